Background: an optimization exercise with open tools, aiming at a short achievable clock period and few clock cycles. Do not read the settings as production practice. RTL that was checked went through simulation tests only; none was proved equivalent to the original. The runs stand in the order in which they began. Some may have run side by side, so a run need not build on the results above it, and the first need not be the original design. Not every run is shown, and edits may drop behaviour that the tests do not exercise. For run 2, only the layout was checked, not whether the RTL still works. Power and IR drop assume default switching activity.

==> design/flow/design.v <==
`default_nettype none
package isaPkg;
  localparam int NUM_REGS = 32;
  typedef logic [4:0] regAddrT;
  typedef enum logic [5:0] {
    OP_RTYPE = 6'b000000,
    OP_J     = 6'b000010,
    OP_BEQ   = 6'b000100,
    OP_BNE   = 6'b000101,
    OP_ADDI  = 6'b001000,
    OP_ADDIU = 6'b001001,
    OP_SLTI  = 6'b001010,
    OP_SLTIU = 6'b001011,
    OP_ANDI  = 6'b001100,
    OP_ORI   = 6'b001101,
    OP_XORI  = 6'b001110,
    OP_LW    = 6'b100011,
    OP_SW    = 6'b101011
  } opcodeT;
  typedef enum logic [5:0] {
    FN_ADD  = 6'b100000,
    FN_ADDU = 6'b100001,
    FN_SUB  = 6'b100010,
    FN_SUBU = 6'b100011,
    FN_AND  = 6'b100100,
    FN_OR   = 6'b100101,
    FN_XOR  = 6'b100110,
    FN_NOR  = 6'b100111,
    FN_SLT  = 6'b101010,
    FN_SLTU = 6'b101011
  } functT;
  typedef enum logic [2:0] {
    ALU_AND  = 3'b000,
    ALU_OR   = 3'b001,
    ALU_ADD  = 3'b010,
    ALU_SLTU = 3'b011,
    ALU_XOR  = 3'b100,
    ALU_NOR  = 3'b101,
    ALU_SUB  = 3'b110,
    ALU_SLT  = 3'b111
  } aluOpT;
  typedef struct packed {
    opcodeT     op;
    regAddrT    rs;
    regAddrT    rt;
    regAddrT    rd;
    logic [4:0] shamt;
    functT      funct;
  } rFieldsT;
  typedef struct packed {
    opcodeT      op;
    regAddrT     rs;
    regAddrT     rt;
    logic [15:0] imm;
  } iFieldsT;
  typedef struct packed {
    opcodeT      op;
    logic [25:0] target;
  } jFieldsT;
  typedef union packed {
    rFieldsT rFields;
    iFieldsT iFields;
    jFieldsT jFields;
  } instrWord;
endpackage
`default_nettype wire
`default_nettype none
package pipePkg;
  localparam int WORD_WIDTH = 32;
  typedef struct packed {
    logic  regWrite;
    logic  regDst;     
    logic  aluSrc;     
    logic  memWrite;
    logic  memToReg;
    logic [2:0] aluOp;     
  } ctrlT;
  typedef struct packed {
    logic regWrite;
    logic memWrite;
    logic memToReg;
  } memCtrlT;
  typedef struct packed {
    logic regWrite;
    logic memToReg;
  } wbCtrlT;
  typedef struct packed {
    ctrlT                  ctrl;
    logic [WORD_WIDTH-1:0] srcA;
    logic [WORD_WIDTH-1:0] srcB;
    logic [WORD_WIDTH-1:0] imm;
    logic [4:0]            rs;
    logic [4:0]            rt;
    logic [4:0]            rd;
  } decExT;
  typedef enum logic [1:0] {
    FWD_NONE = 2'b00,
    FWD_WB   = 2'b01,
    FWD_MEM  = 2'b10
  } fwdSelT;
endpackage
`default_nettype wire
`timescale 1ns/1ps
`default_nettype none
module controlDecoder
(
  input  isaPkg::instrWord instr,
  output pipePkg::ctrlT     ctrl,
  output logic     zeroExt,
  output logic     branch,
  output logic     branchNe,
  output logic     jump
);
  always_comb begin
    ctrl       = '0;             
    ctrl.aluOp = isaPkg::ALU_ADD;
    zeroExt    = 1'b0;
    branch     = 1'b0;
    branchNe   = 1'b0;
    jump       = 1'b0;
    case (instr.rFields.op)
      isaPkg::OP_RTYPE: begin
        ctrl.regWrite = 1'b1;
        ctrl.regDst   = 1'b1;
        case (instr.rFields.funct)
          isaPkg::FN_ADD, isaPkg::FN_ADDU: ctrl.aluOp = isaPkg::ALU_ADD;
          isaPkg::FN_SUB, isaPkg::FN_SUBU: ctrl.aluOp = isaPkg::ALU_SUB;
          isaPkg::FN_AND:          ctrl.aluOp = isaPkg::ALU_AND;
          isaPkg::FN_OR:           ctrl.aluOp = isaPkg::ALU_OR;
          isaPkg::FN_XOR:          ctrl.aluOp = isaPkg::ALU_XOR;
          isaPkg::FN_NOR:          ctrl.aluOp = isaPkg::ALU_NOR;
          isaPkg::FN_SLT:          ctrl.aluOp = isaPkg::ALU_SLT;
          isaPkg::FN_SLTU:         ctrl.aluOp = isaPkg::ALU_SLTU;
          default:         ctrl.regWrite = 1'b0;   
        endcase
      end
      isaPkg::OP_LW: begin
        ctrl.regWrite = 1'b1;
        ctrl.aluSrc   = 1'b1;
        ctrl.memToReg = 1'b1;
      end
      isaPkg::OP_SW: begin
        ctrl.aluSrc   = 1'b1;
        ctrl.memWrite = 1'b1;
      end
      isaPkg::OP_BEQ: branch = 1'b1;
      isaPkg::OP_BNE: begin
        branch   = 1'b1;
        branchNe = 1'b1;
      end
      isaPkg::OP_J: jump = 1'b1;
      isaPkg::OP_ADDI, isaPkg::OP_ADDIU, isaPkg::OP_SLTI, isaPkg::OP_SLTIU, isaPkg::OP_ANDI, isaPkg::OP_ORI, isaPkg::OP_XORI: begin
        ctrl.regWrite = 1'b1;
        ctrl.aluSrc   = 1'b1;
        case (instr.iFields.op)
          isaPkg::OP_SLTI:  ctrl.aluOp = isaPkg::ALU_SLT;
          isaPkg::OP_SLTIU: ctrl.aluOp = isaPkg::ALU_SLTU;
          isaPkg::OP_ANDI:  ctrl.aluOp = isaPkg::ALU_AND;
          isaPkg::OP_ORI:   ctrl.aluOp = isaPkg::ALU_OR;
          isaPkg::OP_XORI:  ctrl.aluOp = isaPkg::ALU_XOR;
          default:  ctrl.aluOp = isaPkg::ALU_ADD;
        endcase
        zeroExt = (instr.iFields.op == isaPkg::OP_ANDI) || (instr.iFields.op == isaPkg::OP_ORI) ||
                  (instr.iFields.op == isaPkg::OP_XORI);   
      end
      default: ;
    endcase
  end
endmodule
`default_nettype wire
`timescale 1ns/1ps
`default_nettype none
module hazardUnit
(
  input  isaPkg::regAddrT rsD,
  input  isaPkg::regAddrT rtD,
  input  isaPkg::regAddrT rsE,
  input  isaPkg::regAddrT rtE,
  input  isaPkg::regAddrT writeRegE,
  input  isaPkg::regAddrT writeRegM,
  input  isaPkg::regAddrT writeRegW,
  input  logic    regWriteE,
  input  logic    regWriteM,
  input  logic    regWriteW,
  input  logic    memToRegE,
  input  logic    memToRegM,
  input  logic    branchD,
  output logic    forwardAD,
  output logic    forwardBD,
  output pipePkg::fwdSelT  forwardAE,
  output pipePkg::fwdSelT  forwardBE,
  output logic    stall,
  output logic    flushE
);
  logic loadUseStall;
  logic branchStall;
  assign forwardAD = (rsD != '0) && (rsD == writeRegM) && regWriteM;
  assign forwardBD = (rtD != '0) && (rtD == writeRegM) && regWriteM;
  always_comb begin
    forwardAE = pipePkg::FWD_NONE;
    forwardBE = pipePkg::FWD_NONE;
    if (rsE != '0) begin
      if (regWriteM && (rsE == writeRegM))      forwardAE = pipePkg::FWD_MEM;
      else if (regWriteW && (rsE == writeRegW)) forwardAE = pipePkg::FWD_WB;
    end
    if (rtE != '0) begin
      if (regWriteM && (rtE == writeRegM))      forwardBE = pipePkg::FWD_MEM;
      else if (regWriteW && (rtE == writeRegW)) forwardBE = pipePkg::FWD_WB;
    end
  end
  assign loadUseStall = memToRegE && ((rtE == rsD) || (rtE == rtD));
  assign branchStall = branchD &&
      ((regWriteE && (writeRegE != '0) && ((writeRegE == rsD) || (writeRegE == rtD))) ||
       (memToRegM && (writeRegM != '0) && ((writeRegM == rsD) || (writeRegM == rtD))));
  assign stall  = loadUseStall || branchStall;
  assign flushE = stall;   
endmodule
`default_nettype wire
`timescale 1ns/1ps
`default_nettype none
module regFile
#(
  parameter int DATA_WIDTH = 32
) (
  input  logic                  clk,
  input  logic                  we,
  input  isaPkg::regAddrT               ra1,
  input  isaPkg::regAddrT               ra2,
  input  isaPkg::regAddrT               wa,
  input  logic [DATA_WIDTH-1:0] wd,
  output logic [DATA_WIDTH-1:0] rd1,
  output logic [DATA_WIDTH-1:0] rd2
);
  logic [DATA_WIDTH-1:0] regs [isaPkg::NUM_REGS];
  always_ff @(posedge clk) begin
    if (we) regs[wa] <= wd;
  end
  assign rd1 = (ra1 == '0) ? '0 : (we && (wa == ra1)) ? wd : regs[ra1];
  assign rd2 = (ra2 == '0) ? '0 : (we && (wa == ra2)) ? wd : regs[ra2];
endmodule
`default_nettype wire
`timescale 1ns/1ps
`default_nettype none
module aluUnit
#(
  parameter int DATA_WIDTH = 32
) (
  input  logic [DATA_WIDTH-1:0] srcA,
  input  logic [DATA_WIDTH-1:0] srcB,
  input  logic [DATA_WIDTH-1:0] imm,
  input  logic [DATA_WIDTH-1:0] resultW,
  input  logic [DATA_WIDTH-1:0] aluOutM,
  input  pipePkg::fwdSelT                forwardA,
  input  pipePkg::fwdSelT                forwardB,
  input  logic                  aluSrc,
  input  isaPkg::aluOpT                 aluOp,
  output logic [DATA_WIDTH-1:0] aluResult,
  output logic [DATA_WIDTH-1:0] storeData
);
  localparam int MSB = DATA_WIDTH - 1;
  logic [DATA_WIDTH-1:0] opA, opB, bInv, sum;
  logic                  subtract, overflow, lessSigned, lessUnsigned;
  always_comb begin
    case (forwardA)
      pipePkg::FWD_MEM: opA = aluOutM;
      pipePkg::FWD_WB:  opA = resultW;
      default: opA = srcA;
    endcase
    case (forwardB)
      pipePkg::FWD_MEM: storeData = aluOutM;
      pipePkg::FWD_WB:  storeData = resultW;
      default: storeData = srcB;
    endcase
  end
  assign opB = aluSrc ? imm : storeData;
  assign subtract     = (aluOp == isaPkg::ALU_SUB) || (aluOp == isaPkg::ALU_SLT);
  assign bInv         = subtract ? ~opB : opB;
  assign sum          = opA + bInv + DATA_WIDTH'(subtract);   
  assign overflow     = (opA[MSB] == bInv[MSB]) && (sum[MSB] != opA[MSB]);
  assign lessSigned   = sum[MSB] ^ overflow;
  assign lessUnsigned = opA < opB;
  always_comb begin
    case (aluOp)
      isaPkg::ALU_AND:  aluResult = opA & opB;
      isaPkg::ALU_OR:   aluResult = opA | opB;
      isaPkg::ALU_XOR:  aluResult = opA ^ opB;
      isaPkg::ALU_NOR:  aluResult = ~(opA | opB);
      isaPkg::ALU_SLT:  aluResult = DATA_WIDTH'(lessSigned);
      isaPkg::ALU_SLTU: aluResult = DATA_WIDTH'(lessUnsigned);
      default:  aluResult = sum;      
    endcase
  end
endmodule
`default_nettype wire
`timescale 1ns/1ps
`default_nettype none
module branchUnit
#(
  parameter int DATA_WIDTH = 32
) (
  input  logic [DATA_WIDTH-1:0] pcPlus4D,
  input  logic [DATA_WIDTH-1:0] regA,
  input  logic [DATA_WIDTH-1:0] regB,
  input  logic [DATA_WIDTH-1:0] aluOutM,
  input  logic                  forwardA,
  input  logic                  forwardB,
  input  isaPkg::instrWord              instr,
  input  logic                  branch,
  input  logic                  branchNe,
  input  logic                  jump,
  output logic                  pcSrc,
  output logic [DATA_WIDTH-1:0] pcTarget
);
  localparam int LOW_WIDTH = DATA_WIDTH - 4;
  logic [DATA_WIDTH-1:0] cmpA, cmpB, branchTarget, jumpTarget;
  logic                  equal;
  assign cmpA  = forwardA ? aluOutM : regA;
  assign cmpB  = forwardB ? aluOutM : regB;
  assign equal = (cmpA == cmpB);
  assign branchTarget = pcPlus4D +
                        DATA_WIDTH'(signed'({instr.iFields.imm, 2'b00}));
  assign jumpTarget   = {pcPlus4D[DATA_WIDTH-1 -: 4],
                         LOW_WIDTH'({instr.jFields.target, 2'b00})};
  assign pcSrc    = jump || (branch && (equal ^ branchNe));
  assign pcTarget = jump ? jumpTarget : branchTarget;
endmodule
`default_nettype wire
`timescale 1ns/1ps
`default_nettype none
module mipsCore
#(
  parameter int DATA_WIDTH = 32
) (
  input  logic                  clk,
  input  logic                  reset,
  output logic [DATA_WIDTH-1:0] pc,
  input  logic [31:0]           instr,
  output logic                  memWrite,
  output logic [DATA_WIDTH-1:0] aluOut,
  output logic [DATA_WIDTH-1:0] writeData,
  input  logic [DATA_WIDTH-1:0] readData
);
  logic [DATA_WIDTH-1:0] pcPlus4F, pcNextF, pcPlus4D, pcTargetD;
  logic [DATA_WIDTH-1:0] regAD, regBD, immD;
  logic [DATA_WIDTH-1:0] aluResultE, storeDataE;
  logic [DATA_WIDTH-1:0] aluOutM, writeDataM;
  logic [DATA_WIDTH-1:0] aluOutW, readDataW, resultW;
  isaPkg::instrWord              instrD;
  pipePkg::ctrlT                  ctrlD;
  pipePkg::decExT                 decExD, decExE;
  pipePkg::memCtrlT               memCtrlM;
  pipePkg::wbCtrlT                wbCtrlW;
  isaPkg::regAddrT               writeRegE, writeRegM, writeRegW;
  logic                  zeroExtD, branchD, branchNeD, jumpD, pcSrcD;
  logic                  forwardAD, forwardBD, stall, flushE;
  pipePkg::fwdSelT                forwardAE, forwardBE;
  assign pcPlus4F = pc + DATA_WIDTH'(4);
  assign pcNextF  = pcSrcD ? pcTargetD : pcPlus4F;
  always_ff @(posedge clk or posedge reset) begin
    if (reset)       pc <= '0;
    else if (!stall) pc <= pcNextF;
  end
  always_ff @(posedge clk or posedge reset) begin
    if (reset) begin
      instrD   <= '0;
      pcPlus4D <= '0;
    end else if (!stall) begin
      instrD   <= isaPkg::instrWord'(instr);
      pcPlus4D <= pcPlus4F;
    end
  end
  controlDecoder u_dec (.instr(instrD), .ctrl(ctrlD), .zeroExt(zeroExtD),
                        .branch(branchD), .branchNe(branchNeD), .jump(jumpD));
  regFile #(.DATA_WIDTH(DATA_WIDTH)) u_rf (
    .clk(clk), .we(wbCtrlW.regWrite), .ra1(instrD.rFields.rs), .ra2(instrD.rFields.rt),
    .wa(writeRegW), .wd(resultW), .rd1(regAD), .rd2(regBD)
  );
  assign immD = zeroExtD ? DATA_WIDTH'(instrD.iFields.imm)
                         : DATA_WIDTH'(signed'(instrD.iFields.imm));
  branchUnit #(.DATA_WIDTH(DATA_WIDTH)) u_br (
    .pcPlus4D(pcPlus4D), .regA(regAD), .regB(regBD), .aluOutM(aluOutM),
    .forwardA(forwardAD), .forwardB(forwardBD), .instr(instrD), .branch(branchD),
    .branchNe(branchNeD), .jump(jumpD), .pcSrc(pcSrcD), .pcTarget(pcTargetD)
  );
  always_comb begin
    decExD.ctrl = ctrlD;
    decExD.srcA = pipePkg::WORD_WIDTH'(regAD);
    decExD.srcB = pipePkg::WORD_WIDTH'(regBD);
    decExD.imm  = pipePkg::WORD_WIDTH'(immD);
    decExD.rs   = instrD.rFields.rs;
    decExD.rt   = instrD.rFields.rt;
    decExD.rd   = instrD.rFields.rd;
  end
  always_ff @(posedge clk or posedge reset) begin
    if (reset)       decExE <= '0;
    else if (flushE) decExE <= '0;    
    else             decExE <= decExD;
  end
  aluUnit #(.DATA_WIDTH(DATA_WIDTH)) u_alu (
    .srcA(DATA_WIDTH'(decExE.srcA)), .srcB(DATA_WIDTH'(decExE.srcB)),
    .imm(DATA_WIDTH'(decExE.imm)), .resultW(resultW), .aluOutM(aluOutM),
    .forwardA(forwardAE), .forwardB(forwardBE), .aluSrc(decExE.ctrl.aluSrc),
    .aluOp(isaPkg::aluOpT'(decExE.ctrl.aluOp)), .aluResult(aluResultE), .storeData(storeDataE)
  );
  assign writeRegE = decExE.ctrl.regDst ? decExE.rd : decExE.rt;
  hazardUnit u_haz (
    .rsD(instrD.rFields.rs), .rtD(instrD.rFields.rt), .rsE(decExE.rs), .rtE(decExE.rt),
    .writeRegE(writeRegE), .writeRegM(writeRegM), .writeRegW(writeRegW),
    .regWriteE(decExE.ctrl.regWrite), .regWriteM(memCtrlM.regWrite),
    .regWriteW(wbCtrlW.regWrite), .memToRegE(decExE.ctrl.memToReg),
    .memToRegM(memCtrlM.memToReg), .branchD(branchD), .forwardAD(forwardAD),
    .forwardBD(forwardBD), .forwardAE(forwardAE), .forwardBE(forwardBE),
    .stall(stall), .flushE(flushE)
  );
  always_ff @(posedge clk or posedge reset) begin
    if (reset) begin
      memCtrlM   <= '0;
      aluOutM    <= '0;
      writeDataM <= '0;
      writeRegM  <= '0;
    end else begin
      memCtrlM   <= {decExE.ctrl.regWrite, decExE.ctrl.memWrite,   
                     decExE.ctrl.memToReg};                        
      aluOutM    <= aluResultE;
      writeDataM <= storeDataE;
      writeRegM  <= writeRegE;
    end
  end
  assign memWrite  = memCtrlM.memWrite;
  assign aluOut    = aluOutM;
  assign writeData = writeDataM;
  always_ff @(posedge clk or posedge reset) begin
    if (reset) begin
      wbCtrlW   <= '0;
      aluOutW   <= '0;
      readDataW <= '0;
      writeRegW <= '0;
    end else begin
      wbCtrlW   <= {memCtrlM.regWrite, memCtrlM.memToReg};   
      aluOutW   <= aluOutM;
      readDataW <= readData;
      writeRegW <= writeRegM;
    end
  end
  assign resultW = wbCtrlW.memToReg ? readDataW : aluOutW;
endmodule
`default_nettype wire
==> design/flow/run.sh <==
#!/bin/bash
# synth_recipe.tcl (not shown) runs the flow's synth.tcl, then flattens the netlist and writes it again
# the make line also repeats each setting of config.mk as NAME=value (left out here)
make -C /OpenROAD-flow-scripts/flow DESIGN_CONFIG=/design/flow/config.mk WORK_HOME=/design/flow/orfs CLKGATE_MAP_FILE= SYNTH_SCRIPT=/design/flow/synth_recipe.tcl finish
==> design/flow/config.mk <==
export PLATFORM = sky130hd
export DESIGN_NAME = mipsCore
export DESIGN_NICKNAME = mipsCore
export VERILOG_FILES = /design/flow/design.v
export SDC_FILE = /design/flow/constraint.sdc
export NUM_CORES = 4
export LEC_CHECK = 0
export CAP_MARGIN = 20
export CORE_MARGIN = 2
export CORE_UTILIZATION = 40
export SLEW_MARGIN = 20
==> design/flow/constraint.sdc <==
create_clock -name core_clock -period 8.0 [get_ports {clk}]
set_input_delay 1.6000 -clock core_clock [delete_from_list [all_inputs] [get_ports {clk}]]
set_output_delay 1.6000 -clock core_clock [all_outputs]
set_load 0.01 [all_outputs]
==> qor.txt, run 1 <==
path depth of the worst reg2reg path: 16
area of the multi-input gates: 0.0297 mm^2
critical path launch point: instrD[23]
hold_ws: 0.353 ns
largest net degree at the start of global routing: 128
CP Data Arrival Time: 7.45 ns
async set-reset flop share out of synthesis: 24.8%
dpl cell area: 0.0757 mm^2
Power Density: 263 mW/mm^2
Boundary Pins: 163
CTS H-tree lvls: 4
total track usage: 28.8%
CTS Root Cell: clkbuf_16
Congestion Overflow GR: 0
Slew Viols, Final: 0
hold crit path type: flop to flop
CP Capture Point: pc[19]
CTS sink cnt: 1,362
Worst-Skew Late Latency: 0.83 ns
dpl cells: 7,542
Netlist Area Pre-Place: 0.0711 mm^2
minimum clock period: 6.74 ns
Slew HR: 18.0%
number of synthesized flops with an enable pin: 1,024
endpoints failing setup: 0
CP endpoint kind: flop
filler instances: 15,500
Inserted Clock Buffers: 149
initial antenna violation count: 8
Seq cells post-synth: 1,362
combinational share of power: 22.4%
Peak supply drop: 224 uV
placeable core region: 0.176 mm^2
Resized Gates After CTS: 0
reg-to-reg endpoint: pc[19]
RSZ-0062 raised after global routing: false
Routed Antenna Nets: 0
leakage: 0.0287 uW
Syn Inst Count: 5,222
worst slew pin tran: 1.23 ns
Starting Density: 40.3%
Avg Inst Size Synth: 13.6 um^2
worst setup path category: flop to flop
WP data required: 8.71 ns
sequential share of the synthesized area: 55.2%
global-route wire length before repair: 370,000 um
CTS tree: done
pre-CTS WS: 1.39 ns
post-route setup slack: 1.26 ns
Crit Path Max Fanout: 33
vias in the first global route: 48,900
setup TNS: 0 ns
Top FF cell, synth: edfxtp_1
NetSw: 6810 uW
Worst R2R Start: instrD[23]
Net Sw Frac: 32.1%
Ys Warns: 5
R2R Setup Slk: 1.26 ns
vias: 50,300
Clock Power Share: 32.7%
sequential share of power: 44.9%
post-DP HPWL: 175,000 um
wirelength, routed: 264,000 um
Non-Filler Instances: 7,824
PortBufs: 162
vias per cell: 6.43
Hold-fix buffers, CTS: 0
Final Cycle Share: 84.3%
Startpoint Class: flop
Distinct cells, synth: 85
final hold vios: 0
layout net count: 5,581
Die H: 426 um
fin area: 0.0806 mm^2
# Post-CTS Setup Buffers: 0
clk buf depth: 3
Rows: 154
WL/cell: 33.8 um
DRT iter0 DRCs: 6,952
GPL Wtd Cong: 0.981
clk slew on worst S/H paths: 0.06 ns
max_cap viols: 0
Area Overhead vs Synth: 13.4%
Achievable Freq: 0.148 GHz
outcome: complete, no violations
Setup Skew: 0.0551 ns
1st-pass router iterations: 7
die area: 0.181 mm^2
share of cells above drive strength 1: 17.7%
Int Power: 14,400 uW
# DRC: 0
Die Wd: 426 um
sequential cell area: 0.0392 mm^2
## critical path, stage by stage, from the launching register on
cell and delay [ns]:
dfrtp_4 0.83, xnor2_1 0.12, nand4_1 0.60, or2_2 0.77, buf_4 0.39, nor2_1 0.07, a31oi_1 0.82, o221ai_1 0.26
o2bb2ai_1 0.23, o2111ai_1 0.13, nor4_1 0.46, nand4_1 0.46, mux2i_4 0.36, nor2_4 0.11, buf_4 0.43, o21ai_0 0.19
a32o_1 0.29
## sequential cells by signal (all words and copies together), names as in the netlist
| name | count |
|---|---|
| readDataW | 32 |
| aluOutW | 32 |
| instrD | 32 |
| writeRegM | 5 |
| memCtrlM | 3 |
| writeDataM | 32 |
| pcPlus4D | 32 |
| u_rf.regs | 1024 |
| wbCtrlW | 2 |
| writeRegW | 5 |
| decExE | 99 |
| pc | 32 |
| aluOutM | 32 |
## final cells by class
class,count,share of cell area [%]
Sequential cell,1362,48.7
Multi-Input combinational cell,3329,36.9
Clock buffer,187,4.89
Timing Repair Buffer,338,3.88
Tap cell,2340,3.63
Clock inverter,91,1.17
Inverter,173,0.810
Antenna cell,4,0.0124
## layout by cell type (no fill, tap or decap), types with 44 or more instances in the layout
cell type	netlist	routed
nor2_1	299	264
clkbuf_16	0	150
inv_1	169	168
xor2_1	62	62
a21oi_1	173	173
o22ai_1	56	56
ha_1	160	158
mux2i_1	382	382
nand2_1	286	285
mux2_2	88	88
nand3_1	98	98
nor3_1	86	84
edfxtp_1	1024	1024
mux4_2	381	381
clkdlybuf4s50_1	0	162
buf_4	39	161
o21ai_0	209	208
a22oi_1	176	175
xnor2_1	142	142
nor2b_1	46	44
dfrtp_1	338	325
and3_1	48	48
## metal layers
| metal | vias up | wire length (um) | GRT usage (%) |
|---|---|---|---|
| met3 | 677 | 28400 | 6.68 |
| met2 | 3212 | 122000 | 45.5 |
| met5 | - | 35 | 0 |
| li1 | 20600 | - | - |
| met4 | 6 | 14200 | 13.8 |
| met1 | 25800 | 99200 | 37.4 |
## how the worst min path moves through the flow
stage	cells after the start	slack, ns	from	end
floorplan	0	0.33	decExE[115]	memCtrlM[1]
global placement	0	0.34	decExE[115]	memCtrlM[1]
detailed placement	0	0.34	decExE[115]	memCtrlM[1]
CTS	0	0.35	decExE[115]	memCtrlM[1]
global route	0	0.37	decExE[115]	memCtrlM[1]
finish	0	0.35	decExE[115]	memCtrlM[1]
## cells in the mapped netlist, types with 96 or more instances
cell / instances / area [um^2]
mux2i_1: 382 / 3820
o21ai_0: 209 / 1050
buf_2: 96 / 480
nor2_1: 299 / 1120
clkbuf_1: 171 / 642
a22oi_1: 176 / 1320
nand2_1: 286 / 1070
xnor2_1: 142 / 1240
mux4_2: 381 / 8580
ha_1: 160 / 2000
dfrtp_1: 338 / 8460
edfxtp_1: 1024 / 30700
inv_1: 169 / 634
a21oi_1: 173 / 866
nand3_1: 98 / 490
## logic make-up after synthesis
group | Yosys count | synth area share [%]
flip-flops | 1362 | 55.2
AND/OR/NAND/NOR | 1089 | 7.36
AO/OA/AOI/OAI | 1020 | 9.69
multiplexers | 854 | 18.9
buffers and inverters | 531 | 3.52
XOR/XNOR | 204 | 2.51
adder cells (fa/ha/maj) | 162 | 2.87
## stage by stage
stage	util (%)	total power, uW
floorplan	-	12100
finish	45.7	21200
detailed placement	42.9	14300
CTS	45.7	21100
global placement	42.9	14200
global route	45.7	21900
## power groups by stage
stage          sequential [uW]  combinational (uW)  clock (uW)
3_3_place_gp              9630                4580           0
3_5_place_dp              9640                4640           0
4_1_cts                   9500                4650        7000
5_1_grt                   9540                5060        7280
6_report                  9510                4750        6930
2_1_floorplan             9320                2750           0
Testbench counts, summed over its fixed seeds: cycles 162,816.
==> run 2, diff against run 1 <==
==> design/flow/design.v (replaced) <==
`default_nettype none
package isaPkg;
  localparam logic [5:0] OP_RTYPE = 6'b000000;
  localparam logic [5:0] OP_J     = 6'b000010;
  localparam logic [5:0] OP_BEQ   = 6'b000100;
  localparam logic [5:0] OP_BNE   = 6'b000101;
  localparam logic [5:0] OP_ADDI  = 6'b001000;
  localparam logic [5:0] OP_ADDIU = 6'b001001;
  localparam logic [5:0] OP_SLTI  = 6'b001010;
  localparam logic [5:0] OP_SLTIU = 6'b001011;
  localparam logic [5:0] OP_ANDI  = 6'b001100;
  localparam logic [5:0] OP_ORI   = 6'b001101;
  localparam logic [5:0] OP_XORI  = 6'b001110;
  localparam logic [5:0] OP_LW    = 6'b100011;
  localparam logic [5:0] OP_SW    = 6'b101011;
  localparam logic [5:0] FN_ADD  = 6'b100000;
  localparam logic [5:0] FN_ADDU = 6'b100001;
  localparam logic [5:0] FN_SUB  = 6'b100010;
  localparam logic [5:0] FN_SUBU = 6'b100011;
  localparam logic [5:0] FN_AND  = 6'b100100;
  localparam logic [5:0] FN_OR   = 6'b100101;
  localparam logic [5:0] FN_XOR  = 6'b100110;
  localparam logic [5:0] FN_NOR  = 6'b100111;
  localparam logic [5:0] FN_SLT  = 6'b101010;
  localparam logic [5:0] FN_SLTU = 6'b101011;
endpackage
`default_nettype wire
`default_nettype none
package pipePkg;
  typedef struct packed {
    logic add;
    logic sub;
    logic andOp;
    logic orOp;
    logic xorOp;
    logic norOp;
    logic slt;
    logic sltu;
  } aluSelT;
endpackage
`default_nettype wire
`timescale 1ns/1ps
`default_nettype none
module controlDecoder
(
  input  logic [31:0]     instr,
  output logic [4:0]      dest,       
  output logic            usesRs,
  output logic            usesRt,
  output logic            aluSrc,     
  output logic [31:0]     imm,        
  output pipePkg::aluSelT alu,
  output logic            isLoad,
  output logic            isStore,
  output logic            branch,
  output logic            branchNe,
  output logic            jump
);
  logic [5:0] op, funct;
  logic       rType, iAlu, writeRd, writeRt;
  assign op    = instr[31:26];
  assign funct = instr[5:0];
  always_comb begin
    alu     = '0;
    rType   = 1'b0;
    iAlu    = 1'b0;
    if (op == isaPkg::OP_RTYPE) begin
      rType = 1'b1;
      case (funct)
        isaPkg::FN_ADD, isaPkg::FN_ADDU: alu.add   = 1'b1;
        isaPkg::FN_SUB, isaPkg::FN_SUBU: alu.sub   = 1'b1;
        isaPkg::FN_AND:                  alu.andOp = 1'b1;
        isaPkg::FN_OR:                   alu.orOp  = 1'b1;
        isaPkg::FN_XOR:                  alu.xorOp = 1'b1;
        isaPkg::FN_NOR:                  alu.norOp = 1'b1;
        isaPkg::FN_SLT:                  alu.slt   = 1'b1;
        isaPkg::FN_SLTU:                 alu.sltu  = 1'b1;
        default:                         rType     = 1'b0;   
      endcase
    end else begin
      iAlu = 1'b1;
      case (op)
        isaPkg::OP_ADDI, isaPkg::OP_ADDIU: alu.add   = 1'b1;
        isaPkg::OP_SLTI:                   alu.slt   = 1'b1;
        isaPkg::OP_SLTIU:                  alu.sltu  = 1'b1;
        isaPkg::OP_ANDI:                   alu.andOp = 1'b1;
        isaPkg::OP_ORI:                    alu.orOp  = 1'b1;
        isaPkg::OP_XORI:                   alu.xorOp = 1'b1;
        isaPkg::OP_LW, isaPkg::OP_SW: begin
          alu.add = 1'b1;                   
          iAlu    = 1'b0;
        end
        default:                           iAlu      = 1'b0;
      endcase
    end
  end
  assign isLoad   = (op == isaPkg::OP_LW);
  assign isStore  = (op == isaPkg::OP_SW);
  assign branch   = (op == isaPkg::OP_BEQ) || (op == isaPkg::OP_BNE);
  assign branchNe = (op == isaPkg::OP_BNE);
  assign jump     = (op == isaPkg::OP_J);
  assign writeRd = rType;
  assign writeRt = iAlu || isLoad;
  assign dest    = writeRd ? instr[15:11] : writeRt ? instr[20:16] : 5'd0;
  assign usesRs  = rType || iAlu || isLoad || isStore || branch;
  assign usesRt  = rType || isStore || branch;
  assign aluSrc  = iAlu || isLoad || isStore;
  assign imm = {(op[5:2] == 4'b0011) ? 16'h0000 : {16{instr[15]}}, instr[15:0]};
endmodule
`default_nettype wire
`timescale 1ns/1ps
`default_nettype none
module hazardUnit
(
  input  logic [4:0] rsD,
  input  logic [4:0] rtD,
  input  logic       usesRsD,
  input  logic       usesRtD,
  input  logic       branchD,
  input  logic [4:0] destE,
  input  logic       wrE,         
  input  logic       slowE,       
  input  logic [4:0] destM,
  input  logic       wrM,         
  output logic       depEA,       
  output logic       depEB,
  output logic       depMA,       
  output logic       depMB,
  output logic       stall
);
  assign depEA = wrE && (rsD == destE);
  assign depEB = wrE && (rtD == destE);
  assign depMA = wrM && (rsD == destM);
  assign depMB = wrM && (rtD == destM);
  assign stall = branchD && slowE && (depEA != depEB);
endmodule
`default_nettype wire
`timescale 1ns/1ps
`default_nettype none
module regFile
(
  input  logic        clk,
  input  logic        we,
  input  logic [4:0]  ra1,
  input  logic [4:0]  ra2,
  input  logic [4:0]  wa,
  input  logic [31:0] wd,
  output logic [31:0] rd1,
  output logic [31:0] rd2
);
  logic [31:0] regs [1:31];
  always_ff @(posedge clk) begin
    if (we && (wa != 5'd0)) regs[wa] <= wd;
  end
  assign rd1 = (ra1 == 5'd0) ? 32'd0 : (we && (wa == ra1)) ? wd : regs[ra1];
  assign rd2 = (ra2 == 5'd0) ? 32'd0 : (we && (wa == ra2)) ? wd : regs[ra2];
endmodule
`default_nettype wire
`timescale 1ns/1ps
`default_nettype none
module aluUnit
(
  input  logic [31:0]     a,
  input  logic [31:0]     b,
  input  pipePkg::aluSelT alu,
  output logic [31:0]     bAdd,       
  output logic            carryIn,
  output logic [31:0]     result
);
  logic [32:0] sum;
  logic        lessSigned, lessUnsigned;
  assign carryIn = alu.sub || alu.slt || alu.sltu;
  assign bAdd    = carryIn ? ~b : b;
  assign sum     = {1'b0, a} + {1'b0, bAdd} + 33'(carryIn);
  assign lessSigned   = (a[31] != b[31]) ? a[31] : sum[31];
  assign lessUnsigned = !sum[32];
  always_comb begin
    result = ({32{alu.add | alu.sub}} & sum[31:0])
           | ({32{alu.andOp}} & (a & b))
           | ({32{alu.orOp}}  & (a | b))
           | ({32{alu.xorOp}} & (a ^ b))
           | ({32{alu.norOp}} & ~(a | b));
    result[0] = result[0] | (alu.slt & lessSigned) | (alu.sltu & lessUnsigned);
  end
endmodule
`default_nettype wire
`timescale 1ns/1ps
`default_nettype none
module branchUnit
(
  input  logic [31:0]     a,          
  input  logic [31:0]     b,
  input  logic [31:0]     bAdd,       
  input  logic            carryIn,
  input  pipePkg::aluSelT alu,
  input  logic [31:0]     k,
  output logic            equal
);
  logic [31:0] cNeed, logicRes;
  logic [32:0] cOut;
  logic        addEq, logicEq;
  assign cNeed = a ^ bAdd ^ k;
  assign cOut  = {(a & bAdd) | ((a | bAdd) & cNeed), carryIn};
  assign addEq = (cNeed == cOut[31:0]);
  assign logicRes = ({32{alu.andOp}} & (a & b))
                  | ({32{alu.orOp}}  & (a | b))
                  | ({32{alu.xorOp}} & (a ^ b))
                  | ({32{alu.norOp}} & ~(a | b));
  assign logicEq  = (logicRes == k);
  assign equal = (alu.add || alu.sub) ? addEq : logicEq;
endmodule
`default_nettype wire
`timescale 1ns/1ps
`default_nettype none
module mipsCore
#(
  parameter int DATA_WIDTH = 32
) (
  input  logic                  clk,
  input  logic                  reset,
  output logic [DATA_WIDTH-1:0] pc,
  input  logic [31:0]           instr,
  output logic                  memWrite,
  output logic [DATA_WIDTH-1:0] aluOut,
  output logic [DATA_WIDTH-1:0] writeData,
  input  logic [DATA_WIDTH-1:0] readData
);
  logic [4:0]      destF;
  logic            usesRsF, usesRtF, aluSrcF, isLoadF, isStoreF, branchF, branchNeF, jumpF;
  logic [31:0]     immF, rdAF, rdBF;
  pipePkg::aluSelT aluF;
  logic [4:0]      destM;
  logic            wrM, isLoadM;
  logic [31:0]     aluOutM, writeDataM, valM;
  logic            memWriteM;
  controlDecoder u_dec (
    .instr(instr), .dest(destF), .usesRs(usesRsF), .usesRt(usesRtF), .aluSrc(aluSrcF),
    .imm(immF), .alu(aluF), .isLoad(isLoadF), .isStore(isStoreF), .branch(branchF),
    .branchNe(branchNeF), .jump(jumpF)
  );
  assign valM = isLoadM ? readData : aluOutM;
  regFile u_rf (
    .clk(clk), .we(wrM), .ra1(instr[25:21]), .ra2(instr[20:16]), .wa(destM), .wd(valM),
    .rd1(rdAF), .rd2(rdBF)
  );
  logic [4:0]      rsD, rtD, destD;
  logic            usesRsD, usesRtD, aluSrcD, isLoadD, isStoreD, branchD, branchNeD, jumpD;
  logic [31:0]     immD, regAD, regBD;
  logic [25:0]     targetD;
  pipePkg::aluSelT aluD;
  logic            stall, takenD;
  logic [31:0]     opAD, opBD;
  always_ff @(posedge clk or posedge reset) begin
    if (reset) begin
      destD     <= '0;
      usesRsD   <= 1'b0;
      usesRtD   <= 1'b0;
      isStoreD  <= 1'b0;
      branchD   <= 1'b0;
      jumpD     <= 1'b0;
    end else if (!stall) begin
      destD     <= destF;
      usesRsD   <= usesRsF;
      usesRtD   <= usesRtF;
      isStoreD  <= isStoreF;
      branchD   <= branchF;
      jumpD     <= jumpF;
    end
  end
  always_ff @(posedge clk) begin
    if (!stall) begin
      rsD       <= instr[25:21];
      rtD       <= instr[20:16];
      aluSrcD   <= aluSrcF;
      isLoadD   <= isLoadF;
      branchNeD <= branchNeF;
      immD      <= immF;
      targetD   <= instr[25:0];
      aluD      <= aluF;
      regAD     <= rdAF;
      regBD     <= rdBF;
    end else begin
      regAD     <= opAD;
      regBD     <= opBD;
    end
  end
  logic [4:0]      destE;
  logic            wrE, slowE;
  logic            depEA, depEB, depMA, depMB;
  logic [31:0]     opAE, opBE, bAddE, aluResE, kD;
  logic            carryInE, eqE, eqD, equalD;
  pipePkg::aluSelT aluE;
  logic [31:0]     pcPlus4, branchTarget, jumpTarget;
  hazardUnit u_haz (
    .rsD(rsD), .rtD(rtD), .usesRsD(usesRsD), .usesRtD(usesRtD), .branchD(branchD),
    .destE(destE), .wrE(wrE), .slowE(slowE), .destM(destM), .wrM(wrM),
    .depEA(depEA), .depEB(depEB), .depMA(depMA), .depMB(depMB), .stall(stall)
  );
  assign opAD = depMA ? valM : regAD;
  assign opBD = depMB ? valM : regBD;
  assign kD = depEA ? opBD : opAD;
  branchUnit u_br (
    .a(opAE), .b(opBE), .bAdd(bAddE), .carryIn(carryInE), .alu(aluE), .k(kD), .equal(eqE)
  );
  assign eqD    = (opAD == opBD);
  assign equalD = (depEA && depEB) ? 1'b1 : (depEA || depEB) ? eqE : eqD;
  assign takenD = jumpD || (branchD && (equalD ^ branchNeD));
  assign pcPlus4      = pc + 32'd4;
  assign branchTarget = pc + {{14{immD[15]}}, immD[15:0], 2'b00};
  assign jumpTarget   = {pc[31:28], targetD, 2'b00};
  always_ff @(posedge clk or posedge reset) begin
    if (reset)       pc <= '0;
    else if (!stall) pc <= takenD ? (jumpD ? jumpTarget : branchTarget) : pcPlus4;
  end
  logic            isLoadE, isStoreE, aluSrcE;
  logic            fwdAluAE, fwdLdAE, fwdAluBE, fwdLdBE;
  logic [31:0]     srcAE, srcBE, immE, storeDataE;
  always_ff @(posedge clk or posedge reset) begin
    if (reset) begin
      destE    <= '0;
      wrE      <= 1'b0;
      isLoadE  <= 1'b0;
      isStoreE <= 1'b0;
      slowE    <= 1'b0;
      aluE     <= '0;
    end else if (stall) begin
      destE    <= '0;    
      wrE      <= 1'b0;
      isLoadE  <= 1'b0;
      isStoreE <= 1'b0;
      slowE    <= 1'b0;
      aluE     <= '0;
    end else begin
      destE    <= destD;
      wrE      <= (destD != 5'd0);
      isLoadE  <= isLoadD;
      isStoreE <= isStoreD;
      slowE    <= isLoadD || aluD.slt || aluD.sltu;
      aluE     <= aluD;
    end
  end
  always_ff @(posedge clk) begin
    srcAE    <= opAD;
    srcBE    <= opBD;
    immE     <= immD;
    aluSrcE  <= aluSrcD;
    fwdAluAE <= depEA && !isLoadE;
    fwdLdAE  <= depEA && isLoadE;
    fwdAluBE <= depEB && !isLoadE;
    fwdLdBE  <= depEB && isLoadE;
  end
  assign opAE       = fwdAluAE ? aluOutM : fwdLdAE ? readData : srcAE;
  assign storeDataE = fwdAluBE ? aluOutM : fwdLdBE ? readData : srcBE;
  assign opBE       = aluSrcE ? immE : storeDataE;
  aluUnit u_alu (
    .a(opAE), .b(opBE), .alu(aluE), .bAdd(bAddE), .carryIn(carryInE), .result(aluResE)
  );
  always_ff @(posedge clk or posedge reset) begin
    if (reset) begin
      destM     <= '0;
      wrM       <= 1'b0;
      isLoadM   <= 1'b0;
      memWriteM <= 1'b0;
    end else begin
      destM     <= destE;
      wrM       <= wrE;
      isLoadM   <= isLoadE;
      memWriteM <= isStoreE;
    end
  end
  always_ff @(posedge clk) begin
    aluOutM    <= aluResE;
    writeDataM <= storeDataE;
  end
  assign memWrite  = memWriteM;
  assign aluOut    = aluOutM;
  assign writeData = writeDataM;
endmodule
`default_nettype wire
--- a/design/flow/config.mk
+++ b/design/flow/config.mk
@@ -5,7 +5,10 @@
 export SDC_FILE = /design/flow/constraint.sdc
 export NUM_CORES = 4
 export LEC_CHECK = 0
+export ABC_CLOCK_PERIOD_IN_PS = 2500
 export CAP_MARGIN = 20
 export CORE_MARGIN = 2
 export CORE_UTILIZATION = 40
+export SETUP_SLACK_MARGIN = 5
 export SLEW_MARGIN = 20
+export TNS_END_PERCENT = 100
==> run 2 against run 1 <==
Net effect:
- combinational power shrank 6.3%
- worst setup slack gained 1.8 ns
- via count grew 1.5%
- utilization grew 5.6 points
- total power shrank 11%
- final cell count grew 1.4%
- hold slack lost 0.0092 ns
- critical endpoint is now pc[29]
- largest power group unchanged
- clock skew shrank 0.022 ns
==> qor.txt, run 2 <==
placeable core region: 0.169 mm^2 (was 0.176 mm^2)
most frequent cells in the layout: 1,030 x edfxtp_1, 421 x mux4_2, 378 x buf_4 (was 1,024 x edfxtp_1, 382 x mux2i_1, 381 x mux4_2)
# DRC: 0 (unchanged)
clk buf depth: 3 (unchanged)
Synth top area share: 45.5% (was 43.3%)
number of synthesized flops with an enable pin: 1,030 (was 1,024)
Ys Warns: 4 (was 5)
post-DP HPWL: 142,000 um (was 175,000 um)
outcome: complete, no violations (unchanged)
vias: 51,100 (was 50,300)
critical path launch point: targetD[24] (was instrD[23])
crit path cell chain: xor2_2, nor4_4, buf_4, and2_4, buf_12, inv_8, nor3_2, a21oi_4, fa_1, xor2_1, nand4_1, nor4_4, o2111ai_4, a21oi_2, a31oi_4, o31ai_4, buf_6, nor2_4, buf_12, buf_12, mux2i_1, a22oi_1 (was xnor2_1, nand4_1, or2_2, buf_4, nor2_1, a31oi_1, o221ai_1, o2bb2ai_1, o2111ai_1, nor4_1, nand4_1, mux2i_4, nor2_4, buf_4, o21ai_0, a32o_1)
DRT iter0 DRCs: 7,343 (was 6,952)
Inserted Clock Buffers: 144 (was 149)
Netlist Area Pre-Place: 0.0680 mm^2 (was 0.0711 mm^2)
Slew Viols, Final: 0 (unchanged)
Final Cycle Share: 61.5% (was 84.3%)
worst slew pin tran: 1.05 ns (was 1.23 ns)
commonest non-fill, non-tap cell in the layout: edfxtp_1 (unchanged)
async set-reset flop share out of synthesis: 4.82% (was 24.8%)
Setup Skew: 0.0336 ns (was 0.0551 ns)
worst setup path category: flop to flop (unchanged)
Seq cells post-synth: 1,307 (was 1,362)
WP buf/inv: 6 (was 2)
RSZ-0062 raised after global routing: true (was false)
minimum clock period: 4.92 ns (was 6.74 ns)
max_cap viols: 0 (unchanged)
Layout Utilization: 51.3% (was 45.7%)
WL/cell: 32.9 um (was 33.8 um)
DR WL met3: 28,200 um (was 28,400 um)
dpl cell area: 0.0730 mm^2 (was 0.0757 mm^2)
CP endpoint kind: flop (unchanged)
Achievable Freq: 0.203 GHz (was 0.148 GHz)
count leader, synth: edfxtp_1 (unchanged)
max incr delay on CP: 0.60 ns (was 0.83 ns)
Power Density: 217 mW/mm^2 (was 263 mW/mm^2)
Congestion Overflow GR: 0 (unchanged)
WL met1: 96,600 um (was 99,200 um)
CP Data Arrival Time: 5.57 ns (was 7.45 ns)
Worst R2R Start: targetD[24] (was instrD[23])
Avg Inst Size Synth: 13.5 um^2 (was 13.6 um^2)
Starting Density: 40.2% (was 40.3%)
Syn Inst Count: 5,038 (was 5,222)
CTS sink cnt: 1,307 (was 1,362)
layout net count: 5,851 (was 5,581)
global-route wire length before repair: 365,000 um (was 370,000 um)
CTS tree: done (unchanged)
WP data required: 8.65 ns (was 8.71 ns)
Crit Path Max Fanout: 9 (was 33)
vias per cell: 6.44 (was 6.43)
fin area: 0.0867 mm^2 (was 0.0806 mm^2)
hold_sp: immD[16] (was decExE[115])
cell mode on critical path: buf_12
Worst-Skew Late Latency: 0.82 ns (was 0.83 ns)
top sig layer: met5 (unchanged)
Largest Register: u_rf.regs (unchanged)
Routed Antenna Nets: 0 (unchanged)
slowest cell on the critical path: fa_1 (was dfrtp_4)
die area: 0.173 mm^2 (was 0.181 mm^2)
Synth area leader: edfxtp_1 (unchanged)
Worst path top cell family by delay: simple AND/OR/NAND/NOR gates (unchanged)
Die Wd: 416 um (was 426 um)
pre-CTS WS: 0.882 ns (was 1.39 ns)
Die H: 416 um (was 426 um)
Largest register FFs: 992 (was 1,024)
largest net degree at the start of global routing: 68 (was 128)
Slew HR: 30.0% (was 18.0%)
endpoints failing setup: 0 (unchanged)
synth top area cells: edfxtp_1 45%, mux4_2 14%, dfxtp_1 6.3%, mux2i_1 5.2%, ha_1 2.9% (was edfxtp_1 43%, mux4_2 12%, dfrtp_1 12%, mux2i_1 5.4%, ha_1 2.8%)
CTS Root Cell: clkbuf_16 (unchanged)
initial antenna violation count: 13 (was 8)
share of cells above drive strength 1: 35.6% (was 17.7%)
Boundary Pins: 163 (unchanged)
Rows: 151 (was 154)
setup TNS: 0 ns (unchanged)
Peak supply drop: 200 uV (was 224 uV)
wirelength, routed: 261,000 um (was 264,000 um)
1st-pass router iterations: 6 (was 7)
sequential share of the synthesized area: 54.1% (was 55.2%)
met2 WL post-DR: 118,000 um (was 122,000 um)
Top FF cell, synth: edfxtp_1 (unchanged)
post-route setup slack: 3.08 ns (was 1.26 ns)
vias in the first global route: 49,500 (was 48,900)
total track usage: 29.4% (was 28.8%)
PortBufs: 160 (was 162)
Distinct cells, synth: 88 (was 85)
CTS H-tree lvls: 4 (unchanged)
GPL Wtd Cong: 0.994 (was 0.981)
clk slew on worst S/H paths: 0.06 ns (about the same)
hold crit path type: flop to flop (unchanged)
Area Overhead vs Synth: 27.5% (was 13.4%)
final hold vios: 0 (unchanged)
leakage: 0.0312 uW (was 0.0287 uW)
Startpoint Class: flop (unchanged)
top cells by count, synth: 1,030 x edfxtp_1, 421 x mux4_2, 353 x mux2i_1, 332 x nor2_1, 289 x a21oi_1 (was 1,024 x edfxtp_1, 382 x mux2i_1, 381 x mux4_2, 338 x dfrtp_1, 299 x nor2_1)
[run 2: what timing repair did]
action | CTS | global route
hold buffers | 0 | 0
gates cloned | 54 | 8
endpoints found under the setup margin | 572 | 274
gates resized for setup | 1221 | 221
setup buffers | 359 | 53
pin swaps | 214 | 86
[run 2: final timing paths]
| path | end | slack (ns) | depth (start not counted) |
|---|---|---|---|
| worst max-delay path | pc[29] | 3.08 | 22 |
| worst min register to register | immE[16] | 0.34 | 0 |
| worst max register to register | pc[29] | 3.08 | 22 |
| min in group asynchronous | pc[31] | 1.19 | 2 |
| worst min-delay path | immE[16] | 0.34 | 0 |
| max in group asynchronous | isLoadM | 5.76 | 3 |
[run 2: kinds of logic (layout without fill, tap and decap cells)]
kind of cell             Yosys count  count (layout)  share of synthesized area [%]
XOR/XNOR                         180             180                           2.32
AND/OR/NAND/NOR                  898             906                           6.28
buffers and inverters            550            1207                           3.21
other                              1              11                        0.00551
AO/OA/AOI/OAI                   1103            1104                           10.5
adder cells (fa/ha/maj)          191             191                           3.88
flip-flops                      1307            1307                           54.1
multiplexers                     808             811                           19.7
[run 2: power by group]
part | switching (uW) | leakage, uW | internal (uW)
clock network | 2910 | 0.00225 | 3700
logic | 2530 | 0.0168 | 1920
registers | 174 | 0.0122 | 7600
[run 2: cell type report]
class                           count  area, um^2
Tap cell                         2218        2780
Inverter                          198         820
Multi-Input combinational cell   3194       33300
Sequential cell                  1307       37000
Clock buffer                      184        3850
Fill cell                       13800       82400
Antenna cell                        9        22.5
Timing Repair Buffer              741        8170
Clock inverter                     76         762
Timing Repair inverter              8        52.6
[run 2: stage by stage]
step           total power (uW)  hold slack (ns)  std cells
6_report                  18800            0.344       7935
5_1_grt                   19400            0.358       7935
4_1_cts                   18600            0.348       7865
3_5_place_dp              11100            0.334       7192
3_3_place_gp              11100            0.326       7192
2_1_floorplan             10000            0.323       5039
[run 2: per-layer routing]
metal  up-vias  GRT usage (%)
met3       799           6.54
met5         -              0
met4         6           18.0
met2      3408           45.1
li1      20800              -
met1     26100           37.9
==> run 3, diff against run 2 <==
--- a/design/flow/design.v
+++ b/design/flow/design.v
@@ -112,27 +112,21 @@
 `default_nettype none
 module hazardUnit
 (
-  input  logic [4:0] rsD,
-  input  logic [4:0] rtD,
-  input  logic       usesRsD,
-  input  logic       usesRtD,
-  input  logic       branchD,
+  input  logic [4:0] rsF,
+  input  logic [4:0] rtF,
+  input  logic [4:0] destD,
+  input  logic       wrD,         
   input  logic [4:0] destE,
   input  logic       wrE,         
-  input  logic       slowE,       
-  input  logic [4:0] destM,
-  input  logic       wrM,         
   output logic       depEA,       
   output logic       depEB,
   output logic       depMA,       
-  output logic       depMB,
-  output logic       stall
+  output logic       depMB
 );
-  assign depEA = wrE && (rsD == destE);
-  assign depEB = wrE && (rtD == destE);
-  assign depMA = wrM && (rsD == destM);
-  assign depMB = wrM && (rtD == destM);
-  assign stall = branchD && slowE && (depEA != depEB);
+  assign depEA = wrD && (rsF == destD);
+  assign depEB = wrD && (rtF == destD);
+  assign depMA = wrE && (rsF == destE);
+  assign depMB = wrE && (rtF == destE);
 endmodule
 `default_nettype wire
 `timescale 1ns/1ps
@@ -243,7 +237,7 @@
     .clk(clk), .we(wrM), .ra1(instr[25:21]), .ra2(instr[20:16]), .wa(destM), .wd(valM),
     .rd1(rdAF), .rd2(rdBF)
   );
-  logic [4:0]      rsD, rtD, destD;
+  logic [4:0]      destD;
   logic            usesRsD, usesRtD, aluSrcD, isLoadD, isStoreD, branchD, branchNeD, jumpD;
   logic [31:0]     immD, regAD, regBD;
   logic [25:0]     targetD;
@@ -269,8 +263,6 @@
   end
   always_ff @(posedge clk) begin
     if (!stall) begin
-      rsD       <= instr[25:21];
-      rtD       <= instr[20:16];
       aluSrcD   <= aluSrcF;
       isLoadD   <= isLoadF;
       branchNeD <= branchNeF;
@@ -286,18 +278,40 @@
   end
   logic [4:0]      destE;
   logic            wrE, slowE;
-  logic            depEA, depEB, depMA, depMB;
+  logic            depEA, depEB, depMAF, depMBF;
   logic [31:0]     opAE, opBE, bAddE, aluResE, kD;
   logic            carryInE, eqE, eqD, equalD;
   pipePkg::aluSelT aluE;
   logic [31:0]     pcPlus4, branchTarget, jumpTarget;
+  logic            wrD, dEA, dEB, dMAluA, dMAluB, dMLdA, dMLdB, depEAF, depEBF;
+  assign wrD = (destD != 5'd0);
   hazardUnit u_haz (
-    .rsD(rsD), .rtD(rtD), .usesRsD(usesRsD), .usesRtD(usesRtD), .branchD(branchD),
-    .destE(destE), .wrE(wrE), .slowE(slowE), .destM(destM), .wrM(wrM),
-    .depEA(depEA), .depEB(depEB), .depMA(depMA), .depMB(depMB), .stall(stall)
+    .rsF(instr[25:21]), .rtF(instr[20:16]), .destD(destD), .wrD(wrD),
+    .destE(destE), .wrE(wrE), .depEA(depEAF), .depEB(depEBF), .depMA(depMAF),
+    .depMB(depMBF)
   );
-  assign opAD = depMA ? valM : regAD;
-  assign opBD = depMB ? valM : regBD;
+  always_ff @(posedge clk or posedge reset) begin
+    if (reset) begin
+      dEA    <= 1'b0;
+      dEB    <= 1'b0;
+      dMAluA <= 1'b0;
+      dMAluB <= 1'b0;
+      dMLdA  <= 1'b0;
+      dMLdB  <= 1'b0;
+    end else begin
+      dEA    <= depEAF && !stall;
+      dEB    <= depEBF && !stall;
+      dMAluA <= (stall ? dEA : depMAF) && !isLoadE;
+      dMAluB <= (stall ? dEB : depMBF) && !isLoadE;
+      dMLdA  <= (stall ? dEA : depMAF) && isLoadE;
+      dMLdB  <= (stall ? dEB : depMBF) && isLoadE;
+    end
+  end
+  assign depEA = dEA;
+  assign depEB = dEB;
+  assign stall = branchD && slowE && (dEA != dEB);
+  assign opAD = dMAluA ? aluOutM : dMLdA ? readData : regAD;
+  assign opBD = dMAluB ? aluOutM : dMLdB ? readData : regBD;
   assign kD = depEA ? opBD : opAD;
   branchUnit u_br (
     .a(opAE), .b(opBE), .bAdd(bAddE), .carryIn(carryInE), .alu(aluE), .k(kD), .equal(eqE)
==> run 3 against run 2 <==
Net effect:
- critical endpoint is now pc[27]
- worst setup slack better by 0.018 ns
- largest cell class unchanged
- register-to-register slack better by 0.21 ns
- sequential power barely moved
- still clean
==> qor.txt, run 3 <==
Top FF cell, synth: edfxtp_1 (unchanged)
Starting Density: 40.2% (about the same)
Die H: 419 um (was 416 um)
CTS sink cnt: 1,313 (was 1,307)
die area: 0.176 mm^2 (was 0.173 mm^2)
GPL Wtd Cong: 0.938 (was 0.994)
Slew HR: 31.3% (was 30.0%)
vias per cell: 6.25 (was 6.44)
path depth of the worst reg2reg path: 18 (was 22)
Largest register FFs: 992 (unchanged)
# DRC: 0 (unchanged)
post-DP HPWL: 143,000 um (was 142,000 um)
endpoints failing setup: 0 (unchanged)
total power draw: 19,200 uW (was 18,800 uW)
count leader, synth: edfxtp_1 (unchanged)
Inserted Clock Buffers: 146 (was 144)
WL/cell: 31.7 um (was 32.9 um)
Boundary Pins: 163 (unchanged)
Largest Register: u_rf.regs (unchanged)
Die Wd: 419 um (was 416 um)
sequential cell area: 0.0371 mm^2 (was 0.0370 mm^2)
synth top area cells: edfxtp_1 45%, mux4_2 15%, dfxtp_1 6.2%, mux2i_1 5.5%, ha_1 2.6% (was edfxtp_1 45%, mux4_2 14%, dfxtp_1 6.3%, mux2i_1 5.2%, ha_1 2.9%)
Congestion Overflow GR: 0 (unchanged)
async set-reset flop share out of synthesis: 5.26% (was 4.82%)
CP endpoint kind: flop (unchanged)
Worst-Skew Late Latency: 0.81 ns (was 0.82 ns)
dpl cell area: 0.0738 mm^2 (was 0.0730 mm^2)
wirelength, routed: 250,000 um (was 261,000 um)
worst setup path category: input pin to flop (was flop to flop)
setup TNS: 0 ns (unchanged)
Setup Skew: 0.0388 ns (was 0.0336 ns)
filler instances: 14,500 (was 13,800)
total track usage: 27.6% (was 29.4%)
placeable core region: 0.172 mm^2 (was 0.169 mm^2)
share of cells above drive strength 1: 35.1% (was 35.6%)
Slew Viols, Final: 0 (unchanged)
initial antenna violation count: 11 (was 13)
clk slew on worst S/H paths: 0.06 ns (about the same)
Synth top area share: 44.8% (was 45.5%)
minimum clock period: 4.90 ns (was 4.92 ns)
layout net count: 5,671 (was 5,851)
Hold-fix buffers, CTS: 0 (unchanged)
Rows: 152 (was 151)
most frequent cells in the layout: 1,030 x edfxtp_1, 459 x mux4_2, 339 x mux2i_1 (was 1,030 x edfxtp_1, 421 x mux4_2, 378 x buf_4)
Startpoint Class: input pin (was flop)
Netlist Area Pre-Place: 0.0690 mm^2 (was 0.0680 mm^2)
Synth area leader: edfxtp_1 (unchanged)
DRT iter0 DRCs: 6,253 (was 7,343)
Routed Antenna Nets: 0 (unchanged)
vias in the first global route: 47,400 (was 49,500)
1st-pass router iterations: 6 (unchanged)
number of synthesized flops with an enable pin: 1,030 (unchanged)
largest net degree at the start of global routing: 99 (was 68)
Achievable Freq: 0.204 GHz (was 0.203 GHz)
CTS H-tree lvls: 4 (unchanged)
leakage: 0.0314 uW (was 0.0312 uW)
Syn Inst Count: 4,975 (was 5,038)
CTS Root Cell: clkbuf_16 (unchanged)
hold crit path type: flop to flop (unchanged)
Power Density: 223 mW/mm^2 (was 217 mW/mm^2)
final hold vios: 0 (unchanged)
max_cap viols: 0 (unchanged)
worst slew pin tran: 1.03 ns (was 1.05 ns)
vias: 49,400 (was 51,100)
RSZ-0062 raised after global routing: true (unchanged)
Ys Warns: 4 (unchanged)
Avg Inst Size Synth: 13.9 um^2 (was 13.5 um^2)
outcome: complete, no violations (unchanged)
Area Overhead vs Synth: 24.9% (was 27.5%)
area of the multi-input gates: 0.0328 mm^2 (was 0.0333 mm^2)
Crit Path Max Fanout: 6 (was 9)
WP data required: 8.71 ns (was 8.65 ns)
Distinct cells, synth: 87 (was 88)
Worst Hold Depth: 0 (unchanged)
PortBufs: 160 (unchanged)
clk buf depth: 3 (unchanged)
CTS tree: done (unchanged)
Final Cycle Share: 61.3% (was 61.5%)
commonest non-fill, non-tap cell in the layout: edfxtp_1 (unchanged)
CP Data Arrival Time: 5.61 ns (was 5.57 ns)
fin area: 0.0862 mm^2 (was 0.0867 mm^2)
Peak supply drop: 216 uV (was 200 uV)
global-route wire length before repair: 347,000 um (was 365,000 um)
sequential share of the synthesized area: 53.5% (was 54.1%)
top cells by count, synth: 1,030 x edfxtp_1, 459 x mux4_2, 380 x mux2i_1, 295 x a21oi_1, 295 x nor2_1 (was 1,030 x edfxtp_1, 421 x mux4_2, 353 x mux2i_1, 332 x nor2_1, 289 x a21oi_1)
Seq cells post-synth: 1,313 (was 1,307)
==> run 3: changes by cell type in the layout (fill, tap and decap cells not counted), moves of 39 or more <==
| cell | delta |
|---|---|
| a211oi_1 | -49 |
| a211oi_2 | -39 |
| buf_4 | -63 |
| mux2_2 | +107 |
| nand2_1 | -73 |
| xnor2_1 | +96 |
| xor2_2 | -39 |
==> run 3: routing by layer <==
layer  global-route usage (%)  share of wire, %
met1                     36.4                39
met3                     4.86               8.7
met4                     12.1               5.0
met2                     44.7                48
met5                        0             0.022
==> run 3: layout make-up <==
class                           count  share of cell area (%)
Antenna cell                        9                  0.0261
Inverter                          209                   0.939
Clock inverter                     93                    1.09
Sequential cell                  1313                    43.1
Timing Repair Buffer              673                    9.07
Tap cell                         2310                    3.35
Clock buffer                      177                    4.42
Multi-Input combinational cell   3119                    38.0
==> run 3: kinds of logic after synthesis <==
family	synth area share, %
flip-flops	53.5
multiplexers	23.0
AO/OA/AOI/OAI	9.16
AND/OR/NAND/NOR	5.38
buffers and inverters	3.20
XOR/XNOR	3.12
adder cells (fa/ha/maj)	2.60
other	0.00544
==> run 3: path summary, 6_finish.rpt <==
check                              from  endpoint  slack [ns]
max in group asynchronous         reset    dMAluB        5.64
setup reg to reg               fwdAluBE    pc[27]        3.29
min in group asynchronous         reset    pc[31]        1.09
hold reg to reg                immD[16]  immE[16]        0.35
hold / removal                 immD[16]  immE[16]        0.35
setup / recovery           readData[20]    pc[27]        3.10
==> run 3: what timing repair did <==
| action | CTS | global route |
|---|---|---|
| gates cloned | 47 | 19 |
| resized for setup | 1001 | 223 |
| endpoints found under the hold margin | 0 | 0 |
| pin swaps | 118 | 57 |
| setup endpoints to repair | 303 | 515 |
| setup buffers | 233 | 118 |
==> run 3: where the power goes <==
part / internal [uW] / total [uW] / leakage, uW / switching (uW)
combinational: 2150 / 4700 / 0.0168 / 2550
clock: 3830 / 6770 / 0.00233 / 2940
sequential: 7620 / 7760 / 0.0123 / 142
==> run 3: per-stage QoR <==
step	instances	utilization [%]	setup WS, ns	hold WS [ns]
after floorplan	4976	-	3.00	0.323
after global placement	7207	43.0	1.24	0.333
after detailed placement	7207	43.0	1.25	0.336
after CTS	7757	49.0	3.31	0.353
after global routing	7900	50.2	3.10	0.360
final	7903	50.2	3.10	0.351
==> run 3: critical path, stage by stage <==
cell	delay [ns]
dlygate4sd2_1	0.25
buf_6	0.12
buf_4	0.15
mux2_2	0.26
mux2i_1	0.67
xnor2_1	0.31
nand4_1	0.17
nor4_1	0.38
a31oi_1	0.36
mux2i_1	0.21
a41oi_2	0.25
nand4_4	0.12
buf_12	0.18
buf_6	0.12
or3_1	0.31
a31oi_1	0.15
Testbench counts for the RTL of run 3, summed over its fixed seeds: cycles 146,016.
==> run 4, diff against run 3 <==
--- a/design/flow/design.v
+++ b/design/flow/design.v
@@ -45,8 +45,6 @@
 (
   input  logic [31:0]     instr,
   output logic [4:0]      dest,       
-  output logic            usesRs,
-  output logic            usesRt,
   output logic            aluSrc,     
   output logic [31:0]     imm,        
   output pipePkg::aluSelT alu,
@@ -102,8 +100,6 @@
   assign writeRd = rType;
   assign writeRt = iAlu || isLoad;
   assign dest    = writeRd ? instr[15:11] : writeRt ? instr[20:16] : 5'd0;
-  assign usesRs  = rType || iAlu || isLoad || isStore || branch;
-  assign usesRt  = rType || isStore || branch;
   assign aluSrc  = iAlu || isLoad || isStore;
   assign imm = {(op[5:2] == 4'b0011) ? 16'h0000 : {16{instr[15]}}, instr[15:0]};
 endmodule
@@ -154,54 +150,76 @@
 `default_nettype none
 module aluUnit
 (
-  input  logic [31:0]     a,
-  input  logic [31:0]     b,
+  input  logic [31:0]     srcA,       
+  input  logic [31:0]     bx,         
+  input  logic [31:0]     aluOutM,    
+  input  logic [31:0]     readData,   
+  input  logic            fAA,        
+  input  logic            fAL,        
+  input  logic            fBA,        
+  input  logic            fBL,        
+  input  logic            inv,        
   input  pipePkg::aluSelT alu,
-  output logic [31:0]     bAdd,       
-  output logic            carryIn,
   output logic [31:0]     result
 );
-  logic [32:0] sum;
-  logic        lessSigned, lessUnsigned;
-  assign carryIn = alu.sub || alu.slt || alu.sltu;
-  assign bAdd    = carryIn ? ~b : b;
-  assign sum     = {1'b0, a} + {1'b0, bAdd} + 33'(carryIn);
-  assign lessSigned   = (a[31] != b[31]) ? a[31] : sum[31];
-  assign lessUnsigned = !sum[32];
+  localparam int NADD = 5;
+  logic [31:0] aIn [NADD];
+  logic [31:0] bIn [NADD];
+  logic [31:0] arith [NADD];
+  logic [NADD-1:0] sel;
+  logic [31:0] invMask, fwdX, bothRes, opA, opB, logicRes, arithRes;
+  logic        isArith;
+  assign invMask = {32{inv}};
+  assign aIn[0] = srcA;     assign bIn[0] = bx;
+  assign aIn[1] = aluOutM;  assign bIn[1] = bx;
+  assign aIn[2] = readData; assign bIn[2] = bx;
+  assign aIn[3] = srcA;     assign bIn[3] = aluOutM ^ invMask;
+  assign aIn[4] = srcA;     assign bIn[4] = readData ^ invMask;
+  assign sel[0] = !fAA && !fAL && !fBA && !fBL;
+  assign sel[1] = fAA && !fBA;
+  assign sel[2] = fAL && !fBL;
+  assign sel[3] = fBA && !fAA;
+  assign sel[4] = fBL && !fAL;
+  for (genvar i = 0; i < NADD; i++) begin : g_add
+    logic [32:0] sum;
+    logic        lessSigned, lessUnsigned;
+    assign sum          = {1'b0, aIn[i]} + {1'b0, bIn[i]} + 33'(inv);
+    assign lessSigned   = (aIn[i][31] == bIn[i][31]) ? aIn[i][31] : sum[31];
+    assign lessUnsigned = !sum[32];
+    assign arith[i] = ({32{alu.add | alu.sub}} & sum[31:0])
+                    | {31'd0, (alu.slt & lessSigned) | (alu.sltu & lessUnsigned)};
+  end
+  assign fwdX    = fAA ? aluOutM : readData;
+  assign bothRes = {32{alu.add}} & {fwdX[30:0], 1'b0};
   always_comb begin
-    result = ({32{alu.add | alu.sub}} & sum[31:0])
-           | ({32{alu.andOp}} & (a & b))
-           | ({32{alu.orOp}}  & (a | b))
-           | ({32{alu.xorOp}} & (a ^ b))
-           | ({32{alu.norOp}} & ~(a | b));
-    result[0] = result[0] | (alu.slt & lessSigned) | (alu.sltu & lessUnsigned);
+    arithRes = ((fAA || fAL) && (fBA || fBL)) ? bothRes : '0;
+    for (int i = 0; i < NADD; i++) arithRes = arithRes | ({32{sel[i]}} & arith[i]);
   end
+  assign opA = fAA ? aluOutM : fAL ? readData : srcA;
+  assign opB = fBA ? aluOutM : fBL ? readData : bx;
+  assign logicRes = ({32{alu.andOp}} & (opA & opB))
+                  | ({32{alu.orOp}}  & (opA | opB))
+                  | ({32{alu.xorOp}} & (opA ^ opB))
+                  | ({32{alu.norOp}} & ~(opA | opB));
+  assign isArith = alu.add || alu.sub || alu.slt || alu.sltu;
+  assign result  = isArith ? arithRes : logicRes;
 endmodule
 `default_nettype wire
 `timescale 1ns/1ps
 `default_nettype none
 module branchUnit
 (
-  input  logic [31:0]     a,          
-  input  logic [31:0]     b,
-  input  logic [31:0]     bAdd,       
-  input  logic            carryIn,
-  input  pipePkg::aluSelT alu,
-  input  logic [31:0]     k,
-  output logic            equal
+  input  logic [31:0] p,          
+  input  logic [31:0] g,          
+  input  logic        carryIn,
+  input  logic        isAdd,      
+  input  logic [31:0] logicRes,   
+  input  logic [31:0] k,
+  output logic [31:0] ok          
 );
-  logic [31:0] cNeed, logicRes;
-  logic [32:0] cOut;
-  logic        addEq, logicEq;
-  assign cNeed = a ^ bAdd ^ k;
-  assign cOut  = {(a & bAdd) | ((a | bAdd) & cNeed), carryIn};
-  assign addEq = (cNeed == cOut[31:0]);
-  assign logicRes = ({32{alu.andOp}} & (a & b))
-                  | ({32{alu.orOp}}  & (a | b))
-                  | ({32{alu.xorOp}} & (a ^ b))
-                  | ({32{alu.norOp}} & ~(a | b));
-  assign logicEq  = (logicRes == k);
-  assign equal = (alu.add || alu.sub) ? addEq : logicEq;
+  logic [31:0] cIn;
+  assign cIn = {g[30:0] | (p[30:0] & ~k[30:0]), carryIn};
+  assign ok  = isAdd ? ~(p ^ k ^ cIn) : ~(logicRes ^ k);
 endmodule
 `default_nettype wire
 `timescale 1ns/1ps
@@ -220,7 +238,7 @@
   input  logic [DATA_WIDTH-1:0] readData
 );
   logic [4:0]      destF;
-  logic            usesRsF, usesRtF, aluSrcF, isLoadF, isStoreF, branchF, branchNeF, jumpF;
+  logic            aluSrcF, isLoadF, isStoreF, branchF, branchNeF, jumpF;
   logic [31:0]     immF, rdAF, rdBF;
   pipePkg::aluSelT aluF;
   logic [4:0]      destM;
@@ -228,9 +246,8 @@
   logic [31:0]     aluOutM, writeDataM, valM;
   logic            memWriteM;
   controlDecoder u_dec (
-    .instr(instr), .dest(destF), .usesRs(usesRsF), .usesRt(usesRtF), .aluSrc(aluSrcF),
-    .imm(immF), .alu(aluF), .isLoad(isLoadF), .isStore(isStoreF), .branch(branchF),
-    .branchNe(branchNeF), .jump(jumpF)
+    .instr(instr), .dest(destF), .aluSrc(aluSrcF), .imm(immF), .alu(aluF), .isLoad(isLoadF),
+    .isStore(isStoreF), .branch(branchF), .branchNe(branchNeF), .jump(jumpF)
   );
   assign valM = isLoadM ? readData : aluOutM;
   regFile u_rf (
@@ -238,24 +255,22 @@
     .rd1(rdAF), .rd2(rdBF)
   );
   logic [4:0]      destD;
-  logic            usesRsD, usesRtD, aluSrcD, isLoadD, isStoreD, branchD, branchNeD, jumpD;
+  logic            wrD, aluSrcD, isLoadD, isStoreD, branchD, branchNeD, jumpD;
   logic [31:0]     immD, regAD, regBD;
   logic [25:0]     targetD;
   pipePkg::aluSelT aluD;
-  logic            stall, takenD;
+  logic            stall;
   logic [31:0]     opAD, opBD;
   always_ff @(posedge clk or posedge reset) begin
     if (reset) begin
       destD     <= '0;
-      usesRsD   <= 1'b0;
-      usesRtD   <= 1'b0;
+      wrD       <= 1'b0;
       isStoreD  <= 1'b0;
       branchD   <= 1'b0;
       jumpD     <= 1'b0;
     end else if (!stall) begin
       destD     <= destF;
-      usesRsD   <= usesRsF;
-      usesRtD   <= usesRtF;
+      wrD       <= (destF != 5'd0);
       isStoreD  <= isStoreF;
       branchD   <= branchF;
       jumpD     <= jumpF;
@@ -277,14 +292,11 @@
     end
   end
   logic [4:0]      destE;
-  logic            wrE, slowE;
-  logic            depEA, depEB, depMAF, depMBF;
-  logic [31:0]     opAE, opBE, bAddE, aluResE, kD;
-  logic            carryInE, eqE, eqD, equalD;
+  logic            wrE, slowE, isLoadE, isStoreE, aluSrcE, invE;
+  logic            fAAE, fALE, fBAE, fBLE, fSAE, fSLE;
+  logic            dEA, dEB, dMAluA, dMAluB, dMLdA, dMLdB, depEAF, depEBF, depMAF, depMBF;
   pipePkg::aluSelT aluE;
-  logic [31:0]     pcPlus4, branchTarget, jumpTarget;
-  logic            wrD, dEA, dEB, dMAluA, dMAluB, dMLdA, dMLdB, depEAF, depEBF;
-  assign wrD = (destD != 5'd0);
+  logic [31:0]     srcAE, bxE, storeE;
   hazardUnit u_haz (
     .rsF(instr[25:21]), .rtF(instr[20:16]), .destD(destD), .wrD(wrD),
     .destE(destE), .wrE(wrE), .depEA(depEAF), .depEB(depEBF), .depMA(depMAF),
@@ -307,28 +319,48 @@
       dMLdB  <= (stall ? dEB : depMBF) && isLoadE;
     end
   end
-  assign depEA = dEA;
-  assign depEB = dEB;
-  assign stall = branchD && slowE && (dEA != dEB);
+  assign stall = branchD && (((dEA != dEB) && (slowE || fALE || fBLE)) ||
+                             (!dEA && dMLdA) || (!dEB && dMLdB));
   assign opAD = dMAluA ? aluOutM : dMLdA ? readData : regAD;
   assign opBD = dMAluB ? aluOutM : dMLdB ? readData : regBD;
-  assign kD = depEA ? opBD : opAD;
-  branchUnit u_br (
-    .a(opAE), .b(opBE), .bAdd(bAddE), .carryIn(carryInE), .alu(aluE), .k(kD), .equal(eqE)
+  logic [31:0]     brAD, brBD, brAE, brBE, pE, gE, logicE, okEA, okEB, okD, okAll;
+  logic            isAddE, equalD, redirect;
+  logic [31:0]     pcPlus4, pcSeq, pcTarget, branchTarget, jumpTarget;
+  assign brAD = dMAluA ? aluOutM : regAD;
+  assign brBD = dMAluB ? aluOutM : regBD;
+  assign brAE = fAAE ? aluOutM : srcAE;
+  assign brBE = fBAE ? (aluOutM ^ {32{invE}}) : bxE;
+  assign pE     = brAE ^ brBE;
+  assign gE     = brAE & brBE;
+  assign isAddE = aluE.add || aluE.sub;
+  assign logicE = ({32{aluE.andOp}} & (brAE & brBE))
+                | ({32{aluE.orOp}}  & (brAE | brBE))
+                | ({32{aluE.xorOp}} & (brAE ^ brBE))
+                | ({32{aluE.norOp}} & ~(brAE | brBE));
+  branchUnit u_brA (
+    .p(pE), .g(gE), .carryIn(invE), .isAdd(isAddE), .logicRes(logicE), .k(brBD), .ok(okEB)
+  );
+  branchUnit u_brB (
+    .p(pE), .g(gE), .carryIn(invE), .isAdd(isAddE), .logicRes(logicE), .k(brAD), .ok(okEA)
   );
-  assign eqD    = (opAD == opBD);
-  assign equalD = (depEA && depEB) ? 1'b1 : (depEA || depEB) ? eqE : eqD;
-  assign takenD = jumpD || (branchD && (equalD ^ branchNeD));
-  assign pcPlus4      = pc + 32'd4;
-  assign branchTarget = pc + {{14{immD[15]}}, immD[15:0], 2'b00};
+  assign okD   = ~(brAD ^ brBD);
+  assign okAll = {32{dEA && dEB}}
+               | ({32{dEA && !dEB}} & okEB)
+               | ({32{!dEA && dEB}} & okEA)
+               | ({32{!dEA && !dEB}} & okD);
+  assign equalD   = &okAll;
+  assign redirect = jumpD || (branchD && !stall && (equalD ^ branchNeD));
+  assign pcPlus4      = {pc[31:2] + 30'd1, 2'b00};
+  assign pcSeq        = stall ? pc : pcPlus4;
+  assign branchTarget = {pc[31:2] + {{14{immD[15]}}, immD[15:0]}, 2'b00};
   assign jumpTarget   = {pc[31:28], targetD, 2'b00};
+  assign pcTarget     = jumpD ? jumpTarget : branchTarget;
   always_ff @(posedge clk or posedge reset) begin
-    if (reset)       pc <= '0;
-    else if (!stall) pc <= takenD ? (jumpD ? jumpTarget : branchTarget) : pcPlus4;
+    if (reset) pc <= '0;
+    else       pc <= redirect ? pcTarget : pcSeq;
   end
-  logic            isLoadE, isStoreE, aluSrcE;
-  logic            fwdAluAE, fwdLdAE, fwdAluBE, fwdLdBE;
-  logic [31:0]     srcAE, srcBE, immE, storeDataE;
+  logic invD;
+  assign invD = aluD.sub || aluD.slt || aluD.sltu;
   always_ff @(posedge clk or posedge reset) begin
     if (reset) begin
       destE    <= '0;
@@ -346,7 +378,7 @@
       aluE     <= '0;
     end else begin
       destE    <= destD;
-      wrE      <= (destD != 5'd0);
+      wrE      <= wrD;
       isLoadE  <= isLoadD;
       isStoreE <= isStoreD;
       slowE    <= isLoadD || aluD.slt || aluD.sltu;
@@ -354,21 +386,24 @@
     end
   end
   always_ff @(posedge clk) begin
-    srcAE    <= opAD;
-    srcBE    <= opBD;
-    immE     <= immD;
-    aluSrcE  <= aluSrcD;
-    fwdAluAE <= depEA && !isLoadE;
-    fwdLdAE  <= depEA && isLoadE;
-    fwdAluBE <= depEB && !isLoadE;
-    fwdLdBE  <= depEB && isLoadE;
+    srcAE   <= opAD;
+    bxE     <= (aluSrcD ? immD : opBD) ^ {32{invD}};
+    storeE  <= opBD;
+    invE    <= invD;
+    aluSrcE <= aluSrcD;
+    fAAE    <= dEA && !isLoadE;
+    fALE    <= dEA && isLoadE;
+    fBAE    <= dEB && !aluSrcD && !isLoadE;
+    fBLE    <= dEB && !aluSrcD && isLoadE;
+    fSAE    <= dEB && !isLoadE;
+    fSLE    <= dEB && isLoadE;
   end
-  assign opAE       = fwdAluAE ? aluOutM : fwdLdAE ? readData : srcAE;
-  assign storeDataE = fwdAluBE ? aluOutM : fwdLdBE ? readData : srcBE;
-  assign opBE       = aluSrcE ? immE : storeDataE;
+  logic [31:0] aluResE, storeDataE;
   aluUnit u_alu (
-    .a(opAE), .b(opBE), .alu(aluE), .bAdd(bAddE), .carryIn(carryInE), .result(aluResE)
+    .srcA(srcAE), .bx(bxE), .aluOutM(aluOutM), .readData(readData), .fAA(fAAE), .fAL(fALE),
+    .fBA(fBAE), .fBL(fBLE), .inv(invE), .alu(aluE), .result(aluResE)
   );
+  assign storeDataE = fSAE ? aluOutM : fSLE ? readData : storeE;
   always_ff @(posedge clk or posedge reset) begin
     if (reset) begin
       destM     <= '0;
==> run 4 against run 3 <==
Net effect:
- register-to-register slack better by 0.29 ns
- sequential power up 4.3%
- hold slack about the same
- clock skew about the same
- clock power up 4.4%
- critical path type is now flop to flop
- critical endpoint is now pc[26]
==> qor.txt, run 4 <==
max_cap viols: 0 (unchanged)
area of the multi-input gates: 0.0468 mm^2 (was 0.0328 mm^2)
# DRC: 0 (unchanged)
max incr delay on CP: 0.41 ns (was 0.67 ns)
layout net count: 8,012 (was 5,671)
WP data required: 8.69 ns (was 8.71 ns)
hold crit path type: flop to flop (unchanged)
GPL Wtd Cong: 0.965 (was 0.938)
top cells by count, synth: 1,030 x edfxtp_1, 558 x mux2i_1, 490 x a21oi_1, 481 x nor2_1, 472 x mux4_2 (was 1,030 x edfxtp_1, 459 x mux4_2, 380 x mux2i_1, 295 x a21oi_1, 295 x nor2_1)
async set-reset flop share out of synthesis: 5.26% (about the same)
Worst-Skew Late Latency: 0.82 ns (was 0.81 ns)
Slew HR: 25.7% (was 31.3%)
slowest cell on the critical path: ha_1 (was mux2i_1)
Synth top area share: 37.1% (was 44.8%)
final hold vios: 0 (unchanged)
synth top area cells: edfxtp_1 37%, mux4_2 13%, mux2i_1 6.7%, dfxtp_1 5.5%, ha_1 4.8% (was edfxtp_1 45%, mux4_2 15%, dfxtp_1 6.2%, mux2i_1 5.5%, ha_1 2.6%)
worst setup path category: flop to flop (was input pin to flop)
outcome: complete, no violations (unchanged)
Rows: 167 (was 152)
worst slew pin tran: 1.10 ns (was 1.03 ns)
Largest Register: u_rf.regs (unchanged)
count leader, synth: edfxtp_1 (unchanged)
filler instances: 17,600 (was 14,500)
Achievable Freq: 0.226 GHz (was 0.204 GHz)
Syn Inst Count: 7,095 (was 4,975)
global-route wire length before repair: 452,000 um (was 347,000 um)
Die Wd: 460 um (was 419 um)
Routed Antenna Nets: 0 (unchanged)
vias per cell: 6.25 (about the same)
CTS H-tree lvls: 4 (unchanged)
initial antenna violation count: 1 (was 11)
total track usage: 29.4% (was 27.6%)
Starting Density: 40.2% (about the same)
Slew Viols, Final: 0 (unchanged)
vias in the first global route: 63,300 (was 47,400)
Largest register FFs: 992 (unchanged)
share of cells above drive strength 1: 29.1% (was 35.1%)
cell mode on critical path: buf_12
placeable core region: 0.207 mm^2 (was 0.172 mm^2)
Ys Warns: 7 (was 4)
hold_ws: 0.351 ns (about the same)
post-route setup slack: 3.58 ns (was 3.10 ns)
post-DP HPWL: 195,000 um (was 143,000 um)
endpoints failing setup: 0 (unchanged)
DRT iter0 DRCs: 7,472 (was 6,253)
WL/cell: 31.1 um (was 31.7 um)
CTS sink cnt: 1,331 (was 1,313)
leakage: 0.0383 uW (was 0.0314 uW)
vias: 65,500 (was 49,400)
largest net degree at the start of global routing: 74 (was 99)
minimum clock period: 4.42 ns (was 4.90 ns)
CP Data Arrival Time: 5.11 ns (was 5.61 ns)
die area: 0.212 mm^2 (was 0.176 mm^2)
Area Overhead vs Synth: 24.7% (was 24.9%)
Seq cells post-synth: 1,331 (was 1,313)
CTS Root Cell: clkbuf_16 (unchanged)
most frequent cells in the layout: 1,030 x edfxtp_1, 481 x mux2i_1, 472 x mux4_2 (was 1,030 x edfxtp_1, 459 x mux4_2, 339 x mux2i_1)
Power Density: 206 mW/mm^2 (was 223 mW/mm^2)
PortBufs: 160 (unchanged)
clk buf depth: 3 (unchanged)
Layout Utilization: 50.2% (about the same)
Boundary Pins: 163 (unchanged)
number of synthesized flops with an enable pin: 1,030 (unchanged)
Crit Path Max Fanout: 16 (was 6)
Die H: 460 um (was 419 um)
Synth area leader: edfxtp_1 (unchanged)
clk slew on worst S/H paths: 0.06 ns (about the same)
RSZ-0062 raised after global routing: true (unchanged)
Inserted Clock Buffers: 149 (was 146)
Peak supply drop: 240 uV (was 216 uV)
wirelength, routed: 325,000 um (was 250,000 um)
1st-pass router iterations: 7 (was 6)
sequential share of the synthesized area: 44.8% (was 53.5%)
Final Cycle Share: 55.2% (was 61.3%)
CP endpoint kind: flop (unchanged)
Avg Inst Size Synth: 11.7 um^2 (was 13.9 um^2)
Top FF cell, synth: edfxtp_1 (unchanged)
dpl cells: 9,652 (was 7,207)
Netlist Area Pre-Place: 0.0833 mm^2 (was 0.0690 mm^2)
crit path cell chain: buf_12, xnor2_1, a21oi_1, ha_1, a211oi_1, nand3_2, buf_4, a311oi_4, nand2_2, o221a_1, and4_4, a21o_4, mux2i_4, buf_6, buf_12, and2_4, a221o_1 (was dlygate4sd2_1, buf_6, buf_4, mux2_2, mux2i_1, xnor2_1, nand4_1, nor4_1, a31oi_1, mux2i_1, a41oi_2, nand4_4, buf_12, buf_6, or3_1, a31oi_1)
Setup Skew: 0.0384 ns (was 0.0388 ns)
Non-Filler Instances: 10,500 (was 7,903)
CTS tree: done (unchanged)
pre-CTS WS: 1.70 ns (was 1.25 ns)
Distinct cells, synth: 92 (was 87)
sequential cell area: 0.0375 mm^2 (was 0.0371 mm^2)
setup TNS: 0 ns (unchanged)
commonest non-fill, non-tap cell in the layout: edfxtp_1 (unchanged)
Congestion Overflow GR: 0 (unchanged)
Startpoint Class: flop (was input pin)
==> run 4: cell types whose count changed in the layout (fill, tap and decap cells not counted), moves of 59 or more <==
cell     change
inv_1      +122
buf_4       +85
a22oi_1     +68
a21oi_1    +157
nor2_1     +153
mux2_2      -94
ha_1       +182
mux2i_1    +142
o21a_1      +85
xor2_1     +144
fa_1        +59
o21ai_0    +132
nand2_1    +286
==> run 4: per-stage QoR <==
step | instance area (um^2) | power (uW)
6_report | 104000 | 21400
5_1_grt | 104000 | 22100
4_1_cts | 100000 | 21000
3_5_place_dp | 88300 | 13200
3_3_place_gp | 88300 | 13200
2_1_floorplan | 84700 | 11600
==> run 4: layout make-up <==
cell class	count	area share, %
well taps	2788	3.36
diodes	3	0.00723
repair buffers	823	9.53
multi-input cells	4916	45.0
clock inverters	89	0.915
clock buffers	181	3.84
flip-flops and latches	1331	36.1
inverters	337	1.23
==> run 4: critical path: cells and delay by family (launching register included) <==
family                     cells  cell delay, ns
DFF                            1            0.35
AOI/OAI and AO/OA              6            1.52
xor gates and xnor gates       1            0.28
muxes                          1            0.20
adders and majority gates      1            0.41
buffers and inverters          4            0.68
and+or+nand+nor                4            0.79
==> run 4: kinds of logic (layout without fill, tap and decap cells) <==
logic type | after synthesis | after routing | synth area share [%]
xor gates and xnor gates | 434 | 434 | 4.56
AOI/OAI and AO/OA | 1696 | 1696 | 13.0
muxes | 1076 | 1077 | 20.1
other | 1 | 5 | 0.00450
and+or+nand+nor | 1309 | 1319 | 7.09
adders and majority gates | 388 | 388 | 6.47
buffers and inverters | 860 | 1430 | 4.01
DFF | 1331 | 1331 | 44.8
==> run 4: power by group <==
part / total [uW] / internal (uW) / switching, uW
clock network: 7070 / 4080 / 2990
logic: 6210 / 2710 / 3500
registers: 8090 / 7730 / 362
total: 21400 / 14500 / 6850
==> run 4: layer usage <==
| layer | track usage [%] | up-vias | share of wire [%] |
|---|---|---|---|
| li1 | - | 28000 | - |
| met1 | 38.1 | 33100 | 38 |
| met2 | 47.6 | 3609 | 47 |
| met3 | 4.30 | 793 | 8.5 |
| met4 | 15.5 | 0 | 6.5 |
| met5 | 0 | - | 0 |
==> run 4: final timing paths <==
check	start	end	slack, ns	cells past startpoint
max in group asynchronous	reset	dMAluB	5.77	3
hold reg to reg	isStoreE	memWriteM	0.35	0
setup / recovery	invE	pc[26]	3.58	17
setup reg to reg	invE	pc[26]	3.58	17
min in group asynchronous	reset	pc[29]	1.46	3
hold / removal	isStoreE	memWriteM	0.35	0
==> run 4: what timing repair did <==
item / in CTS / in global routing
setup buffers: 296 / 155
gates cloned: 65 / 27
hold buffers: 0 / 0
endpoints found under the setup margin: 322 / 587
gates resized for setup: 1224 / 375
pin swaps: 126 / 158
Testbench counts for the RTL of run 4, summed over its fixed seeds: cycles 146,896.
==> run 5, diff against run 4 <==
--- a/design/flow/design.v
+++ b/design/flow/design.v
@@ -153,6 +153,7 @@
   input  logic [31:0]     srcA,       
   input  logic [31:0]     bx,         
   input  logic [31:0]     aluOutM,    
+  input  logic [31:0]     aluOutMx,   
   input  logic [31:0]     readData,   
   input  logic            fAA,        
   input  logic            fAL,        
@@ -173,7 +174,7 @@
   assign aIn[0] = srcA;     assign bIn[0] = bx;
   assign aIn[1] = aluOutM;  assign bIn[1] = bx;
   assign aIn[2] = readData; assign bIn[2] = bx;
-  assign aIn[3] = srcA;     assign bIn[3] = aluOutM ^ invMask;
+  assign aIn[3] = srcA;     assign bIn[3] = aluOutMx;
   assign aIn[4] = srcA;     assign bIn[4] = readData ^ invMask;
   assign sel[0] = !fAA && !fAL && !fBA && !fBL;
   assign sel[1] = fAA && !fBA;
@@ -181,9 +182,11 @@
   assign sel[3] = fBA && !fAA;
   assign sel[4] = fBL && !fAL;
   for (genvar i = 0; i < NADD; i++) begin : g_add
+    logic [33:0] wide;
     logic [32:0] sum;
     logic        lessSigned, lessUnsigned;
-    assign sum          = {1'b0, aIn[i]} + {1'b0, bIn[i]} + 33'(inv);
+    assign wide         = {1'b0, aIn[i], 1'b1} + {1'b0, bIn[i], inv};
+    assign sum          = wide[33:1];
     assign lessSigned   = (aIn[i][31] == bIn[i][31]) ? aIn[i][31] : sum[31];
     assign lessUnsigned = !sum[32];
     assign arith[i] = ({32{alu.add | alu.sub}} & sum[31:0])
@@ -209,17 +212,16 @@
 `default_nettype none
 module branchUnit
 (
-  input  logic [31:0] p,          
-  input  logic [31:0] g,          
-  input  logic        carryIn,
-  input  logic        isAdd,      
-  input  logic [31:0] logicRes,   
+  input  logic [31:0] hiK,        
+  input  logic [31:0] loK,        
   input  logic [31:0] k,
   output logic [31:0] ok          
 );
-  logic [31:0] cIn;
-  assign cIn = {g[30:0] | (p[30:0] & ~k[30:0]), carryIn};
-  assign ok  = isAdd ? ~(p ^ k ^ cIn) : ~(logicRes ^ k);
+  logic [31:0] kPrev;
+  assign kPrev = {k[30:0], 1'b0};
+  for (genvar i = 0; i < 32; i++) begin : g_bit
+    assign ok[i] = kPrev[i] ? (k[i] ~^ hiK[i]) : (k[i] ~^ loK[i]);
+  end
 endmodule
 `default_nettype wire
 `timescale 1ns/1ps
@@ -323,13 +325,15 @@
                              (!dEA && dMLdA) || (!dEB && dMLdB));
   assign opAD = dMAluA ? aluOutM : dMLdA ? readData : regAD;
   assign opBD = dMAluB ? aluOutM : dMLdB ? readData : regBD;
-  logic [31:0]     brAD, brBD, brAE, brBE, pE, gE, logicE, okEA, okEB, okD, okAll;
-  logic            isAddE, equalD, redirect;
+  logic [31:0]     brAD, brBD, brAE, brBE, pE, gE, logicE, hiKE, loKE;
+  logic [31:0]     okEA, okEB, okD;
+  logic            isAddE, allEA, allEB, allD, equalD, goEq, goNe;
   logic [31:0]     pcPlus4, pcSeq, pcTarget, branchTarget, jumpTarget;
+  logic [31:0]     aluOutMx;
   assign brAD = dMAluA ? aluOutM : regAD;
   assign brBD = dMAluB ? aluOutM : regBD;
   assign brAE = fAAE ? aluOutM : srcAE;
-  assign brBE = fBAE ? (aluOutM ^ {32{invE}}) : bxE;
+  assign brBE = fBAE ? aluOutMx : bxE;
   assign pE     = brAE ^ brBE;
   assign gE     = brAE & brBE;
   assign isAddE = aluE.add || aluE.sub;
@@ -337,28 +341,38 @@
                 | ({32{aluE.orOp}}  & (brAE | brBE))
                 | ({32{aluE.xorOp}} & (brAE ^ brBE))
                 | ({32{aluE.norOp}} & ~(brAE | brBE));
-  branchUnit u_brA (
-    .p(pE), .g(gE), .carryIn(invE), .isAdd(isAddE), .logicRes(logicE), .k(brBD), .ok(okEB)
-  );
-  branchUnit u_brB (
-    .p(pE), .g(gE), .carryIn(invE), .isAdd(isAddE), .logicRes(logicE), .k(brAD), .ok(okEA)
-  );
+  assign hiKE   = isAddE ? (pE ^ {gE[30:0], invE}) : logicE;
+  assign loKE   = isAddE ? (pE ^ ({gE[30:0], invE} | {pE[30:0], invE})) : logicE;
+  branchUnit u_brA (.hiK(hiKE), .loK(loKE), .k(brBD), .ok(okEB));
+  branchUnit u_brB (.hiK(hiKE), .loK(loKE), .k(brAD), .ok(okEA));
   assign okD   = ~(brAD ^ brBD);
-  assign okAll = {32{dEA && dEB}}
-               | ({32{dEA && !dEB}} & okEB)
-               | ({32{!dEA && dEB}} & okEA)
-               | ({32{!dEA && !dEB}} & okD);
-  assign equalD   = &okAll;
-  assign redirect = jumpD || (branchD && !stall && (equalD ^ branchNeD));
+  assign allEA = &okEA;
+  assign allEB = &okEB;
+  assign allD  = &okD;
+  assign equalD = (dEA && dEB) || (dEA && !dEB && allEB) || (!dEA && dEB && allEA) ||
+                  (!dEA && !dEB && allD);
   assign pcPlus4      = {pc[31:2] + 30'd1, 2'b00};
   assign pcSeq        = stall ? pc : pcPlus4;
   assign branchTarget = {pc[31:2] + {{14{immD[15]}}, immD[15:0]}, 2'b00};
   assign jumpTarget   = {pc[31:28], targetD, 2'b00};
   assign pcTarget     = jumpD ? jumpTarget : branchTarget;
+  assign goEq   = jumpD || (branchD && !stall && !branchNeD);
+  assign goNe   = jumpD || (branchD && !stall && branchNeD);
+  logic [31:0] pcTgtR, pcSeqR;
+  logic        takenR;
   always_ff @(posedge clk or posedge reset) begin
-    if (reset) pc <= '0;
-    else       pc <= redirect ? pcTarget : pcSeq;
+    if (reset) begin
+      pcSeqR <= '0;
+      takenR <= 1'b0;
+    end else begin
+      pcSeqR <= pcSeq;
+      takenR <= equalD ? goEq : goNe;
+    end
+  end
+  always_ff @(posedge clk) begin
+    pcTgtR <= pcTarget;
   end
+  assign pc = takenR ? pcTgtR : pcSeqR;
   logic invD;
   assign invD = aluD.sub || aluD.slt || aluD.sltu;
   always_ff @(posedge clk or posedge reset) begin
@@ -400,7 +414,7 @@
   end
   logic [31:0] aluResE, storeDataE;
   aluUnit u_alu (
-    .srcA(srcAE), .bx(bxE), .aluOutM(aluOutM), .readData(readData), .fAA(fAAE), .fAL(fALE),
+    .srcA(srcAE), .bx(bxE), .aluOutM(aluOutM), .aluOutMx(aluOutMx), .readData(readData), .fAA(fAAE), .fAL(fALE),
     .fBA(fBAE), .fBL(fBLE), .inv(invE), .alu(aluE), .result(aluResE)
   );
   assign storeDataE = fSAE ? aluOutM : fSLE ? readData : storeE;
@@ -419,6 +433,7 @@
   end
   always_ff @(posedge clk) begin
     aluOutM    <= aluResE;
+    aluOutMx   <= aluResE ^ {32{invD}};    
     writeDataM <= storeDataE;
   end
   assign memWrite  = memWriteM;
==> run 5 against run 4 <==
Net effect:
- fmax grew 13%
- die area grew 0.56%
- utilization grew 0.070 points
- cell area grew 1.0%
- synthesized area grew 0.56%
- non-clock buffer count shrank 12
- largest cell class unchanged
- largest power group unchanged
- highest routed layer is now met5
==> qor.txt, run 5 <==
outcome: complete, no violations (unchanged)
Power Density: 222 mW/mm^2 (was 206 mW/mm^2)
placeable core region: 0.209 mm^2 (was 0.207 mm^2)
Syn Inst Count: 7,047 (was 7,095)
Crit Path Max Fanout: 3 (was 16)
dpl cell area: 0.0887 mm^2 (was 0.0883 mm^2)
Die Wd: 462 um (was 460 um)
global-route wire length before repair: 462,000 um (was 452,000 um)
endpoints failing setup: 0 (unchanged)
CP endpoint kind: flop (unchanged)
Achievable Freq: 0.257 GHz (was 0.226 GHz)
Congestion Overflow GR: 0 (unchanged)
total track usage: 30.2% (was 29.4%)
Ys Warns: 7 (unchanged)
hold crit path type: flop to flop (unchanged)
Hold-fix buffers, CTS: 0 (unchanged)
Die H: 462 um (was 460 um)
worst slew pin tran: 1.13 ns (was 1.10 ns)
Largest register FFs: 992 (unchanged)
GPL Wtd Cong: 1.01 (was 0.965)
vias: 65,300 (was 65,500)
Rows: 168 (was 167)
sequential cell area: 0.0388 mm^2 (was 0.0375 mm^2)
sequential share of the synthesized area: 46.1% (was 44.8%)
commonest non-fill, non-tap cell in the layout: edfxtp_1 (unchanged)
Inserted Clock Buffers: 158 (was 149)
synth top area cells: edfxtp_1 37%, mux4_2 13%, mux2i_1 8.0%, dfxtp_1 7.0%, ha_1 4.8% (was edfxtp_1 37%, mux4_2 13%, mux2i_1 6.7%, dfxtp_1 5.5%, ha_1 4.8%)
final hold vios: 0 (unchanged)
clk slew on worst S/H paths: 0.06 ns (about the same)
filler instances: 17,800 (was 17,600)
max_cap viols: 0 (unchanged)
minimum clock period: 3.90 ns (was 4.42 ns)
Final Cycle Share: 48.7% (was 55.2%)
CTS tree: done (unchanged)
post-DP HPWL: 201,000 um (was 195,000 um)
Worst-Skew Late Latency: 0.84 ns (was 0.82 ns)
Starting Density: 40.1% (was 40.2%)
worst setup path category: input pin to flop (was flop to flop)
initial antenna violation count: 5 (was 1)
Slew Viols, Final: 0 (unchanged)
PortBufs: 162 (was 160)
async set-reset flop share out of synthesis: 5.23% (was 5.26%)
CTS Root Cell: clkbuf_16 (unchanged)
number of synthesized flops with an enable pin: 1,030 (unchanged)
layout net count: 7,911 (was 8,012)
Avg Inst Size Synth: 11.9 um^2 (was 11.7 um^2)
CTS sink cnt: 1,396 (was 1,331)
setup TNS: 0 ns (unchanged)
Netlist Area Pre-Place: 0.0838 mm^2 (was 0.0833 mm^2)
share of cells above drive strength 1: 29.9% (was 29.1%)
Slew HR: 23.8% (was 25.7%)
Largest Register: u_rf.regs (unchanged)
total power draw: 23,300 uW (was 21,400 uW)
clk buf depth: 3 (unchanged)
WP data required: 8.69 ns (about the same)
RSZ-0062 raised after global routing: true (unchanged)
Peak supply drop: 185 uV (was 240 uV)
CTS H-tree lvls: 4 (unchanged)
Synth area leader: edfxtp_1 (unchanged)
DRT iter0 DRCs: 7,579 (was 7,472)
largest net degree at the start of global routing: 65 (was 74)
top cells by count, synth: 1,030 x edfxtp_1, 670 x mux2i_1, 480 x a21oi_1, 476 x mux4_2, 428 x nand2_1 (was 1,030 x edfxtp_1, 558 x mux2i_1, 490 x a21oi_1, 481 x nor2_1, 472 x mux4_2)
Area Overhead vs Synth: 25.3% (was 24.7%)
Setup Skew: 0.0309 ns (was 0.0384 ns)
1st-pass router iterations: 8 (was 7)
wirelength, routed: 334,000 um (was 325,000 um)
Startpoint Class: input pin (was flop)
Boundary Pins: 163 (unchanged)
Synth top area share: 36.9% (was 37.1%)
count leader, synth: edfxtp_1 (unchanged)
area of the multi-input gates: 0.0467 mm^2 (was 0.0468 mm^2)
vias in the first global route: 63,800 (was 63,300)
vias per cell: 6.24 (was 6.25)
most frequent cells in the layout: 1,030 x edfxtp_1, 565 x mux2i_1, 476 x mux4_2 (was 1,030 x edfxtp_1, 481 x mux2i_1, 472 x mux4_2)
Routed Antenna Nets: 0 (unchanged)
WL/cell: 31.9 um (was 31.1 um)
CP Data Arrival Time: 4.59 ns (was 5.11 ns)
leakage: 0.0383 uW (about the same)
die area: 0.213 mm^2 (was 0.212 mm^2)
# DRC: 0 (unchanged)
Top FF cell, synth: edfxtp_1 (unchanged)
fin area: 0.105 mm^2 (was 0.104 mm^2)
Distinct cells, synth: 106 (was 92)
Seq cells post-synth: 1,396 (was 1,331)
==> run 5: cell families (layout without fill, tap and decap cells) <==
family | after synthesis | count (layout) | synth area share [%]
compound gates | 1578 | 1578 | 12.0
xor+xnor | 430 | 430 | 4.49
fa+ha+maj | 327 | 327 | 4.93
buf+inv | 818 | 1415 | 3.78
flops | 1396 | 1396 | 46.1
mux | 1212 | 1212 | 21.7
other cells | 0 | 5 | 0
simple gates | 1286 | 1293 | 7.02
==> run 5: layer usage <==
layer,GRT usage [%],up-vias,wire length [um]
met3,4.69,841,27900
met4,16.7,6,21400
met5,0,-,34
li1,-,27800,-
met1,38.2,33000,126000
met2,49.5,3651,158000
==> run 5: where the power goes <==
group / switching, uW / internal [uW]
registers: 374 / 8190
logic: 4120 / 3300
clock network: 3190 / 4160
==> run 5: worst max-delay path, cell delays in order <==
cell and delay (ns):
buf_12 0.10, xor2_1 0.14, ha_2 0.35, o21ai_4 0.08, a2111oi_4 0.27, buf_4 0.20, a21oi_4 0.08, buf_12 0.14
a211oi_4 0.32, nor2_4 0.07, mux2i_2 0.24, o211ai_1 0.17, nor4_2 0.47, o22ai_1 0.19, xnor2_1 0.15
==> run 5: final timing paths <==
path | from | end | slack [ns] | cells after the start
worst max-delay path | readData[4] | aluOutMx[30] | 4.10 | 15
worst min-delay path | isStoreE | memWriteM | 0.37 | 0
worst max register to register | srcAE[7] | aluOutMx[30] | 4.19 | 12
worst min register to register | isStoreE | memWriteM | 0.37 | 0
max in group asynchronous | reset | aluE[4] | 5.61 | 3
min in group asynchronous | reset | pcSeqR[23] | 1.25 | 2
==> run 5: timing repair <==
| action | in CTS | in global routing |
|---|---|---|
| gates resized for setup | 1485 | 341 |
| setup buffers | 306 | 135 |
| pin swaps | 183 | 149 |
| cloned | 55 | 24 |
| setup endpoints to repair | 331 | 301 |
==> run 5: final cells by class <==
cell class	instances	area share, %
diodes	5	0.0119
inverters	311	1.12
repair buffers	811	9.17
clock buffers	190	4.04
flip-flops and latches	1396	36.9
well taps	2805	3.34
clock inverters	103	0.861
multi-input cells	4840	44.5
==> run 5: per-stage QoR <==
stage                     utilization (%)  cells  setup WS, ns  hold slack [ns]
final                                50.2  10500          4.10            0.371
after global routing                 50.2  10500          4.05            0.366
after CTS                            48.7  10300          4.15            0.360
after detailed placement             42.5   9643          2.07            0.356
after global placement               42.4   9643          2.01            0.358
after floorplan                         -   7047          3.64            0.331
Testbench counts for the RTL of run 5, summed over its fixed seeds: cycles 146,896.
==> run 6, diff against run 5 <==
==> design/flow/design.v (replaced) <==
`default_nettype none
package isaPkg;
  localparam logic [5:0] OP_RTYPE = 6'b000000;
  localparam logic [5:0] OP_J     = 6'b000010;
  localparam logic [5:0] OP_BEQ   = 6'b000100;
  localparam logic [5:0] OP_BNE   = 6'b000101;
  localparam logic [5:0] OP_ADDI  = 6'b001000;
  localparam logic [5:0] OP_ADDIU = 6'b001001;
  localparam logic [5:0] OP_SLTI  = 6'b001010;
  localparam logic [5:0] OP_SLTIU = 6'b001011;
  localparam logic [5:0] OP_ANDI  = 6'b001100;
  localparam logic [5:0] OP_ORI   = 6'b001101;
  localparam logic [5:0] OP_XORI  = 6'b001110;
  localparam logic [5:0] OP_LW    = 6'b100011;
  localparam logic [5:0] OP_SW    = 6'b101011;
  localparam logic [5:0] FN_ADD  = 6'b100000;
  localparam logic [5:0] FN_ADDU = 6'b100001;
  localparam logic [5:0] FN_SUB  = 6'b100010;
  localparam logic [5:0] FN_SUBU = 6'b100011;
  localparam logic [5:0] FN_AND  = 6'b100100;
  localparam logic [5:0] FN_OR   = 6'b100101;
  localparam logic [5:0] FN_XOR  = 6'b100110;
  localparam logic [5:0] FN_NOR  = 6'b100111;
  localparam logic [5:0] FN_SLT  = 6'b101010;
  localparam logic [5:0] FN_SLTU = 6'b101011;
endpackage
`default_nettype wire
`default_nettype none
package pipePkg;
  typedef struct packed {
    logic add;
    logic sub;
    logic andOp;
    logic orOp;
    logic xorOp;
    logic norOp;
    logic slt;
    logic sltu;
  } aluSelT;
endpackage
`default_nettype wire
`timescale 1ns/1ps
`default_nettype none
module controlDecoder
(
  input  logic [31:0]     instr,
  output logic [4:0]      dest,       
  output logic            aluSrc,     
  output logic [31:0]     imm,        
  output pipePkg::aluSelT alu,
  output logic            isLoad,
  output logic            isStore,
  output logic            branch,
  output logic            branchNe,
  output logic            jump
);
  logic [5:0] op, funct;
  logic       rType, iAlu, writeRd, writeRt;
  assign op    = instr[31:26];
  assign funct = instr[5:0];
  always_comb begin
    alu     = '0;
    rType   = 1'b0;
    iAlu    = 1'b0;
    if (op == isaPkg::OP_RTYPE) begin
      rType = 1'b1;
      case (funct)
        isaPkg::FN_ADD, isaPkg::FN_ADDU: alu.add   = 1'b1;
        isaPkg::FN_SUB, isaPkg::FN_SUBU: alu.sub   = 1'b1;
        isaPkg::FN_AND:                  alu.andOp = 1'b1;
        isaPkg::FN_OR:                   alu.orOp  = 1'b1;
        isaPkg::FN_XOR:                  alu.xorOp = 1'b1;
        isaPkg::FN_NOR:                  alu.norOp = 1'b1;
        isaPkg::FN_SLT:                  alu.slt   = 1'b1;
        isaPkg::FN_SLTU:                 alu.sltu  = 1'b1;
        default:                         rType     = 1'b0;   
      endcase
    end else begin
      iAlu = 1'b1;
      case (op)
        isaPkg::OP_ADDI, isaPkg::OP_ADDIU: alu.add   = 1'b1;
        isaPkg::OP_SLTI:                   alu.slt   = 1'b1;
        isaPkg::OP_SLTIU:                  alu.sltu  = 1'b1;
        isaPkg::OP_ANDI:                   alu.andOp = 1'b1;
        isaPkg::OP_ORI:                    alu.orOp  = 1'b1;
        isaPkg::OP_XORI:                   alu.xorOp = 1'b1;
        isaPkg::OP_LW, isaPkg::OP_SW: begin
          alu.add = 1'b1;                   
          iAlu    = 1'b0;
        end
        default:                           iAlu      = 1'b0;
      endcase
    end
  end
  assign isLoad   = (op == isaPkg::OP_LW);
  assign isStore  = (op == isaPkg::OP_SW);
  assign branch   = (op == isaPkg::OP_BEQ) || (op == isaPkg::OP_BNE);
  assign branchNe = (op == isaPkg::OP_BNE);
  assign jump     = (op == isaPkg::OP_J);
  assign writeRd = rType;
  assign writeRt = iAlu || isLoad;
  assign dest    = writeRd ? instr[15:11] : writeRt ? instr[20:16] : 5'd0;
  assign aluSrc  = iAlu || isLoad || isStore;
  assign imm = {(op[5:2] == 4'b0011) ? 16'h0000 : {16{instr[15]}}, instr[15:0]};
endmodule
`default_nettype wire
`timescale 1ns/1ps
`default_nettype none
module hazardUnit
(
  input  logic [4:0] rsF,
  input  logic [4:0] rtF,
  input  logic [4:0] destD,
  input  logic       wrD,         
  input  logic [4:0] destE,
  input  logic       wrE,         
  output logic       depEA,       
  output logic       depEB,
  output logic       depMA,       
  output logic       depMB
);
  assign depEA = wrD && (rsF == destD);
  assign depEB = wrD && (rtF == destD);
  assign depMA = wrE && (rsF == destE);
  assign depMB = wrE && (rtF == destE);
endmodule
`default_nettype wire
`timescale 1ns/1ps
`default_nettype none
module regFile
(
  input  logic        clk,
  input  logic        we,
  input  logic [4:0]  ra1,
  input  logic [4:0]  ra2,
  input  logic [4:0]  wa,
  input  logic [31:0] wd,
  output logic [31:0] rd1,
  output logic [31:0] rd2
);
  logic [31:0] regs [1:31];
  always_ff @(posedge clk) begin
    if (we && (wa != 5'd0)) regs[wa] <= wd;
  end
  assign rd1 = (ra1 == 5'd0) ? 32'd0 : (we && (wa == ra1)) ? wd : regs[ra1];
  assign rd2 = (ra2 == 5'd0) ? 32'd0 : (we && (wa == ra2)) ? wd : regs[ra2];
endmodule
`default_nettype wire
`timescale 1ns/1ps
`default_nettype none
module aluUnit
(
  input  logic [31:0] srcA,       
  input  logic [31:0] bx,         
  input  logic [31:0] aluOutM,    
  input  logic [31:0] aluOutMx,   
  input  logic [31:0] readData,   
  input  logic        fAA,        
  input  logic        fAL,        
  input  logic        fBA,        
  input  logic        fBL,        
  input  logic        inv,        
  input  logic [4:0]  selSum,     
  input  logic [4:0]  selSlt,     
  input  logic [4:0]  selSltu,    
  input  logic        selTwiceA,  
  input  logic        selTwiceL,  
  input  logic        selAnd,
  input  logic        selOr,
  input  logic        selXor,
  input  logic        selNor,
  output logic [31:0] result,
  output logic [31:0] addr        
);
  localparam int NADD = 5;
  logic [31:0] aIn [NADD];
  logic [31:0] bIn [NADD];
  logic [31:0] sum [NADD];
  logic [NADD-1:0] lessSigned, lessUnsigned;
  logic [31:0] opA, opB, logicRes, arithRes;
  assign aIn[0] = srcA;     assign bIn[0] = bx;
  assign aIn[1] = aluOutM;  assign bIn[1] = bx;
  assign aIn[2] = srcA;     assign bIn[2] = aluOutMx;
  assign aIn[3] = readData; assign bIn[3] = bx;
  assign aIn[4] = srcA;     assign bIn[4] = readData ^ {32{inv}};
  for (genvar i = 0; i < NADD; i++) begin : g_add
    logic [33:0] wide;
    assign wide            = {1'b0, aIn[i], 1'b1} + {1'b0, bIn[i], inv};
    assign sum[i]          = wide[32:1];
    assign lessSigned[i]   = (aIn[i][31] == bIn[i][31]) ? aIn[i][31] : wide[32];
    assign lessUnsigned[i] = !wide[33];
  end
  always_comb begin
    arithRes    = ({32{selTwiceA}} & {aluOutM[30:0], 1'b0})
                | ({32{selTwiceL}} & {readData[30:0], 1'b0});
    for (int i = 0; i < NADD; i++) arithRes = arithRes | ({32{selSum[i]}} & sum[i]);
    arithRes[0] = arithRes[0] | (|(selSlt & lessSigned)) | (|(selSltu & lessUnsigned));
  end
  assign opA = fAA ? aluOutM : fAL ? readData : srcA;
  assign opB = fBA ? aluOutM : fBL ? readData : bx;
  assign logicRes = ({32{selAnd}} & (opA & opB))
                  | ({32{selOr}}  & (opA | opB))
                  | ({32{selXor}} & (opA ^ opB))
                  | ({32{selNor}} & ~(opA | opB));
  assign result = arithRes | logicRes;
  assign addr = fAA ? sum[1] : fAL ? sum[3] : sum[0];
endmodule
`default_nettype wire
`timescale 1ns/1ps
`default_nettype none
module branchUnit
(
  input  logic [31:0] a,
  input  logic [31:0] b,
  output logic        equal
);
  assign equal = &(~(a ^ b));
endmodule
`default_nettype wire
`timescale 1ns/1ps
`default_nettype none
module mipsCore
#(
  parameter int DATA_WIDTH = 32
) (
  input  logic                  clk,
  input  logic                  reset,
  output logic [DATA_WIDTH-1:0] pc,
  input  logic [31:0]           instr,
  output logic                  memWrite,
  output logic [DATA_WIDTH-1:0] aluOut,
  output logic [DATA_WIDTH-1:0] writeData,
  input  logic [DATA_WIDTH-1:0] readData
);
  logic [4:0]      destF;
  logic            aluSrcF, isLoadF, isStoreF, branchF, branchNeF, jumpF;
  logic [31:0]     immF, rdAF, rdBF;
  pipePkg::aluSelT aluF;
  logic [4:0]      destM;
  logic            wrM, isLoadM;
  logic [31:0]     aluOutM, aluOutMx, addrM, writeDataM, valM;
  logic            memWriteM;
  controlDecoder u_dec (
    .instr(instr), .dest(destF), .aluSrc(aluSrcF), .imm(immF), .alu(aluF), .isLoad(isLoadF),
    .isStore(isStoreF), .branch(branchF), .branchNe(branchNeF), .jump(jumpF)
  );
  assign valM = isLoadM ? readData : aluOutM;
  regFile u_rf (
    .clk(clk), .we(wrM), .ra1(instr[25:21]), .ra2(instr[20:16]), .wa(destM), .wd(valM),
    .rd1(rdAF), .rd2(rdBF)
  );
  logic [4:0]      destD;
  logic            wrD, aluSrcD, isLoadD, isStoreD, branchD, branchNeD, jumpD;
  logic [31:0]     immD, regAD, regBD;
  logic [25:0]     targetD;
  pipePkg::aluSelT aluD;
  logic            mispE;
  logic [31:0]     opAD, opBD;
  always_ff @(posedge clk or posedge reset) begin
    if (reset) begin
      destD     <= '0;
      wrD       <= 1'b0;
      isStoreD  <= 1'b0;
      branchD   <= 1'b0;
      jumpD     <= 1'b0;
    end else if (mispE) begin
      destD     <= '0;
      wrD       <= 1'b0;
      isStoreD  <= 1'b0;
      branchD   <= 1'b0;
      jumpD     <= 1'b0;
    end else begin
      destD     <= destF;
      wrD       <= (destF != 5'd0);
      isStoreD  <= isStoreF;
      branchD   <= branchF;
      jumpD     <= jumpF;
    end
  end
  always_ff @(posedge clk) begin
    aluSrcD   <= aluSrcF;
    isLoadD   <= isLoadF;
    branchNeD <= branchNeF;
    immD      <= immF;
    targetD   <= instr[25:0];
    aluD      <= aluF;
    regAD     <= rdAF;
    regBD     <= rdBF;
  end
  logic [4:0]      destE;
  logic            wrE, isLoadE, isStoreE, invE;
  logic            fAAE, fALE, fBAE, fBLE, fSAE, fSLE;
  logic [4:0]      selSumE, selSltE, selSltuE;
  logic            selTwiceAE, selTwiceLE, selAndE, selOrE, selXorE, selNorE;
  logic            dEA, dEB, dMAluA, dMAluB, dMLdA, dMLdB, depEAF, depEBF, depMAF, depMBF;
  pipePkg::aluSelT aluE;
  logic [31:0]     srcAE, bxE, storeE;
  hazardUnit u_haz (
    .rsF(instr[25:21]), .rtF(instr[20:16]), .destD(destD), .wrD(wrD),
    .destE(destE), .wrE(wrE), .depEA(depEAF), .depEB(depEBF), .depMA(depMAF),
    .depMB(depMBF)
  );
  always_ff @(posedge clk or posedge reset) begin
    if (reset) begin
      dEA    <= 1'b0;
      dEB    <= 1'b0;
      dMAluA <= 1'b0;
      dMAluB <= 1'b0;
      dMLdA  <= 1'b0;
      dMLdB  <= 1'b0;
    end else begin
      dEA    <= depEAF;
      dEB    <= depEBF;
      dMAluA <= depMAF && !isLoadE;
      dMAluB <= depMBF && !isLoadE;
      dMLdA  <= depMAF && isLoadE;
      dMLdB  <= depMBF && isLoadE;
    end
  end
  assign opAD = dMAluA ? aluOutM : dMLdA ? readData : regAD;
  assign opBD = dMAluB ? aluOutM : dMLdB ? readData : regBD;
  logic            eqD, unresD, takenD, taken;
  logic            unresE, guessE, branchNeE, bAAE, bALE, bBAE, bBLE, eqE;
  logic [31:0]     brAE, brBE, altE;
  logic [31:0]     pcPlus4, pcTarget, nextTarget, branchTarget, jumpTarget;
  branchUnit u_brD (.a(opAD), .b(opBD), .equal(eqD));
  assign unresD = branchD && (dEA != dEB);
  assign takenD = jumpD || (unresD && immD[15]) ||
                  (branchD && !unresD && (((dEA && dEB) || eqD) ^ branchNeD));
  logic [31:0] pcTgtR, pcSeqR, pcCur;
  logic [7:0]  takeR, differs;
  logic        takenR;
  assign pcCur        = takenR ? pcTgtR : pcSeqR;
  assign pcPlus4      = takenR ? {pcTgtR[31:2] + 30'd1, 2'b00} : {pcSeqR[31:2] + 30'd1, 2'b00};
  assign branchTarget = takenR ? {pcTgtR[31:2] + {{14{immD[15]}}, immD[15:0]}, 2'b00}
                               : {pcSeqR[31:2] + {{14{immD[15]}}, immD[15:0]}, 2'b00};
  assign jumpTarget   = {pcCur[31:28], targetD, 2'b00};
  assign pcTarget     = jumpD ? jumpTarget : branchTarget;
  assign nextTarget = unresE ? altE : pcTarget;
  assign taken      = mispE || takenD;
  for (genvar gi = 0; gi < 8; gi++) begin : g_pcSel
    localparam int LO = 2 + 4 * gi;
    localparam int HI = (gi == 7) ? 31 : LO + 3;
    assign differs[gi] = (nextTarget[HI:LO] != pcPlus4[HI:LO]);
    assign pc[HI:LO]   = takeR[gi] ? pcTgtR[HI:LO] : pcSeqR[HI:LO];
  end
  assign pc[1:0] = 2'b00;
  always_ff @(posedge clk or posedge reset) begin
    if (reset) begin
      pcSeqR <= '0;
      takeR  <= '0;
      takenR <= 1'b0;
    end else begin
      pcSeqR <= pcPlus4;
      takenR <= taken;
      takeR  <= {8{taken}} & differs;
    end
  end
  always_ff @(posedge clk) begin
    pcTgtR <= nextTarget;
  end
  logic       invD, fAD, fALD, fBD, fBLD, fAnyA, fAnyB;
  logic [4:0] pairD;
  assign invD  = aluD.sub || aluD.slt || aluD.sltu;
  assign fAD   = dEA && !isLoadE;
  assign fALD  = dEA && isLoadE;
  assign fBD   = dEB && !aluSrcD && !isLoadE;
  assign fBLD  = dEB && !aluSrcD && isLoadE;
  assign fAnyA = dEA;
  assign fAnyB = dEB && !aluSrcD;
  assign pairD = {!fAnyA && fBLD, fALD && !fAnyB, !fAnyA && fBD, fAD && !fAnyB,
                  !fAnyA && !fAnyB};
  always_ff @(posedge clk or posedge reset) begin
    if (reset) begin
      destE      <= '0;
      wrE        <= 1'b0;
      isLoadE    <= 1'b0;
      isStoreE   <= 1'b0;
      unresE     <= 1'b0;
      aluE       <= '0;
      selSumE    <= '0;
      selSltE    <= '0;
      selSltuE   <= '0;
      selTwiceAE <= 1'b0;
      selTwiceLE <= 1'b0;
      selAndE    <= 1'b0;
      selOrE     <= 1'b0;
      selXorE    <= 1'b0;
      selNorE    <= 1'b0;
    end else begin
      destE      <= destD;
      wrE        <= wrD;
      isLoadE    <= isLoadD;
      isStoreE   <= isStoreD;
      unresE     <= unresD;
      aluE       <= aluD;
      selSumE    <= {5{aluD.add || aluD.sub}} & pairD;
      selSltE    <= {5{aluD.slt}} & pairD;
      selSltuE   <= {5{aluD.sltu}} & pairD;
      selTwiceAE <= aluD.add && fAD && fBD;
      selTwiceLE <= aluD.add && fALD && fBLD;
      selAndE    <= aluD.andOp;
      selOrE     <= aluD.orOp;
      selXorE    <= aluD.xorOp;
      selNorE    <= aluD.norOp;
    end
  end
  always_ff @(posedge clk) begin
    srcAE     <= opAD;
    bxE       <= (aluSrcD ? immD : opBD) ^ {32{invD}};
    storeE    <= opBD;
    invE      <= invD;
    fAAE      <= fAD;
    fALE      <= fALD;
    fBAE      <= fBD;
    fBLE      <= fBLD;
    fSAE      <= dEB && !isLoadE;
    fSLE      <= dEB && isLoadE;
    guessE    <= immD[15];
    branchNeE <= branchNeD;
    bAAE      <= branchD && dEA && !isLoadE;
    bALE      <= branchD && dEA && isLoadE;
    bBAE      <= branchD && dEB && !isLoadE;
    bBLE      <= branchD && dEB && isLoadE;
    altE      <= immD[15] ? pcPlus4 : branchTarget;
  end
  logic [31:0] aluResE, addrE, storeDataE;
  aluUnit u_alu (
    .srcA(srcAE), .bx(bxE), .aluOutM(aluOutM), .aluOutMx(aluOutMx), .readData(readData),
    .fAA(fAAE), .fAL(fALE), .fBA(fBAE), .fBL(fBLE), .inv(invE), .selSum(selSumE),
    .selSlt(selSltE), .selSltu(selSltuE), .selTwiceA(selTwiceAE), .selTwiceL(selTwiceLE),
    .selAnd(selAndE), .selOr(selOrE), .selXor(selXorE), .selNor(selNorE), .result(aluResE),
    .addr(addrE)
  );
  assign storeDataE = fSAE ? aluOutM : fSLE ? readData : storeE;
  assign brAE = bAAE ? aluOutM : bALE ? readData : srcAE;
  assign brBE = bBAE ? aluOutM : bBLE ? readData : storeE;
  branchUnit u_brE (.a(brAE), .b(brBE), .equal(eqE));
  assign mispE = unresE && ((eqE ^ branchNeE) != guessE);
  always_ff @(posedge clk or posedge reset) begin
    if (reset) begin
      destM     <= '0;
      wrM       <= 1'b0;
      isLoadM   <= 1'b0;
      memWriteM <= 1'b0;
    end else begin
      destM     <= destE;
      wrM       <= wrE;
      isLoadM   <= isLoadE;
      memWriteM <= isStoreE;
    end
  end
  always_ff @(posedge clk) begin
    aluOutM    <= aluResE;
    aluOutMx   <= aluResE ^ {32{invD}};    
    addrM      <= addrE;
    writeDataM <= storeDataE;
  end
  assign memWrite  = memWriteM;
  assign aluOut    = addrM;
  assign writeData = writeDataM;
endmodule
`default_nettype wire
==> run 6 against run 5 <==
Net effect:
- clock skew is 0.0040 ns higher
- hold slack got worse by 0.042 ns
- via count decreased by 5.1%
- cell area shrank 3.5%
- total power rose by 3.2%
- sequential power grew 7.1%
- utilization down 0.68 points
- synthesized cell count decreased by 5.0%
- first-iteration DRC count down 4.7%
- synthesized area down 1.9%
- critical path depth is the same
- count of clock-buffer cells in the layout rose by 21
- critical path type unchanged
- critical endpoint is now aluOutMx[0]
- largest cell class unchanged
- highest routed layer unchanged
==> qor.txt, run 6 <==
clk slew on worst S/H paths: 0.06 ns (about the same)
async set-reset flop share out of synthesis: 6.20% (was 5.23%)
vias per cell: 6.27 (was 6.24)
commonest non-fill, non-tap cell in the layout: edfxtp_1 (unchanged)
Inserted Clock Buffers: 163 (was 158)
Power Density: 238 mW/mm^2 (was 222 mW/mm^2)
CTS sink cnt: 1,483 (was 1,396)
reg-to-reg endpoint: aluOutMx[0] (was aluOutMx[30])
initial antenna violation count: 14 (was 5)
total track usage: 28.1% (was 30.2%)
critical path launch point: readData[4] (unchanged)
CP Data Arrival Time: 4.64 ns (was 4.59 ns)
largest net degree at the start of global routing: 65 (unchanged)
Top FF cell, synth: edfxtp_1 (unchanged)
die area: 0.209 mm^2 (was 0.213 mm^2)
Die H: 457 um (was 462 um)
R2R Setup Slk: 4.21 ns (was 4.19 ns)
worst slew pin tran: 1.10 ns (was 1.13 ns)
pre-CTS WS: 1.88 ns (was 2.07 ns)
vias: 62,000 (was 65,300)
Rows: 166 (was 168)
CTS Root Cell: clkbuf_16 (unchanged)
endpoints failing setup: 0 (unchanged)
Congestion Overflow GR: 0 (unchanged)
Routed Antenna Nets: 0 (unchanged)
sequential share of power: 38.1% (was 36.7%)
global-route wire length before repair: 430,000 um (was 462,000 um)
setup TNS: 0 ns (unchanged)
Clock Power Share: 31.6% (was 31.5%)
slowest cell on the critical path: or4_4 (was nor4_2)
sequential share of the synthesized area: 48.8% (was 46.1%)
NetSw: 7830 uW (was 7690 uW)
WP data required: 8.70 ns (was 8.69 ns)
GPL Wtd Cong: 0.968 (was 1.01)
Seq cells post-synth: 1,483 (was 1,396)
Setup Skew: 0.0349 ns (was 0.0309 ns)
max incr delay on CP: 0.53 ns (was 0.47 ns)
Achievable Freq: 0.254 GHz (was 0.257 GHz)
Net Sw Frac: 32.5% (was 32.9%)
count leader, synth: edfxtp_1 (unchanged)
Netlist Area Pre-Place: 0.0822 mm^2 (was 0.0838 mm^2)
post-DP HPWL: 190,000 um (was 201,000 um)
Worst-Skew Late Latency: 0.85 ns (was 0.84 ns)
minimum clock period: 3.94 ns (was 3.90 ns)
share of cells above drive strength 1: 31.6% (was 29.9%)
Int Power: 16,200 uW (was 15,600 uW)
Syn Inst Count: 6,694 (was 7,047)
filler instances: 17,500 (was 17,800)
Final Cycle Share: 49.3% (was 48.7%)
vias in the first global route: 61,100 (was 63,800)
DRT iter0 DRCs: 7,225 (was 7,579)
combinational share of power: 30.3% (was 31.8%)
Area Overhead vs Synth: 23.2% (was 25.3%)
RSZ-0062 raised after global routing: true (unchanged)
# DRC: 0 (unchanged)
PortBufs: 160 (was 162)
Hold-fix buffers, CTS: 0 (unchanged)
Slew Viols, Final: 0 (unchanged)
CTS tree: done (unchanged)
CP endpoint kind: flop (unchanged)
Peak supply drop: 183 uV (was 185 uV)
clk buf depth: 3 (unchanged)
most frequent cells in the layout: 992 x edfxtp_1, 482 x nand2_1, 446 x mux4_2 (was 1,030 x edfxtp_1, 565 x mux2i_1, 476 x mux4_2)
Starting Density: 40.2% (was 40.1%)
wirelength, routed: 306,000 um (was 334,000 um)
leakage: 0.0365 uW (was 0.0383 uW)
CP Capture Point: aluOutMx[0] (was aluOutMx[30])
Synth area leader: edfxtp_1 (unchanged)
Die Wd: 457 um (was 462 um)
cell mode on critical path: buf_6 (was buf_12)
Largest register FFs: 992 (unchanged)
Avg Inst Size Synth: 12.3 um^2 (was 11.9 um^2)
Levels on crit path: 15 (unchanged)
synth top area cells: edfxtp_1 36%, mux4_2 12%, dfxtp_1 9.7%, mux2i_1 5.6%, ha_1 3.9% (was edfxtp_1 37%, mux4_2 13%, mux2i_1 8.0%, dfxtp_1 7.0%, ha_1 4.8%)
outcome: complete, no violations (unchanged)
top cells by count, synth: 992 x edfxtp_1, 496 x nand2_1, 461 x mux2i_1, 446 x mux4_2, 399 x dfxtp_1 (was 1,030 x edfxtp_1, 670 x mux2i_1, 480 x a21oi_1, 476 x mux4_2, 428 x nand2_1)
WL/cell: 31.0 um (was 31.9 um)
path depth of the worst reg2reg path: 15 (was 12)
placeable core region: 0.204 mm^2 (was 0.209 mm^2)
CTS H-tree lvls: 4 (unchanged)
worst setup path category: input pin to flop (unchanged)
Worst R2R Start: fALE (was srcAE[7])
Distinct cells, synth: 113 (was 106)
Synth top area share: 36.2% (was 36.9%)
Non-Filler Instances: 9,882 (was 10,500)
WP buf/inv: 3 (unchanged)
Ys Warns: 7 (unchanged)
Slew HR: 26.1% (was 23.8%)
post-route setup slack: 4.06 ns (was 4.10 ns)
hold_ws: 0.329 ns (was 0.371 ns)
Startpoint Class: input pin (unchanged)
Largest Register: u_rf.regs (unchanged)
Boundary Pins: 163 (unchanged)
layout net count: 7,376 (was 7,911)
final hold vios: 0 (unchanged)
crit path cell chain: buf_6, buf_6, xor2_1, ha_2, o21a_4, a21oi_4, or4_4, a2111oi_4, buf_6, nor2_4, a311o_1, a21oi_2, nand4_1, or3_4, xnor2_2 (was buf_12, xor2_1, ha_2, o21ai_4, a2111oi_4, buf_4, a21oi_4, buf_12, a211oi_4, nor2_4, mux2i_2, o211ai_1, nor4_2, o22ai_1, xnor2_1)
max_cap viols: 0 (unchanged)
hold crit path type: flop to flop (unchanged)
Crit Path Max Fanout: 3 (unchanged)
dpl cells: 9,160 (was 9,643)
1st-pass router iterations: 5 (was 8)
number of synthesized flops with an enable pin: 992 (was 1,030)
Worst path top cell family by delay: simple AND/OR/NAND/NOR gates (was compound AO/OA/AOI/OAI gates)
==> run 6: cell count changes after synthesis, sizes merged, moves of 37 or more <==
cell    before  now
dfxtp      293  399
o21a       129   90
ha         322  255
nor2       421  285
inv        309  171
nand2      428  497
a21oi      482  359
mux2        64  181
o22ai       72   12
nor3        59   96
edfxtp    1030  992
mux2i      672  461
a22oi       44   90
a221oi      42  118
==> run 6: layer usage <==
| layer | vias up | GRT usage (%) | share of wire (%) |
|---|---|---|---|
| met3 | 726 | 4.92 | 8.8 |
| li1 | 26400 | - | - |
| met2 | 3326 | 45.0 | 46 |
| met4 | 6 | 14.9 | 6.3 |
| met1 | 31500 | 36.2 | 39 |
| met5 | - | 0 | 0.014 |
==> run 6: cell families after synthesis <==
| logic type | after synthesis | synth area share (%) |
|---|---|---|
| adders and majority gates | 260 | 4.00 |
| DFF | 1483 | 48.8 |
| muxes | 1088 | 20.3 |
| and+or+nand+nor | 1290 | 7.35 |
| AOI/OAI and AO/OA | 1456 | 11.6 |
| buffers and inverters | 686 | 3.35 |
| other | 1 | 0.00456 |
| xor gates and xnor gates | 430 | 4.63 |
==> run 6: cell type report <==
type / count / area, um^2 / share of cell area, %
Antenna cell: 6 / 15.0 / 0.0148
Clock buffer: 211 / 4450 / 4.40
Clock inverter: 92 / 867 / 0.856
Inverter: 172 / 672 / 0.663
Multi-Input combinational cell: 4529 / 44200 / 43.7
Sequential cell: 1483 / 40100 / 39.6
Tap cell: 2688 / 3360 / 3.32
Timing Repair Buffer: 695 / 7490 / 7.40
Timing Repair inverter: 6 / 35.0 / 0.0346
==> run 6: metrics by stage <==
stage	total power [uW]	cell area (um^2)	util [%]
after global routing	25000	101000	49.6
after global placement	14900	87700	42.9
after detailed placement	15000	87700	42.9
after CTS	23300	98300	48.1
after floorplan	13200	84500	-
final	24100	101000	49.6
==> run 6: power groups by stage <==
stage	clock, uW	sequential, uW	combinational (uW)
after global placement	0	9280	5600
after CTS	7690	9140	6510
after global routing	8000	9210	7760
final	7610	9170	7300
after detailed placement	0	9290	5660
after floorplan	0	9150	4030
==> run 6: repair_timing <==
item	CTS	global route
cloned	35	17
endpoints found under the setup margin	812	307
setup buffers	236	125
resized for setup	1132	372
pin swaps	206	167
==> run 6: how the worst min path moves through the flow <==
stage | start | to | slack (ns) | cells after the start
3_3_place_gp | aluD[2] | selNorE | 0.32 | 0
3_5_place_dp | aluD[3] | selXorE | 0.32 | 0
2_1_floorplan | isLoadD | isLoadE | 0.32 | 0
4_1_cts | aluD[3] | selXorE | 0.33 | 0
5_1_grt | aluD[2] | selNorE | 0.34 | 0
6_report | isLoadD | isLoadE | 0.33 | 0
Testbench counts for the RTL of run 6, summed over its fixed seeds: cycles 148,803.
==> run 7, diff against run 6 <==
--- a/design/flow/design.v
+++ b/design/flow/design.v
@@ -154,17 +154,13 @@
   input  logic [31:0] bx,         
   input  logic [31:0] aluOutM,    
   input  logic [31:0] aluOutMx,   
-  input  logic [31:0] readData,   
   input  logic        fAA,        
-  input  logic        fAL,        
   input  logic        fBA,        
-  input  logic        fBL,        
   input  logic        inv,        
-  input  logic [4:0]  selSum,     
-  input  logic [4:0]  selSlt,     
-  input  logic [4:0]  selSltu,    
-  input  logic        selTwiceA,  
-  input  logic        selTwiceL,  
+  input  logic [2:0]  selSum,     
+  input  logic [2:0]  selSlt,     
+  input  logic [2:0]  selSltu,    
+  input  logic        selTwice,   
   input  logic        selAnd,
   input  logic        selOr,
   input  logic        selXor,
@@ -172,7 +168,7 @@
   output logic [31:0] result,
   output logic [31:0] addr        
 );
-  localparam int NADD = 5;
+  localparam int NADD = 3;
   logic [31:0] aIn [NADD];
   logic [31:0] bIn [NADD];
   logic [31:0] sum [NADD];
@@ -181,8 +177,6 @@
   assign aIn[0] = srcA;     assign bIn[0] = bx;
   assign aIn[1] = aluOutM;  assign bIn[1] = bx;
   assign aIn[2] = srcA;     assign bIn[2] = aluOutMx;
-  assign aIn[3] = readData; assign bIn[3] = bx;
-  assign aIn[4] = srcA;     assign bIn[4] = readData ^ {32{inv}};
   for (genvar i = 0; i < NADD; i++) begin : g_add
     logic [33:0] wide;
     assign wide            = {1'b0, aIn[i], 1'b1} + {1'b0, bIn[i], inv};
@@ -191,19 +185,18 @@
     assign lessUnsigned[i] = !wide[33];
   end
   always_comb begin
-    arithRes    = ({32{selTwiceA}} & {aluOutM[30:0], 1'b0})
-                | ({32{selTwiceL}} & {readData[30:0], 1'b0});
+    arithRes    = {32{selTwice}} & {aluOutM[30:0], 1'b0};
     for (int i = 0; i < NADD; i++) arithRes = arithRes | ({32{selSum[i]}} & sum[i]);
     arithRes[0] = arithRes[0] | (|(selSlt & lessSigned)) | (|(selSltu & lessUnsigned));
   end
-  assign opA = fAA ? aluOutM : fAL ? readData : srcA;
-  assign opB = fBA ? aluOutM : fBL ? readData : bx;
+  assign opA = fAA ? aluOutM : srcA;
+  assign opB = fBA ? aluOutM : bx;
   assign logicRes = ({32{selAnd}} & (opA & opB))
                   | ({32{selOr}}  & (opA | opB))
                   | ({32{selXor}} & (opA ^ opB))
                   | ({32{selNor}} & ~(opA | opB));
   assign result = arithRes | logicRes;
-  assign addr = fAA ? sum[1] : fAL ? sum[3] : sum[0];
+  assign addr = fAA ? sum[1] : sum[0];
 endmodule
 `default_nettype wire
 `timescale 1ns/1ps
@@ -253,8 +246,9 @@
   logic            wrD, aluSrcD, isLoadD, isStoreD, branchD, branchNeD, jumpD;
   logic [31:0]     immD, regAD, regBD;
   logic [25:0]     targetD;
+  logic [31:2]     slotD;           
   pipePkg::aluSelT aluD;
-  logic            mispE;
+  logic            mispE, stall;
   logic [31:0]     opAD, opBD;
   always_ff @(posedge clk or posedge reset) begin
     if (reset) begin
@@ -269,7 +263,7 @@
       isStoreD  <= 1'b0;
       branchD   <= 1'b0;
       jumpD     <= 1'b0;
-    end else begin
+    end else if (!stall) begin
       destD     <= destF;
       wrD       <= (destF != 5'd0);
       isStoreD  <= isStoreF;
@@ -278,20 +272,26 @@
     end
   end
   always_ff @(posedge clk) begin
-    aluSrcD   <= aluSrcF;
-    isLoadD   <= isLoadF;
-    branchNeD <= branchNeF;
-    immD      <= immF;
-    targetD   <= instr[25:0];
-    aluD      <= aluF;
-    regAD     <= rdAF;
-    regBD     <= rdBF;
+    if (!stall) begin
+      aluSrcD   <= aluSrcF;
+      isLoadD   <= isLoadF;
+      branchNeD <= branchNeF;
+      immD      <= immF;
+      targetD   <= instr[25:0];
+      slotD     <= pcPlus4[31:2];
+      aluD      <= aluF;
+      regAD     <= rdAF;
+      regBD     <= rdBF;
+    end else begin
+      regAD     <= opAD;
+      regBD     <= opBD;
+    end
   end
   logic [4:0]      destE;
   logic            wrE, isLoadE, isStoreE, invE;
-  logic            fAAE, fALE, fBAE, fBLE, fSAE, fSLE;
-  logic [4:0]      selSumE, selSltE, selSltuE;
-  logic            selTwiceAE, selTwiceLE, selAndE, selOrE, selXorE, selNorE;
+  logic            fAAE, fBAE, fSAE, fSLE, loadUse, branchLoad;
+  logic [2:0]      selSumE, selSltE, selSltuE;
+  logic            selTwiceE, selAndE, selOrE, selXorE, selNorE;
   logic            dEA, dEB, dMAluA, dMAluB, dMLdA, dMLdB, depEAF, depEBF, depMAF, depMBF;
   pipePkg::aluSelT aluE;
   logic [31:0]     srcAE, bxE, storeE;
@@ -309,67 +309,70 @@
       dMLdA  <= 1'b0;
       dMLdB  <= 1'b0;
     end else begin
-      dEA    <= depEAF;
-      dEB    <= depEBF;
-      dMAluA <= depMAF && !isLoadE;
-      dMAluB <= depMBF && !isLoadE;
-      dMLdA  <= depMAF && isLoadE;
-      dMLdB  <= depMBF && isLoadE;
+      dEA    <= depEAF && !stall;
+      dEB    <= depEBF && !stall;
+      dMAluA <= (stall ? dEA : depMAF) && !isLoadE;
+      dMAluB <= (stall ? dEB : depMBF) && !isLoadE;
+      dMLdA  <= (stall ? dEA : depMAF) && isLoadE;
+      dMLdB  <= (stall ? dEB : depMBF) && isLoadE;
     end
   end
+  assign loadUse    = isLoadE && (|aluD) && (dEA || (dEB && !aluSrcD));
+  assign branchLoad = branchD && ((isLoadE && (dEA || dEB)) || (!dEA && dMLdA) ||
+                                  (!dEB && dMLdB));
+  assign stall      = loadUse || branchLoad;
   assign opAD = dMAluA ? aluOutM : dMLdA ? readData : regAD;
   assign opBD = dMAluB ? aluOutM : dMLdB ? readData : regBD;
   logic            eqD, unresD, takenD, taken;
-  logic            unresE, guessE, branchNeE, bAAE, bALE, bBAE, bBLE, eqE;
+  logic [31:0]     brAD, brBD;
+  logic            unresE, guessE, branchNeE, bAAE, bBAE, eqE;
   logic [31:0]     brAE, brBE, altE;
   logic [31:0]     pcPlus4, pcTarget, nextTarget, branchTarget, jumpTarget;
-  branchUnit u_brD (.a(opAD), .b(opBD), .equal(eqD));
-  assign unresD = branchD && (dEA != dEB);
+  assign brAD = dMAluA ? aluOutM : regAD;
+  assign brBD = dMAluB ? aluOutM : regBD;
+  branchUnit u_brD (.a(brAD), .b(brBD), .equal(eqD));
+  assign unresD = branchD && !branchLoad && (dEA != dEB);
   assign takenD = jumpD || (unresD && immD[15]) ||
-                  (branchD && !unresD && (((dEA && dEB) || eqD) ^ branchNeD));
+                  (branchD && !branchLoad && !unresD && (((dEA && dEB) || eqD) ^ branchNeD));
   logic [31:0] pcTgtR, pcSeqR, pcCur;
-  logic [7:0]  takeR, differs;
-  logic        takenR;
+  logic        takenR, takeA, takeB, keepC, keepD;
   assign pcCur        = takenR ? pcTgtR : pcSeqR;
   assign pcPlus4      = takenR ? {pcTgtR[31:2] + 30'd1, 2'b00} : {pcSeqR[31:2] + 30'd1, 2'b00};
-  assign branchTarget = takenR ? {pcTgtR[31:2] + {{14{immD[15]}}, immD[15:0]}, 2'b00}
-                               : {pcSeqR[31:2] + {{14{immD[15]}}, immD[15:0]}, 2'b00};
-  assign jumpTarget   = {pcCur[31:28], targetD, 2'b00};
+  assign branchTarget = {slotD + {{14{immD[15]}}, immD[15:0]}, 2'b00};
+  assign jumpTarget   = {slotD[31:28], targetD, 2'b00};
   assign pcTarget     = jumpD ? jumpTarget : branchTarget;
   assign nextTarget = unresE ? altE : pcTarget;
   assign taken      = mispE || takenD;
-  for (genvar gi = 0; gi < 8; gi++) begin : g_pcSel
-    localparam int LO = 2 + 4 * gi;
-    localparam int HI = (gi == 7) ? 31 : LO + 3;
-    assign differs[gi] = (nextTarget[HI:LO] != pcPlus4[HI:LO]);
-    assign pc[HI:LO]   = takeR[gi] ? pcTgtR[HI:LO] : pcSeqR[HI:LO];
-  end
-  assign pc[1:0] = 2'b00;
+  assign pc[9:2]   = takeA ? pcTgtR[9:2] : pcSeqR[9:2];
+  assign pc[17:10] = takeB ? pcTgtR[17:10] : pcSeqR[17:10];
+  assign pc[24:18] = keepC ? pcSeqR[24:18] : pcTgtR[24:18];
+  assign pc[31:25] = keepD ? pcSeqR[31:25] : pcTgtR[31:25];
+  assign pc[1:0]   = 2'b00;
   always_ff @(posedge clk or posedge reset) begin
     if (reset) begin
       pcSeqR <= '0;
-      takeR  <= '0;
-      takenR <= 1'b0;
+      pcTgtR <= '0;
+      takeA  <= 1'b0;
+      keepC  <= 1'b0;
+      takenR <= 1'b1;
     end else begin
-      pcSeqR <= pcPlus4;
+      pcSeqR <= stall ? pcCur : pcPlus4;
+      pcTgtR <= nextTarget;
+      takeA  <= taken;
+      keepC  <= !taken;
       takenR <= taken;
-      takeR  <= {8{taken}} & differs;
     end
   end
   always_ff @(posedge clk) begin
-    pcTgtR <= nextTarget;
+    takeB <= taken;
+    keepD <= !taken;
   end
-  logic       invD, fAD, fALD, fBD, fBLD, fAnyA, fAnyB;
-  logic [4:0] pairD;
+  logic       invD, fAD, fBD;
+  logic [2:0] pairD;
   assign invD  = aluD.sub || aluD.slt || aluD.sltu;
   assign fAD   = dEA && !isLoadE;
-  assign fALD  = dEA && isLoadE;
   assign fBD   = dEB && !aluSrcD && !isLoadE;
-  assign fBLD  = dEB && !aluSrcD && isLoadE;
-  assign fAnyA = dEA;
-  assign fAnyB = dEB && !aluSrcD;
-  assign pairD = {!fAnyA && fBLD, fALD && !fAnyB, !fAnyA && fBD, fAD && !fAnyB,
-                  !fAnyA && !fAnyB};
+  assign pairD = {!fAD && fBD, fAD && !fBD, !fAD && !fBD};
   always_ff @(posedge clk or posedge reset) begin
     if (reset) begin
       destE      <= '0;
@@ -381,8 +384,22 @@
       selSumE    <= '0;
       selSltE    <= '0;
       selSltuE   <= '0;
-      selTwiceAE <= 1'b0;
-      selTwiceLE <= 1'b0;
+      selTwiceE  <= 1'b0;
+      selAndE    <= 1'b0;
+      selOrE     <= 1'b0;
+      selXorE    <= 1'b0;
+      selNorE    <= 1'b0;
+    end else if (stall) begin
+      destE      <= '0;    
+      wrE        <= 1'b0;
+      isLoadE    <= 1'b0;
+      isStoreE   <= 1'b0;
+      unresE     <= 1'b0;
+      aluE       <= '0;
+      selSumE    <= '0;
+      selSltE    <= '0;
+      selSltuE   <= '0;
+      selTwiceE  <= 1'b0;
       selAndE    <= 1'b0;
       selOrE     <= 1'b0;
       selXorE    <= 1'b0;
@@ -394,11 +411,10 @@
       isStoreE   <= isStoreD;
       unresE     <= unresD;
       aluE       <= aluD;
-      selSumE    <= {5{aluD.add || aluD.sub}} & pairD;
-      selSltE    <= {5{aluD.slt}} & pairD;
-      selSltuE   <= {5{aluD.sltu}} & pairD;
-      selTwiceAE <= aluD.add && fAD && fBD;
-      selTwiceLE <= aluD.add && fALD && fBLD;
+      selSumE    <= {3{aluD.add || aluD.sub}} & pairD;
+      selSltE    <= {3{aluD.slt}} & pairD;
+      selSltuE   <= {3{aluD.sltu}} & pairD;
+      selTwiceE  <= aluD.add && fAD && fBD;
       selAndE    <= aluD.andOp;
       selOrE     <= aluD.orOp;
       selXorE    <= aluD.xorOp;
@@ -411,30 +427,25 @@
     storeE    <= opBD;
     invE      <= invD;
     fAAE      <= fAD;
-    fALE      <= fALD;
     fBAE      <= fBD;
-    fBLE      <= fBLD;
     fSAE      <= dEB && !isLoadE;
     fSLE      <= dEB && isLoadE;
     guessE    <= immD[15];
     branchNeE <= branchNeD;
-    bAAE      <= branchD && dEA && !isLoadE;
-    bALE      <= branchD && dEA && isLoadE;
-    bBAE      <= branchD && dEB && !isLoadE;
-    bBLE      <= branchD && dEB && isLoadE;
+    bAAE      <= branchD && dEA;
+    bBAE      <= branchD && dEB;
     altE      <= immD[15] ? pcPlus4 : branchTarget;
   end
   logic [31:0] aluResE, addrE, storeDataE;
   aluUnit u_alu (
-    .srcA(srcAE), .bx(bxE), .aluOutM(aluOutM), .aluOutMx(aluOutMx), .readData(readData),
-    .fAA(fAAE), .fAL(fALE), .fBA(fBAE), .fBL(fBLE), .inv(invE), .selSum(selSumE),
-    .selSlt(selSltE), .selSltu(selSltuE), .selTwiceA(selTwiceAE), .selTwiceL(selTwiceLE),
+    .srcA(srcAE), .bx(bxE), .aluOutM(aluOutM), .aluOutMx(aluOutMx), .fAA(fAAE), .fBA(fBAE),
+    .inv(invE), .selSum(selSumE), .selSlt(selSltE), .selSltu(selSltuE), .selTwice(selTwiceE),
     .selAnd(selAndE), .selOr(selOrE), .selXor(selXorE), .selNor(selNorE), .result(aluResE),
     .addr(addrE)
   );
   assign storeDataE = fSAE ? aluOutM : fSLE ? readData : storeE;
-  assign brAE = bAAE ? aluOutM : bALE ? readData : srcAE;
-  assign brBE = bBAE ? aluOutM : bBLE ? readData : storeE;
+  assign brAE = bAAE ? aluOutM : srcAE;
+  assign brBE = bBAE ? aluOutM : storeE;
   branchUnit u_brE (.a(brAE), .b(brBE), .equal(eqE));
   assign mispE = unresE && ((eqE ^ branchNeE) != guessE);
   always_ff @(posedge clk or posedge reset) begin
==> run 7 against run 6 <==
Net effect:
- still clean on timing, DRC and antenna
- total power shrank 2.4%
- flip-flop and latch count rose by 15
- clock skew is 0.060 ns higher
- final cell count shrank 7.9%
- die area fell by 4.4%
- hold slack gained 0.075 ns
- highest routed layer unchanged
==> qor.txt, run 7 <==
outcome: complete, no violations (unchanged)
DRT iter0 DRCs: 7,564 (was 7,225)
1st-pass router iterations: 8 (was 5)
Clock Power Share: 35.5% (was 31.6%)
GPL Wtd Cong: 0.917 (was 0.968)
CP endpoint kind: output pin (was flop)
CTS H-tree lvls: 4 (unchanged)
NetSw: 7040 uW (was 7830 uW)
worst slew pin tran: 1.17 ns (was 1.10 ns)
R2R Setup Slk: 4.66 ns (was 4.21 ns)
Distinct cells, synth: 96 (was 113)
Final Cycle Share: 44.0% (was 49.3%)
slowest cell on the critical path: dfrtp_2 (was or4_4)
Hold-fix buffers, CTS: 0 (unchanged)
final hold vios: 0 (unchanged)
Largest register FFs: 992 (unchanged)
Crit Path Max Fanout: 6 (was 3)
Int Power: 16,500 uW (was 16,200 uW)
Min-Delay Endpoint: branchNeE (was isLoadE)
leakage: 0.0341 uW (was 0.0365 uW)
Die Wd: 447 um (was 457 um)
Worst R2R Start: bAAE (was fALE)
WL/cell: 31.1 um (was 31.0 um)
Area Overhead vs Synth: 20.9% (was 23.2%)
sequential share of the synthesized area: 52.4% (was 48.8%)
most frequent cells in the layout: 1,060 x edfxtp_1, 480 x mux4_2, 467 x mux2i_1 (was 992 x edfxtp_1, 482 x nand2_1, 446 x mux4_2)
WP data required: 6.40 ns (was 8.70 ns)
wirelength, routed: 283,000 um (was 306,000 um)
Inserted Clock Buffers: 165 (was 163)
post-DP HPWL: 163,000 um (was 190,000 um)
initial antenna violation count: 21 (was 14)
Synth area leader: edfxtp_1 (unchanged)
Setup Skew: 0.0946 ns (was 0.0349 ns)
Slew HR: 21.0% (was 26.1%)
Power Density: 248 mW/mm^2 (was 238 mW/mm^2)
PortBufs: 160 (unchanged)
Ys Warns: 7 (unchanged)
total power draw: 23,500 uW (was 24,100 uW)
largest net degree at the start of global routing: 81 (was 65)
die area: 0.200 mm^2 (was 0.209 mm^2)
Worst Hold Depth: 0 (unchanged)
Slew Viols, Final: 0 (unchanged)
Top FF cell, synth: edfxtp_1 (unchanged)
commonest non-fill, non-tap cell in the layout: edfxtp_1 (unchanged)
Peak supply drop: 235 uV (was 183 uV)
vias: 57,100 (was 62,000)
layout net count: 6,587 (was 7,376)
clk slew on worst S/H paths: 0.06 ns (about the same)
Synth top area share: 40.5% (was 36.2%)
Syn Inst Count: 6,050 (was 6,694)
placeable core region: 0.195 mm^2 (was 0.204 mm^2)
path depth of the worst reg2reg path: 10 (was 15)
crit path cell chain: buf_6, mux2_4, buf_6 (was buf_6, buf_6, xor2_1, ha_2, o21a_4, a21oi_4, or4_4, a2111oi_4, buf_6, nor2_4, a311o_1, a21oi_2, nand4_1, or3_4, xnor2_2)
Routed Antenna Nets: 0 (unchanged)
CP Data Arrival Time: 1.92 ns (was 4.64 ns)
vias per cell: 6.27 (about the same)
cell mode on critical path: buf_6 (unchanged)
combinational share of power: 23.5% (was 30.3%)
CTS tree: done (unchanged)
# DRC: 0 (unchanged)
setup TNS: 0 ns (unchanged)
hold_sp: branchNeD (was isLoadD)
Starting Density: 40.3% (was 40.2%)
max incr delay on CP: 0.49 ns (was 0.53 ns)
worst setup path category: flop to output pin (was input pin to flop)
Largest Register: u_rf.regs (unchanged)
reg-to-reg endpoint: branchD (was aluOutMx[0])
synth top area cells: edfxtp_1 41%, mux4_2 14%, dfxtp_1 8.4%, mux2i_1 6.2%, dfrtp_1 3.4% (was edfxtp_1 36%, mux4_2 12%, dfxtp_1 9.7%, mux2i_1 5.6%, ha_1 3.9%)
max_cap viols: 0 (unchanged)
RSZ-0062 raised after global routing: true (unchanged)
Layout Utilization: 48.7% (was 49.6%)
number of synthesized flops with an enable pin: 1,060 (was 992)
CTS Root Cell: clkbuf_16 (unchanged)
Seq cells post-synth: 1,498 (was 1,483)
CTS sink cnt: 1,498 (was 1,483)
Die H: 447 um (was 457 um)
Avg Inst Size Synth: 13.0 um^2 (was 12.3 um^2)
Startpoint Class: flop (was input pin)
global-route wire length before repair: 389,000 um (was 430,000 um)
top cells by count, synth: 1,060 x edfxtp_1, 490 x mux2i_1, 480 x mux4_2, 423 x nand2_1, 399 x nor2_1 (was 992 x edfxtp_1, 496 x nand2_1, 461 x mux2i_1, 446 x mux4_2, 399 x dfxtp_1)
hold crit path type: flop to flop (unchanged)
Rows: 162 (was 166)
Congestion Overflow GR: 0 (unchanged)
Achievable Freq: 0.284 GHz (was 0.254 GHz)
sequential share of power: 41.0% (was 38.1%)
Net Sw Frac: 29.9% (was 32.5%)
Netlist Area Pre-Place: 0.0785 mm^2 (was 0.0822 mm^2)
Boundary Pins: 163 (unchanged)
minimum clock period: 3.52 ns (was 3.94 ns)
async set-reset flop share out of synthesis: 7.28% (was 6.20%)
endpoints failing setup: 0 (unchanged)
clk buf depth: 3 (unchanged)
hold_ws: 0.404 ns (was 0.329 ns)
share of cells above drive strength 1: 26.4% (was 31.6%)
vias in the first global route: 54,400 (was 61,100)
total track usage: 26.9% (was 28.1%)
count leader, synth: edfxtp_1 (unchanged)
Worst-Skew Late Latency: 0.88 ns (was 0.85 ns)
==> run 7: cell type report <==
type | count | area (um^2)
Fill cell | 16700 | 100000
Sequential cell | 1498 | 41300
Multi-Input combinational cell | 3986 | 37400
Timing Repair Buffer | 530 | 6390
Clock buffer | 217 | 4480
Tap cell | 2624 | 3280
Clock inverter | 90 | 1460
Inverter | 141 | 576
Timing Repair inverter | 3 | 26.3
Antenna cell | 10 | 25.0
==> run 7: cell families (layout without fill, tap and decap cells) <==
family / count (synthesis) / in the layout / share of synthesized area, %
other: 1 / 12 / 0.00478
adders and majority gates: 196 / 196 / 3.16
muxes: 1074 / 1074 / 21.5
DFF: 1498 / 1498 / 52.4
buffers and inverters: 570 / 981 / 2.82
xor gates and xnor gates: 329 / 329 / 3.67
and+or+nand+nor: 1089 / 1092 / 6.06
AOI/OAI and AO/OA: 1293 / 1293 / 10.4
==> run 7: worst max-delay path by stage <==
stage	startpoint	endpoint	slack [ns]	depth (start not counted)
after floorplan	instr[16]	regBD[24]	4.51	9
after global placement	instr[16]	regBD[15]	2.88	8
after detailed placement	instr[16]	regBD[15]	2.87	8
after CTS	takeA	pc[2]	4.40	3
after global routing	takeA	pc[2]	4.43	3
final	takeA	pc[2]	4.48	3
==> run 7: metal layers <==
metal	GRT usage (%)	up-vias	part of all wire, %
met5	0	-	0.029
met4	14.8	6	6.2
met3	5.21	694	10
met2	41.8	3403	46
met1	35.4	29000	38
li1	-	24000	-
==> run 7: critical path: cells and delay by family (launching register included) <==
kind,cells,cell delay (ns)
muxes,1,0.32
buffers and inverters,2,0.29
DFF,1,0.49
==> run 7: what timing repair did <==
item,CTS,global route
cloned,37,29
setup endpoints to repair,733,222
setup buffers,123,87
pin swaps,102,93
resized for setup,854,224
==> run 7: power groups by stage <==
stage                     Clock, uW  Sequential (uW)  Combinational, uW
after detailed placement          0             9740               4690
after global placement            0             9730               4630
after floorplan                   0             9520               3280
after global routing           8730             9680               5930
after CTS                      8440             9590               5090
final                          8360             9630               5520
==> run 7: per-stage QoR <==
stage	std cells	worst slack (ns)	area (um^2)
3_5_place_dp	8506	2.87	83000
5_1_grt	9098	4.43	94900
6_report	9099	4.48	94900
2_1_floorplan	6051	4.51	79300
4_1_cts	8973	4.40	92600
3_3_place_gp	8505	2.88	82900
Testbench counts for the RTL of run 7, summed over its fixed seeds: cycles 152,341.
==> run 8, diff against run 7 <==
--- a/design/flow/design.v
+++ b/design/flow/design.v
@@ -335,7 +335,7 @@
   assign takenD = jumpD || (unresD && immD[15]) ||
                   (branchD && !branchLoad && !unresD && (((dEA && dEB) || eqD) ^ branchNeD));
   logic [31:0] pcTgtR, pcSeqR, pcCur;
-  logic        takenR, takeA, takeB, keepC, keepD;
+  logic        takenR, takeA, takeB, keepC, keepD, keepE, takeF;
   assign pcCur        = takenR ? pcTgtR : pcSeqR;
   assign pcPlus4      = takenR ? {pcTgtR[31:2] + 30'd1, 2'b00} : {pcSeqR[31:2] + 30'd1, 2'b00};
   assign branchTarget = {slotD + {{14{immD[15]}}, immD[15:0]}, 2'b00};
@@ -343,10 +343,12 @@
   assign pcTarget     = jumpD ? jumpTarget : branchTarget;
   assign nextTarget = unresE ? altE : pcTarget;
   assign taken      = mispE || takenD;
-  assign pc[9:2]   = takeA ? pcTgtR[9:2] : pcSeqR[9:2];
-  assign pc[17:10] = takeB ? pcTgtR[17:10] : pcSeqR[17:10];
-  assign pc[24:18] = keepC ? pcSeqR[24:18] : pcTgtR[24:18];
-  assign pc[31:25] = keepD ? pcSeqR[31:25] : pcTgtR[31:25];
+  assign pc[6:2]   = takeA ? pcTgtR[6:2] : pcSeqR[6:2];
+  assign pc[11:7]  = takeB ? pcTgtR[11:7] : pcSeqR[11:7];
+  assign pc[16:12] = keepC ? pcSeqR[16:12] : pcTgtR[16:12];
+  assign pc[21:17] = keepD ? pcSeqR[21:17] : pcTgtR[21:17];
+  assign pc[26:22] = keepE ? pcSeqR[26:22] : pcTgtR[26:22];
+  assign pc[31:27] = takeF ? pcTgtR[31:27] : pcSeqR[31:27];
   assign pc[1:0]   = 2'b00;
   always_ff @(posedge clk or posedge reset) begin
     if (reset) begin
@@ -363,9 +365,14 @@
       takenR <= taken;
     end
   end
+  always_ff @(posedge clk or posedge reset) begin
+    if (reset)       keepE <= 1'b0;
+    else if (!stall) keepE <= !taken;
+  end
   always_ff @(posedge clk) begin
     takeB <= taken;
     keepD <= !taken;
+    if (!stall) takeF <= taken;
   end
   logic       invD, fAD, fBD;
   logic [2:0] pairD;
==> run 8 against run 7 <==
Net effect:
- non-clock buffer count shrank 34
- critical path depth grew 6
- hold slack worse by 0.040 ns
- register-to-register slack worse by 0.26 ns
- via count rose by 0.33%
- total power decreased by 2.0%
- sequential share of layout area up 0.16 points
- largest power group unchanged
==> qor.txt, run 8 <==
top cells by count, synth: 1,061 x edfxtp_1, 476 x mux4_2, 451 x mux2i_1, 392 x nand2_1, 387 x a21oi_1 (was 1,060 x edfxtp_1, 490 x mux2i_1, 480 x mux4_2, 423 x nand2_1, 399 x nor2_1)
Boundary Pins: 163 (unchanged)
layout net count: 6,639 (was 6,587)
leakage: 0.0339 uW (was 0.0341 uW)
Inserted Clock Buffers: 165 (unchanged)
Worst R2R Start: dMAluB (was bAAE)
Distinct cells, synth: 102 (was 96)
mux share of post-synthesis cell area: 21.0% (was 21.5%)
vias in the first global route: 55,200 (was 54,400)
clk buf depth: 3 (unchanged)
commonest non-fill, non-tap cell in the layout: edfxtp_1 (unchanged)
compound-gate portion of the synthesized area: 11.2% (was 10.4%)
combinational family with the most area after synthesis: multiplexers (unchanged)
synthesized-area fraction occupied by adder cells: 3.13% (was 3.16%)
Netlist Area Pre-Place: 0.0794 mm^2 (was 0.0785 mm^2)
Die Wd: 450 um (was 447 um)
max incr delay on CP: 0.58 ns (was 0.49 ns)
Top FF cell, synth: edfxtp_1 (unchanged)
CP endpoint kind: flop (was output pin)
Seq cells post-synth: 1,500 (was 1,498)
global-route wire length before repair: 401,000 um (was 389,000 um)
setup TNS: 0 ns (unchanged)
Area Overhead vs Synth: 19.3% (was 20.9%)
async set-reset flop share out of synthesis: 7.33% (was 7.28%)
Synth area leader: edfxtp_1 (unchanged)
CTS Root Cell: clkbuf_16 (unchanged)
GPL Wtd Cong: 0.971 (was 0.917)
sequential share of the synthesized area: 51.9% (was 52.4%)
final hold vios: 0 (unchanged)
Avg Inst Size Synth: 12.9 um^2 (was 13.0 um^2)
worst slew pin tran: 1.43 ns (was 1.17 ns)
minimum clock period: 3.60 ns (was 3.52 ns)
Setup Skew: 0.0759 ns (was 0.0946 ns)
path depth of the worst reg2reg path: 9 (was 10)
Routed Antenna Nets: 0 (unchanged)
Syn Inst Count: 6,154 (was 6,050)
Slew Viols, Final: 0 (unchanged)
hold_sp: isStoreE (was branchNeD)
Largest Register: u_rf.regs (unchanged)
# DRC: 0 (unchanged)
die area: 0.202 mm^2 (was 0.200 mm^2)
R2R Setup Slk: 4.40 ns (was 4.66 ns)
1st-pass router iterations: 7 (was 8)
CTS tree: done (unchanged)
wirelength, routed: 287,000 um (was 283,000 um)
PortBufs: 160 (unchanged)
Worst-Skew Late Latency: 0.87 ns (was 0.88 ns)
Final Cycle Share: 45.0% (was 44.0%)
CTS sink cnt: 1,500 (was 1,498)
CP Data Arrival Time: 4.20 ns (was 1.92 ns)
most frequent cells in the layout: 1,061 x edfxtp_1, 476 x mux4_2, 434 x mux2i_1 (was 1,060 x edfxtp_1, 480 x mux4_2, 467 x mux2i_1)
largest net degree at the start of global routing: 71 (was 81)
initial antenna violation count: 12 (was 21)
WL/cell: 31.3 um (was 31.1 um)
Slew HR: 3.66% (was 21.0%)
CTS H-tree lvls: 4 (unchanged)
Worst Hold Depth: 0 (unchanged)
Crit Path Max Fanout: 6 (unchanged)
slowest cell on the critical path: dfrtp_4 (was dfrtp_2)
Ys Warns: 7 (unchanged)
endpoints failing setup: 0 (unchanged)
outcome: complete, no violations (unchanged)
Congestion Overflow GR: 0 (unchanged)
post-DP HPWL: 168,000 um (was 163,000 um)
hold crit path type: flop to flop (unchanged)
hold_ws: 0.364 ns (was 0.404 ns)
max_cap viols: 0 (unchanged)
WP data required: 8.60 ns (was 6.40 ns)
Die H: 450 um (was 447 um)
count leader, synth: edfxtp_1 (unchanged)
vias per cell: 6.25 (was 6.27)
total track usage: 27.2% (was 26.9%)
share of cells above drive strength 1: 26.1% (was 26.4%)
Starting Density: 40.3% (about the same)
DRT iter0 DRCs: 6,982 (was 7,564)
Achievable Freq: 0.278 GHz (was 0.284 GHz)
placeable core region: 0.197 mm^2 (was 0.195 mm^2)
Power Density: 243 mW/mm^2 (was 248 mW/mm^2)
clk slew on worst S/H paths: 0.06 ns (about the same)
Min-Delay Endpoint: memWriteM (was branchNeE)
Hold-fix buffers, CTS: 0 (unchanged)
Largest register FFs: 992 (unchanged)
number of synthesized flops with an enable pin: 1,061 (was 1,060)
Synth top area share: 40.1% (was 40.5%)
Startpoint Class: flop (unchanged)
post-synthesis simple-gate area fraction: 6.14% (was 6.06%)
worst setup path category: flop to flop (was flop to output pin)
Peak supply drop: 213 uV (was 235 uV)
synth top area cells: edfxtp_1 40%, mux4_2 14%, dfxtp_1 8.3%, mux2i_1 5.7%, dfrtp_1 3.4% (was edfxtp_1 41%, mux4_2 14%, dfxtp_1 8.4%, mux2i_1 6.2%, dfrtp_1 3.4%)
XOR/XNOR share of the synthesized area: 3.46% (was 3.67%)
crit path cell chain: buf_16, mux2_4, a22oi_2, nand4_1, nand4b_1, or4_1, or3_4, o41a_1, o211ai_4 (was buf_6, mux2_4, buf_6)
Rows: 163 (was 162)
RSZ-0062 raised after global routing: true (unchanged)
vias: 57,300 (was 57,100)
reg-to-reg endpoint: takeF (was branchD)
run 8: cell types whose count changed after synthesis, sizes merged, moves of 39 or more:
cell	change
a21oi	+50
a221oi	+39
inv	+65
o22ai	-43
mux2i	-39
xor2	-46
nor2	-55
o211ai	-54
run 8: cell type report:
type | count | area [um^2]
diodes | 8 | 20.0
clock buffers | 218 | 4510
clock inverters | 90 | 1090
fillers | 17000 | 103000
inverters | 205 | 800
multi-input cells | 4008 | 37800
flip-flops and latches | 1500 | 41400
well taps | 2640 | 3300
repair buffers | 496 | 5810
repair inverters | 1 | 8.76
run 8: cell families (layout without fill, tap and decap cells):
family | after synthesis | after routing
AO/OA/AOI/OAI | 1370 | 1371
flip-flops | 1500 | 1500
multiplexers | 1053 | 1053
other | 1 | 10
adder cells (fa/ha/maj) | 196 | 196
buffers and inverters | 650 | 1010
AND/OR/NAND/NOR | 1070 | 1072
XOR/XNOR | 314 | 314
run 8: what timing repair did:
action                                  4_1_cts  5_1_grt
setup buffers                               100       73
pin swaps                                    46       74
resized for setup                           742      249
endpoints found under the setup margin      399      243
gates cloned                                 33       18
run 8: report_power, final:
| group | internal, uW | leakage, uW | switching, uW |
|---|---|---|---|
| sequential | 9020 | 0.0141 | 572 |
| combinational | 2450 | 0.0171 | 3130 |
| clock | 4470 | 0.00272 | 3390 |
| total | 15900 | 0.0339 | 7090 |
run 8: worst max-delay path: cells and delay by family, from the launching register on:
kind,cells,cell delay (ns)
compound gates,3,0.72
buf+inv,1,0.19
flops,1,0.58
mux,1,0.31
simple gates,4,1.53
run 8: per-layer routing:
layer	vias to the layer above	wire length [um]	track usage, %
li1	24300	-	-
met1	29400	110000	35.1
met2	2968	134000	43.6
met3	608	26500	5.53
met4	4	16600	13.8
met5	-	24	0
run 8: worst max-delay path by stage:
stage	from	depth (start not counted)	slack (ns)	to
floorplan	instr[16]	9	4.52	regBD[31]
global placement	instr[23]	12	3.05	regAD[31]
detailed placement	instr[23]	12	3.02	regAD[17]
CTS	takeA	3	4.46	pc[6]
global route	dMAluB	9	4.44	takeF
finish	dMAluB	9	4.40	takeF
run 8: through the flow:
| stage | power [uW] | instance area [um^2] | worst slack (ns) | util [%] | cells |
|---|---|---|---|---|---|
| floorplan | 12900 | 80500 | 4.52 | - | 6155 |
| finish | 23000 | 94700 | 4.40 | 48.0 | 9166 |
| global route | 23900 | 94700 | 4.44 | 48.0 | 9165 |
| global placement | 14600 | 84000 | 3.05 | 42.6 | 8625 |
| detailed placement | 14600 | 84000 | 3.02 | 42.6 | 8626 |
| CTS | 22700 | 92600 | 4.46 | 47.0 | 9067 |
Testbench counts for the RTL of run 8, summed over its fixed seeds: cycles 152,341.
==> run 9, diff against run 8 <==
--- a/design/flow/design.v
+++ b/design/flow/design.v
@@ -318,19 +318,26 @@
     end
   end
   assign loadUse    = isLoadE && (|aluD) && (dEA || (dEB && !aluSrcD));
-  assign branchLoad = branchD && ((isLoadE && (dEA || dEB)) || (!dEA && dMLdA) ||
-                                  (!dEB && dMLdB));
-  assign stall      = loadUse || branchLoad;
+  assign branchLoad = 1'b0;
+  assign stall      = loadUse;
   assign opAD = dMAluA ? aluOutM : dMLdA ? readData : regAD;
   assign opBD = dMAluB ? aluOutM : dMLdB ? readData : regBD;
   logic            eqD, unresD, takenD, taken;
-  logic [31:0]     brAD, brBD;
+  logic            eqRRD, eqMRD, eqRMD, eqLRD, eqRLD, eqRRE, eqMRE, eqRME, eqLRE, eqRLE;
+  logic            bALE, bBLE;
   logic            unresE, guessE, branchNeE, bAAE, bBAE, eqE;
-  logic [31:0]     brAE, brBE, altE;
+  logic [31:0]     altE;
   logic [31:0]     pcPlus4, pcTarget, nextTarget, branchTarget, jumpTarget;
-  assign brAD = dMAluA ? aluOutM : regAD;
-  assign brBD = dMAluB ? aluOutM : regBD;
-  branchUnit u_brD (.a(brAD), .b(brBD), .equal(eqD));
+  branchUnit u_brRRD (.a(regAD),   .b(regBD),   .equal(eqRRD));
+  branchUnit u_brMRD (.a(aluOutM), .b(regBD),   .equal(eqMRD));
+  branchUnit u_brRMD (.a(regAD),   .b(aluOutM), .equal(eqRMD));
+  branchUnit u_brLRD (.a(readData), .b(regBD),    .equal(eqLRD));
+  branchUnit u_brRLD (.a(regAD),    .b(readData), .equal(eqRLD));
+  logic mA, mB;
+  assign mA  = dMAluA || dMLdA;
+  assign mB  = dMAluB || dMLdB;
+  assign eqD = (mA && mB) || (dMAluA && !mB && eqMRD) || (!mA && dMAluB && eqRMD) ||
+               (dMLdA && !mB && eqLRD) || (!mA && dMLdB && eqRLD) || (!mA && !mB && eqRRD);
   assign unresD = branchD && !branchLoad && (dEA != dEB);
   assign takenD = jumpD || (unresD && immD[15]) ||
                   (branchD && !branchLoad && !unresD && (((dEA && dEB) || eqD) ^ branchNeD));
@@ -439,8 +446,10 @@
     fSLE      <= dEB && isLoadE;
     guessE    <= immD[15];
     branchNeE <= branchNeD;
-    bAAE      <= branchD && dEA;
-    bBAE      <= branchD && dEB;
+    bAAE      <= branchD && dEA && !isLoadE;
+    bBAE      <= branchD && dEB && !isLoadE;
+    bALE      <= branchD && dEA && isLoadE;
+    bBLE      <= branchD && dEB && isLoadE;
     altE      <= immD[15] ? pcPlus4 : branchTarget;
   end
   logic [31:0] aluResE, addrE, storeDataE;
@@ -451,9 +460,16 @@
     .addr(addrE)
   );
   assign storeDataE = fSAE ? aluOutM : fSLE ? readData : storeE;
-  assign brAE = bAAE ? aluOutM : srcAE;
-  assign brBE = bBAE ? aluOutM : storeE;
-  branchUnit u_brE (.a(brAE), .b(brBE), .equal(eqE));
+  branchUnit u_brRRE (.a(srcAE),   .b(storeE),  .equal(eqRRE));
+  branchUnit u_brMRE (.a(aluOutM), .b(storeE),  .equal(eqMRE));
+  branchUnit u_brRME (.a(srcAE),   .b(aluOutM), .equal(eqRME));
+  branchUnit u_brLRE (.a(readData), .b(storeE),   .equal(eqLRE));
+  branchUnit u_brRLE (.a(srcAE),    .b(readData), .equal(eqRLE));
+  logic eA, eB;
+  assign eA  = bAAE || bALE;
+  assign eB  = bBAE || bBLE;
+  assign eqE = (eA && eB) || (bAAE && !eB && eqMRE) || (!eA && bBAE && eqRME) ||
+               (bALE && !eB && eqLRE) || (!eA && bBLE && eqRLE) || (!eA && !eB && eqRRE);
   assign mispE = unresE && ((eqE ^ branchNeE) != guessE);
   always_ff @(posedge clk or posedge reset) begin
     if (reset) begin
==> run 9 against run 8 <==
Net effect:
- register-to-register slack better by 0.26 ns
- largest power group unchanged
- routed wire length increased by 1.7%
- via count down 1.6%
- non-clock buffer count grew 112
- utilization grew 1.3 points
- worst setup slack gained 0.097 ns
==> qor.txt, run 9 <==
Die H: 449 um (was 450 um)
Worst-Skew Late Latency: 0.85 ns (was 0.87 ns)
fin area: 0.0971 mm^2 (was 0.0947 mm^2)
most frequent cells in the layout: 1,061 x edfxtp_1, 474 x mux4_2, 451 x mux2i_1 (was 1,061 x edfxtp_1, 476 x mux4_2, 434 x mux2i_1)
Net Sw Frac: 31.2% (was 30.8%)
Seq cells post-synth: 1,502 (was 1,500)
Final Cycle Share: 43.7% (was 45.0%)
RSZ-0062 raised after global routing: true (unchanged)
CP endpoint kind: output pin (was flop)
Starting Density: 40.2% (was 40.3%)
DRT iter0 DRCs: 6,820 (was 6,982)
hold_sp: isStoreE (unchanged)
Ys Warns: 7 (unchanged)
global-route wire length before repair: 404,000 um (was 401,000 um)
GPL Wtd Cong: 0.964 (was 0.971)
Routed Antenna Nets: 0 (unchanged)
Largest register FFs: 992 (unchanged)
Crit Path Max Fanout: 3 (was 6)
slowest cell on the critical path: dfrtp_2 (was dfrtp_4)
CTS H-tree lvls: 4 (unchanged)
CP Capture Point: pc[5] (was takeF)
Levels on crit path: 3 (was 9)
vias per cell: 6.14 (was 6.25)
vias in the first global route: 55,000 (was 55,200)
Startpoint Class: flop (unchanged)
clk buf depth: 3 (unchanged)
setup TNS: 0 ns (unchanged)
count leader, synth: edfxtp_1 (unchanged)
Slew Viols, Final: 0 (unchanged)
reg-to-reg endpoint: takeF (unchanged)
final hold vios: 0 (unchanged)
worst slew pin tran: 1.08 ns (was 1.43 ns)
Die Wd: 449 um (was 450 um)
WL met1: 112,000 um (was 110,000 um)
crit path cell chain: buf_6, mux2_4, buf_6 (was buf_16, mux2_4, a22oi_2, nand4_1, nand4b_1, or4_1, or3_4, o41a_1, o211ai_4)
Rows: 163 (unchanged)
Int Power: 15,800 uW (was 15,900 uW)
max incr delay on CP: 0.46 ns (was 0.58 ns)
max_cap viols: 0 (unchanged)
Worst path top cell family by delay: flip-flops (was simple AND/OR/NAND/NOR gates)
critical path launch point: takeA (was dMAluB)
pre-CTS WS: 2.71 ns (was 3.02 ns)
worst setup path category: flop to output pin (was flop to flop)
leakage: 0.0350 uW (was 0.0339 uW)
hold crit path type: flop to flop (unchanged)
PortBufs: 160 (unchanged)
CTS sink cnt: 1,502 (was 1,500)
Clock Power Share: 32.9% (was 34.2%)
Peak supply drop: 213 uV (about the same)
placeable core region: 0.197 mm^2 (about the same)
wirelength, routed: 291,000 um (was 287,000 um)
layout net count: 6,648 (was 6,639)
top sig layer: met5 (unchanged)
CTS Root Cell: clkbuf_16 (unchanged)
sequential share of power: 41.9% (was 41.6%)
met2 WL post-DR: 139,000 um (was 134,000 um)
post-DP HPWL: 172,000 um (was 168,000 um)
Inserted Clock Buffers: 164 (was 165)
Congestion Overflow GR: 0 (unchanged)
share of cells above drive strength 1: 28.9% (was 26.1%)
Distinct cells, synth: 96 (was 102)
combinational share of power: 25.1% (was 24.2%)
total track usage: 27.6% (was 27.2%)
Avg Inst Size Synth: 13.1 um^2 (was 12.9 um^2)
Area Overhead vs Synth: 22.6% (was 19.3%)
CTS tree: done (unchanged)
Worst Hold Depth: 0 (unchanged)
Boundary Pins: 163 (unchanged)
minimum clock period: 3.50 ns (was 3.60 ns)
Synth area leader: edfxtp_1 (unchanged)
Hold-fix buffers, CTS: 0 (unchanged)
endpoints failing setup: 0 (unchanged)
async set-reset flop share out of synthesis: 7.32% (was 7.33%)
WP buf/inv: 2 (was 1)
top cells by count, synth: 1,061 x edfxtp_1, 505 x mux2i_1, 474 x mux4_2, 371 x nor2_1, 336 x nand2_1 (was 1,061 x edfxtp_1, 476 x mux4_2, 451 x mux2i_1, 392 x nand2_1, 387 x a21oi_1)
dpl cells: 8,513 (was 8,626)
Worst R2R Start: aluOutM[0] (was dMAluB)
commonest non-fill, non-tap cell in the layout: edfxtp_1 (unchanged)
outcome: complete, no violations (unchanged)
Achievable Freq: 0.286 GHz (was 0.278 GHz)
R2R Setup Slk: 4.66 ns (was 4.40 ns)
Top FF cell, synth: edfxtp_1 (unchanged)
Synth top area share: 40.2% (was 40.1%)
cell mode on critical path: buf_6
clk slew on worst S/H paths: 0.06 ns (about the same)
Power Density: 237 mW/mm^2 (was 243 mW/mm^2)
number of synthesized flops with an enable pin: 1,061 (unchanged)
WL/cell: 31.8 um (was 31.3 um)
total power draw: 23,000 uW (about the same)
Non-Filler Instances: 9,177 (was 9,166)
path depth of the worst reg2reg path: 11 (was 9)
sequential share of the synthesized area: 52.1% (was 51.9%)
Netlist Area Pre-Place: 0.0792 mm^2 (was 0.0794 mm^2)
NetSw: 7190 uW (was 7090 uW)
vias: 56,400 (was 57,300)
initial antenna violation count: 16 (was 12)
WP data required: 6.40 ns (was 8.60 ns)
largest net degree at the start of global routing: 76 (was 71)
synth top area cells: edfxtp_1 40%, mux4_2 13%, dfxtp_1 8.4%, mux2i_1 6.4%, dfrtp_1 3.4% (was edfxtp_1 40%, mux4_2 14%, dfxtp_1 8.3%, mux2i_1 5.7%, dfrtp_1 3.4%)
1st-pass router iterations: 7 (unchanged)
dpl cell area: 0.0839 mm^2 (was 0.0840 mm^2)
filler instances: 16,800 (was 17,000)
die area: 0.202 mm^2 (about the same)
Slew HR: 27.1% (was 3.66%)
post-route setup slack: 4.50 ns (was 4.40 ns)
CP Data Arrival Time: 1.90 ns (was 4.20 ns)
DR WL met3: 24,000 um (was 26,500 um)
Largest Register: u_rf.regs (unchanged)
Setup Skew: 0.0555 ns (was 0.0759 ns)
# DRC: 0 (unchanged)
Syn Inst Count: 6,025 (was 6,154)
## run 9: cell types whose count changed after synthesis, moves of 35 or more
| cell | delta |
|---|---|
| mux2_2 | -35 |
| xor2_1 | +186 |
| xnor2_1 | +82 |
| buf_2 | -37 |
| inv_1 | -85 |
| a221oi_1 | -48 |
| nand2_1 | -56 |
| a22oi_1 | -42 |
| mux2i_1 | +54 |
| nor4_1 | +51 |
| a21oi_1 | -64 |
| nand4_1 | +38 |
## run 9: metal layers
layer  track usage [%]  vias to the layer above
met4              13.3                        4
met1              35.5                    28800
met3              4.45                      707
met5                 0                        -
met2              45.6                     2950
li1                  -                    23900
## run 9: timing repair
item / CTS / global route
cloned: 52 / 19
endpoints found under the setup margin: 587 / 295
pin swaps: 144 / 128
gates resized for setup: 1155 / 271
setup buffers: 135 / 141
## run 9: kinds of logic after synthesis
logic type | Yosys count | share of synthesized area, %
muxes | 1071 | 21.2
other | 1 | 0.00474
and+or+nand+nor | 1089 | 6.44
AOI/OAI and AO/OA | 1044 | 8.11
xor gates and xnor gates | 582 | 6.44
DFF | 1502 | 52.1
buffers and inverters | 541 | 2.64
adders and majority gates | 195 | 3.12
## run 9: worst min path at each step
stage                     end  slack, ns
detailed placement  memWriteM       0.34
CTS                 memWriteM       0.35
global route        memWriteM       0.36
finish              memWriteM       0.35
floorplan           memWriteM       0.33
global placement    memWriteM       0.33
## run 9: layout make-up
type / instances / area [um^2] / area share, %
inverter: 121 / 470 / 0.484
clock inverter: 90 / 926 / 0.953
sequential: 1502 / 41400 / 42.7
timing repair buffer: 608 / 7360 / 7.58
antenna: 14 / 35.0 / 0.0361
multi-input combinational: 3990 / 39200 / 40.4
tap: 2640 / 3300 / 3.40
clock buffer: 212 / 4380 / 4.51
## run 9: through the flow
step | util [%] | hold slack, ns
floorplan | - | 0.331
global route | 49.3 | 0.358
CTS | 47.8 | 0.354
global placement | 42.6 | 0.333
finish | 49.3 | 0.352
detailed placement | 42.6 | 0.340
## run 9: worst reg2reg max path, delay by kind of cell, from the launching register on
kind | cells | cell delay [ns]
compound gates | 2 | 0.48
buf+inv | 2 | 0.30
xor+xnor | 2 | 0.32
simple gates | 5 | 1.64
flops | 1 | 0.36
## run 9: power groups by stage
stage          registers [uW]  clock network [uW]  logic (uW)
2_1_floorplan            9540                   0        3280
3_3_place_gp             9770                   0        4730
3_5_place_dp             9770                   0        4780
4_1_cts                  9630                7660        5330
5_1_grt                  9710                7970        6180
6_report                 9660                7590        5790
Testbench counts for the RTL of run 9, summed over its fixed seeds: cycles 151,261.
==> run 10, diff against run 9 <==
--- a/design/flow/design.v
+++ b/design/flow/design.v
@@ -342,7 +342,7 @@
   assign takenD = jumpD || (unresD && immD[15]) ||
                   (branchD && !branchLoad && !unresD && (((dEA && dEB) || eqD) ^ branchNeD));
   logic [31:0] pcTgtR, pcSeqR, pcCur;
-  logic        takenR, takeA, takeB, keepC, keepD, keepE, takeF;
+  logic        takenR;
   assign pcCur        = takenR ? pcTgtR : pcSeqR;
   assign pcPlus4      = takenR ? {pcTgtR[31:2] + 30'd1, 2'b00} : {pcSeqR[31:2] + 30'd1, 2'b00};
   assign branchTarget = {slotD + {{14{immD[15]}}, immD[15:0]}, 2'b00};
@@ -350,37 +350,22 @@
   assign pcTarget     = jumpD ? jumpTarget : branchTarget;
   assign nextTarget = unresE ? altE : pcTarget;
   assign taken      = mispE || takenD;
-  assign pc[6:2]   = takeA ? pcTgtR[6:2] : pcSeqR[6:2];
-  assign pc[11:7]  = takeB ? pcTgtR[11:7] : pcSeqR[11:7];
-  assign pc[16:12] = keepC ? pcSeqR[16:12] : pcTgtR[16:12];
-  assign pc[21:17] = keepD ? pcSeqR[21:17] : pcTgtR[21:17];
-  assign pc[26:22] = keepE ? pcSeqR[26:22] : pcTgtR[26:22];
-  assign pc[31:27] = takeF ? pcTgtR[31:27] : pcSeqR[31:27];
-  assign pc[1:0]   = 2'b00;
+  logic [31:2] nextSeq, flipR;
+  assign nextSeq = stall ? pcCur[31:2] : pcPlus4[31:2];
+  assign pc      = {pcSeqR[31:2] ^ flipR, 2'b00};
   always_ff @(posedge clk or posedge reset) begin
     if (reset) begin
       pcSeqR <= '0;
       pcTgtR <= '0;
-      takeA  <= 1'b0;
-      keepC  <= 1'b0;
-      takenR <= 1'b1;
+      flipR  <= '0;
+      takenR <= 1'b0;
     end else begin
-      pcSeqR <= stall ? pcCur : pcPlus4;
+      pcSeqR <= {nextSeq, 2'b00};
       pcTgtR <= nextTarget;
-      takeA  <= taken;
-      keepC  <= !taken;
+      flipR  <= {30{taken}} & (nextTarget[31:2] ^ nextSeq);
       takenR <= taken;
     end
   end
-  always_ff @(posedge clk or posedge reset) begin
-    if (reset)       keepE <= 1'b0;
-    else if (!stall) keepE <= !taken;
-  end
-  always_ff @(posedge clk) begin
-    takeB <= taken;
-    keepD <= !taken;
-    if (!stall) takeF <= taken;
-  end
   logic       invD, fAD, fBD;
   logic [2:0] pairD;
   assign invD  = aluD.sub || aluD.slt || aluD.sltu;
==> run 10 against run 9 <==
Net effect:
- synthesized area is 1.8% higher
- combinational power is 9.7% higher
- routed wire length is 0.99% higher
- critical path type is now input pin to flop
==> qor.txt, run 10 <==
outcome: complete, no violations (unchanged)
clk slew on worst S/H paths: 0.06 ns (about the same)
final hold vios: 0 (unchanged)
PortBufs: 160 (unchanged)
number of synthesized flops with an enable pin: 1,060 (was 1,061)
WL/cell: 31.2 um (was 31.8 um)
CTS sink cnt: 1,526 (was 1,502)
Startpoint Class: input pin (was flop)
Hold-fix buffers, CTS: 0 (unchanged)
setup TNS: 0 ns (unchanged)
async set-reset flop share out of synthesis: 8.98% (was 7.32%)
worst setup path category: input pin to flop (was flop to output pin)
vias per cell: 6.10 (was 6.14)
Peak supply drop: 205 uV (was 213 uV)
hold_sp: isStoreE (unchanged)
Worst-Skew Late Latency: 0.87 ns (was 0.85 ns)
sequential share of the synthesized area: 51.9% (was 52.1%)
Congestion Overflow GR: 0 (unchanged)
# DRC: 0 (unchanged)
Achievable Freq: 0.288 GHz (was 0.286 GHz)
Power Density: 243 mW/mm^2 (was 237 mW/mm^2)
Crit Path Max Fanout: 8 (was 3)
WP data required: 8.72 ns (was 6.40 ns)
Slew HR: 25.7% (was 27.1%)
hold crit path type: flop to flop (unchanged)
global-route wire length before repair: 406,000 um (was 404,000 um)
CP Data Arrival Time: 4.19 ns (was 1.90 ns)
Die Wd: 453 um (was 449 um)
Ys Warns: 7 (unchanged)
CTS Root Cell: clkbuf_16 (unchanged)
count leader, synth: edfxtp_1 (unchanged)
Layout Utilization: 49.2% (was 49.3%)
share of cells above drive strength 1: 28.4% (was 28.9%)
Distinct cells, synth: 93 (was 96)
CTS H-tree lvls: 4 (unchanged)
Area Overhead vs Synth: 21.9% (was 22.6%)
reg-to-reg endpoint: flipR[17] (was takeF)
Setup Skew: 0.0491 ns (was 0.0555 ns)
wirelength, routed: 294,000 um (was 291,000 um)
Top FF cell, synth: edfxtp_1 (unchanged)
Boundary Pins: 163 (unchanged)
post-DP HPWL: 174,000 um (was 172,000 um)
vias in the first global route: 56,100 (was 55,000)
clk buf depth: 3 (unchanged)
CTS tree: done (unchanged)
synth top area cells: edfxtp_1 39%, mux4_2 13%, dfxtp_1 8.2%, mux2i_1 6.2%, dfrtp_1 4.3% (was edfxtp_1 40%, mux4_2 13%, dfxtp_1 8.4%, mux2i_1 6.4%, dfrtp_1 3.4%)
endpoints failing setup: 0 (unchanged)
Rows: 164 (was 163)
Final Cycle Share: 43.5% (was 43.7%)
GPL Wtd Cong: 0.960 (was 0.964)
hold_ws: 0.350 ns (was 0.352 ns)
placeable core region: 0.200 mm^2 (was 0.197 mm^2)
Netlist Area Pre-Place: 0.0807 mm^2 (was 0.0792 mm^2)
top cells by count, synth: 1,060 x edfxtp_1, 496 x mux2i_1, 474 x mux4_2, 435 x nor2_1, 383 x nand2_1 (was 1,061 x edfxtp_1, 505 x mux2i_1, 474 x mux4_2, 371 x nor2_1, 336 x nand2_1)
Min-Delay Endpoint: memWriteM (unchanged)
leakage: 0.0355 uW (was 0.0350 uW)
Inserted Clock Buffers: 166 (was 164)
CP endpoint kind: flop (was output pin)
initial antenna violation count: 25 (was 16)
Synth top area share: 39.5% (was 40.2%)
Largest register FFs: 992 (unchanged)
Largest Register: u_rf.regs (unchanged)
total track usage: 27.4% (was 27.6%)
RSZ-0062 raised after global routing: true (unchanged)
Routed Antenna Nets: 0 (unchanged)
Worst R2R Start: aluOutM[13] (was aluOutM[0])
commonest non-fill, non-tap cell in the layout: edfxtp_1 (unchanged)
R2R Setup Slk: 4.57 ns (was 4.66 ns)
dpl cells: 8,767 (was 8,513)
max_cap viols: 0 (unchanged)
Worst Hold Depth: 0 (unchanged)
die area: 0.205 mm^2 (was 0.202 mm^2)
worst slew pin tran: 1.10 ns (was 1.08 ns)
Slew Viols, Final: 0 (unchanged)
Die H: 453 um (was 449 um)
largest net degree at the start of global routing: 67 (was 76)
vias: 57,400 (was 56,400)
Starting Density: 40.3% (was 40.2%)
Non-Filler Instances: 9,419 (was 9,177)
path depth of the worst reg2reg path: 14 (was 11)
1st-pass router iterations: 8 (was 7)
Synth area leader: edfxtp_1 (unchanged)
DRT iter0 DRCs: 6,716 (was 6,820)
Seq cells post-synth: 1,526 (was 1,502)
Syn Inst Count: 6,245 (was 6,025)
layout net count: 6,870 (was 6,648)
most frequent cells in the layout: 1,060 x edfxtp_1, 474 x mux4_2, 444 x mux2i_1 (was 1,061 x edfxtp_1, 474 x mux4_2, 451 x mux2i_1)
Avg Inst Size Synth: 12.9 um^2 (was 13.1 um^2)
minimum clock period: 3.48 ns (was 3.50 ns)
-- run 10: where the power goes --
group	leakage [uW]	internal (uW)	switching, uW
sequential	0.0144	9150	585
clock	0.00266	4430	3420
combinational	0.0184	2720	3630
-- run 10: worst max-delay path, cell delays in order --
cell and delay, ns:
buf_4 0.18, xor2_2 0.20, nor4_1 0.09, nand3_1 0.13, nor3_1 0.07, or4_4 0.57
or3_1 0.32, a21o_1 0.19, a311oi_4 0.29, buf_6 0.19, buf_6 0.11, buf_12 0.15
nor2_1 0.07
-- run 10: final cells by class --
type,instances,area (um^2)
flip-flops and latches,1526,42100
clock buffers,210,4430
repair buffers,611,6840
inverters,136,522
multi-input cells,4168,40000
diodes,18,45.0
fillers,17000,102000
clock inverters,94,1100
well taps,2656,3320
-- run 10: cells by family after synthesis --
group	Yosys count	share of synthesized area [%]
buf+inv	557	2.73
flops	1526	51.9
fa+ha+maj	195	3.06
xor+xnor	639	6.94
other cells	1	0.00465
simple gates	1217	6.93
mux	1032	20.3
compound gates	1078	8.19
-- run 10: metal layers --
metal  up-vias  global-route usage, %  part of all wire, %
li1      24500                      -                    -
met2      2881                   44.8                   48
met3       683                   4.08                  7.8
met4         6                   14.6                  5.7
met1     29300                   35.2                   38
met5         -                      0                0.012
-- run 10: through the flow --
step                      setup WS [ns]  cell area, um^2  power, uW
after floorplan                    4.29            81900      13200
after global placement             2.78            85400      15000
after detailed placement           2.70            85400      15100
after CTS                          4.61            94900      23400
after global routing               4.52            98300      24800
final                              4.52            98300      23900
-- run 10: repair_timing --
| action | in CTS | in global routing |
|---|---|---|
| setup endpoints to repair | 504 | 280 |
| pin swaps | 111 | 135 |
| gates cloned | 34 | 30 |
| hold endpoints to repair | 0 | 0 |
| gates resized for setup | 1134 | 327 |
| setup buffers | 134 | 132 |
-- run 10: how the worst max path moves through the flow --
stage	startpoint	endpoint	slack [ns]
after floorplan	readData[9]	flipR[10]	4.29
after global placement	readData[11]	flipR[10]	2.78
after detailed placement	readData[11]	flipR[19]	2.70
after CTS	readData[13]	flipR[30]	4.61
after global routing	readData[13]	flipR[17]	4.52
final	readData[6]	flipR[17]	4.52
Testbench counts for the RTL of run 10, summed over its fixed seeds: cycles 151,261.
==> run 11, diff against run 10 <==
--- a/design/flow/design.v
+++ b/design/flow/design.v
@@ -318,29 +318,27 @@
     end
   end
   assign loadUse    = isLoadE && (|aluD) && (dEA || (dEB && !aluSrcD));
-  assign branchLoad = 1'b0;
-  assign stall      = loadUse;
+  assign branchLoad = branchD && isLoadE && (dEA != dEB);
+  assign stall      = loadUse || branchLoad;
   assign opAD = dMAluA ? aluOutM : dMLdA ? readData : regAD;
   assign opBD = dMAluB ? aluOutM : dMLdB ? readData : regBD;
   logic            eqD, unresD, takenD, taken;
-  logic            eqRRD, eqMRD, eqRMD, eqLRD, eqRLD, eqRRE, eqMRE, eqRME, eqLRE, eqRLE;
-  logic            bALE, bBLE;
+  logic            eqRRD, eqMRD, eqRMD, eqRRE, eqMRE, eqRME;
   logic            unresE, guessE, branchNeE, bAAE, bBAE, eqE;
   logic [31:0]     altE;
   logic [31:0]     pcPlus4, pcTarget, nextTarget, branchTarget, jumpTarget;
   branchUnit u_brRRD (.a(regAD),   .b(regBD),   .equal(eqRRD));
   branchUnit u_brMRD (.a(aluOutM), .b(regBD),   .equal(eqMRD));
   branchUnit u_brRMD (.a(regAD),   .b(aluOutM), .equal(eqRMD));
-  branchUnit u_brLRD (.a(readData), .b(regBD),    .equal(eqLRD));
-  branchUnit u_brRLD (.a(regAD),    .b(readData), .equal(eqRLD));
-  logic mA, mB;
-  assign mA  = dMAluA || dMLdA;
-  assign mB  = dMAluB || dMLdB;
-  assign eqD = (mA && mB) || (dMAluA && !mB && eqMRD) || (!mA && dMAluB && eqRMD) ||
-               (dMLdA && !mB && eqLRD) || (!mA && dMLdB && eqRLD) || (!mA && !mB && eqRRD);
-  assign unresD = branchD && !branchLoad && (dEA != dEB);
+  assign eqD = (dMAluA && dMAluB) || (dMAluA && !dMAluB && eqMRD) ||
+               (!dMAluA && dMAluB && eqRMD) || (!dMAluA && !dMAluB && eqRRD);
+  logic ldA, ldB, sameD;
+  assign ldA    = dMLdA && !dEA;
+  assign ldB    = dMLdB && !dEB;
+  assign sameD  = (dEA && dEB) || (ldA && ldB);
+  assign unresD = branchD && !branchLoad && !sameD && (dEA || dEB || ldA || ldB);
   assign takenD = jumpD || (unresD && immD[15]) ||
-                  (branchD && !branchLoad && !unresD && (((dEA && dEB) || eqD) ^ branchNeD));
+                  (branchD && !branchLoad && !unresD && ((sameD || eqD) ^ branchNeD));
   logic [31:0] pcTgtR, pcSeqR, pcCur;
   logic        takenR;
   assign pcCur        = takenR ? pcTgtR : pcSeqR;
@@ -431,10 +429,8 @@
     fSLE      <= dEB && isLoadE;
     guessE    <= immD[15];
     branchNeE <= branchNeD;
-    bAAE      <= branchD && dEA && !isLoadE;
-    bBAE      <= branchD && dEB && !isLoadE;
-    bALE      <= branchD && dEA && isLoadE;
-    bBLE      <= branchD && dEB && isLoadE;
+    bAAE      <= branchD && dEA;
+    bBAE      <= branchD && dEB;
     altE      <= immD[15] ? pcPlus4 : branchTarget;
   end
   logic [31:0] aluResE, addrE, storeDataE;
@@ -448,13 +444,8 @@
   branchUnit u_brRRE (.a(srcAE),   .b(storeE),  .equal(eqRRE));
   branchUnit u_brMRE (.a(aluOutM), .b(storeE),  .equal(eqMRE));
   branchUnit u_brRME (.a(srcAE),   .b(aluOutM), .equal(eqRME));
-  branchUnit u_brLRE (.a(readData), .b(storeE),   .equal(eqLRE));
-  branchUnit u_brRLE (.a(srcAE),    .b(readData), .equal(eqRLE));
-  logic eA, eB;
-  assign eA  = bAAE || bALE;
-  assign eB  = bBAE || bBLE;
-  assign eqE = (eA && eB) || (bAAE && !eB && eqMRE) || (!eA && bBAE && eqRME) ||
-               (bALE && !eB && eqLRE) || (!eA && bBLE && eqRLE) || (!eA && !eB && eqRRE);
+  assign eqE = (bAAE && bBAE) || (bAAE && !bBAE && eqMRE) || (!bAAE && bBAE && eqRME) ||
+               (!bAAE && !bBAE && eqRRE);
   assign mispE = unresE && ((eqE ^ branchNeE) != guessE);
   always_ff @(posedge clk or posedge reset) begin
     if (reset) begin
==> run 11 against run 10 <==
Net effect:
- still clean
- register-to-register slack improved by 0.19 ns
- routed wire length decreased by 3.8%
- utilization decreased by 0.59 points
- hold slack improved by 0.0067 ns
- via count down 3.1%
- flip-flop and latch count shrank 2
- largest power group unchanged
==> qor.txt, run 11 <==
share of cells above drive strength 1: 27.4% (was 28.4%)
sequential share of the synthesized area: 52.6% (was 51.9%)
Startpoint Class: flop (was input pin)
synth top area cells: edfxtp_1 40%, mux4_2 13%, dfxtp_1 8.2%, mux2i_1 6.3%, dfrtp_1 4.3% (was edfxtp_1 39%, mux4_2 13%, dfxtp_1 8.2%, mux2i_1 6.2%, dfrtp_1 4.3%)
WP data required: 8.72 ns (about the same)
dpl cells: 8,489 (was 8,767)
Final Cycle Share: 40.4% (was 43.5%)
area of the multi-input gates: 0.0383 mm^2 (was 0.0400 mm^2)
Avg Inst Size Synth: 13.3 um^2 (was 12.9 um^2)
CTS Root Cell: clkbuf_16 (unchanged)
top cells by count, synth: 1,060 x edfxtp_1, 499 x mux2i_1, 474 x mux4_2, 419 x nor2_1, 366 x nand2_1 (was 1,060 x edfxtp_1, 496 x mux2i_1, 474 x mux4_2, 435 x nor2_1, 383 x nand2_1)
Slew Viols, Final: 0 (unchanged)
leakage: 0.0343 uW (was 0.0355 uW)
Distinct cells, synth: 116 (was 93)
worst slew pin tran: 1.25 ns (was 1.10 ns)
WL/cell: 31.1 um (was 31.2 um)
layout net count: 6,572 (was 6,870)
Setup Skew: 0.0706 ns (was 0.0491 ns)
vias: 55,600 (was 57,400)
Slew HR: 16.4% (was 25.7%)
async set-reset flop share out of synthesis: 8.99% (was 8.98%)
setup TNS: 0 ns (unchanged)
wirelength, routed: 283,000 um (was 294,000 um)
NetSw: 7550 uW (was 7630 uW)
Syn Inst Count: 5,993 (was 6,245)
Area Overhead vs Synth: 20.6% (was 21.9%)
CTS tree: done (unchanged)
RSZ-0062 raised after global routing: true (unchanged)
Starting Density: 40.3% (about the same)
Rows: 163 (was 164)
max_cap viols: 0 (unchanged)
Largest register FFs: 992 (unchanged)
Congestion Overflow GR: 0 (unchanged)
post-route setup slack: 4.76 ns (was 4.52 ns)
Top FF cell, synth: edfxtp_1 (unchanged)
outcome: complete, no violations (unchanged)
GPL Wtd Cong: 0.984 (was 0.960)
placeable core region: 0.197 mm^2 (was 0.200 mm^2)
Netlist Area Pre-Place: 0.0794 mm^2 (was 0.0807 mm^2)
vias per cell: 6.11 (was 6.10)
Worst-Skew Late Latency: 0.86 ns (was 0.87 ns)
Ys Warns: 7 (unchanged)
Non-Filler Instances: 9,101 (was 9,419)
dpl cell area: 0.0840 mm^2 (was 0.0854 mm^2)
Seq cells post-synth: 1,524 (was 1,526)
minimum clock period: 3.24 ns (was 3.48 ns)
total track usage: 26.7% (was 27.4%)
number of synthesized flops with an enable pin: 1,060 (unchanged)
pre-CTS WS: 2.84 ns (was 2.70 ns)
global-route wire length before repair: 393,000 um (was 406,000 um)
Inserted Clock Buffers: 167 (was 166)
most frequent cells in the layout: 1,060 x edfxtp_1, 474 x mux4_2, 471 x mux2i_1 (was 1,060 x edfxtp_1, 474 x mux4_2, 444 x mux2i_1)
CTS H-tree lvls: 4 (unchanged)
Power Density: 249 mW/mm^2 (was 243 mW/mm^2)
Net Sw Frac: 31.7% (was 31.9%)
Die H: 450 um (was 453 um)
# DRC: 0 (unchanged)
sequential cell area: 0.0420 mm^2 (was 0.0421 mm^2)
vias in the first global route: 54,400 (was 56,100)
final hold vios: 0 (unchanged)
DRT iter0 DRCs: 6,521 (was 6,716)
count leader, synth: edfxtp_1 (unchanged)
Crit Path Max Fanout: 8 (unchanged)
Int Power: 16,300 uW (about the same)
Routed Antenna Nets: 0 (unchanged)
commonest non-fill, non-tap cell in the layout: edfxtp_1 (unchanged)
Clock Power Share: 32.9% (was 32.8%)
Achievable Freq: 0.309 GHz (was 0.288 GHz)
Synth top area share: 40.1% (was 39.5%)
endpoints failing setup: 0 (unchanged)
Largest Register: u_rf.regs (unchanged)
fin area: 0.0958 mm^2 (was 0.0983 mm^2)
sequential share of power: 40.7% (about the same)
Synth area leader: edfxtp_1 (unchanged)
CP Data Arrival Time: 3.95 ns (was 4.19 ns)
Die Wd: 450 um (was 453 um)
PortBufs: 160 (unchanged)
Boundary Pins: 163 (unchanged)
hold crit path type: flop to flop (unchanged)
clk buf depth: 3 (unchanged)
CTS sink cnt: 1,524 (was 1,526)
Peak supply drop: 198 uV (was 205 uV)
die area: 0.202 mm^2 (was 0.205 mm^2)
largest net degree at the start of global routing: 74 (was 67)
CP endpoint kind: flop (unchanged)
initial antenna violation count: 10 (was 25)
post-DP HPWL: 169,000 um (was 174,000 um)
combinational share of power: 26.4% (was 26.5%)
filler instances: 16,900 (was 17,000)
clk slew on worst S/H paths: 0.07 ns (was 0.06 ns)
1st-pass router iterations: 6 (was 8)
worst setup path category: flop to flop (was input pin to flop)
-- run 11: cell count changes after synthesis, sizes merged, moves of 15 or more --
cell,change
nor2,-16
xnor2,+75
nor4,-31
clkbuf,-29
buf,+15
a21o,+22
a21oi,-17
xor2,-194
o21ai,-19
nand2,-18
-- run 11: kinds of logic (layout without fill, tap and decap cells) --
kind of cell	Yosys count	count (layout)	share of synthesized area, %
flip-flops	1524	1524	52.6
AND/OR/NAND/NOR	1133	1136	6.58
AO/OA/AOI/OAI	1055	1055	8.55
multiplexers	1034	1034	20.6
buffers and inverters	530	987	2.73
XOR/XNOR	520	520	5.75
adder cells (fa/ha/maj)	196	196	3.13
other	1	9	0.00472
-- run 11: repair_timing --
action / 4_1_cts / 5_1_grt
setup endpoints to repair: 617 / 254
endpoints found under the hold margin: 0 / 0
resized for setup: 824 / 223
setup buffers: 135 / 96
hold buffers: 0 / 0
cloned: 37 / 24
pin swaps: 142 / 120
-- run 11: path summary, 6_finish.rpt --
path,from,end,cells past startpoint,slack (ns)
setup reg to reg,aluOutM[22],flipR[29],13,4.76
min in group asynchronous,reset,flipR[3],3,1.43
hold / removal,isStoreE,memWriteM,0,0.36
max in group asynchronous,reset,takenR,3,5.85
hold reg to reg,isStoreE,memWriteM,0,0.36
setup / recovery,aluOutM[22],flipR[29],13,4.76
-- run 11: per-stage QoR --
step	utilization (%)	power [uW]	hold slack [ns]
finish	48.6	23800	0.356
global route	48.6	24700	0.391
CTS	47.3	23400	0.363
detailed placement	42.6	15100	0.340
global placement	42.6	15100	0.338
floorplan	-	13300	0.331
-- run 11: final cells by class --
class,count,area share [%]
sequential,1524,43.8
timing repair inverter,1,0.00914
clock inverter,101,1.15
timing repair buffer,550,6.46
inverter,123,0.508
antenna,7,0.0183
multi-input combinational,3943,39.9
tap,2640,3.45
clock buffer,212,4.66
-- run 11: worst max-delay path, stage by stage, from the launching register on --
cell and delay [ns]:
dfxtp_2 0.33, buf_12 0.14, xnor2_4 0.21, nand4_1 0.30
nor4_2 0.46, a21oi_1 0.14, o21ai_2 0.39, xnor2_1 0.13
and2_4 0.17, a311oi_4 0.23, buf_4 0.17, buf_8 0.13
buf_16 0.18, nor2_1 0.06
-- run 11: power by group through the flow --
| stage | clock (uW) | sequential [uW] | combinational, uW |
|---|---|---|---|
| finish | 7840 | 9710 | 6300 |
| global route | 8240 | 9760 | 6740 |
| CTS | 7930 | 9690 | 5760 |
| detailed placement | 0 | 9850 | 5290 |
| global placement | 0 | 9830 | 5230 |
| floorplan | 0 | 9650 | 3690 |
-- run 11: per-layer routing --
| metal | global-route usage (%) | up-vias | share of wire (%) |
|---|---|---|---|
| met5 | 0 | - | 0.0081 |
| met3 | 5.12 | 677 | 9.2 |
| met4 | 13.4 | 4 | 5.8 |
| li1 | - | 23600 | - |
| met2 | 42.9 | 2931 | 47 |
| met1 | 34.7 | 28400 | 38 |
Testbench counts for the RTL of run 11, summed over its fixed seeds: cycles 151,846.

port drivers added, routing unchanged:
The results above use ideal ports. As a check the final layouts listed here were re-extracted and re-timed, cells and wires unchanged.
Step 1 (the two cells are an assumption about what drives the block):
set clk [get_ports {clk}]
set_driving_cell -lib_cell sky130_fd_sc_hd__clkbuf_16 $clk
set_driving_cell -lib_cell sky130_fd_sc_hd__buf_2 [delete_from_list [all_inputs] $clk]
Step 2 moves the port delays by t, midway between the first and last clock arrival at a register: inputs arrive t later, outputs are due t later. That takes back most of the time a late clock gives input paths.
Three values: ideal ports, drivers, drivers and shift; two values: the first two.
run	shift t [ns]	slack for setup (ns)	hold WS [ns]	worst slew at a driven data input, ns	pins driven straight from the clock port
run 1	0.893	1.259 / 1.259 / 1.259	0.353 / 0.353 / 0.353	0.08	1
run 2	0.890	3.080 / 3.080 / 2.308	0.344 / 0.344 / 0.344	0.34	1
run 3	0.865	3.098 / 3.156 / 2.291	0.351 / 0.351 / 0.351	0.35	1
run 4	0.899	3.583 / 3.583 / 3.191	0.351 / 0.351 / 0.351	0.42	1
run 5	0.909	4.103 / 4.102 / 3.227	0.371 / 0.371 / 0.371	0.50	1
run 6	0.926	4.058 / 4.120 / 3.194	0.329 / 0.329 / 0.329	0.39	1
run 7	0.922	4.476 / 4.391 / 3.661	0.404 / 0.404 / 0.404	0.49	1
run 8	0.924	4.403 / 4.403 / 3.822	0.364 / 0.364 / 0.364	0.39	1
run 9	0.912	4.500 / 4.414 / 3.694	0.352 / 0.352 / 0.352	0.34	1
run 10	0.923	4.523 / 4.459 / 3.536	0.350 / 0.350 / 0.350	0.47	1
run 11	0.913	4.764 / 4.711 / 3.797	0.356 / 0.356 / 0.356	0.35	1
After both steps setup and hold are still met in every run listed. The setup slack of run 10, which loses most, moves by -0.064 ns with the drivers and by -0.987 ns with both steps.
